What follows belongs to an exercise in optimizing a design on an open flow for small area, a short achievable clock period and few clock cycles; a production flow would make more cautious choices. At most, simulation tests tie the RTL to the original design; equivalence was not proved. The runs stand in the order in which they began. Some may have run side by side, so a run need not build on the results above it, and the first need not be the original design. Not every run is shown, and edits may drop behaviour that the tests do not exercise. Only the layout flow was run in runs 2 to 4, 9, 20 and 23; the RTL was not checked for function there.

$ cat run.sh
#!/bin/bash
# synth_recipe.tcl (not shown) runs the flow's synth.tcl, then flattens the netlist and writes it again
# the make line also repeats each setting of config.mk as NAME=value (left out here)
make -C /OpenROAD-flow-scripts/flow DESIGN_CONFIG=/design/flow/config.mk WORK_HOME=/design/flow/orfs CLKGATE_MAP_FILE= SYNTH_SCRIPT=/design/flow/synth_recipe.tcl finish
$ cat config.mk
export PLATFORM = sky130hd
export DESIGN_NAME = systolic_mm_top
export DESIGN_NICKNAME = systolic_mm_top
export VERILOG_FILES = /design/flow/design.v
export SDC_FILE = /design/flow/constraint.sdc
export NUM_CORES = 4
export LEC_CHECK = 0
export CAP_MARGIN = 20
export CORE_MARGIN = 2
export CORE_UTILIZATION = 40
export SLEW_MARGIN = 20
$ cat constraint.sdc
create_clock -name core_clock -period 10.0 [get_ports {clk}]
set_input_delay 2.0000 -clock core_clock [delete_from_list [all_inputs] [get_ports {clk}]]
set_output_delay 2.0000 -clock core_clock [all_outputs]
set_load 0.01 [all_outputs]
$ cat design.v
package systolic_mm_pkg;
    typedef logic [4-1:0] data_t;
    typedef logic [16-1:0] accum_t;
    typedef logic [$clog2((8 / 4))-1:0] tile_idx_t;
    typedef logic [$clog2((8 * 8))-1:0] elem_idx_t;
    typedef logic [$clog2((2 * 4 - 1)+1)-1:0] step_t;
    typedef logic [(8 * 8)*4-1:0] matrix_t;
    typedef logic [4*4-1:0] edge_t;
    typedef logic [4*4*16-1:0] tile_sums_t;
    typedef struct packed {
        edge_t left;
        edge_t top;
    } feed_t;
    typedef struct packed {
        tile_idx_t ib;
        tile_idx_t jb;
        tile_idx_t kb;
    } tile_pos_t;
    typedef struct packed {
        elem_idx_t index;
        accum_t value;
    } result_word_t;
    typedef enum logic [2:0] {IDLE, CLEAR, STREAM, FLUSH, COLLECT, NEXT, DRAIN} seq_state_t;
endpackage
`timescale 1ns/10ps
module systolic_mm_top (
    input  logic                          clk,
    input  logic                          rst,
    input  logic                          in_req,
    input  systolic_mm_pkg::data_t        in_data,
    output logic                          in_ack,
    output logic                          out_req,
    output systolic_mm_pkg::result_word_t out_word,
    input  logic                          out_ack,
    output logic                          done
);
    logic [6:0] ph65;
    logic [2:0] ph8;
    logic [7:0] t;
    logic [6:0] tgt_a;
    logic [3:0] d_q;
    logic [2:0] kb_q;
    logic ack_q;
    logic wa_q;
    logic wb1_q;
    logic wb2_pre;
    logic wb2_q;
    wire a_ph = (t[7:6] == 2'b00);
    wire b_ph = (t[7:6] == 2'b01);
    wire t_zero = (t == 8'd0);
    wire b_align = (ph8 == ({t[1:0], 1'b0} - 3'd1));
    wire can_ack = (a_ph & (t_zero | (ph65 == tgt_a))) | (b_ph & b_align);
    wire ack = in_req & ~in_ack & can_ack;
    wire ack_last = ack & (t == 8'd127);
    logic [3:0] ra [65];
    logic [3:0] rb [8][8];
    always_ff @(posedge clk) begin
        ra[0] <= wa_q ? d_q : ra[64];
        for (int n = 1; n < 65; n++) ra[n] <= ra[n-1];
    end
    for (genvar k = 0; k < 8; k++) begin : g_rb
        wire we = (wb1_q | wb2_q) & (kb_q == 3'(k));
        always_ff @(posedge clk) begin
            rb[k][0] <= we ? d_q : rb[k][7];
            for (int n = 1; n < 8; n++) rb[k][n] <= rb[k][n-1];
        end
    end
    always_ff @(posedge clk) begin
        if (!in_ack) begin
            d_q <= in_data;
            kb_q <= t[5:3];
        end
        if (rst) begin
            in_ack <= 1'b0;
            ack_q <= 1'b0;
            wa_q <= 1'b0;
            wb1_q <= 1'b0;
            wb2_pre <= 1'b0;
            wb2_q <= 1'b0;
        end else begin
            in_ack <= in_req & (in_ack | can_ack);
            ack_q <= ack;
            wa_q <= ack & a_ph;
            wb1_q <= ack & b_ph & ~t[2];
            wb2_pre <= ack & b_ph & t[2];
            wb2_q <= wb2_pre;
        end
    end
    logic [6:0] cw;         
    logic [5:0] oidx;
    logic [10:0] oval;
    logic loaded;           
    logic fin;              
    logic [31:0] hold;
    logic [2:0] hrow, hrow_d;
    logic hv, hv_d;
    logic [7:0] prod_q [8];
    wire out_ph = t[7] | (t == 8'd127);
    wire lw = ~out_req & ~loaded & ~cw[6] & out_ph
              & (ph8 == {cw[1:0] + 2'd2, 1'b1})
              & hv_d & (hrow_d == cw[5:3]);
    wire rise = ~out_req & ~out_ack & (loaded | lw) & (t[7] | ack_last);
    wire [6:0] cw_n = lw ? cw + 7'd1 : cw;
    logic [6:0] tgt_row;
    always_comb begin
        case (cw_n[5:3])
            3'd0: tgt_row = 7'd56;
            3'd1: tgt_row = 7'd7;
            3'd2: tgt_row = 7'd23;
            3'd3: tgt_row = 7'd39;
            3'd4: tgt_row = 7'd55;
            3'd5: tgt_row = 7'd6;
            3'd6: tgt_row = 7'd22;
            default: tgt_row = 7'd38;
        endcase
    end
    wire hl = (t[7] | t[6]) & ~cw_n[6] & (ph65 == tgt_row)
              & ~(hv & (hrow == cw_n[5:3]));
    always_ff @(posedge clk) begin
        if (hl) begin
            for (int k = 0; k < 8; k++) hold[4*k +: 4] <= ra[55 - 2*k];
        end
    end
    always_ff @(posedge clk) begin
        for (int k = 0; k < 8; k++) begin
            prod_q[k] <= hold[4*k +: 4] * (cw[2] ? rb[k][2] : rb[k][3]);
        end
    end
    logic [10:0] psum;
    always_comb begin
        psum = '0;
        for (int k = 0; k < 8; k++) psum = psum + 11'(prod_q[k]);
    end
    always_ff @(posedge clk) begin
        if (lw) begin
            oval <= psum;
            oidx <= cw[5:0];
        end
    end
    assign out_word = {oidx, 5'd0, oval};
    always_ff @(posedge clk) begin
        hrow_d <= hrow;
        hv_d <= hv;
        if (rst) begin
            t <= '0;
            out_req <= 1'b0;
            done <= 1'b0;
            loaded <= 1'b0;
            fin <= 1'b0;
            hv <= 1'b0;
            cw <= '0;
            ph65 <= '0;
            ph8 <= '0;
            tgt_a <= '0;
        end else begin
            ph65 <= (ph65 == 7'd64) ? 7'd0 : ph65 + 7'd1;
            ph8 <= ph8 + 3'd1;
            if (ack_q) begin
                t <= t + 8'd1;
                if (t_zero) begin
                    ph65 <= 7'd1;
                    ph8 <= 3'd1;
                    tgt_a <= 7'd1;
                    cw <= '0;
                    hv <= 1'b0;
                    done <= 1'b0;
                end else begin
                    tgt_a <= (tgt_a >= 7'd63) ? tgt_a - 7'd63 : tgt_a + 7'd2;
                end
            end
            if (hl) begin
                hrow <= cw_n[5:3];
                hv <= 1'b1;
            end
            if (lw) cw <= cw + 7'd1;
            loaded <= (loaded | lw) & ~rise;
            if (out_req & out_ack) begin
                out_req <= 1'b0;
                if (oidx == 6'd63) fin <= 1'b1;
            end else if (rise) begin
                out_req <= 1'b1;
            end
            if (fin & ~out_req & ~out_ack) begin
                fin <= 1'b0;
                done <= 1'b1;
                t <= '0;
            end
        end
    end
endmodule
==> impl_results.md, run 1 <==
- Effective utilization at floorplan: between 40% and 50%
- Count of buffer and inverter cells on the critical path: 3
- Number of gates given a new drive strength after cts: 0
- Final Net Count: about 1800
- Antenna violations before repair: 0
- Number of maximum-capacitance constraint violations: 0
- Run status: no timing/DRC/antenna violations
- Hold/Removal Path Class: flip-flop to flip-flop
- Clock-pin transition on the worst setup and hold timing paths: roughly 0.06 ns
- Number of enable-type register cells in the synthesized netlist: 59
- Average size of a mapped cell: approximately 14 µm²
- Length of the first detailed-routing pass in iterations: 5
- Met3 layer usage reported by global route: 2.93%
- Std cell rows: 85
- Total of endpoints with negative setup slack in the final report: 0
- Number of buffers added on ports: 27
- Area grow syn2layout: 15.7%
- Fin. Hold Viols: 0
- Number of standard cells in the final layout excluding fillers: between 2000 and 2500
- Seq/Total Area, Yosys: 66.5%
- RePlAce Congestion: slightly above 0.8
- Largest clock skew in the final design: ~0.018 ns
- Most frequent CP cell: sky130_fd_sc_hd__fa_1
- Cells after synthesis: around 1600
- WS Path Type: flip-flop to flip-flop
- Deepest clock path buffer count: 3
- Shortest period the worst path allows: 4.21 ns
- Capture point of the worst reg-to-reg path: oval[10]$_DFFE_PP_
- Unique masters post-synth: 52
- Max-slew violation total from the final report: 0
- Proportion of layout cells with a drive suffix above 1: between 10 and 15%
- Post-Route WL: 34200 µm
- Hold EP: rb[23][3]$_DFF_P_
- Max-Slew Margin vs Limit: 49.4%
- Number of global-route vias before repair: 11100
- Via total after detailed routing: roughly 10000
- Crit path max fanout: 2
- CTS tree: done
- Netlist area before placement: around 22000 µm²
- Data arrival at the endpoint of the critical path: about 4.6 ns
- Post-CTS Setup Inserts: 0
- Gate family responsible for the most delay along the worst path: adder cells
- Cells along the critical path: fa_1, inv_1, fa_1, fa_1, fa_1, inv_1, ha_1, inv_1, fa_1, nor2b_1, o21ai_0, a21boi_0, o21a_1, o21ai_0, nand2b_1, a21o_1
- Largest net degree at the start of global routing: 33
- Placed insts: 2265
- Antenna-violating nets left: 0
- #FFs+latches synth: a little under 700
- CTS Hold Buffers Added: 0
- FMAX: between 200 and 250 MHz
- Most instantiated flip-flop cell in the synthesis netlist: sky130_fd_sc_hd__dfxtp_1
- Setup slack on the worst flop-to-flop path: approximately 5.8 ns
- Max stage delay cell, worst path: sky130_fd_sc_hd__fa_1
- Skew-Pair Late Insertion Delay: slightly below 0.6 ns
- Setup WS pre-CTS: 5.74 ns
- Ant. Diodes: 0
- Most Crowded Layer GR: met2
- Clock sink count: 686
- Wire length of the first global-routing pass: between 50000 and 60000 µm
- GR Util All Layers: between 10% and 20%
- WL/cell: between 10 and 15 µm
- Setup tns final: 0 ns
- FFs w/ async S/R, synth: 0%
- Required arrival time at the worst endpoint: slightly above 10 ns
- Capturing element type of the critical path: flip-flop
- DP Wirelength: around 24000 µm
- DR DRC count: 0
- Ratio of routed vias to standard cells: between 4 and 5
- Delay of the slowest cell on the worst path: approximately 0.55 ns
- Iteration-0 DRC Markers: 475
- Critical R2R Launch: prod_q[0][2]$_DFF_P_
- Depth of the most critical reg-to-reg path: 16
- Yosys Warn Count: 4
- DIE HEIGHT: 236 µm
- Cell depth of the worst min-delay path: 0
- Boundary pin count: 33
- Final core utilization: a little under half
- GR Util met1: around 17%
- Number of CTS-inserted buffers: 68
- H-tree Lvls: 3
- Hold path startpoint: rb[22][3]$_DFF_P_
- Fin crit share: ~42%
- Global Route met2 Usage: about a fifth
- Slack of the critical path: 5.79 ns
- Transition time at the pin with the least slew margin: around 0.76 ns
- Setup repair after global routing missed its margin: false
- Die Area: approximately 56000 µm²
- Root buffer cell: sky130_fd_sc_hd__clkbuf_16
- Startpoint types: flip-flop
- Number of cells on the critical path: 16
- X dimension of the die: approximately 240 µm
- Core Footprint: 53500 µm²
- Overflow left after global routing: 0
layout make-up:
cell class	count	area, µm²
clock buffer	95	2060
clock inverter	29	246
fill	4676	28600
inverter	115	432
multi-input combinational	739	6710
sequential	686	14300
tap	696	871
timing repair buffer	29	285
per-stage QoR:
step	cell area (µm²)	hold WS [ns]
final	24900	0.313
after global routing	24900	0.319
after CTS	24900	0.312
after detailed placement	22600	0.312
after global placement	22600	0.310
after floorplan	21600	0.310
synthesized netlist by cell type (37+ instances only):
cell / n / area, µm²
sky130_fd_sc_hd__a21oi_1: 42 / 210
sky130_fd_sc_hd__and2_1: 45 / 282
sky130_fd_sc_hd__dfxtp_1: 627 / 12600
sky130_fd_sc_hd__edfxtp_1: 59 / 1770
sky130_fd_sc_hd__fa_1: 79 / 1580
sky130_fd_sc_hd__ha_1: 115 / 1440
sky130_fd_sc_hd__inv_1: 115 / 432
sky130_fd_sc_hd__mux2_2: 59 / 664
sky130_fd_sc_hd__nand2_1: 69 / 259
sky130_fd_sc_hd__nor2_1: 49 / 184
sky130_fd_sc_hd__nor2b_1: 37 / 231
sky130_fd_sc_hd__xnor2_1: 50 / 438
flip-flops by register name, summed over array words and instances, names as in the netlist, 7 cells and up:
name	count
oval	11
t	8
tgt_a	7
ra	260
ph65	7
rb	256
cw	7
hold	32
prod_q	64
cells by family after synthesis:
logic type               share of synthesized area, %
adder cells (fa/ha/maj)                          14.0
buffers and inverters                            2.50
XOR/XNOR                                         3.15
flip-flops                                       66.5
AO/OA/AOI/OAI                                    3.26
other                                          0.0174
multiplexers                                     3.69
AND/OR/NAND/NOR                                  6.91
per-layer routing:
| layer | part of all wire, % | routed length [µm] |
|---|---|---|
| met5 | 0 | 0 |
| met4 | 1.9 | 657 |
| met3 | 3.7 | 1260 |
| met2 | 44 | 15200 |
| met1 | 50 | 17100 |
worst max path at each step:
stage | start | to | slack [ns]
after floorplan | out_req$_SDFFE_PP0P_ | hold[0]$_DFFE_PP_ | 5.08
after global placement | prod_q[0][2]$_DFF_P_ | oval[10]$_DFFE_PP_ | 5.80
after detailed placement | prod_q[0][2]$_DFF_P_ | oval[10]$_DFFE_PP_ | 5.74
after CTS | prod_q[0][2]$_DFF_P_ | oval[10]$_DFFE_PP_ | 5.75
after global routing | prod_q[0][2]$_DFF_P_ | oval[10]$_DFFE_PP_ | 5.56
final | prod_q[0][2]$_DFF_P_ | oval[10]$_DFFE_PP_ | 5.79
layout by cell type, fill, tap and decap left out, drive strengths merged, types with 21 or more instances in the layout:
cell / instances
nand2: 69
clkbuf: 95
nor2b: 37
ha: 115
edfxtp: 59
and2: 45
a21oi: 42
clkinv: 21
fa: 79
xnor2: 50
nor2: 49
clkdlybuf4s50: 27
mux2: 59
dfxtp: 627
inv: 119
xor2: 25
Testbench counts, summed over its fixed seeds: cycles 18,384.
Power of run 1 is not shown: the default activity estimate is doubtful for this run.
==> run 2: changes to the inputs <==
--- a/design.v
+++ b/design.v
@@ -37,3 +37,3 @@
     logic [6:0] ph65;
-    logic [2:0] ph8;
+    logic [3:0] ph16;
     logic [7:0] t;
@@ -50,3 +50,3 @@
     wire t_zero = (t == 8'd0);
-    wire b_align = (ph8 == ({t[1:0], 1'b0} - 3'd1));
+    wire b_align = (ph16 == ({t[2:0], 1'b0} - 4'd1));
     wire can_ack = (a_ph & (t_zero | (ph65 == tgt_a))) | (b_ph & b_align);
@@ -55,3 +55,3 @@
     logic [3:0] ra [65];
-    logic [3:0] rb [8][8];
+    logic [3:0] rb [4][16];
     always_ff @(posedge clk) begin
@@ -60,7 +60,7 @@
     end
-    for (genvar k = 0; k < 8; k++) begin : g_rb
-        wire we = (wb1_q | wb2_q) & (kb_q == 3'(k));
+    for (genvar m = 0; m < 4; m++) begin : g_rb
+        wire we = (wb1_q | wb2_q) & (kb_q[1:0] == 2'(m));
         always_ff @(posedge clk) begin
-            rb[k][0] <= we ? d_q : rb[k][7];
-            for (int n = 1; n < 8; n++) rb[k][n] <= rb[k][n-1];
+            rb[m][0] <= we ? d_q : rb[m][15];
+            for (int n = 1; n < 16; n++) rb[m][n] <= rb[m][n-1];
         end
@@ -83,4 +83,4 @@
             wa_q <= ack & a_ph;
-            wb1_q <= ack & b_ph & ~t[2];
-            wb2_pre <= ack & b_ph & t[2];
+            wb1_q <= ack & b_ph & ~t[5];
+            wb2_pre <= ack & b_ph & t[5];
             wb2_q <= wb2_pre;
@@ -96,7 +96,7 @@
     logic hv, hv_d;
-    logic [7:0] prod_q [8];
+    logic [9:0] s1;
     wire out_ph = t[7] | (t == 8'd127);
     wire lw = ~out_req & ~loaded & ~cw[6] & out_ph
-              & (ph8 == {cw[1:0] + 2'd2, 1'b1})
-              & hv_d & (hrow_d == cw[5:3]);
+              & (ph16 == {cw[2:0] + 3'd6, 1'b1})
+              & hv_d & (hrow_d == cw[5:3]) & hv & (hrow == cw[5:3]);
     wire rise = ~out_req & ~out_ack & (loaded | lw) & (t[7] | ack_last);
@@ -116,19 +116,16 @@
     end
-    wire hl = (t[7] | t[6]) & ~cw_n[6] & (ph65 == tgt_row)
+    wire hl = (t[7] | t[6]) & ~cw_n[6] & (ph65 == tgt_row) & ph16[0]
               & ~(hv & (hrow == cw_n[5:3]));
     always_ff @(posedge clk) begin
-        if (hl) begin
-            for (int k = 0; k < 8; k++) hold[4*k +: 4] <= ra[55 - 2*k];
+        for (int k = 0; k < 8; k++) begin
+            hold[4*k +: 4] <= hl ? ra[55 - 2*k] : hold[4*((k+4)%8) +: 4];
         end
     end
-    always_ff @(posedge clk) begin
-        for (int k = 0; k < 8; k++) begin
-            prod_q[k] <= hold[4*k +: 4] * (cw[2] ? rb[k][2] : rb[k][3]);
-        end
+    logic [9:0] hsum;
+    always_comb begin
+        hsum = '0;
+        for (int m = 0; m < 4; m++) hsum = hsum + 10'(hold[4*m +: 4] * rb[m][11]);
     end
-    logic [10:0] psum;
-    always_comb begin
-        psum = '0;
-        for (int k = 0; k < 8; k++) psum = psum + 11'(prod_q[k]);
-    end
+    always_ff @(posedge clk) s1 <= hsum;
+    wire [10:0] psum = 11'(s1) + 11'(hsum);
     always_ff @(posedge clk) begin
@@ -152,3 +149,3 @@
             ph65 <= '0;
-            ph8 <= '0;
+            ph16 <= '0;
             tgt_a <= '0;
@@ -156,3 +153,3 @@
             ph65 <= (ph65 == 7'd64) ? 7'd0 : ph65 + 7'd1;
-            ph8 <= ph8 + 3'd1;
+            ph16 <= ph16 + 4'd1;
             if (ack_q) begin
@@ -161,3 +158,3 @@
                     ph65 <= 7'd1;
-                    ph8 <= 3'd1;
+                    ph16 <= 4'd1;
                     tgt_a <= 7'd1;
==> impl_results.md, run 2 <==
- Std cell rows: 77
- Skew-Pair Late Insertion Delay: a little under 0.6 ns
- Clock sink count: between 600 and 700
- Fill cell count: 3900
- Root buffer cell: sky130_fd_sc_hd__clkbuf_16
- GR Util All Layers: 11.9%
- Gate family responsible for the most delay along the worst path: adder cells
- Delay of the slowest cell on the worst path: ~0.54 ns
- Shortest period the worst path allows: about 6.1 ns
- #FFs+latches synth: 632
- Netlist area before placement: 17800 µm²
- WS Path Type: flip-flop to flip-flop
- Most frequent cell after synthesis: sky130_fd_sc_hd__dfxtp_1
- Register name with the most flops: ra
- CTS Hold Buffers Added: 0
- Overflow left after global routing: 0
- Boundary pin count: 33
- Number of enable-type register cells in the synthesized netlist: 26
- RePlAce Congestion: between 0.8 and 0.9
- Setup repair after global routing missed its margin: false
- DIE HEIGHT: approximately 210 µm
- Average size of a mapped cell: approximately 14 µm²
- Biggest area contributors in the synthesized netlist: sky130_fd_sc_hd__dfxtp_1 68%, sky130_fd_sc_hd__fa_1 5.5%, sky130_fd_sc_hd__edfxtp_1 4.4%
- Wire length of the first global-routing pass: around 44000 µm
- Top cells by instance count after synthesis: 606 x sky130_fd_sc_hd__dfxtp_1, 88 x sky130_fd_sc_hd__inv_1, 59 x sky130_fd_sc_hd__nand2_1
- Biggest regs: ra: 260 flops, rb: 256 flops, hold: 32 flops
- Number of CTS-inserted buffers: 56
- Total non-filler cell area in the finished layout: ~21000 µm²
- Ant. Diodes: 0
- Standard cell area after detailed placement: between 15000 and 20000 µm²
- Capturing element type of the critical path: flip-flop
- Highest-count cells in the layout ignoring fill and taps: 606 x sky130_fd_sc_hd__dfxtp_1, 88 x sky130_fd_sc_hd__inv_1, 59 x sky130_fd_sc_hd__nand2_1
- Fin. Hold Viols: 0
- Area fraction of the dominant cell type after synthesis: between 60 and 70%
- Largest net degree at the start of global routing: 35
- Cells after synthesis: approximately 1300
- DP Wirelength: approximately 18000 µm
- Post-Route WL: 27200 µm
- Area grow syn2layout: 16.0%
- Via total after detailed routing: 8446
- Count of buffer and inverter cells on the critical path: 1
- Max-Slew Margin vs Limit: between 20% and 30%
- H-tree Lvls: 2
- Number of maximum-capacitance constraint violations: 0
- Number of global-route vias before repair: approximately 8500
- Top cell type by total area after synthesis: sky130_fd_sc_hd__dfxtp_1
- Final Net Count: between 1000 and 1500
- Data arrival at the endpoint of the critical path: 6.45 ns
- Largest clock skew in the final design: between 0.02 and 0.025 ns
- Length of the first detailed-routing pass in iterations: 5
- Startpoint types: flip-flop
- Required arrival time at the worst endpoint: around 10 ns
- Commonest non-fill, non-tap cell in the layout: sky130_fd_sc_hd__dfxtp_1
- CTS tree: done
- Max-slew violation total from the final report: 0
- Antenna violations before repair: 1
- DR DRC count: 0
- X dimension of the die: 215 µm
- Antenna-violating nets left: 0
- Proportion of layout cells with a drive suffix above 1: 11.3%
- Most frequent CP cell: sky130_fd_sc_hd__fa_1
- Seq/Total Area, Yosys: slightly above 70%
- Number of buffers added on ports: 27
- Run status: no timing/DRC/antenna violations
- WL/cell: 13.9 µm
- FFs w/ async S/R, synth: 0%
- Cells along the critical path: nand2_1, fa_1, fa_1, fa_1, fa_1, fa_1, fa_1, inv_1, ha_1, a21oi_1, o21bai_1, a21oi_1, o21bai_1, a21oi_1, xnor2_1, ha_1, nor3b_1, mux2i_1, o2111ai_1
- Largest register FFs: 260
- Setup tns final: 0 ns
- Unique masters post-synth: 54
- Max stage delay cell, worst path: sky130_fd_sc_hd__fa_1
- Effective utilization at floorplan: between 40% and 50%
- Deepest clock path buffer count: 3
- Fin crit share: between 60% and 70%
- Iteration-0 DRC Markers: 348
- Hold/Removal Path Class: flip-flop to flip-flop
- FMAX: around 160 MHz
- Yosys Warn Count: 3
- Ratio of routed vias to standard cells: 4.31
- Post-CTS Setup Inserts: 0
- Transition time at the pin with the least slew margin: between 1 and 1.5 ns
- Crit path max fanout: 8
- Clock-pin transition on the worst setup and hold timing paths: 0.06 ns
- Number of gates given a new drive strength after cts: 0
- Die Area: roughly 46000 µm²
- Core Footprint: 44000 µm²
- Most instantiated flip-flop cell in the synthesis netlist: sky130_fd_sc_hd__dfxtp_1
- Total of endpoints with negative setup slack in the final report: 0
run 2: per-layer routing:
layer / up-vias / wire (µm) / track usage (%)
met5: - / 0 / 0
met2: 135 / 11900 / 18.2
li1: 4187 / - / -
met3: 64 / 1010 / 2.49
met1: 4060 / 13400 / 16.5
met4: 0 / 827 / 4.63
run 2: layout make-up:
type / instances / area (µm²) / area share (%)
Inverter: 88 / 330 / 1.60
Clock buffer: 79 / 1630 / 7.89
Multi-Input combinational cell: 514 / 4450 / 21.5
Sequential cell: 632 / 12900 / 62.5
Clock inverter: 25 / 308 / 1.49
Timing Repair Buffer: 28 / 278 / 1.35
Tap cell: 592 / 741 / 3.59
run 2: kinds of logic (layout without fill, tap and decap cells):
kind of cell / Yosys count / after routing / share of synthesized area (%)
xor gates and xnor gates: 53 / 53 / 2.61
and+or+nand+nor: 214 / 214 / 6.14
adders and majority gates: 105 / 105 / 9.45
DFF: 632 / 632 / 72.5
AOI/OAI and AO/OA: 81 / 81 / 2.99
other: 1 / 5 / 0.0211
muxes: 56 / 56 / 3.69
buffers and inverters: 109 / 220 / 2.57
run 2: final timing paths:
kind / from / end / slack [ns] / depth (start not counted)
worst max-delay path: hold[5]$_DFF_P_ / oval[9]$_DFFE_PP_ / 3.87 / 19
worst min-delay path: rb[48][0]$_DFF_P_ / rb[49][0]$_DFF_P_ / 0.32 / 0
worst max register to register: hold[5]$_DFF_P_ / oval[9]$_DFFE_PP_ / 3.87 / 19
worst min register to register: rb[48][0]$_DFF_P_ / rb[49][0]$_DFF_P_ / 0.32 / 0
run 2: stage by stage:
step	worst slack (ns)	cells	hold slack, ns	util, %
3_5_place_dp	3.86	1854	0.312	42.5
3_3_place_gp	4.05	1854	0.310	42.5
4_1_cts	3.85	1958	0.317	46.9
5_1_grt	3.53	1958	0.326	46.9
6_report	3.87	1958	0.317	46.9
2_1_floorplan	4.31	1255	0.310	-
Power of run 2 is not shown: the default activity estimate is doubtful for this run.
==> run 3: changes to the inputs <==
--- a/design.v
+++ b/design.v
@@ -94,5 +94,6 @@
     logic [31:0] hold;
-    logic [2:0] hrow, hrow_d;
-    logic hv, hv_d;
-    logic [9:0] s1;
+    logic [2:0] hrow, hrow_d1, hrow_d2;
+    logic hv, hv_d1, hv_d2;
+    logic [7:0] pq [4];
+    logic [9:0] q1;
     wire out_ph = t[7] | (t == 8'd127);
@@ -100,32 +101,34 @@
               & (ph16 == {cw[2:0] + 3'd6, 1'b1})
-              & hv_d & (hrow_d == cw[5:3]) & hv & (hrow == cw[5:3]);
+              & hv_d1 & (hrow_d1 == cw[5:3]) & hv_d2 & (hrow_d2 == cw[5:3]);
     wire rise = ~out_req & ~out_ack & (loaded | lw) & (t[7] | ack_last);
-    wire [6:0] cw_n = lw ? cw + 7'd1 : cw;
+    wire row_end = (cw[2:0] == 3'd7) & ~cw[6] & (cw[5:3] != 3'd7)
+                   & (ph16 == 4'd10)
+                   & hv & (hrow == cw[5:3]) & hv_d1 & (hrow_d1 == cw[5:3]);
+    wire [2:0] want = cw[5:3] + {2'b00, row_end};
     logic [6:0] tgt_row;
     always_comb begin
-        case (cw_n[5:3])
-            3'd0: tgt_row = 7'd56;
-            3'd1: tgt_row = 7'd7;
-            3'd2: tgt_row = 7'd23;
-            3'd3: tgt_row = 7'd39;
-            3'd4: tgt_row = 7'd55;
-            3'd5: tgt_row = 7'd6;
-            3'd6: tgt_row = 7'd22;
-            default: tgt_row = 7'd38;
+        case (want)
+            3'd0: tgt_row = 7'd55;
+            3'd1: tgt_row = 7'd6;
+            3'd2: tgt_row = 7'd22;
+            3'd3: tgt_row = 7'd38;
+            3'd4: tgt_row = 7'd54;
+            3'd5: tgt_row = 7'd5;
+            3'd6: tgt_row = 7'd21;
+            default: tgt_row = 7'd37;
         endcase
     end
-    wire hl = (t[7] | t[6]) & ~cw_n[6] & (ph65 == tgt_row) & ph16[0]
-              & ~(hv & (hrow == cw_n[5:3]));
+    wire hl = (t[7] | t[6]) & ~cw[6] & (ph65 == tgt_row) & ~ph16[0]
+              & ~(hv & (hrow == want));
     always_ff @(posedge clk) begin
         for (int k = 0; k < 8; k++) begin
-            hold[4*k +: 4] <= hl ? ra[55 - 2*k] : hold[4*((k+4)%8) +: 4];
+            hold[4*k +: 4] <= hl ? ra[54 - 2*k] : hold[4*((k+4)%8) +: 4];
         end
     end
-    logic [9:0] hsum;
-    always_comb begin
-        hsum = '0;
-        for (int m = 0; m < 4; m++) hsum = hsum + 10'(hold[4*m +: 4] * rb[m][11]);
+    always_ff @(posedge clk) begin
+        for (int m = 0; m < 4; m++) pq[m] <= hold[4*m +: 4] * rb[m][10];
     end
-    always_ff @(posedge clk) s1 <= hsum;
-    wire [10:0] psum = 11'(s1) + 11'(hsum);
+    wire [9:0] qsum = 10'(pq[0]) + 10'(pq[1]) + 10'(pq[2]) + 10'(pq[3]);
+    always_ff @(posedge clk) q1 <= qsum;
+    wire [10:0] psum = 11'(q1) + 11'(qsum);
     always_ff @(posedge clk) begin
@@ -138,4 +141,6 @@
     always_ff @(posedge clk) begin
-        hrow_d <= hrow;
-        hv_d <= hv;
+        hrow_d1 <= hrow;
+        hv_d1 <= hv;
+        hrow_d2 <= hrow_d1;
+        hv_d2 <= hv_d1;
         if (rst) begin
@@ -168,3 +173,3 @@
             if (hl) begin
-                hrow <= cw_n[5:3];
+                hrow <= want;
                 hv <= 1'b1;
--- a/config.mk
+++ b/config.mk
@@ -10,2 +10,6 @@
 export CORE_UTILIZATION = 40
+export CTS_BUF_LIST = sky130_fd_sc_hd__clkbuf_8 sky130_fd_sc_hd__clkbuf_16
+export CTS_CLUSTER_DIAMETER = 60
+export CTS_CLUSTER_SIZE = 20
+export SETUP_SLACK_MARGIN = 5
 export SLEW_MARGIN = 20
==> impl_results.md, run 3 <==
- Overflow left after global routing: 0
- FMAX: between 200 and 250 MHz
- WL/cell: about 13 µm
- Commonest non-fill, non-tap cell in the layout: sky130_fd_sc_hd__dfxtp_1
- Area fraction of the dominant cell type after synthesis: ~69%
- Netlist area before placement: approximately 19000 µm²
- Yosys Warn Count: 4
- Ratio of routed vias to standard cells: about 4.4
- Effective utilization at floorplan: between 40% and 50%
- Top cells by instance count after synthesis: 642 x sky130_fd_sc_hd__dfxtp_1, 81 x sky130_fd_sc_hd__ha_1, 54 x sky130_fd_sc_hd__nor2_1
- Highest-count cells in the layout ignoring fill and taps: 642 x sky130_fd_sc_hd__dfxtp_1, 81 x sky130_fd_sc_hd__ha_1, 54 x sky130_fd_sc_hd__nor2_1
- Capture point of the worst reg-to-reg path: oval[9]$_DFFE_PP_
- Required arrival time at the worst endpoint: 10.28 ns
- X dimension of the die: roughly 220 µm
- GR Util All Layers: 11.5%
- Post-CTS Setup Inserts: 0
- Clock sink count: roughly 670
- Max stage delay cell, worst path: sky130_fd_sc_hd__fa_1
- Root buffer cell: sky130_fd_sc_hd__clkbuf_16
- Std cell rows: between 70 and 80
- Depth of the most critical reg-to-reg path: 15
- Cells after synthesis: 1292
- Via total after detailed routing: 8584
- Antenna violations before repair: 1
- Startpoint types: flip-flop
- CTS tree: done
- Fin crit share: 40.7%
- Register name with the most flops: ra
- Critical path origin: pq[0][1]$_DFF_P_
- Delay of the slowest cell on the worst path: 0.55 ns
- Total of endpoints with negative setup slack in the final report: 0
- Setup tns final: 0 ns
- Gate family responsible for the most delay along the worst path: adder cells
- Number of buffers added on ports: 27
- Critical R2R Launch: pq[0][1]$_DFF_P_
- Count of buffer and inverter cells on the critical path: 1
- Wire length of the first global-routing pass: ~44000 µm
- Deepest clock path buffer count: 3
- Setup repair after global routing missed its margin: false
- Top cell type by total area after synthesis: sky130_fd_sc_hd__dfxtp_1
- Data arrival at the endpoint of the critical path: between 4 and 5 ns
- Capturing element type of the critical path: flip-flop
- Max-slew violation total from the final report: 0
- Run status: no timing/DRC/antenna violations
- Cell depth of the worst min-delay path: 0
- Number of cells on the critical path: 15
- Most frequent cell after synthesis: sky130_fd_sc_hd__dfxtp_1
- WS Path Type: flip-flop to flip-flop
- Largest net degree at the start of global routing: 34
- Unique masters post-synth: 59
- Biggest area contributors in the synthesized netlist: sky130_fd_sc_hd__dfxtp_1 69%, sky130_fd_sc_hd__ha_1 5.5%, sky130_fd_sc_hd__edfxtp_1 4.2%
- Crit path max fanout: 5
- DP Wirelength: 17700 µm
- Number of gates given a new drive strength after cts: 0
- End point of the critical path: oval[9]$_DFFE_PP_
- Number of global-route vias before repair: 8702
- Biggest regs: ra: 260 flops, rb: 256 flops
- Antenna-violating nets left: 0
- Final Net Count: around 1500
- Hold/Removal Path Class: flip-flop to flip-flop
- Shortest period the worst path allows: 4.07 ns
- CTS Hold Buffers Added: 0
- Die Area: between 40000 and 50000 µm²
- Ant. Diodes: 0
- Area grow syn2layout: 12.1%
- Most instantiated flip-flop cell in the synthesis netlist: sky130_fd_sc_hd__dfxtp_1
- RePlAce Congestion: approximately 0.76
- H-tree Lvls: 2
- Clock-pin transition on the worst setup and hold timing paths: roughly 0.08 ns
- Boundary pin count: 33
- DR DRC count: 0
- Largest register FFs: 260
- Core Footprint: between 40000 and 50000 µm²
- Number of maximum-capacitance constraint violations: 0
- Proportion of layout cells with a drive suffix above 1: approximately 9%
- Cells along the critical path: fa_1, fa_1, ha_1, fa_1, a21o_1, a21oi_1, o21bai_1, a21oi_1, o21ai_0, ha_1, inv_1, nor4_1, a21oi_1, o311a_1, o311ai_0
- Post-Route WL: 26400 µm
- Average size of a mapped cell: 14.4 µm²
- #FFs+latches synth: about 670
- Fin. Hold Viols: 0
- Setup slack on the worst flop-to-flop path: 5.93 ns
- Iteration-0 DRC Markers: 387
- DIE HEIGHT: 220 µm
- Skew-Pair Late Insertion Delay: around 0.56 ns
- Transition time at the pin with the least slew margin: between 0.9 and 1 ns
- Largest clock skew in the final design: about 0.012 ns
- Seq/Total Area, Yosys: 73.3%
- Length of the first detailed-routing pass in iterations: 4
- FFs w/ async S/R, synth: 0%
- Max-Slew Margin vs Limit: between 30 and 40%
- Number of CTS-inserted buffers: 44
- Number of enable-type register cells in the synthesized netlist: 26
-- run 3: cells by family after synthesis --
family,after synthesis,synth area share (%)
compound gates,96,3.37
xor+xnor,71,3.35
fa+ha+maj,114,9.01
buf+inv,66,1.50
flops,668,73.3
mux,57,3.43
other cells,1,0.0202
simple gates,219,5.98
-- run 3: through the flow --
step           instance area, µm²  std cells  utilization (%)  hold WS (ns)  worst slack, ns
4_1_cts                     20800       1967             45.7         0.321             5.92
3_5_place_dp                19500       1904             42.9         0.312             5.93
2_1_floorplan               18600       1296                -         0.310             6.23
6_report                    20800       1967             45.7         0.325             5.93
3_3_place_gp                19500       1904             42.9         0.310             6.00
5_1_grt                     20800       1967             45.7         0.325             5.55
-- run 3: worst min path at each step --
stage                 startpoint                end
2_1_floorplan   ra[9][0]$_DFF_P_  ra[10][0]$_DFF_P_
3_3_place_gp    rb[4][0]$_DFF_P_   rb[5][0]$_DFF_P_
3_5_place_dp    ra[9][0]$_DFF_P_  ra[10][0]$_DFF_P_
4_1_cts        rb[51][1]$_DFF_P_  rb[52][1]$_DFF_P_
5_1_grt        rb[50][0]$_DFF_P_  rb[51][0]$_DFF_P_
6_report       ra[18][3]$_DFF_P_  ra[19][3]$_DFF_P_
-- run 3: cell type report --
type / count / area, µm²
flip-flops and latches: 668 / 13600
fillers: 3989 / 24700
inverters: 45 / 169
well taps: 600 / 751
clock buffers: 45 / 1130
clock inverters: 18 / 168
repair buffers: 29 / 285
multi-input cells: 562 / 4700
-- run 3: per-layer routing --
metal  wire, µm  GRT usage (%)  up-vias  part of all wire, %
met5          0              0        -                    0
met2      11700           18.3      102                   44
li1           -              -     4366                    -
met1      13200           15.6     4071                   50
met3        871           2.33       45                  3.3
met4        631           4.25        0                  2.4
Power of run 3 is not shown: the default activity estimate is doubtful for this run.
==> run 4: changes to the inputs <==
--- a/config.mk
+++ b/config.mk
@@ -7,2 +7,3 @@
 export LEC_CHECK = 0
+export ABC_CLOCK_PERIOD_IN_PS = 3000
 export CAP_MARGIN = 20
@@ -10,5 +11,4 @@
 export CORE_UTILIZATION = 40
-export CTS_BUF_LIST = sky130_fd_sc_hd__clkbuf_8 sky130_fd_sc_hd__clkbuf_16
-export CTS_CLUSTER_DIAMETER = 60
-export CTS_CLUSTER_SIZE = 20
+export CTS_CLUSTER_DIAMETER = 80
+export CTS_CLUSTER_SIZE = 25
 export SETUP_SLACK_MARGIN = 5
==> impl_results.md, run 4 <==
- Length of the first detailed-routing pass in iterations: 6
- Setup tns final: 0 ns
- Shortest period the worst path allows: ~4.1 ns
- CTS Hold Buffers Added: 0
- Via total after detailed routing: about 8500
- Proportion of layout cells with a drive suffix above 1: under 10%
- H-tree Lvls: 2
- Cells after synthesis: approximately 1300
- WS Path Type: flip-flop to flip-flop
- Number of global-route vias before repair: about 8600
- Number of gates given a new drive strength after cts: 0
- Overflow left after global routing: 0
- Unique masters post-synth: 59
- Number of maximum-capacitance constraint violations: 0
- Post-Route WL: approximately 26000 µm
- Root buffer cell: sky130_fd_sc_hd__clkbuf_16
- DP Wirelength: 17700 µm
- Max-Slew Margin vs Limit: about 37%
- Average size of a mapped cell: ~14 µm²
- Total non-filler cell area in the finished layout: 20600 µm²
- Clock sink count: between 600 and 700
- Share of cell area taken by muxes after synthesis: 3.43%
- Area grow syn2layout: 10.6%
- RePlAce Congestion: roughly 0.76
- Biggest area contributors in the synthesized netlist: sky130_fd_sc_hd__dfxtp_1 69%, sky130_fd_sc_hd__ha_1 5.5%, sky130_fd_sc_hd__edfxtp_1 4.2%
- CTS tree: done
- Post-synthesis compound-gate area fraction: under 10%
- Max-slew violation total from the final report: 0
- Largest register FFs: 260
- Setup repair after global routing missed its margin: false
- Seq/Total Area, Yosys: roughly three quarters
- Number of standard cells in the final layout excluding fillers: 1951
- Max stage delay cell, worst path: sky130_fd_sc_hd__o41ai_1
- Biggest regs: ra: 260 flops, rb: 256 flops
- Data arrival at the endpoint of the critical path: ~4.4 ns
- Wire length of the first global-routing pass: between 40000 and 50000 µm
- Most instantiated flip-flop cell in the synthesis netlist: sky130_fd_sc_hd__dfxtp_1
- Most frequent CP cell: sky130_fd_sc_hd__fa_1
- Startpoint types: flip-flop
- Std cell rows: just under 80
- Capturing element type of the critical path: flip-flop
- Antenna violations before repair: 1
- Ant. Diodes: 0
- WL/cell: approximately 13 µm
- Total of endpoints with negative setup slack in the final report: 0
- DR DRC count: 0
- Dominant combinational cell family by area after synthesis: adder cells
- Largest clock skew in the final design: 0.0272 ns
- Count of buffer and inverter cells on the critical path: 0
- Number of CTS-inserted buffers: 34
- DIE HEIGHT: about 220 µm
- Top cells by instance count after synthesis: 642 x sky130_fd_sc_hd__dfxtp_1, 81 x sky130_fd_sc_hd__ha_1, 54 x sky130_fd_sc_hd__nor2_1
- Iteration-0 DRC Markers: 373
- Cells along the critical path: fa_1, fa_1, ha_1, fa_1, a21o_1, a21oi_1, o21bai_1, a21oi_1, xnor2_1, ha_1, o41ai_1, o21ai_0
- Gate family responsible for the most delay along the worst path: adder cells
- Deepest clock path buffer count: 3
- Fin. Hold Viols: 0
- Hold/Removal Path Class: flip-flop to flip-flop
- Post-CTS Setup Inserts: 0
- Delay of the slowest cell on the worst path: approximately 0.60 ns
- GR Util All Layers: ~11%
- Commonest non-fill, non-tap cell in the layout: sky130_fd_sc_hd__dfxtp_1
- Number of enable-type register cells in the synthesized netlist: 26
- Antenna-violating nets left: 0
- Largest net degree at the start of global routing: 34
- Boundary pin count: 33
- Post-synthesis adder-cell area fraction: a little under a tenth
- Effective utilization at floorplan: about 41%
- Highest-count cells in the layout ignoring fill and taps: 642 x sky130_fd_sc_hd__dfxtp_1, 81 x sky130_fd_sc_hd__ha_1, 54 x sky130_fd_sc_hd__nor2_1
- Placed insts: 1904
- Clock-pin transition on the worst setup and hold timing paths: 0.10 ns
- Crit path max fanout: 6
- Register name with the most flops: ra
- #FFs+latches synth: 668
- X dimension of the die: approximately 220 µm
- Number of buffers added on ports: 27
- Die Area: 48200 µm²
- Ratio of routed vias to standard cells: approximately 4.4
- Yosys Warn Count: 4
- Transition time at the pin with the least slew margin: 0.937 ns
- Required arrival time at the worst endpoint: a little over 10 ns
- Fin crit share: 40.8%
- Skew-Pair Late Insertion Delay: 0.57 ns
- Standard cell area after detailed placement: approximately 20000 µm²
- Run status: no timing/DRC/antenna violations
- Final Net Count: between 1000 and 1500
- Most frequent cell after synthesis: sky130_fd_sc_hd__dfxtp_1
- Core Footprint: roughly 46000 µm²
- FFs w/ async S/R, synth: 0%
- Netlist area before placement: roughly 19000 µm²
- FMAX: 245 MHz
- Fraction of the mapped netlist area in simple logic gates: about 6%
- Top cell type by total area after synthesis: sky130_fd_sc_hd__dfxtp_1
- Final core utilization: 45.1%
- Area fraction of the dominant cell type after synthesis: 69.1%
- Post-synthesis share of cell area spent on xor and xnor gates: under 10%
run 4: cell counts after synthesis:
No cell type changed its count.
run 4: worst paths after layout:
| path | endpoint | cells after the start | slack, ns | startpoint |
|---|---|---|---|---|
| worst max register to register | oval[10]$_DFFE_PP_ | 12 | 5.92 | pq[0][1]$_DFF_P_ |
| worst min-delay path | rb[28][0]$_DFF_P_ | 0 | 0.31 | rb[27][0]$_DFF_P_ |
| worst min register to register | rb[28][0]$_DFF_P_ | 0 | 0.31 | rb[27][0]$_DFF_P_ |
| worst max-delay path | oval[10]$_DFFE_PP_ | 12 | 5.92 | pq[0][1]$_DFF_P_ |
run 4: per-stage QoR:
step	hold WS, ns	worst slack, ns
4_1_cts	0.330	5.92
6_report	0.315	5.92
3_3_place_gp	0.310	6.00
5_1_grt	0.334	5.54
2_1_floorplan	0.310	6.23
3_5_place_dp	0.312	5.93
run 4: final cells by class:
type	count	area (µm²)
clock inverters	8	126
multi-input cells	562	4700
inverters	45	169
flip-flops and latches	668	13600
clock buffers	39	901
well taps	600	751
fillers	4013	25000
repair buffers	29	285
run 4: logic make-up (layout without fill, tap and decap cells):
group	count (synthesis)	in the layout
compound gates	96	96
fa+ha+maj	114	114
xor+xnor	71	71
buf+inv	66	121
simple gates	219	219
other cells	1	5
flops	668	668
mux	57	57
run 4: per-layer routing:
layer  vias to the layer above  part of all wire [%]  global-route usage [%]
li1                       4333                     -                       -
met1                      4074                    50                    15.4
met2                        89                    44                    18.2
met3                        45                   2.8                    1.95
met4                         0                   2.8                    4.81
met5                         -                     0                       0
Power of run 4 is not shown: the default activity estimate is doubtful for this run.
==> run 5: changes to the inputs <==
--- a/design.v
+++ b/design.v
@@ -94,6 +94,6 @@
     logic [31:0] hold;
-    logic [2:0] hrow, hrow_d1, hrow_d2;
-    logic hv, hv_d1, hv_d2;
+    logic [2:0] hrow, hrow_d1, hrow_d2, hrow_d3;
+    logic hv, hv_d1, hv_d2, hv_d3;
     logic [7:0] pq [4];
-    logic [9:0] q1;
+    logic [9:0] q, q_d;
     wire out_ph = t[7] | (t == 8'd127);
@@ -101,6 +101,6 @@
               & (ph16 == {cw[2:0] + 3'd6, 1'b1})
-              & hv_d1 & (hrow_d1 == cw[5:3]) & hv_d2 & (hrow_d2 == cw[5:3]);
+              & hv_d2 & (hrow_d2 == cw[5:3]) & hv_d3 & (hrow_d3 == cw[5:3]);
     wire rise = ~out_req & ~out_ack & (loaded | lw) & (t[7] | ack_last);
-    wire row_end = (cw[2:0] == 3'd7) & ~cw[6] & (cw[5:3] != 3'd7)
-                   & (ph16 == 4'd10)
+    wire row_end = (cw[2:1] == 2'd3) & ~cw[6] & (cw[5:3] != 3'd7)
+                   & (ph16 == 4'd9)
                    & hv & (hrow == cw[5:3]) & hv_d1 & (hrow_d1 == cw[5:3]);
@@ -110,13 +110,13 @@
         case (want)
-            3'd0: tgt_row = 7'd55;
-            3'd1: tgt_row = 7'd6;
-            3'd2: tgt_row = 7'd22;
-            3'd3: tgt_row = 7'd38;
-            3'd4: tgt_row = 7'd54;
-            3'd5: tgt_row = 7'd5;
-            3'd6: tgt_row = 7'd21;
-            default: tgt_row = 7'd37;
+            3'd0: tgt_row = 7'd54;
+            3'd1: tgt_row = 7'd5;
+            3'd2: tgt_row = 7'd21;
+            3'd3: tgt_row = 7'd37;
+            3'd4: tgt_row = 7'd53;
+            3'd5: tgt_row = 7'd4;
+            3'd6: tgt_row = 7'd20;
+            default: tgt_row = 7'd36;
         endcase
     end
-    wire hl = (t[7] | t[6]) & ~cw[6] & (ph65 == tgt_row) & ~ph16[0]
+    wire hl = (t[7] | t[6]) & ~cw[6] & (ph65 == tgt_row) & ph16[0]
               & ~(hv & (hrow == want));
@@ -124,3 +124,3 @@
         for (int k = 0; k < 8; k++) begin
-            hold[4*k +: 4] <= hl ? ra[54 - 2*k] : hold[4*((k+4)%8) +: 4];
+            hold[4*k +: 4] <= hl ? ra[53 - 2*k] : hold[4*((k+4)%8) +: 4];
         end
@@ -128,7 +128,7 @@
     always_ff @(posedge clk) begin
-        for (int m = 0; m < 4; m++) pq[m] <= hold[4*m +: 4] * rb[m][10];
+        for (int m = 0; m < 4; m++) pq[m] <= hold[4*m +: 4] * rb[m][9];
+        q <= 10'(pq[0]) + 10'(pq[1]) + 10'(pq[2]) + 10'(pq[3]);
+        q_d <= q;
     end
-    wire [9:0] qsum = 10'(pq[0]) + 10'(pq[1]) + 10'(pq[2]) + 10'(pq[3]);
-    always_ff @(posedge clk) q1 <= qsum;
-    wire [10:0] psum = 11'(q1) + 11'(qsum);
+    wire [10:0] psum = 11'(q_d) + 11'(q);
     always_ff @(posedge clk) begin
@@ -145,2 +145,4 @@
         hv_d2 <= hv_d1;
+        hrow_d3 <= hrow_d2;
+        hv_d3 <= hv_d2;
         if (rst) begin
==> flow/run.sh (new file) <==
#!/bin/bash
set -euo pipefail
bash standard.sh \
  "BUFFER_PORTS_ARGS=-buffer_cell sky130_fd_sc_hd__buf_4" \
  SETUP_SLACK_MARGIN=6.7 \
  finish > make_finish.log 2>&1
==> standard.sh (new file) <==
#!/bin/bash
# synth_recipe.tcl (not shown) runs the flow's synth.tcl, then flattens the netlist and writes it again
# the make line also repeats each setting of config.mk as NAME=value (left out here)
make -C /OpenROAD-flow-scripts/flow DESIGN_CONFIG=/design/flow/config.mk WORK_HOME=/design/flow/orfs CLKGATE_MAP_FILE= SYNTH_SCRIPT=/design/flow/synth_recipe.tcl "${@:-finish}"
--- a/config.mk
+++ b/config.mk
@@ -13,3 +13,2 @@
 export CTS_CLUSTER_SIZE = 25
-export SETUP_SLACK_MARGIN = 5
 export SLEW_MARGIN = 20
removed: run.sh
==> impl_results.md, run 5 <==
- Top cell type by total area after synthesis: sky130_fd_sc_hd__dfxtp_1
- Wire length of the first global-routing pass: around 44000 µm
- Largest clock skew in the final design: between 0.02 and 0.025 ns
- Overflow left after global routing: 0
- Capturing element type of the critical path: primary output
- Ratio of routed vias to standard cells: about 4.4
- Max stage delay cell, worst path: sky130_fd_sc_hd__dfxtp_1
- Antenna-violating nets left: 0
- RePlAce Congestion: ~0.76
- Clock sink count: 682
- Fill cell count: 4182
- Setup repair after global routing missed its margin: false
- Effective utilization at floorplan: slightly above 40%
- Fin crit share: between 30 and 40%
- Unique masters post-synth: slightly above 60
- Largest net degree at the start of global routing: 35
- Clock-pin transition on the worst setup and hold timing paths: about 0.11 ns
- Via total after detailed routing: approximately 8600
- Max-slew violation total from the final report: 0
- Number of global-route vias before repair: around 8600
- WL/cell: between 10 and 15 µm
- #FFs+latches synth: about 700
- Delay of the slowest cell on the worst path: ~0.5 ns
- Data arrival at the endpoint of the critical path: roughly 1.2 ns
- DIE HEIGHT: between 200 and 250 µm
- Biggest regs: ra: 260 flops, rb: 256 flops
- Highest-count cells in the layout ignoring fill and taps: 655 x sky130_fd_sc_hd__dfxtp_1, 79 x sky130_fd_sc_hd__ha_1, 56 x sky130_fd_sc_hd__nor2_1
- Number of maximum-capacitance constraint violations: 0
- Hold/Removal Path Class: flip-flop to flip-flop
- Startpoint types: flip-flop
- Area occupied by multi-input gates: between 4000 and 5000 µm²
- Register name with the most flops: ra
- Crit path max fanout: 6
- Core Footprint: ~46000 µm²
- Required arrival time at the worst endpoint: ~8.0 ns
- Count of buffer and inverter cells on the critical path: 1
- DR DRC count: 0
- Ant. Diodes: 0
- Seq/Total Area, Yosys: roughly 74%
- Run status: no timing/DRC/antenna violations
- Slack of the critical path: a little under 7 ns
- Root buffer cell: sky130_fd_sc_hd__clkbuf_16
- Transition time at the pin with the least slew margin: 1.00 ns
- Shortest period the worst path allows: ~3.2 ns
- Gate family responsible for the most delay along the worst path: flip-flops
- Proportion of layout cells with a drive suffix above 1: ~10%
- Setup WS pre-CTS: about 6.5 ns
- Area grow syn2layout: 10.7%
- Std cell rows: 79
- Max-Slew Margin vs Limit: between 30% and 40%
- Number of buffers added on ports: 27
- Most instantiated flip-flop cell in the synthesis netlist: sky130_fd_sc_hd__dfxtp_1
- WS Path Type: flip-flop to primary output
- Number of CTS-inserted buffers: 34
- Antenna violations before repair: 1
- Largest register FFs: 260
- Area fraction of the dominant cell type after synthesis: between 60% and 70%
- Deepest clock path buffer count: 3
- CTS Hold Buffers Added: 0
- Biggest area contributors in the synthesized netlist: sky130_fd_sc_hd__dfxtp_1 70%, sky130_fd_sc_hd__ha_1 5.3%, sky130_fd_sc_hd__edfxtp_1 4.1%
- H-tree Lvls: 2
- FFs w/ async S/R, synth: 0%
- Cells along the critical path: buf_4
- X dimension of the die: roughly 220 µm
- Yosys Warn Count: 4
- Post-Route WL: 27100 µm
- Fin. Hold Viols: 0
- Die Area: around 49000 µm²
- Most frequent cell after synthesis: sky130_fd_sc_hd__dfxtp_1
- Length of the first detailed-routing pass in iterations: 4
- Skew-Pair Late Insertion Delay: 0.56 ns
- DP Wirelength: around 18000 µm
- Netlist area before placement: 18800 µm²
- Commonest non-fill, non-tap cell in the layout: sky130_fd_sc_hd__dfxtp_1
- Boundary pin count: 33
- GR Util All Layers: ~11%
- CTS tree: done
- Setup tns final: 0 ns
- Cells after synthesis: 1300
- Final Net Count: 1477
- Top cells by instance count after synthesis: 656 x sky130_fd_sc_hd__dfxtp_1, 80 x sky130_fd_sc_hd__ha_1, 57 x sky130_fd_sc_hd__nor2_1
- Iteration-0 DRC Markers: between 400 and 500
- Average size of a mapped cell: about 14 µm²
- Number of enable-type register cells in the synthesized netlist: 26
- Total of endpoints with negative setup slack in the final report: 0
- Register area: ~14000 µm²
- FMAX: approximately 310 MHz
## run 5: logic make-up (layout without fill, tap and decap cells)
kind of cell	after synthesis	after routing	share of synthesized area, %
and+or+nand+nor	223	223	5.98
adders and majority gates	113	113	8.83
other	1	5	0.0199
DFF	682	682	73.9
xor gates and xnor gates	67	67	3.16
AOI/OAI and AO/OA	93	93	3.36
buffers and inverters	67	132	1.52
muxes	54	54	3.22
## run 5: stage by stage
stage               std cells  instance area [µm²]  hold slack [ns]  util, %
global route             1976                20800            0.312     44.9
global placement         1918                19700            0.310     42.4
floorplan                1304                18800            0.310        -
detailed placement       1918                19700            0.312     42.4
finish                   1976                20800            0.308     44.9
CTS                      1967                20700            0.310     44.6
## run 5: metal layers
metal / vias to the layer above / part of all wire [%] / global-route usage (%)
li1: 4377 / - / -
met1: 4086 / 52 / 15.9
met2: 98 / 43 / 17.0
met3: 38 / 3.5 / 2.20
met4: 0 / 2.1 / 3.57
met5: - / 0 / 0
## run 5: what timing repair did
action | CTS | global route
gates cloned | 0 | 3
pin swaps | 0 | 4
endpoints found under the setup margin | 35 | 35
setup buffers | 0 | 6
resized for setup | 3 | 10
## run 5: worst paths after layout
kind / from / endpoint / slack [ns] / depth (start not counted)
max: out_req$_SDFFE_PP0P_ / out_req / 6.77 / 1
max reg2reg: cw[5]$_SDFFE_PP0P_ / hold[12]$_DFF_P_ / 6.87 / 13
min: ra[26][3]$_DFF_P_ / ra[27][3]$_DFF_P_ / 0.31 / 0
min reg2reg: ra[26][3]$_DFF_P_ / ra[27][3]$_DFF_P_ / 0.31 / 0
## run 5: layout make-up
class                           count  area share [%]
Clock buffer                       41            4.21
Inverter                           46           0.828
Timing Repair Buffer               37            1.61
Sequential cell                   682            66.8
Tap cell                          607            3.64
Multi-Input combinational cell    555            22.4
Clock inverter                      8           0.564
Testbench counts for the RTL of run 5, summed over its fixed seeds: cycles 18,384.
Power of run 5 is not shown: the default activity estimate is doubtful for this run.
==> run 6: changes to the inputs <==
==> run.sh (new file) <==
#!/bin/bash
# synth_recipe.tcl (not shown) runs the flow's synth.tcl, then flattens the netlist and writes it again
# the make line also repeats each setting of config.mk as NAME=value (left out here)
make -C /OpenROAD-flow-scripts/flow DESIGN_CONFIG=/design/flow/config.mk WORK_HOME=/design/flow/orfs CLKGATE_MAP_FILE= SYNTH_SCRIPT=/design/flow/synth_recipe.tcl finish
--- a/config.mk
+++ b/config.mk
@@ -13,2 +13,3 @@
 export CTS_CLUSTER_SIZE = 25
+export SETUP_SLACK_MARGIN = 5
 export SLEW_MARGIN = 20
removed: flow/run.sh
removed: standard.sh
==> impl_results.md, run 6 <==
- H-tree Lvls: 1
- Data arrival at the endpoint of the critical path: between 1.5 and 2 ns
- CTS tree: done
- Gate family responsible for the most delay along the worst path: buffers and inverters
- Netlist area before placement: 18800 µm²
- Largest net degree at the start of global routing: 35
- Iteration-0 DRC Markers: between 400 and 500
- Effective utilization at floorplan: around two fifths
- Fin crit share: between 30% and 40%
- Total non-filler cell area in the finished layout: about 21000 µm²
- Setup tns final: 0 ns
- Ratio of routed vias to standard cells: 4.38
- Post-synthesis share of cell area spent on xor and xnor gates: 3.16%
- Max-Slew Margin vs Limit: between 30% and 40%
- Seq/Total Area, Yosys: 73.9%
- Cells along the critical path: clkdlybuf4s50_1
- Wire length of the first global-routing pass: ~44000 µm
- Dominant combinational cell family by area after synthesis: adder cells
- Boundary pin count: 33
- DR DRC count: 0
- Post-synthesis adder-cell area fraction: 8.83%
- Share of cell area taken by muxes after synthesis: between 3 and 4%
- Fill cell count: between 4000 and 5000
- Deepest clock path buffer count: 3
- Number of enable-type register cells in the synthesized netlist: 26
- Capturing element type of the critical path: primary output
- Max-slew violation total from the final report: 0
- Std cell rows: 79
- Unique masters post-synth: between 60 and 70
- Top cell type by total area after synthesis: sky130_fd_sc_hd__dfxtp_1
- Number of gates given a new drive strength after cts: 0
- Top cells by instance count after synthesis: 656 x sky130_fd_sc_hd__dfxtp_1, 80 x sky130_fd_sc_hd__ha_1, 57 x sky130_fd_sc_hd__nor2_1
- Root buffer cell: sky130_fd_sc_hd__clkbuf_16
- Delay of the slowest cell on the worst path: 0.59 ns
- Post-Route WL: ~27000 µm
- RePlAce Congestion: 0.749
- Number of global-route vias before repair: ~8500
- Clock sink count: approximately 700
- DP Wirelength: ~18000 µm
- Skew-Pair Late Insertion Delay: about 0.6 ns
- Number of buffers added on ports: 27
- Number of maximum-capacitance constraint violations: 0
- Area fraction of the dominant cell type after synthesis: between 60% and 70%
- Biggest regs: ra: 260 flops, rb: 256 flops
- CTS Hold Buffers Added: 0
- Register name with the most flops: ra
- Standard cell area after detailed placement: ~20000 µm²
- X dimension of the die: roughly 220 µm
- Post-CTS Setup Inserts: 0
- Largest register FFs: 260
- Area grow syn2layout: 9.61%
- Highest-count cells in the layout ignoring fill and taps: 656 x sky130_fd_sc_hd__dfxtp_1, 80 x sky130_fd_sc_hd__ha_1, 57 x sky130_fd_sc_hd__nor2_1
- Antenna violations before repair: 1
- Fraction of the mapped netlist area in simple logic gates: roughly 6%
- Length of the first detailed-routing pass in iterations: 4
- Largest clock skew in the final design: 0.0223 ns
- #FFs+latches synth: slightly below 700
- Final-layout worst hold slack: 0.319 ns
- Die Area: ~49000 µm²
- Startpoint types: flip-flop
- FMAX: between 200 and 300 MHz
- DIE HEIGHT: ~220 µm
- Biggest area contributors in the synthesized netlist: sky130_fd_sc_hd__dfxtp_1 70%, sky130_fd_sc_hd__ha_1 5.3%, sky130_fd_sc_hd__edfxtp_1 4.1%
- Proportion of layout cells with a drive suffix above 1: under 10%
- Final Net Count: 1466
- WS Path Type: flip-flop to primary output
- Most instantiated flip-flop cell in the synthesis netlist: sky130_fd_sc_hd__dfxtp_1
- Clock-pin transition on the worst setup and hold timing paths: roughly 0.10 ns
- Fin. Hold Viols: 0
- WL/cell: between 10 and 15 µm
- GR Util All Layers: ~11%
- Antenna-violating nets left: 0
- Total of endpoints with negative setup slack in the final report: 0
- Yosys Warn Count: 4
- Final core utilization: ~44%
- Run status: no timing/DRC/antenna violations
- Commonest non-fill, non-tap cell in the layout: sky130_fd_sc_hd__dfxtp_1
- Count of buffer and inverter cells on the critical path: 1
- Transition time at the pin with the least slew margin: 0.959 ns
- Cells after synthesis: between 1000 and 1500
- Hold/Removal Path Class: flip-flop to flip-flop
- FFs w/ async S/R, synth: 0%
- Via total after detailed routing: around 8600
- Most frequent cell after synthesis: sky130_fd_sc_hd__dfxtp_1
- Average size of a mapped cell: 14.5 µm²
- Required arrival time at the worst endpoint: around 8 ns
- Shortest period the worst path allows: 3.68 ns
- Overflow left after global routing: 0
- Setup repair after global routing missed its margin: false
- Number of CTS-inserted buffers: 31
- Post-synthesis compound-gate area fraction: around 3.4%
- Crit path max fanout: 6
- Max stage delay cell, worst path: sky130_fd_sc_hd__clkdlybuf4s50_1
- Core Footprint: between 40000 and 50000 µm²
[run 6: cell counts after synthesis]
Identical to the previous run, type by type.
[run 6: kinds of logic after synthesis]
family / Yosys count
flops: 682
simple gates: 223
fa+ha+maj: 113
compound gates: 93
xor+xnor: 67
buf+inv: 67
mux: 54
other cells: 1
[run 6: per-stage QoR]
step | instances | worst slack, ns
5_1_grt | 1959 | 6.17
3_3_place_gp | 1919 | 6.61
2_1_floorplan | 1304 | 6.97
6_report | 1960 | 6.32
3_5_place_dp | 1919 | 6.56
4_1_cts | 1959 | 6.29
[run 6: cell type report]
type | count | area (µm²) | share of cell area (%)
flip-flops and latches | 682 | 13900 | 67.4
multi-input cells | 555 | 4640 | 22.5
clock buffers | 38 | 823 | 3.99
well taps | 607 | 759 | 3.68
repair buffers | 29 | 285 | 1.38
inverters | 46 | 173 | 0.837
clock inverters | 2 | 36.3 | 0.176
diodes | 1 | 2.50 | 0.0121
[run 6: worst paths after layout]
path / from / depth (start not counted) / to / slack [ns]
worst min register to register: rb[33][0]$_DFF_P_ / 0 / rb[34][0]$_DFF_P_ / 0.32
worst max-delay path: out_req$_SDFFE_PP0P_ / 1 / out_req / 6.32
worst max register to register: cw[5]$_SDFFE_PP0P_ / 12 / hold[17]$_DFF_P_ / 6.54
worst min-delay path: rb[33][0]$_DFF_P_ / 0 / rb[34][0]$_DFF_P_ / 0.32
[run 6: metal layers]
metal	track usage, %	wire length [µm]	up-vias
met2	16.6	11300	103
met5	0	0	-
met4	3.36	645	0
met1	16.1	13800	4094
met3	1.93	842	43
li1	-	-	4344
Power of run 6 is not shown: the default activity estimate is doubtful for this run.
==> run 7: changes to the inputs <==
==> flow/run.sh (new file) <==
#!/bin/bash
set -euo pipefail
bash standard.sh \
  "BUFFER_PORTS_ARGS=-buffer_cell sky130_fd_sc_hd__buf_4" \
  SETUP_SLACK_MARGIN=7.3 \
  finish > make_finish.log 2>&1
==> standard.sh (new file) <==
#!/bin/bash
# synth_recipe.tcl (not shown) runs the flow's synth.tcl, then flattens the netlist and writes it again
# the make line also repeats each setting of config.mk as NAME=value (left out here)
make -C /OpenROAD-flow-scripts/flow DESIGN_CONFIG=/design/flow/config.mk WORK_HOME=/design/flow/orfs CLKGATE_MAP_FILE= SYNTH_SCRIPT=/design/flow/synth_recipe.tcl "${@:-finish}"
--- a/config.mk
+++ b/config.mk
@@ -13,3 +13,2 @@
 export CTS_CLUSTER_SIZE = 25
-export SETUP_SLACK_MARGIN = 5
 export SLEW_MARGIN = 20
removed: run.sh
==> impl_results.md, run 7 <==
- Highest-count cells in the layout ignoring fill and taps: 621 x sky130_fd_sc_hd__dfxtp_1, 73 x sky130_fd_sc_hd__ha_1, 54 x sky130_fd_sc_hd__nor2_1
- Setup repair after global routing missed its margin: true
- Ratio of routed vias to standard cells: ~4.4
- Iteration-0 DRC Markers: around 410
- Delay of the slowest cell on the worst path: around 0.45 ns
- Antenna-violating nets left: 0
- Number of CTS-inserted buffers: 34
- Via total after detailed routing: roughly 8700
- Seq/Total Area, Yosys: approximately 74%
- Count of buffer and inverter cells on the critical path: 1
- Die Area: 48800 µm²
- Core Footprint: 46500 µm²
- Register name with the most flops: ra
- X dimension of the die: about 220 µm
- Depth of the most critical reg-to-reg path: 16
- Total of endpoints with negative setup slack in the final report: 0
- Number of maximum-capacitance constraint violations: 0
- Most instantiated flip-flop cell in the synthesis netlist: sky130_fd_sc_hd__dfxtp_1
- Area fraction of the dominant cell type after synthesis: roughly 70%
- Root buffer cell: sky130_fd_sc_hd__clkbuf_16
- Hold/Removal Path Class: flip-flop to flip-flop
- Length of the first detailed-routing pass in iterations: 4
- Required arrival time at the worst endpoint: around 8.0 ns
- Number of cells on the critical path: 1
- Gate family responsible for the most delay along the worst path: flip-flops
- Cells along the critical path: buf_6
- Fill cell count: 4055
- Post-Route WL: ~29000 µm
- Max-slew violation total from the final report: 0
- Crit path max fanout: 2
- Most frequent cell after synthesis: sky130_fd_sc_hd__dfxtp_1
- Max stage delay cell, worst path: sky130_fd_sc_hd__edfxtp_1
- Fin. Hold Viols: 0
- Top cell type by total area after synthesis: sky130_fd_sc_hd__dfxtp_1
- Deepest clock path buffer count: 3
- Shortest period the worst path allows: 3.15 ns
- WS Path Type: flip-flop to primary output
- H-tree Lvls: 2
- Setup tns final: 0 ns
- Fin crit share: approximately a third
- Clock sink count: between 600 and 700
- Area grow syn2layout: 15.5%
- Antenna violations before repair: 1
- Final-layout worst hold slack: ~0.32 ns
- Unique masters post-synth: 62
- Boundary pin count: 33
- Skew-Pair Late Insertion Delay: between 0.5 and 0.6 ns
- Number of buffers added on ports: 27
- Overflow left after global routing: 0
- DP Wirelength: 17800 µm
- Wire length of the first global-routing pass: around 46000 µm
- DR DRC count: 0
- Average size of a mapped cell: approximately 14 µm²
- Largest net degree at the start of global routing: 27
- Max-Slew Margin vs Limit: between 30% and 40%
- Largest register FFs: 260
- Cell depth of the worst min-delay path: 0
- GR Util All Layers: between 10% and 20%
- Cells after synthesis: 1300
- Placed insts: roughly 1900
- Ant. Diodes: 0
- Proportion of layout cells with a drive suffix above 1: 18.0%
- CTS Hold Buffers Added: 0
- Run status: no timing/DRC/antenna violations
- FMAX: 317 MHz
- Transition time at the pin with the least slew margin: about 0.94 ns
- Top cells by instance count after synthesis: 656 x sky130_fd_sc_hd__dfxtp_1, 80 x sky130_fd_sc_hd__ha_1, 57 x sky130_fd_sc_hd__nor2_1
- Commonest non-fill, non-tap cell in the layout: sky130_fd_sc_hd__dfxtp_1
- DIE HEIGHT: approximately 220 µm
- Final Net Count: 1513
- Number of global-route vias before repair: 8868
- FFs w/ async S/R, synth: 0%
- Clock-pin transition on the worst setup and hold timing paths: ~0.10 ns
- CTS tree: done
- Effective utilization at floorplan: a little over 40%
- Largest clock skew in the final design: around 0.015 ns
- Startpoint types: flip-flop
- Biggest area contributors in the synthesized netlist: sky130_fd_sc_hd__dfxtp_1 70%, sky130_fd_sc_hd__ha_1 5.3%, sky130_fd_sc_hd__edfxtp_1 4.1%
- #FFs+latches synth: between 600 and 700
- Data arrival at the endpoint of the critical path: 1.15 ns
- Capturing element type of the critical path: primary output
- Netlist area before placement: approximately 19000 µm²
- RePlAce Congestion: ~0.78
- Yosys Warn Count: 4
- Biggest regs: ra: 260 flops, rb: 256 flops
- Std cell rows: 79
- Number of enable-type register cells in the synthesized netlist: 26
- Number of standard cells in the final layout excluding fillers: between 2000 and 2500
- WL/cell: between 10 and 15 µm
-- run 7: routing by layer --
layer  track usage [%]  vias to the layer above  part of all wire (%)
met5                 0                        -                     0
met4              2.99                        0                   1.5
met3              2.10                       27                   3.3
met2              18.4                       92                    44
met1              17.1                     4176                    51
li1                  -                     4453                     -
-- run 7: kinds of logic (layout without fill, tap and decap cells) --
group | after synthesis | in the layout | share of synthesized area, %
DFF | 682 | 682 | 73.9
and+or+nand+nor | 223 | 224 | 5.98
adders and majority gates | 113 | 113 | 8.83
AOI/OAI and AO/OA | 93 | 93 | 3.36
xor gates and xnor gates | 67 | 67 | 3.16
buffers and inverters | 67 | 165 | 1.52
muxes | 54 | 54 | 3.22
other | 1 | 5 | 0.0199
-- run 7: path summary, 6_finish.rpt --
path	from	to	slack (ns)
hold reg to reg	rb[60][0]$_DFF_P_	rb[61][0]$_DFF_P_	0.32
setup reg to reg	ph16[1]$_SDFF_PP0_	hold[12]$_DFF_P_	6.99
setup / recovery	oidx[1]$_DFFE_PP_	out_word[17]	6.85
hold / removal	rb[60][0]$_DFF_P_	rb[61][0]$_DFF_P_	0.32
-- run 7: what timing repair did --
item,CTS,global route
gates resized for setup,130,34
gates cloned,4,1
setup buffers,32,9
hold endpoints to repair,0,0
endpoints found under the setup margin,71,88
pin swaps,20,36
-- run 7: final cells by class --
type | instances | area, µm² | share of cell area [%]
repair inverters | 1 | 7.51 | 0.0345
repair buffers | 71 | 748 | 3.44
well taps | 607 | 759 | 3.49
multi-input cells | 556 | 5020 | 23.1
clock inverters | 5 | 77.6 | 0.357
flip-flops and latches | 682 | 14000 | 64.5
clock buffers | 42 | 923 | 4.25
inverters | 46 | 176 | 0.812
-- run 7: metrics by stage --
stage               util [%]  area [µm²]  worst slack (ns)
floorplan                  -       18900              7.22
CTS                     46.4       21500              6.81
global placement        42.5       19800              6.60
finish                  46.8       21700              6.85
global route            46.8       21700              6.79
detailed placement      42.5       19800              6.53
Power of run 7 is not shown: the default activity estimate is doubtful for this run.
==> run 8: changes to the inputs <==
--- a/design.v
+++ b/design.v
@@ -89,6 +89,4 @@
     logic [6:0] cw;         
-    logic [5:0] oidx;
     logic [10:0] oval;
     logic loaded;           
-    logic fin;              
     logic [31:0] hold;
@@ -96,2 +94,4 @@
     logic hv, hv_d1, hv_d2, hv_d3;
+    logic hl_q;
+    logic [2:0] want_q;
     logic [7:0] pq [4];
@@ -103,5 +103,4 @@
     wire rise = ~out_req & ~out_ack & (loaded | lw) & (t[7] | ack_last);
-    wire row_end = (cw[2:1] == 2'd3) & ~cw[6] & (cw[5:3] != 3'd7)
-                   & (ph16 == 4'd9)
-                   & hv & (hrow == cw[5:3]) & hv_d1 & (hrow_d1 == cw[5:3]);
+    wire row_end = cw[2] & (cw[1] | cw[0]) & ~cw[6] & (cw[5:3] != 3'd7)
+                   & (ph16 == 4'd8) & hv & (hrow == cw[5:3]);
     wire [2:0] want = cw[5:3] + {2'b00, row_end};
@@ -110,13 +109,13 @@
         case (want)
-            3'd0: tgt_row = 7'd54;
-            3'd1: tgt_row = 7'd5;
-            3'd2: tgt_row = 7'd21;
-            3'd3: tgt_row = 7'd37;
-            3'd4: tgt_row = 7'd53;
-            3'd5: tgt_row = 7'd4;
-            3'd6: tgt_row = 7'd20;
-            default: tgt_row = 7'd36;
+            3'd0: tgt_row = 7'd53;
+            3'd1: tgt_row = 7'd4;
+            3'd2: tgt_row = 7'd20;
+            3'd3: tgt_row = 7'd36;
+            3'd4: tgt_row = 7'd52;
+            3'd5: tgt_row = 7'd3;
+            3'd6: tgt_row = 7'd19;
+            default: tgt_row = 7'd35;
         endcase
     end
-    wire hl = (t[7] | t[6]) & ~cw[6] & (ph65 == tgt_row) & ph16[0]
+    wire hl = (t[7] | t[6]) & ~cw[6] & (ph65 == tgt_row) & ~ph16[0]
               & ~(hv & (hrow == want));
@@ -124,3 +123,3 @@
         for (int k = 0; k < 8; k++) begin
-            hold[4*k +: 4] <= hl ? ra[53 - 2*k] : hold[4*((k+4)%8) +: 4];
+            hold[4*k +: 4] <= hl_q ? ra[53 - 2*k] : hold[4*((k+4)%8) +: 4];
         end
@@ -132,10 +131,6 @@
     end
-    wire [10:0] psum = 11'(q_d) + 11'(q);
     always_ff @(posedge clk) begin
-        if (lw) begin
-            oval <= psum;
-            oidx <= cw[5:0];
-        end
+        if (lw) oval <= 11'(q_d) + 11'(q);
     end
-    assign out_word = {oidx, 5'd0, oval};
+    assign out_word = {cw[5:0], 5'd0, oval};
     always_ff @(posedge clk) begin
@@ -147,2 +142,3 @@
         hv_d3 <= hv_d2;
+        want_q <= want;
         if (rst) begin
@@ -152,4 +148,4 @@
             loaded <= 1'b0;
-            fin <= 1'b0;
             hv <= 1'b0;
+            hl_q <= 1'b0;
             cw <= '0;
@@ -161,2 +157,3 @@
             ph16 <= ph16 + 4'd1;
+            hl_q <= hl;
             if (ack_q) begin
@@ -174,7 +171,6 @@
             end
-            if (hl) begin
-                hrow <= want;
+            if (hl_q) begin
+                hrow <= want_q;
                 hv <= 1'b1;
             end
-            if (lw) cw <= cw + 7'd1;
             loaded <= (loaded | lw) & ~rise;
@@ -182,3 +178,3 @@
                 out_req <= 1'b0;
-                if (oidx == 6'd63) fin <= 1'b1;
+                cw <= cw + 7'd1;
             end else if (rise) begin
@@ -186,4 +182,3 @@
             end
-            if (fin & ~out_req & ~out_ack) begin
-                fin <= 1'b0;
+            if (cw[6] & t[7] & ~out_req & ~out_ack) begin
                 done <= 1'b1;
==> flow/run.sh (replaced) <==
#!/bin/bash
set -euo pipefail
bash standard.sh \
  "BUFFER_PORTS_ARGS=-buffer_cell sky130_fd_sc_hd__buf_4" \
  SETUP_SLACK_MARGIN=6.9 \
  finish > make_finish.log 2>&1
==> impl_results.md, run 8 <==
- Clock sink count: roughly 680
- Count of buffer and inverter cells on the critical path: 1
- WL/cell: 13.3 µm
- Cells after synthesis: between 1000 and 1500
- Root buffer cell: sky130_fd_sc_hd__clkbuf_16
- Max stage delay cell, worst path: sky130_fd_sc_hd__dfxtp_4
- Max-Slew Margin vs Limit: around half
- X dimension of the die: around 220 µm
- FFs w/ async S/R, synth: 0%
- Std cell rows: slightly below 80
- DR DRC count: 0
- Setup repair after global routing missed its margin: true
- Largest register FFs: 260
- Number of maximum-capacitance constraint violations: 0
- Shortest period the worst path allows: about 3.1 ns
- Iteration-0 DRC Markers: between 300 and 400
- Number of buffers added on ports: 27
- Met3 layer usage reported by global route: ~2.2%
- Core Footprint: 46500 µm²
- Highest-count cells in the layout ignoring fill and taps: 651 x sky130_fd_sc_hd__dfxtp_1, 81 x sky130_fd_sc_hd__ha_1, 54 x sky130_fd_sc_hd__nand2_1
- Antenna violations before repair: 0
- Setup tns final: 0 ns
- FMAX: 327 MHz
- Biggest area contributors in the synthesized netlist: sky130_fd_sc_hd__dfxtp_1 70%, sky130_fd_sc_hd__ha_1 5.4%, sky130_fd_sc_hd__fa_1 3.5%
- Cell depth of the worst min-delay path: 0
- Most instantiated flip-flop cell in the synthesis netlist: sky130_fd_sc_hd__dfxtp_1
- Max-slew violation total from the final report: 0
- Die Area: slightly below 50000 µm²
- Global Route met2 Usage: between 10% and 20%
- Fin. Hold Viols: 0
- Delay of the slowest cell on the worst path: about 0.36 ns
- Area fraction of the dominant cell type after synthesis: between 70% and 80%
- Required arrival time at the worst endpoint: roughly 8.0 ns
- GR Util All Layers: about 12%
- Post-Route WL: between 20000 and 30000 µm
- Number of enable-type register cells in the synthesized netlist: 20
- Fin crit share: 30.6%
- Cells along the critical path: buf_4
- Crit path max fanout: 2
- Fill cell count: ~4100
- Register name with the most flops: ra
- H-tree Lvls: 2
- Most frequent cell after synthesis: sky130_fd_sc_hd__dfxtp_1
- DP Wirelength: 17600 µm
- Transition time at the pin with the least slew margin: approximately 0.76 ns
- WS Path Type: flip-flop to primary output
- Slack of the critical path: ~6.9 ns
- Register area: approximately 14000 µm²
- Hold/Removal Path Class: flip-flop to flip-flop
- Overflow left after global routing: 0
- Proportion of layout cells with a drive suffix above 1: a little under an eighth
- Ratio of routed vias to standard cells: around 4.3
- Average size of a mapped cell: approximately 14 µm²
- Setup WS pre-CTS: around 7 ns
- Number of CTS-inserted buffers: 37
- DIE HEIGHT: approximately 220 µm
- GR Util met1: between 15 and 20%
- Commonest non-fill, non-tap cell in the layout: sky130_fd_sc_hd__dfxtp_1
- Unique masters post-synth: 67
- Area occupied by multi-input gates: between 4000 and 5000 µm²
- Largest clock skew in the final design: roughly 0.030 ns
- Capturing element type of the critical path: primary output
- Startpoint types: flip-flop
- Depth of the most critical reg-to-reg path: 10
- Netlist area before placement: 18800 µm²
- Top cells by instance count after synthesis: 659 x sky130_fd_sc_hd__dfxtp_1, 81 x sky130_fd_sc_hd__ha_1, 54 x sky130_fd_sc_hd__nand2_1
- Wire length of the first global-routing pass: roughly 44000 µm
- Number of global-route vias before repair: between 8000 and 9000
- Run status: no timing/DRC/antenna violations
- Largest net degree at the start of global routing: 34
- Most Crowded Layer GR: met2
- Antenna-violating nets left: 0
- CTS tree: done
- Via total after detailed routing: between 8000 and 9000
- Number of cells on the critical path: 1
- Final Net Count: 1485
- Data arrival at the endpoint of the critical path: around 1.1 ns
- Seq/Total Area, Yosys: between 70% and 80%
- RePlAce Congestion: 0.779
- Boundary pin count: 33
- Length of the first detailed-routing pass in iterations: 4
- Skew-Pair Late Insertion Delay: roughly 0.56 ns
- Yosys Warn Count: 4
- Ant. Diodes: 0
- Biggest regs: ra: 260 flops, rb: 256 flops
- Effective utilization at floorplan: about two fifths
- #FFs+latches synth: roughly 680
- Total of endpoints with negative setup slack in the final report: 0
- Deepest clock path buffer count: 3
- Area grow syn2layout: 11.4%
- Top cell type by total area after synthesis: sky130_fd_sc_hd__dfxtp_1
- Clock-pin transition on the worst setup and hold timing paths: around 0.10 ns
- Gate family responsible for the most delay along the worst path: flip-flops
run 8: timing repair:
item,in CTS,in global routing
resized for setup,21,11
setup buffers,7,1
hold endpoints to repair,0,0
hold buffers,0,0
setup endpoints to repair,19,12
run 8: cell families (layout without fill, tap and decap cells):
kind of cell / Yosys count / after routing / share of synthesized area, %
mux: 54 / 54 / 3.23
buf+inv: 81 / 143 / 1.91
fa+ha+maj: 114 / 114 / 8.92
xor+xnor: 67 / 67 / 3.13
compound gates: 93 / 93 / 3.26
other cells: 1 / 5 / 0.0200
flops: 679 / 679 / 73.5
simple gates: 222 / 222 / 6.03
run 8: path summary, 6_finish.rpt:
kind / start / to / slack [ns]
worst max-delay path: out_req$_SDFFE_PP0P_ / out_req / 6.94
worst min register to register: rb[12][3]$_DFF_P_ / rb[13][3]$_DFF_P_ / 0.32
worst max register to register: rb[25][3]$_DFF_P_ / pq[1][7]$_DFF_P_ / 7.19
worst min-delay path: rb[12][3]$_DFF_P_ / rb[13][3]$_DFF_P_ / 0.32
run 8: metrics by stage:
step | utilization (%) | cells | cell area, µm² | hold slack, ns
floorplan | - | 1315 | 18800 | 0.310
global placement | 42.2 | 1923 | 19600 | 0.310
detailed placement | 42.2 | 1923 | 19600 | 0.312
CTS | 44.9 | 1983 | 20900 | 0.326
global route | 45.0 | 1984 | 20900 | 0.334
finish | 45.0 | 1984 | 20900 | 0.324
run 8: layout make-up:
class                           instances  area share, %
Clock buffer                           42           4.72
Timing Repair Buffer                   37           1.63
Tap cell                              607           3.63
Sequential cell                       679           66.1
Clock inverter                         11          0.760
Multi-Input combinational cell        555           22.2
Inverter                               53          0.952
run 8: per-layer routing:
metal,up-vias,wire [µm]
li1,4374,-
met1,4009,13100
met2,83,11700
met3,45,806
met4,0,699
met5,-,0
Testbench counts for the RTL of run 8, summed over its fixed seeds: cycles 18,384.
Power of run 8 is not shown: the default activity estimate is doubtful for this run.
==> run 9: changes to the inputs <==
--- a/design.v
+++ b/design.v
@@ -92,8 +92,8 @@
     logic [31:0] hold;
-    logic [2:0] hrow, hrow_d1, hrow_d2, hrow_d3;
-    logic hv, hv_d1, hv_d2, hv_d3;
+    logic [2:0] hrow, hrow_d1, hrow_d2;
+    logic hv, hv_d1, hv_d2;
     logic hl_q;
     logic [2:0] want_q;
-    logic [7:0] pq [4];
-    logic [9:0] q, q_d;
+    logic [8:0] sa, sb;
+    logic [9:0] acc;
     wire out_ph = t[7] | (t == 8'd127);
@@ -101,6 +101,6 @@
               & (ph16 == {cw[2:0] + 3'd6, 1'b1})
-              & hv_d2 & (hrow_d2 == cw[5:3]) & hv_d3 & (hrow_d3 == cw[5:3]);
+              & hv_d1 & (hrow_d1 == cw[5:3]) & hv_d2 & (hrow_d2 == cw[5:3]);
     wire rise = ~out_req & ~out_ack & (loaded | lw) & (t[7] | ack_last);
     wire row_end = cw[2] & (cw[1] | cw[0]) & ~cw[6] & (cw[5:3] != 3'd7)
-                   & (ph16 == 4'd8) & hv & (hrow == cw[5:3]);
+                   & (ph16 == 4'd9) & hv & (hrow == cw[5:3]);
     wire [2:0] want = cw[5:3] + {2'b00, row_end};
@@ -109,13 +109,13 @@
         case (want)
-            3'd0: tgt_row = 7'd53;
-            3'd1: tgt_row = 7'd4;
-            3'd2: tgt_row = 7'd20;
-            3'd3: tgt_row = 7'd36;
-            3'd4: tgt_row = 7'd52;
-            3'd5: tgt_row = 7'd3;
-            3'd6: tgt_row = 7'd19;
-            default: tgt_row = 7'd35;
+            3'd0: tgt_row = 7'd54;
+            3'd1: tgt_row = 7'd5;
+            3'd2: tgt_row = 7'd21;
+            3'd3: tgt_row = 7'd37;
+            3'd4: tgt_row = 7'd53;
+            3'd5: tgt_row = 7'd4;
+            3'd6: tgt_row = 7'd20;
+            default: tgt_row = 7'd36;
         endcase
     end
-    wire hl = (t[7] | t[6]) & ~cw[6] & (ph65 == tgt_row) & ~ph16[0]
+    wire hl = (t[7] | t[6]) & ~cw[6] & (ph65 == tgt_row) & ph16[0]
               & ~(hv & (hrow == want));
@@ -123,3 +123,3 @@
         for (int k = 0; k < 8; k++) begin
-            hold[4*k +: 4] <= hl_q ? ra[53 - 2*k] : hold[4*((k+4)%8) +: 4];
+            hold[4*k +: 4] <= hl_q ? ra[54 - 2*k] : hold[4*((k+4)%8) +: 4];
         end
@@ -127,8 +127,8 @@
     always_ff @(posedge clk) begin
-        for (int m = 0; m < 4; m++) pq[m] <= hold[4*m +: 4] * rb[m][9];
-        q <= 10'(pq[0]) + 10'(pq[1]) + 10'(pq[2]) + 10'(pq[3]);
-        q_d <= q;
+        sa <= 9'(hold[3:0] * rb[0][10]) + 9'(hold[7:4] * rb[1][10]);
+        sb <= 9'(hold[11:8] * rb[2][10]) + 9'(hold[15:12] * rb[3][10]);
+        acc <= 10'(sa) + 10'(sb);
     end
     always_ff @(posedge clk) begin
-        if (lw) oval <= 11'(q_d) + 11'(q);
+        if (lw) oval <= 11'(acc) + 11'(sa) + 11'(sb);
     end
@@ -140,4 +140,2 @@
         hv_d2 <= hv_d1;
-        hrow_d3 <= hrow_d2;
-        hv_d3 <= hv_d2;
         want_q <= want;
==> impl_results.md, run 9 <==
- Run status: no timing/DRC/antenna violations
- Number of buffers added on ports: 27
- Max-slew violation total from the final report: 0
- Setup repair after global routing missed its margin: true
- Number of global-route vias before repair: approximately 8600
- X dimension of the die: between 200 and 250 µm
- Data arrival at the endpoint of the critical path: 4.05 ns
- WL/cell: around 13 µm
- FMAX: 280 MHz
- Largest clock skew in the final design: ~0.012 ns
- Clock sink count: around 650
- Cells after synthesis: between 1000 and 1500
- Highest routed layer: met4
- DR DRC count: 0
- Final Net Count: about 1500
- Most frequent cell after synthesis: sky130_fd_sc_hd__dfxtp_1
- #FFs+latches synth: between 600 and 700
- Via total after detailed routing: ~8500
- Top cell type by total area after synthesis: sky130_fd_sc_hd__dfxtp_1
- Overflow left after global routing: 0
- Number of CTS-inserted buffers: 31
- WS Path Type: flip-flop to flip-flop
- Biggest regs: ra: 260 flops, rb: 256 flops, hold: 32 flops
- Total of endpoints with negative setup slack in the final report: 0
- CTS Hold Buffers Added: 0
- Proportion of layout cells with a drive suffix above 1: between 15 and 20%
- Required arrival time at the worst endpoint: between 10 and 15 ns
- Root buffer cell: sky130_fd_sc_hd__clkbuf_16
- DIE HEIGHT: between 200 and 250 µm
- Std cell rows: 78
- GR Util All Layers: between 10% and 20%
- Highest-count cells in the layout ignoring fill and taps: 598 x sky130_fd_sc_hd__dfxtp_1, 83 x sky130_fd_sc_hd__inv_1, 71 x sky130_fd_sc_hd__ha_1
- Antenna-violating nets left: 0
- Skew-Pair Late Insertion Delay: between 0.5 and 0.6 ns
- Startpoint types: flip-flop
- Iteration-0 DRC Markers: ~440
- Area grow syn2layout: 11.5%
- Fin crit share: 35.7%
- RePlAce Congestion: roughly 0.8
- Setup tns final: 0 ns
- Die Area: approximately 48000 µm²
- Effective utilization at floorplan: 40.6%
- Antenna violations before repair: 1
- Boundary pin count: 33
- Yosys Warn Count: 3
- Register name with the most flops: ra
- Transition time at the pin with the least slew margin: a little under 0.7 ns
- Length of the first detailed-routing pass in iterations: 4
- Detailed-route wire length on metal 1: approximately 13000 µm
- Hold/Removal Path Class: flip-flop to flip-flop
- Ratio of routed vias to standard cells: 4.29
- Commonest non-fill, non-tap cell in the layout: sky130_fd_sc_hd__dfxtp_1
- Biggest area contributors in the synthesized netlist: sky130_fd_sc_hd__dfxtp_1 68%, sky130_fd_sc_hd__fa_1 5.1%, sky130_fd_sc_hd__ha_1 5.0%
- Top cells by instance count after synthesis: 631 x sky130_fd_sc_hd__dfxtp_1, 91 x sky130_fd_sc_hd__inv_1, 74 x sky130_fd_sc_hd__ha_1
- Unique masters post-synth: between 60 and 70
- Number of enable-type register cells in the synthesized netlist: 20
- Crit path max fanout: 2
- Met3 WL post-DR: between 800 and 900 µm
- Average size of a mapped cell: 14.0 µm²
- Most instantiated flip-flop cell in the synthesis netlist: sky130_fd_sc_hd__dfxtp_1
- Number of maximum-capacitance constraint violations: 0
- Clock-pin transition on the worst setup and hold timing paths: 0.09 ns
- Seq/Total Area, Yosys: between 70% and 80%
- Largest register FFs: 260
- Core Footprint: ~45000 µm²
- Wire length on met2: approximately 12000 µm
- FFs w/ async S/R, synth: 0%
- Max-Slew Margin vs Limit: roughly 54%
- Wire length of the first global-routing pass: between 40000 and 50000 µm
- Area fraction of the dominant cell type after synthesis: 68.4%
- Capturing element type of the critical path: flip-flop
- Shortest period the worst path allows: about 3.6 ns
- Deepest clock path buffer count: 3
- CTS tree: done
- H-tree Lvls: 1
- Post-Route WL: between 20000 and 30000 µm
- Netlist area before placement: around 18000 µm²
- Fin. Hold Viols: 0
- Largest net degree at the start of global routing: 34
- DP Wirelength: 17700 µm
[run 9: cell count changes after synthesis, sizes merged, moves of 6 or more]
cell and delta:
inv +39, dfxtp -28, fa +14, nand2 -11, and2 +10, nor3 -8
xor2 -8, clkbuf +7, ha -7, o21ai +7, a21oi -6
[run 9: cell type report]
cell class / instances / area [µm²]
diodes: 1 / 2.50
clock buffers: 33 / 805
clock inverters: 7 / 70.1
fillers: 4123 / 24900
inverters: 92 / 345
multi-input cells: 547 / 4860
flip-flops and latches: 651 / 13300
well taps: 600 / 751
repair buffers: 49 / 450
[run 9: logic make-up (layout without fill, tap and decap cells)]
kind of cell	after synthesis	count (layout)	synth area share (%)
xor gates and xnor gates	55	55	2.68
muxes	54	54	3.28
DFF	651	651	71.6
adders and majority gates	121	121	10.1
AOI/OAI and AO/OA	86	86	2.90
and+or+nand+nor	226	226	6.63
other	1	6	0.0203
buffers and inverters	124	181	2.78
[run 9: metal layers]
| metal | track usage [%] | up-vias |
|---|---|---|
| met5 | 0 | - |
| met4 | 3.42 | 0 |
| met3 | 1.80 | 36 |
| met2 | 18.1 | 91 |
| met1 | 15.3 | 4027 |
| li1 | - | 4335 |
[run 9: worst paths after layout]
check                    start                 to  slack, ns  cells after the start
max            hold[1]$_DFF_P_      sa[8]$_DFF_P_       6.43                     14
min          rb[57][2]$_DFF_P_  rb[58][2]$_DFF_P_       0.32                      0
max reg2reg    hold[1]$_DFF_P_      sa[8]$_DFF_P_       6.43                     14
min reg2reg  rb[57][2]$_DFF_P_  rb[58][2]$_DFF_P_       0.32                      0
[run 9: worst max-delay path, stage by stage (launching register included)]
cell and delay [ns]:
sky130_fd_sc_hd__dfxtp_4 0.38, sky130_fd_sc_hd__nand2_4 0.05, sky130_fd_sc_hd__fa_1 0.56, sky130_fd_sc_hd__fa_1 0.45, sky130_fd_sc_hd__fa_1 0.51, sky130_fd_sc_hd__inv_2 0.04
sky130_fd_sc_hd__fa_1 0.50, sky130_fd_sc_hd__inv_1 0.06, sky130_fd_sc_hd__fa_2 0.34, sky130_fd_sc_hd__inv_2 0.05, sky130_fd_sc_hd__a21o_1 0.11, sky130_fd_sc_hd__a21oi_2 0.06
sky130_fd_sc_hd__o21bai_1 0.13, sky130_fd_sc_hd__a21oi_1 0.09, sky130_fd_sc_hd__xnor2_1 0.12
[run 9: what timing repair did]
item / CTS / global route
setup buffers: 17 / 3
endpoints found under the setup margin: 32 / 32
hold endpoints to repair: 0 / 0
gates resized for setup: 48 / 29
pin swaps: 16 / 12
[run 9: stage by stage]
stage / std cells / cell area [µm²] / hold WS (ns) / worst slack, ns / utilization [%]
2_1_floorplan: 1322 / 18600 / 0.310 / 6.52 / -
3_3_place_gp: 1919 / 19400 / 0.310 / 6.40 / 42.6
3_5_place_dp: 1919 / 19400 / 0.312 / 6.34 / 42.6
4_1_cts: 1976 / 20500 / 0.326 / 6.42 / 45.1
5_1_grt: 1979 / 20600 / 0.332 / 6.29 / 45.3
6_report: 1980 / 20600 / 0.324 / 6.43 / 45.3
Power of run 9 is not shown: the default activity estimate is doubtful for this run.
==> run 10: changes to the inputs <==
==> design.v: back to that of run 8 <==
==> flow/run.sh (replaced) <==
#!/bin/bash
set -euo pipefail
bash standard.sh \
  "BUFFER_PORTS_ARGS=-buffer_cell sky130_fd_sc_hd__buf_4" \
  SETUP_SLACK_MARGIN=7.0 \
  finish > make_finish.log 2>&1
--- a/config.mk
+++ b/config.mk
@@ -10,5 +10,6 @@
 export CORE_MARGIN = 2
-export CORE_UTILIZATION = 40
-export CTS_CLUSTER_DIAMETER = 80
-export CTS_CLUSTER_SIZE = 25
+export CORE_UTILIZATION = 65
+export CTS_CLUSTER_DIAMETER = 100
+export CTS_CLUSTER_SIZE = 30
+export PLACE_DENSITY = 0.75
 export SLEW_MARGIN = 20
==> impl_results.md, run 10 <==
- Final Net Count: between 1000 and 1500
- Root buffer cell: sky130_fd_sc_hd__clkbuf_16
- Final-layout worst hold slack: 0.325 ns
- Core Footprint: 28500 µm²
- Standard cell area after detailed placement: just under 20000 µm²
- Most frequent cell after synthesis: sky130_fd_sc_hd__dfxtp_1
- Register name with the most flops: ra
- Average size of a mapped cell: 14.3 µm²
- H-tree Lvls: 1
- Post-synthesis adder-cell area fraction: a little under 9%
- RePlAce Congestion: between 0.8 and 0.9
- Clock-pin transition on the worst setup and hold timing paths: approximately 0.11 ns
- Largest net degree at the start of global routing: 34
- DIE HEIGHT: roughly 170 µm
- Most instantiated flip-flop cell in the synthesis netlist: sky130_fd_sc_hd__dfxtp_1
- Post-synthesis compound-gate area fraction: 3.26%
- Critical R2R Launch: pq[0][1]$_DFF_P_
- Ant. Diodes: 0
- Share of cell area taken by muxes after synthesis: under 10%
- Fraction of the mapped netlist area in simple logic gates: around 6.0%
- Largest register FFs: 260
- Wire length of the first global-routing pass: between 40000 and 50000 µm
- Iteration-0 DRC Markers: about 450
- Largest clock skew in the final design: between 0.015 and 0.02 ns
- FFs w/ async S/R, synth: 0%
- Effective utilization at floorplan: approximately 66%
- Transition time at the pin with the least slew margin: 0.745 ns
- #FFs+latches synth: 679
- Hold EP: rb[55][0]$_DFF_P_
- Area grow syn2layout: 7.54%
- Biggest area contributors in the synthesized netlist: sky130_fd_sc_hd__dfxtp_1 70%, sky130_fd_sc_hd__ha_1 5.4%, sky130_fd_sc_hd__fa_1 3.5%
- Ratio of routed vias to standard cells: just under 5
- Total of endpoints with negative setup slack in the final report: 0
- Run status: no timing/DRC/antenna violations
- Number of global-route vias before repair: roughly 8700
- Top cell type by total area after synthesis: sky130_fd_sc_hd__dfxtp_1
- DP Wirelength: approximately 18000 µm
- Max stage delay cell, worst path: sky130_fd_sc_hd__edfxtp_1
- GR Util All Layers: 18.6%
- Post-Route WL: ~27000 µm
- Shortest period the worst path allows: about 3.1 ns
- Setup tns final: 0 ns
- Length of the first detailed-routing pass in iterations: 6
- Fin. Hold Viols: 0
- Antenna violations before repair: 2
- Biggest regs: ra: 260 flops, rb: 256 flops
- Seq/Total Area, Yosys: 73.5%
- Gate family responsible for the most delay along the worst path: flip-flops
- Delay of the slowest cell on the worst path: 0.41 ns
- Number of maximum-capacitance constraint violations: 0
- Startpoint types: flip-flop
- Crit path max fanout: 1
- Count of buffer and inverter cells on the critical path: 1
- Max-Slew Margin vs Limit: 50.0%
- Unique masters post-synth: 67
- Deepest clock path buffer count: 3
- Number of enable-type register cells in the synthesized netlist: 20
- Fin crit share: 31.2%
- Number of CTS-inserted buffers: 26
- Boundary pin count: 33
- WL/cell: ~16 µm
- Proportion of layout cells with a drive suffix above 1: about a tenth
- Post-synthesis share of cell area spent on xor and xnor gates: under 10%
- Dominant combinational cell family by area after synthesis: adder cells
- Register area: ~14000 µm²
- X dimension of the die: roughly 170 µm
- CTS tree: done
- Netlist area before placement: between 15000 and 20000 µm²
- Max-slew violation total from the final report: 0
- Area fraction of the dominant cell type after synthesis: approximately 70%
- Cells after synthesis: 1311
- Cells along the critical path: buf_6
- DR DRC count: 0
- Capturing element type of the critical path: primary output
- Data arrival at the endpoint of the critical path: roughly 1.1 ns
- Skew-Pair Late Insertion Delay: between 0.5 and 0.6 ns
- Yosys Warn Count: 4
- Via total after detailed routing: 8611
- FMAX: 321 MHz
- Number of buffers added on ports: 27
- Fill cell count: 1970
- Die Area: between 30000 and 40000 µm²
- Top cells by instance count after synthesis: 659 x sky130_fd_sc_hd__dfxtp_1, 81 x sky130_fd_sc_hd__ha_1, 54 x sky130_fd_sc_hd__nand2_1
- Capture point of the worst reg-to-reg path: q[9]$_DFF_P_
- Clock sink count: 679
- Setup slack on the worst flop-to-flop path: just over 7 ns
- Total non-filler cell area in the finished layout: around 20000 µm²
- Cell depth of the worst min-delay path: 0
- Hold path startpoint: rb[54][0]$_DFF_P_
- Std cell rows: just over 60
- Highest-count cells in the layout ignoring fill and taps: 648 x sky130_fd_sc_hd__dfxtp_1, 81 x sky130_fd_sc_hd__ha_1, 54 x sky130_fd_sc_hd__nand2_1
- Depth of the most critical reg-to-reg path: 11
- WS Path Type: flip-flop to primary output
- Commonest non-fill, non-tap cell in the layout: sky130_fd_sc_hd__dfxtp_1
- Antenna-violating nets left: 0
- Hold/Removal Path Class: flip-flop to flip-flop
- Required arrival time at the worst endpoint: about 8 ns
- Area occupied by multi-input gates: 4630 µm²
- Overflow left after global routing: 0
- Setup repair after global routing missed its margin: true
## run 10: cell count changes after synthesis, sizes merged, moves of 5 or more
cell | before | now
inv | 92 | 53
dfxtp | 631 | 659
fa | 47 | 33
nand2 | 43 | 54
and2 | 49 | 39
nor3 | 10 | 18
xor2 | 20 | 28
clkbuf | 19 | 12
ha | 74 | 81
o21ai | 19 | 12
a21oi | 30 | 36
nor2 | 48 | 53
xnor2 | 34 | 39
## run 10: layout make-up
type / count / share of cell area, %
Clock buffer: 29 / 3.28
Multi-Input combinational cell: 555 / 23.0
Sequential cell: 679 / 68.5
Inverter: 53 / 0.986
Timing Repair Buffer: 38 / 1.73
Tap cell: 384 / 2.38
Clock inverter: 2 / 0.161
## run 10: stage by stage
step                      std cells  utilization [%]  setup slack (ns)
final                          1740             70.7              6.88
after global routing           1740             70.7              6.82
after CTS                      1740             70.7              6.86
after detailed placement       1700             67.7              7.00
after global placement         1700             67.7              7.02
after floorplan                1315                -              7.24
## run 10: logic make-up after synthesis
group	Yosys count
muxes	54
other	1
AOI/OAI and AO/OA	93
xor gates and xnor gates	67
adders and majority gates	114
buffers and inverters	81
DFF	679
and+or+nand+nor	222
## run 10: timing repair
action | in CTS | in global routing
endpoints found under the setup margin | 20 | 22
gates resized for setup | 32 | 3
pin swaps | 0 | 0
setup buffers | 9 | 0
hold buffers | 0 | 0
## run 10: worst max-delay path by stage
stage,from,end,slack (ns),cells past startpoint
global placement,out_ack,cw[6]$_SDFFE_PP0P_,7.02,7
CTS,oval[7]$_DFFE_PP_,out_word[7],6.86,1
floorplan,out_ack,cw[6]$_SDFFE_PP0P_,7.24,6
detailed placement,rst,wb1_q$_SDFF_PP0_,7.00,4
global route,oval[4]$_DFFE_PP_,out_word[4],6.82,1
finish,oval[7]$_DFFE_PP_,out_word[7],6.88,1
## run 10: per-layer routing
layer	up-vias	global-route usage (%)	share of wire, %
li1	4342	-	-
met5	-	0	0
met2	111	32.4	48
met4	0	4.31	1.5
met3	35	2.71	3.5
met1	4123	24.9	47
Testbench counts for the RTL of run 10, summed over its fixed seeds: cycles 18,384.
Power of run 10 is not shown: the default activity estimate is doubtful for this run.
==> run 11: changes to the inputs <==
==> flow/run.sh (replaced) <==
#!/bin/bash
set -euo pipefail
bash standard.sh \
  "BUFFER_PORTS_ARGS=-buffer_cell sky130_fd_sc_hd__buf_4" \
  SETUP_SLACK_MARGIN=7.1 \
  finish > make_finish.log 2>&1
--- a/config.mk
+++ b/config.mk
@@ -10,6 +10,6 @@
 export CORE_MARGIN = 2
-export CORE_UTILIZATION = 65
+export CORE_UTILIZATION = 70
 export CTS_CLUSTER_DIAMETER = 100
 export CTS_CLUSTER_SIZE = 30
-export PLACE_DENSITY = 0.75
+export PLACE_DENSITY = 0.8
 export SLEW_MARGIN = 20
==> impl_results.md, run 11 <==
- Delay of the slowest cell on the worst path: 0.40 ns
- Fin crit share: a little under a third
- Highest-count cells in the layout ignoring fill and taps: 643 x sky130_fd_sc_hd__dfxtp_1, 81 x sky130_fd_sc_hd__ha_1, 54 x sky130_fd_sc_hd__nand2_1
- Deepest clock path buffer count: 3
- RePlAce Congestion: 0.798
- Final Net Count: approximately 1500
- GR Util All Layers: 20.9%
- Clock-pin transition on the worst setup and hold timing paths: about 0.11 ns
- DIE HEIGHT: between 150 and 200 µm
- Wire length on met2: 14000 µm
- CTS tree: done
- FFs w/ async S/R, synth: 0%
- Detailed-route wire length on metal 1: around 13000 µm
- Number of buffers added on ports: 27
- Critical R2R Launch: rb[25][3]$_DFF_P_
- Setup tns final: 0 ns
- Wire length of the first global-routing pass: between 40000 and 50000 µm
- Run status: no timing/DRC/antenna violations
- Transition time at the pin with the least slew margin: ~0.82 ns
- Most instantiated flip-flop cell in the synthesis netlist: sky130_fd_sc_hd__dfxtp_1
- Largest clock skew in the final design: 0.0143 ns
- Std cell rows: 59
- X dimension of the die: about 170 µm
- WS Path Type: flip-flop to primary output
- Max-Slew Margin vs Limit: 44.9%
- Length of the first detailed-routing pass in iterations: 5
- Number of maximum-capacitance constraint violations: 0
- DP Wirelength: between 15000 and 20000 µm
- Fin. Hold Viols: 0
- Placed insts: around 1700
- Number of enable-type register cells in the synthesized netlist: 20
- Clock sink count: approximately 680
- Shortest period the worst path allows: 3.10 ns
- Via total after detailed routing: 8755
- Number of global-route vias before repair: just over 9000
- Post-Route WL: between 20000 and 30000 µm
- Root buffer cell: sky130_fd_sc_hd__clkbuf_16
- Number of standard cells in the final layout excluding fillers: ~1700
- Top cell type by total area after synthesis: sky130_fd_sc_hd__dfxtp_1
- Number of CTS-inserted buffers: 26
- CTS Hold Buffers Added: 0
- Required arrival time at the worst endpoint: about 8.0 ns
- Largest net degree at the start of global routing: 33
- Netlist area before placement: between 15000 and 20000 µm²
- Hold/Removal Path Class: flip-flop to flip-flop
- Boundary pin count: 33
- Cells along the critical path: buf_6
- Hold path startpoint: rb[53][0]$_DFF_P_
- Crit path max fanout: 1
- Most frequent cell after synthesis: sky130_fd_sc_hd__dfxtp_1
- Biggest area contributors in the synthesized netlist: sky130_fd_sc_hd__dfxtp_1 70%, sky130_fd_sc_hd__ha_1 5.4%, sky130_fd_sc_hd__fa_1 3.5%
- Capturing element type of the critical path: primary output
- Register name with the most flops: ra
- Core Footprint: 26200 µm²
- Max-slew violation total from the final report: 0
- Gate family responsible for the most delay along the worst path: flip-flops
- Met3 WL post-DR: 768 µm
- WL/cell: ~17 µm
- Area fraction of the dominant cell type after synthesis: a little over two thirds
- Skew-Pair Late Insertion Delay: around 0.57 ns
- Largest register FFs: 260
- Critical path origin: oval[2]$_DFFE_PP_
- #FFs+latches synth: between 600 and 700
- Antenna violations before repair: 2
- Ant. Diodes: 0
- Highest routed layer: met4
- Seq/Total Area, Yosys: 73.5%
- Top cells by instance count after synthesis: 659 x sky130_fd_sc_hd__dfxtp_1, 81 x sky130_fd_sc_hd__ha_1, 54 x sky130_fd_sc_hd__nand2_1
- Unique masters post-synth: 67
- Count of buffer and inverter cells on the critical path: 1
- Average size of a mapped cell: around 14 µm²
- Startpoint types: flip-flop
- Proportion of layout cells with a drive suffix above 1: about 11%
- Commonest non-fill, non-tap cell in the layout: sky130_fd_sc_hd__dfxtp_1
- Area grow syn2layout: 7.48%
- Die Area: ~28000 µm²
- Biggest regs: ra: 260 flops, rb: 256 flops
- Max stage delay cell, worst path: sky130_fd_sc_hd__edfxtp_1
- DR DRC count: 0
- H-tree Lvls: 1
- Ratio of routed vias to standard cells: 5.18
- Setup repair after global routing missed its margin: true
- Antenna-violating nets left: 0
- FMAX: about 320 MHz
- Effective utilization at floorplan: ~72%
- Total of endpoints with negative setup slack in the final report: 0
- Overflow left after global routing: 0
- Yosys Warn Count: 4
- Cells after synthesis: roughly 1300
- Iteration-0 DRC Markers: slightly above 500
- Data arrival at the endpoint of the critical path: around 1.1 ns
run 11: cells by family after synthesis:
| logic type | after synthesis | synth area share, % |
|---|---|---|
| flops | 679 | 73.5 |
| simple gates | 222 | 6.03 |
| fa+ha+maj | 114 | 8.92 |
| compound gates | 93 | 3.26 |
| buf+inv | 81 | 1.91 |
| xor+xnor | 67 | 3.13 |
| mux | 54 | 3.23 |
| other cells | 1 | 0.0200 |
run 11: worst paths after layout:
kind,to,cells past startpoint,slack [ns]
setup / recovery,out_word[2],1,6.90
hold reg to reg,rb[54][0]$_DFF_P_,0,0.33
setup reg to reg,pq[1][7]$_DFF_P_,10,7.21
hold / removal,rb[54][0]$_DFF_P_,0,0.33
run 11: through the flow:
| stage | util [%] | hold slack, ns | cell area [µm²] | setup slack [ns] |
|---|---|---|---|---|
| floorplan | - | 0.310 | 18800 | 7.24 |
| detailed placement | 73.5 | 0.312 | 19300 | 6.98 |
| finish | 77.0 | 0.325 | 20200 | 6.90 |
| CTS | 76.8 | 0.329 | 20100 | 6.86 |
| global placement | 73.5 | 0.310 | 19300 | 7.02 |
| global route | 77.0 | 0.338 | 20200 | 6.85 |
run 11: repair_timing:
action | CTS | global route
setup endpoints to repair | 20 | 25
setup buffers | 8 | 0
gates resized for setup | 34 | 16
pin swaps | 0 | 1
run 11: final cells by class:
cell class	instances	area (µm²)
Clock buffer	30	676
Multi-Input combinational cell	555	4660
Fill cell	1508	6040
Inverter	53	199
Timing Repair Buffer	37	359
Tap cell	335	419
Sequential cell	679	13800
Clock inverter	2	27.5
run 11: routing by layer:
| layer | vias up | global-route usage, % |
|---|---|---|
| met1 | 4258 | 28.3 |
| met5 | - | 0 |
| met2 | 137 | 36.4 |
| met3 | 31 | 2.53 |
| met4 | 0 | 5.03 |
| li1 | 4329 | - |
Power of run 11 is not shown: the default activity estimate is doubtful for this run.
==> run 12: changes to the inputs <==
--- a/design.v
+++ b/design.v
@@ -42,3 +42,2 @@
     logic [2:0] kb_q;
-    logic ack_q;
     logic wa_q;
@@ -74,3 +73,2 @@
             in_ack <= 1'b0;
-            ack_q <= 1'b0;
             wa_q <= 1'b0;
@@ -81,3 +79,2 @@
             in_ack <= in_req & (in_ack | can_ack);
-            ack_q <= ack;
             wa_q <= ack & a_ph;
@@ -132,3 +129,4 @@
     always_ff @(posedge clk) begin
-        if (lw) oval <= 11'(q_d) + 11'(q);
+        if (rst) oval <= '0;
+        else if (lw) oval <= 11'(q_d) + 11'(q);
     end
@@ -158,3 +156,3 @@
             hl_q <= hl;
-            if (ack_q) begin
+            if (wa_q | wb1_q | wb2_pre) begin
                 t <= t + 8'd1;
--- a/config.mk
+++ b/config.mk
@@ -10,6 +10,6 @@
 export CORE_MARGIN = 2
-export CORE_UTILIZATION = 70
+export CORE_UTILIZATION = 80
 export CTS_CLUSTER_DIAMETER = 100
 export CTS_CLUSTER_SIZE = 30
-export PLACE_DENSITY = 0.8
+export PLACE_DENSITY = 0.86
 export SLEW_MARGIN = 20
==> impl_results.md, run 12 <==
- Run status: no timing/DRC/antenna violations
- Setup repair after global routing missed its margin: true
- DIE HEIGHT: 157 µm
- Average size of a mapped cell: between 10 and 15 µm²
- Most frequent cell after synthesis: sky130_fd_sc_hd__dfxtp_1
- Largest register FFs: between 200 and 300
- RePlAce Congestion: approximately 0.83
- Via total after detailed routing: 10200
- Ant. Diodes: 0
- Biggest regs: ra: 260 flops, rb: 256 flops
- Top cells by instance count after synthesis: 669 x sky130_fd_sc_hd__dfxtp_1, 81 x sky130_fd_sc_hd__ha_1, 57 x sky130_fd_sc_hd__nand2_1
- Fin crit share: between 30% and 40%
- Critical path origin: hold[4]$_DFF_P_
- GR Util All Layers: a little over a third
- Largest clock skew in the final design: ~0.020 ns
- Max-slew violation total from the final report: 0
- Netlist area before placement: 18800 µm²
- WS Path Type: flip-flop to flip-flop
- Area fraction of the dominant cell type after synthesis: a little under three quarters
- Biggest area contributors in the synthesized netlist: sky130_fd_sc_hd__dfxtp_1 71%, sky130_fd_sc_hd__ha_1 5.4%, sky130_fd_sc_hd__fa_1 3.5%
- Startpoint types: flip-flop
- Seq/Total Area, Yosys: 72.7%
- #FFs+latches synth: approximately 680
- Clock-pin transition on the worst setup and hold timing paths: around 0.12 ns
- Highest-count cells in the layout ignoring fill and taps: 625 x sky130_fd_sc_hd__dfxtp_1, 80 x sky130_fd_sc_hd__ha_1, 55 x sky130_fd_sc_hd__nand2_1, 55 x sky130_fd_sc_hd__nor2_1, 54 x sky130_fd_sc_hd__mux2_2
- Largest net degree at the start of global routing: 37
- Unique masters post-synth: between 50 and 60
- Std cell rows: 56
- Commonest non-fill, non-tap cell in the layout: sky130_fd_sc_hd__dfxtp_1
- Crit path max fanout: 5
- Critical R2R Launch: hold[4]$_DFF_P_
- Wire length of the first global-routing pass: between 60000 and 70000 µm
- Number of CTS-inserted buffers: 26
- Ratio of routed vias to standard cells: between 5 and 6
- Die Area: between 20000 and 25000 µm²
- Data arrival at the endpoint of the critical path: between 3 and 4 ns
- Hold path startpoint: ra[40][2]$_DFF_P_
- Capturing element type of the critical path: flip-flop
- Fin. Hold Viols: 0
- Max-Slew Margin vs Limit: between 20% and 30%
- Length of the first detailed-routing pass in iterations: 5
- Yosys Warn Count: 4
- Skew-Pair Late Insertion Delay: about 0.58 ns
- Effective utilization at floorplan: 80.8%
- CTS tree: done
- Boundary pin count: 33
- Root buffer cell: sky130_fd_sc_hd__clkbuf_16
- Shortest period the worst path allows: ~3.1 ns
- DR DRC count: 0
- Hold/Removal Path Class: flip-flop to flip-flop
- Delay of the slowest cell on the worst path: around 0.57 ns
- Area grow syn2layout: 8.31%
- Post-Route WL: around 44000 µm
- Transition time at the pin with the least slew margin: between 1 and 1.5 ns
- Number of maximum-capacitance constraint violations: 0
- Deepest clock path buffer count: 3
- WL/cell: 25.6 µm
- Cells along the critical path: nand2_1, fa_1, fa_1, inv_1, ha_1, a21o_1, a21oi_2, o21bai_1, a21oi_2, xnor2_1
- Antenna-violating nets left: 0
- Number of enable-type register cells in the synthesized netlist: 9
- Top cell type by total area after synthesis: sky130_fd_sc_hd__dfxtp_1
- Number of buffers added on ports: 27
- Required arrival time at the worst endpoint: around 10 ns
- Clock sink count: between 600 and 700
- Proportion of layout cells with a drive suffix above 1: between 10% and 20%
- Antenna violations before repair: 1
- Cells after synthesis: 1336
- X dimension of the die: approximately 160 µm
- Register name with the most flops: ra
- Max stage delay cell, worst path: sky130_fd_sc_hd__fa_1
- Number of global-route vias before repair: around 11000
- Most instantiated flip-flop cell in the synthesis netlist: sky130_fd_sc_hd__dfxtp_1
- DP Wirelength: roughly 22000 µm
- Final Net Count: about 1500
- Iteration-0 DRC Markers: between 1000 and 1500
- CTS Hold Buffers Added: 0
- Total of endpoints with negative setup slack in the final report: 0
- FMAX: around 320 MHz
- Overflow left after global routing: 0
- H-tree Lvls: 1
- FFs w/ async S/R, synth: 0%
- Setup tns final: 0 ns
- Core Footprint: about 23000 µm²
run 12: worst paths after layout:
| path | end | cells past startpoint | slack [ns] |
|---|---|---|---|
| min | ra[41][2]$_DFF_P_ | 0 | 0.32 |
| max | pq[1][7]$_DFF_P_ | 10 | 6.88 |
| max reg2reg | pq[1][7]$_DFF_P_ | 10 | 6.88 |
| min reg2reg | ra[41][2]$_DFF_P_ | 0 | 0.32 |
run 12: kinds of logic (layout without fill, tap and decap cells):
family,count (synthesis),in the layout,synth area share [%]
muxes,63,63,3.72
DFF,678,678,72.7
buffers and inverters,83,130,1.97
AOI/OAI and AO/OA,108,108,3.68
other,1,5,0.0200
and+or+nand+nor,222,222,5.87
xor gates and xnor gates,67,67,3.12
adders and majority gates,114,114,8.91
run 12: worst max-delay path, delay by kind of cell (launching register included):
family	cells	cell delay, ns
DFF	1	0.41
AOI/OAI and AO/OA	4	0.74
adders and majority gates	3	1.43
buffers and inverters	1	0.08
xor gates and xnor gates	1	0.21
and+or+nand+nor	1	0.12
run 12: stage by stage:
step | instances | hold slack [ns] | setup WS (ns) | area [µm²] | utilization, %
4_1_cts | 1698 | 0.329 | 6.93 | 20200 | 86.9
2_1_floorplan | 1340 | 0.310 | 7.10 | 18800 | -
3_5_place_dp | 1655 | 0.312 | 6.98 | 19200 | 82.7
6_report | 1706 | 0.319 | 6.88 | 20400 | 87.5
3_3_place_gp | 1655 | 0.310 | 7.03 | 19200 | 82.7
5_1_grt | 1706 | 0.325 | 6.89 | 20400 | 87.5
run 12: per-layer routing:
| layer | up-vias | track usage, % | routed length [µm] | share of wire [%] |
|---|---|---|---|---|
| met2 | 610 | 60.7 | 21400 | 49 |
| li1 | 4426 | - | - | - |
| met5 | - | 0 | 13 | 0.030 |
| met4 | 2 | 17.8 | 2910 | 6.7 |
| met3 | 208 | 5.86 | 3020 | 6.9 |
| met1 | 4957 | 43.7 | 16400 | 37 |
run 12: cell type report:
class | instances | area [µm²]
sequential | 678 | 13800
multi-input combinational | 579 | 4850
fill | 873 | 2910
clock buffer | 31 | 691
timing repair buffer | 47 | 428
tap | 319 | 399
inverter | 51 | 191
clock inverter | 1 | 16.3
run 12: repair_timing:
| item | CTS | global route |
|---|---|---|
| gates resized for setup | 80 | 28 |
| hold endpoints to repair | 0 | 0 |
| setup buffers | 11 | 8 |
| pin swaps | 0 | 5 |
| setup endpoints to repair | 29 | 30 |
Testbench counts for the RTL of run 12, summed over its fixed seeds: cycles 18,384.
Power of run 12 is not shown: the default activity estimate is doubtful for this run.
==> run 13: changes to the inputs <==
--- a/config.mk
+++ b/config.mk
@@ -10,6 +10,6 @@
 export CORE_MARGIN = 2
-export CORE_UTILIZATION = 80
+export CORE_UTILIZATION = 70
 export CTS_CLUSTER_DIAMETER = 100
 export CTS_CLUSTER_SIZE = 30
-export PLACE_DENSITY = 0.86
+export PLACE_DENSITY = 0.8
 export SLEW_MARGIN = 20
==> impl_results.md, run 13 <==
- Run status: no timing/DRC/antenna violations
- FMAX: roughly 330 MHz
- Largest net degree at the start of global routing: 37
- Largest register FFs: between 200 and 300
- Final Net Count: between 1000 and 1500
- Post-Route WL: between 20000 and 30000 µm
- Hold path startpoint: ra[57][0]$_DFF_P_
- Std cell rows: 59
- Standard cell area after detailed placement: slightly below 20000 µm²
- Commonest non-fill, non-tap cell in the layout: sky130_fd_sc_hd__dfxtp_1
- Seq/Total Area, Yosys: between 70 and 80%
- Proportion of layout cells with a drive suffix above 1: about an eighth
- Max stage delay cell, worst path: sky130_fd_sc_hd__dfxtp_4
- Most frequent cell after synthesis: sky130_fd_sc_hd__dfxtp_1
- Register name with the most flops: ra
- Required arrival time at the worst endpoint: approximately 8.0 ns
- Highest-count cells in the layout ignoring fill and taps: 629 x sky130_fd_sc_hd__dfxtp_1, 81 x sky130_fd_sc_hd__ha_1, 57 x sky130_fd_sc_hd__nand2_1
- Antenna violations before repair: 0
- Number of enable-type register cells in the synthesized netlist: 9
- Largest clock skew in the final design: 0.0322 ns
- Iteration-0 DRC Markers: 489
- Crit path max fanout: 2
- Top cell type by total area after synthesis: sky130_fd_sc_hd__dfxtp_1
- Hold/Removal Path Class: flip-flop to flip-flop
- Die Area: approximately 28000 µm²
- Average size of a mapped cell: approximately 14 µm²
- Final core utilization: a little under 80%
- Shortest period the worst path allows: roughly 3.1 ns
- Deepest clock path buffer count: 3
- Fin. Hold Viols: 0
- Max-Slew Margin vs Limit: between 30% and 40%
- Total non-filler cell area in the finished layout: about 20000 µm²
- Number of maximum-capacitance constraint violations: 0
- Cells along the critical path: buf_6
- Number of buffers added on ports: 27
- H-tree Lvls: 1
- Setup tns final: 0 ns
- Boundary pin count: 33
- Netlist area before placement: between 15000 and 20000 µm²
- Overflow left after global routing: 0
- Skew-Pair Late Insertion Delay: 0.59 ns
- Yosys Warn Count: 4
- Length of the first detailed-routing pass in iterations: 6
- DIE HEIGHT: between 150 and 200 µm
- DP Wirelength: 19600 µm
- Area fraction of the dominant cell type after synthesis: a little under three quarters
- RePlAce Congestion: about 0.82
- Number of CTS-inserted buffers: 26
- Number of global-route vias before repair: around 9000
- Top cells by instance count after synthesis: 669 x sky130_fd_sc_hd__dfxtp_1, 81 x sky130_fd_sc_hd__ha_1, 57 x sky130_fd_sc_hd__nand2_1
- #FFs+latches synth: between 600 and 700
- CTS tree: done
- Gate family responsible for the most delay along the worst path: flip-flops
- Setup repair after global routing missed its margin: true
- Critical path origin: cw[3]$_SDFFE_PP0P_
- Transition time at the pin with the least slew margin: 1.02 ns
- Number of standard cells in the final layout excluding fillers: about 1700
- FFs w/ async S/R, synth: 0%
- Ratio of routed vias to standard cells: about 5.1
- Startpoint types: flip-flop
- DR DRC count: 0
- GR Util All Layers: about a fifth
- Critical R2R Launch: pq[0][1]$_DFF_P_
- Max-slew violation total from the final report: 0
- Total of endpoints with negative setup slack in the final report: 0
- Fin crit share: 30.6%
- Clock-pin transition on the worst setup and hold timing paths: between 0.1 and 0.15 ns
- Ant. Diodes: 0
- Root buffer cell: sky130_fd_sc_hd__clkbuf_16
- Placed insts: between 1500 and 2000
- Antenna-violating nets left: 0
- X dimension of the die: around 170 µm
- Effective utilization at floorplan: roughly 72%
- Wire length of the first global-routing pass: around 47000 µm
- Unique masters post-synth: between 50 and 60
- WS Path Type: flip-flop to primary output
- Data arrival at the endpoint of the critical path: approximately 1.1 ns
- Count of buffer and inverter cells on the critical path: 1
- Area grow syn2layout: 7.60%
- Capturing element type of the critical path: primary output
- Cells after synthesis: about 1300
- Biggest regs: ra: 260 flops, rb: 256 flops
- WL/cell: ~17 µm
- Clock sink count: around 680
- Biggest area contributors in the synthesized netlist: sky130_fd_sc_hd__dfxtp_1 71%, sky130_fd_sc_hd__ha_1 5.4%, sky130_fd_sc_hd__fa_1 3.5%
- Core Footprint: approximately 26000 µm²
- Delay of the slowest cell on the worst path: around 0.37 ns
- Via total after detailed routing: 8819
- Most instantiated flip-flop cell in the synthesis netlist: sky130_fd_sc_hd__dfxtp_1
## run 13: path summary, 6_finish.rpt
path                             to  slack, ns  depth (start not counted)
hold reg to reg   ra[58][0]$_DFF_P_       0.32                          0
setup / recovery       out_word[19]       6.94                          1
setup reg to reg       q[9]$_DFF_P_       7.24                         11
hold / removal    ra[58][0]$_DFF_P_       0.32                          0
## run 13: final cells by class
| cell class | instances | area (µm²) |
|---|---|---|
| Multi-Input combinational cell | 579 | 4800 |
| Sequential cell | 678 | 13700 |
| Tap cell | 335 | 419 |
| Clock buffer | 30 | 666 |
| Fill cell | 1522 | 5990 |
| Clock inverter | 3 | 46.3 |
| Inverter | 51 | 191 |
| Timing Repair Buffer | 39 | 368 |
## run 13: logic make-up (layout without fill, tap and decap cells)
family | count (synthesis) | in the layout | synth area share, %
compound gates | 108 | 108 | 3.68
xor+xnor | 67 | 67 | 3.12
fa+ha+maj | 114 | 114 | 8.91
buf+inv | 83 | 123 | 1.97
flops | 678 | 678 | 72.7
mux | 63 | 63 | 3.72
other cells | 1 | 5 | 0.0200
simple gates | 222 | 222 | 5.87
## run 13: what timing repair did
item                                    CTS  global route
pin swaps                                 0             1
endpoints found under the setup margin   21            27
setup buffers                             9             2
gates resized for setup                  49            24
hold buffers                              0             0
gates cloned                              0             0
## run 13: metal layers
layer  routed length, µm  part of all wire, %  vias to the layer above  GRT usage, %
met5                   0                    0                        -             0
met4                 576                  2.0                        0          4.57
met3                 985                  3.3                       43          2.73
met2               14600                   50                      142          37.8
met1               13200                   45                     4227          28.5
li1                    -                    -                     4407             -
## run 13: through the flow
step | hold slack [ns] | setup slack, ns
2_1_floorplan | 0.310 | 7.10
3_3_place_gp | 0.310 | 7.02
3_5_place_dp | 0.312 | 6.99
4_1_cts | 0.315 | 6.92
5_1_grt | 0.321 | 6.90
6_report | 0.322 | 6.94
Power of run 13 is not shown: the default activity estimate is doubtful for this run.
==> run 14: changes to the inputs <==
==> flow/run.sh (replaced) <==
#!/bin/bash
set -euo pipefail
bash standard.sh \
  "BUFFER_PORTS_ARGS=-buffer_cell sky130_fd_sc_hd__buf_4" \
  SETUP_SLACK_MARGIN=6.95 \
  finish > make_finish.log 2>&1
==> impl_results.md, run 14 <==
- Run status: no timing/DRC/antenna violations
- Most instantiated flip-flop cell in the synthesis netlist: sky130_fd_sc_hd__dfxtp_1
- Largest register FFs: between 200 and 300
- Netlist area before placement: approximately 19000 µm²
- Unique masters post-synth: 53
- Final Net Count: 1498
- Top cell type by total area after synthesis: sky130_fd_sc_hd__dfxtp_1
- Clock-pin transition on the worst setup and hold timing paths: around 0.12 ns
- Via total after detailed routing: 8757
- Gate family responsible for the most delay along the worst path: flip-flops
- Capturing element type of the critical path: primary output
- Biggest area contributors in the synthesized netlist: sky130_fd_sc_hd__dfxtp_1 71%, sky130_fd_sc_hd__ha_1 5.4%, sky130_fd_sc_hd__fa_1 3.5%
- Startpoint types: flip-flop
- Max-slew violation total from the final report: 0
- Biggest regs: ra: 260 flops, rb: 256 flops
- Skew-Pair Late Insertion Delay: ~0.59 ns
- Required arrival time at the worst endpoint: around 8 ns
- Transition time at the pin with the least slew margin: between 0.9 and 1 ns
- DR DRC count: 0
- Effective utilization at floorplan: between 70% and 80%
- Largest clock skew in the final design: ~0.025 ns
- Number of buffers added on ports: 27
- Fin crit share: between 30% and 40%
- Commonest non-fill, non-tap cell in the layout: sky130_fd_sc_hd__dfxtp_1
- CTS Hold Buffers Added: 0
- Area fraction of the dominant cell type after synthesis: 71.3%
- Cell depth of the worst min-delay path: 0
- Fin. Hold Viols: 0
- Std cell rows: 59
- DP Wirelength: between 15000 and 20000 µm
- CTS tree: done
- Crit path max fanout: 2
- Iteration-0 DRC Markers: 457
- Antenna violations before repair: 1
- Overflow left after global routing: 0
- Count of buffer and inverter cells on the critical path: 1
- Ratio of routed vias to standard cells: approximately 5
- Cells along the critical path: buf_6
- RePlAce Congestion: just over 0.8
- GR Util All Layers: between 20 and 25%
- Setup tns final: 0 ns
- #FFs+latches synth: about 680
- Largest net degree at the start of global routing: 37
- Top cells by instance count after synthesis: 669 x sky130_fd_sc_hd__dfxtp_1, 81 x sky130_fd_sc_hd__ha_1, 57 x sky130_fd_sc_hd__nand2_1
- Hold path startpoint: ra[30][0]$_DFF_P_
- Register area: between 10000 and 15000 µm²
- Length of the first detailed-routing pass in iterations: 5
- WS Path Type: flip-flop to primary output
- Setup slack on the worst flop-to-flop path: 7.09 ns
- Yosys Warn Count: 4
- Core Footprint: 26200 µm²
- Hold EP: ra[31][0]$_DFF_P_
- DIE HEIGHT: ~170 µm
- Capture point of the worst reg-to-reg path: pq[0][7]$_DFF_P_
- Delay of the slowest cell on the worst path: 0.38 ns
- Proportion of layout cells with a drive suffix above 1: between 10% and 20%
- Antenna-violating nets left: 0
- Post-Route WL: approximately 30000 µm
- Die Area: around 28000 µm²
- Boundary pin count: 33
- Area grow syn2layout: 7.44%
- Depth of the most critical reg-to-reg path: 10
- Shortest period the worst path allows: around 3.1 ns
- Critical R2R Launch: rb[9][1]$_DFF_P_
- Highest-count cells in the layout ignoring fill and taps: 649 x sky130_fd_sc_hd__dfxtp_1, 81 x sky130_fd_sc_hd__ha_1, 57 x sky130_fd_sc_hd__nand2_1
- Area occupied by multi-input gates: between 4000 and 5000 µm²
- Number of global-route vias before repair: 8791
- H-tree Lvls: 1
- FMAX: 325 MHz
- Max stage delay cell, worst path: sky130_fd_sc_hd__dfxtp_4
- Data arrival at the endpoint of the critical path: around 1.1 ns
- Root buffer cell: sky130_fd_sc_hd__clkbuf_16
- Max-Slew Margin vs Limit: about a third
- Total of endpoints with negative setup slack in the final report: 0
- Seq/Total Area, Yosys: 72.7%
- Number of CTS-inserted buffers: 26
- Most frequent cell after synthesis: sky130_fd_sc_hd__dfxtp_1
- X dimension of the die: approximately 170 µm
- Setup repair after global routing missed its margin: true
- Number of enable-type register cells in the synthesized netlist: 9
- Wire length of the first global-routing pass: roughly 48000 µm
- WL/cell: about 17 µm
- Number of maximum-capacitance constraint violations: 0
- Hold/Removal Path Class: flip-flop to flip-flop
- Register name with the most flops: ra
- Fill cell count: 1539
- Clock sink count: 678
- FFs w/ async S/R, synth: 0%
- Deepest clock path buffer count: 3
- Cells after synthesis: roughly 1300
- Average size of a mapped cell: about 14 µm²
-- run 14: changes by cell type in the layout (fill, tap and decap cells not counted), sizes merged --
cell	previous run	this run
diode	0	1
buf	39	40
clkinv	2	1
clkbuf	30	32
-- run 14: per-layer routing --
layer | global-route usage [%] | wire [µm] | part of all wire (%)
met1 | 28.8 | 13700 | 46
met2 | 38.8 | 14900 | 50
met3 | 2.52 | 784 | 2.6
met4 | 4.35 | 515 | 1.7
met5 | 0 | 0 | 0
-- run 14: per-stage QoR --
stage | setup slack [ns] | utilization [%] | hold WS [ns] | cell area (µm²) | instances
global route | 6.89 | 77.0 | 0.337 | 20200 | 1717
global placement | 7.02 | 73.5 | 0.310 | 19300 | 1671
CTS | 6.91 | 77.0 | 0.329 | 20200 | 1716
finish | 6.93 | 77.0 | 0.325 | 20200 | 1718
detailed placement | 7.00 | 73.5 | 0.312 | 19300 | 1671
floorplan | 7.05 | - | 0.310 | 18800 | 1340
-- run 14: layout make-up --
type	instances	area share, %
sequential	678	67.9
multi-input combinational	579	23.6
clock buffer	32	3.38
tap	335	2.08
timing repair buffer	40	1.86
inverter	51	0.948
clock inverter	2	0.192
antenna	1	0.0124
-- run 14: worst max path at each step --
| stage | startpoint | to | slack [ns] | depth (start not counted) |
|---|---|---|---|---|
| finish | cw[5]$_SDFFE_PP0P_ | out_word[21] | 6.93 | 1 |
| global route | cw[5]$_SDFFE_PP0P_ | out_word[21] | 6.89 | 1 |
| CTS | cw[3]$_SDFFE_PP0P_ | out_word[19] | 6.91 | 1 |
| detailed placement | out_ack | cw[6]$_SDFFE_PP0P_ | 7.00 | 5 |
| global placement | out_ack | cw[6]$_SDFFE_PP0P_ | 7.02 | 5 |
| floorplan | rst | cw[0]$_SDFFE_PP0P_ | 7.05 | 4 |
-- run 14: repair_timing --
| action | 4_1_cts | 5_1_grt |
|---|---|---|
| setup buffers | 11 | 1 |
| gates resized for setup | 47 | 0 |
| setup endpoints to repair | 20 | 20 |
-- run 14: logic make-up (layout without fill, tap and decap cells) --
group,count (synthesis),count (layout),synth area share (%)
XOR/XNOR,67,67,3.12
buffers and inverters,83,125,1.97
multiplexers,63,63,3.72
AO/OA/AOI/OAI,108,108,3.68
adder cells (fa/ha/maj),114,114,8.91
other,1,6,0.0200
flip-flops,678,678,72.7
AND/OR/NAND/NOR,222,222,5.87
Power of run 14 is not shown: the default activity estimate is doubtful for this run.
==> run 15: changes to the inputs <==
--- a/design.v
+++ b/design.v
@@ -94,5 +94,7 @@
     logic [7:0] pq [4];
-    logic [9:0] q, q_d;
+    logic [9:0] q;
+    logic ld1_q;            
     wire out_ph = t[7] | (t == 8'd127);
-    wire lw = ~out_req & ~loaded & ~cw[6] & out_ph
+    wire ld1 = (~out_req | out_ack) & ~loaded;
+    wire lw = ld1_q & ~out_req & ~loaded & ~cw[6] & out_ph
               & (ph16 == {cw[2:0] + 3'd6, 1'b1})
@@ -126,3 +128,2 @@
         q <= 10'(pq[0]) + 10'(pq[1]) + 10'(pq[2]) + 10'(pq[3]);
-        q_d <= q;
     end
@@ -130,3 +131,4 @@
         if (rst) oval <= '0;
-        else if (lw) oval <= 11'(q_d) + 11'(q);
+        else if (lw) oval <= oval + 11'(q);
+        else if (ld1) oval <= 11'(q);
     end
@@ -148,2 +150,3 @@
             hl_q <= 1'b0;
+            ld1_q <= 1'b0;
             cw <= '0;
@@ -156,2 +159,3 @@
             hl_q <= hl;
+            ld1_q <= ld1;
             if (wa_q | wb1_q | wb2_pre) begin
==> flow/run.sh (replaced) <==
#!/bin/bash
set -euo pipefail
bash standard.sh \
  "BUFFER_PORTS_ARGS=-buffer_cell sky130_fd_sc_hd__buf_4" \
  SETUP_SLACK_MARGIN=7.1 \
  finish > make_finish.log 2>&1
==> impl_results.md, run 15 <==
- Boundary pin count: 33
- Area occupied by multi-input gates: approximately 4900 µm²
- Fill cell count: roughly 1500
- Cells along the critical path: buf_6
- Cells after synthesis: approximately 1300
- Root buffer cell: sky130_fd_sc_hd__clkbuf_16
- Clock sink count: about 670
- DR DRC count: 0
- H-tree Lvls: 1
- Die Area: around 28000 µm²
- Seq/Total Area, Yosys: roughly 70%
- Most frequent cell after synthesis: sky130_fd_sc_hd__dfxtp_1
- Unique masters post-synth: 57
- WS Path Type: flip-flop to primary output
- Max-Slew Margin vs Limit: between 40% and 50%
- Number of CTS-inserted buffers: 26
- Commonest non-fill, non-tap cell in the layout: sky130_fd_sc_hd__dfxtp_1
- Clock-pin transition on the worst setup and hold timing paths: between 0.1 and 0.15 ns
- Iteration-0 DRC Markers: approximately 560
- Proportion of layout cells with a drive suffix above 1: a little over an eighth
- Largest register FFs: 260
- GR Util All Layers: between 20% and 30%
- Netlist area before placement: 18700 µm²
- #FFs+latches synth: 669
- Core Footprint: 26100 µm²
- Hold/Removal Path Class: flip-flop to flip-flop
- DP Wirelength: a little under 20000 µm
- Highest-count cells in the layout ignoring fill and taps: 618 x sky130_fd_sc_hd__dfxtp_1, 81 x sky130_fd_sc_hd__ha_1, 63 x sky130_fd_sc_hd__nor2_1
- X dimension of the die: about 170 µm
- Crit path max fanout: 2
- Transition time at the pin with the least slew margin: between 0.8 and 0.9 ns
- WL/cell: approximately 17 µm
- Fin crit share: 30.5%
- Run status: no timing/DRC/antenna violations
- CTS tree: done
- FFs w/ async S/R, synth: 0%
- Largest clock skew in the final design: a little over 0.02 ns
- FMAX: around 330 MHz
- Placed insts: about 1700
- Ratio of routed vias to standard cells: between 5 and 6
- Max-slew violation total from the final report: 0
- Setup repair after global routing missed its margin: true
- Wire length of the first global-routing pass: around 48000 µm
- CTS Hold Buffers Added: 0
- Number of global-route vias before repair: roughly 9000
- Post-Route WL: 30200 µm
- Antenna-violating nets left: 0
- Register area: 13600 µm²
- Biggest area contributors in the synthesized netlist: sky130_fd_sc_hd__dfxtp_1 71%, sky130_fd_sc_hd__ha_1 5.4%, sky130_fd_sc_hd__fa_1 3.5%
- Biggest regs: ra: 260 flops, rb: 256 flops
- Skew-Pair Late Insertion Delay: around 0.57 ns
- Most instantiated flip-flop cell in the synthesis netlist: sky130_fd_sc_hd__dfxtp_1
- Length of the first detailed-routing pass in iterations: 15
- Gate family responsible for the most delay along the worst path: flip-flops
- Area grow syn2layout: 8.11%
- Deepest clock path buffer count: 3
- Total of endpoints with negative setup slack in the final report: 0
- Effective utilization at floorplan: around 72%
- Register name with the most flops: ra
- Capturing element type of the critical path: primary output
- Number of buffers added on ports: 27
- Antenna violations before repair: 1
- Via total after detailed routing: approximately 9000
- DIE HEIGHT: ~170 µm
- Fin. Hold Viols: 0
- Area fraction of the dominant cell type after synthesis: 70.6%
- Largest net degree at the start of global routing: 36
- Required arrival time at the worst endpoint: roughly 8.0 ns
- Setup tns final: 0 ns
- Top cell type by total area after synthesis: sky130_fd_sc_hd__dfxtp_1
- Delay of the slowest cell on the worst path: between 0.3 and 0.4 ns
- Ant. Diodes: 0
- RePlAce Congestion: 0.812
- Yosys Warn Count: 4
- Std cell rows: slightly below 60
- Startpoint types: flip-flop
- Overflow left after global routing: 0
- Final Net Count: roughly 1500
- Number of enable-type register cells in the synthesized netlist: 9
- Max stage delay cell, worst path: sky130_fd_sc_hd__dfxtp_4
- Data arrival at the endpoint of the critical path: roughly 1.1 ns
- Number of standard cells in the final layout excluding fillers: 1734
- Count of buffer and inverter cells on the critical path: 1
- Number of maximum-capacitance constraint violations: 0
- Top cells by instance count after synthesis: 660 x sky130_fd_sc_hd__dfxtp_1, 81 x sky130_fd_sc_hd__ha_1, 63 x sky130_fd_sc_hd__nor2_1
- Shortest period the worst path allows: slightly above 3 ns
- Final core utilization: between 70% and 80%
- Average size of a mapped cell: around 14 µm²
[run 15: cell count changes in the layout (fill, tap and decap cells not counted), sizes merged, moves of 5 or more]
cell	change
xnor2	+6
xor2	-5
a22oi	+9
and2	+6
inv	-8
nor2	+8
nand2	+5
buf	+10
nand3	+6
mux2i	-6
dfxtp	-9
[run 15: metal layers]
layer  global-route usage, %  vias to the layer above  part of all wire, %
met5                       0                        -                    0
met4                    5.78                        0                  2.4
met3                    2.25                       54                  2.4
met2                    37.9                      144                   49
met1                    30.0                     4347                   46
li1                        -                     4493                    -
[run 15: metrics by stage]
stage / hold slack [ns] / worst slack [ns] / cell area, µm²
2_1_floorplan: 0.310 / 7.14 / 18700
3_3_place_gp: 0.310 / 6.80 / 19200
3_5_place_dp: 0.312 / 6.72 / 19200
4_1_cts: 0.320 / 6.93 / 20100
5_1_grt: 0.324 / 6.92 / 20200
6_report: 0.324 / 6.95 / 20200
[run 15: final timing paths]
path / start / end / slack [ns] / depth (start not counted)
hold reg to reg: ra[48][1]$_DFF_P_ / ra[49][1]$_DFF_P_ / 0.32 / 0
setup reg to reg: hold[0]$_DFF_P_ / pq[0][7]$_DFF_P_ / 7.26 / 10
setup / recovery: cw[2]$_SDFFE_PP0P_ / out_word[18] / 6.95 / 1
hold / removal: ra[48][1]$_DFF_P_ / ra[49][1]$_DFF_P_ / 0.32 / 0
[run 15: repair_timing]
action | 4_1_cts | 5_1_grt
pin swaps | 0 | 1
resized for setup | 48 | 32
setup buffers | 20 | 2
setup endpoints to repair | 20 | 27
[run 15: cell families (layout without fill, tap and decap cells)]
logic type      Yosys count  after routing  share of synthesized area, %
compound gates          110            110                          3.89
xor+xnor                 68             68                          3.18
fa+ha+maj               114            114                          8.95
buf+inv                  78            125                          1.86
flops                   669            669                          72.1
mux                      56             56                          3.35
other cells               1              5                        0.0200
simple gates            252            252                          6.66
[run 15: worst reg2reg max path, cell delays in order, from the launching register on]
cell and delay [ns]:
sky130_fd_sc_hd__dfxtp_2 0.38, sky130_fd_sc_hd__nand2_1 0.08, sky130_fd_sc_hd__fa_1 0.51, sky130_fd_sc_hd__fa_1 0.54, sky130_fd_sc_hd__inv_1 0.06, sky130_fd_sc_hd__ha_1 0.28
sky130_fd_sc_hd__a21o_1 0.19, sky130_fd_sc_hd__a21oi_2 0.18, sky130_fd_sc_hd__o21bai_1 0.11, sky130_fd_sc_hd__a21oi_1 0.22, sky130_fd_sc_hd__xnor2_1 0.13
[run 15: final cells by class]
cell class,count,share of cell area (%)
clock buffers,29,3.27
clock inverters,2,0.229
inverters,44,0.817
multi-input cells,605,24.3
flip-flops and latches,669,67.1
well taps,335,2.07
repair buffers,50,2.23
Testbench counts for the RTL of run 15, summed over its fixed seeds: cycles 18,384.
Power of run 15 is not shown: the default activity estimate is doubtful for this run.
==> run 16: changes to the inputs <==
--- a/config.mk
+++ b/config.mk
@@ -7,3 +7,3 @@
 export LEC_CHECK = 0
-export ABC_CLOCK_PERIOD_IN_PS = 3000
+export ABC_AREA = 1
 export CAP_MARGIN = 20
==> impl_results.md, run 16 <==
- DIE HEIGHT: around 170 µm
- Data arrival at the endpoint of the critical path: 1.07 ns
- Cells along the critical path: buf_6
- Shortest period the worst path allows: between 3 and 4 ns
- Top cell type by total area after synthesis: sky130_fd_sc_hd__dfxtp_1
- Required arrival time at the worst endpoint: about 8 ns
- Wire length on met2: around 17000 µm
- Gate family responsible for the most delay along the worst path: flip-flops
- Clock-pin transition on the worst setup and hold timing paths: 0.12 ns
- Top cells by instance count after synthesis: 660 x sky130_fd_sc_hd__dfxtp_1, 345 x sky130_fd_sc_hd__nand2_1, 168 x sky130_fd_sc_hd__inv_1
- Biggest area contributors in the synthesized netlist: sky130_fd_sc_hd__dfxtp_1 69%, sky130_fd_sc_hd__nand2_1 6.8%, sky130_fd_sc_hd__ha_1 5.3%
- Number of global-route vias before repair: 10600
- Post-Route WL: about 34000 µm
- Area grow syn2layout: 7.79%
- Number of maximum-capacitance constraint violations: 0
- X dimension of the die: between 150 and 200 µm
- Total non-filler cell area in the finished layout: 20600 µm²
- Hold path startpoint: rb[36][0]$_DFF_P_
- Max stage delay cell, worst path: sky130_fd_sc_hd__dfxtp_4
- Unique masters post-synth: 39
- WL/cell: between 15 and 20 µm
- FFs w/ async S/R, synth: 0%
- Startpoint types: flip-flop
- Antenna violations before repair: 0
- CTS Hold Buffers Added: 0
- Die Area: 28700 µm²
- Effective utilization at floorplan: 71.2%
- Run status: no timing/DRC/antenna violations
- Number of CTS-inserted buffers: 26
- Root buffer cell: sky130_fd_sc_hd__clkbuf_16
- DP Wirelength: 22100 µm
- Biggest regs: ra: 260 flops, rb: 256 flops
- Delay of the slowest cell on the worst path: about 0.37 ns
- Max-slew violation total from the final report: 0
- Number of enable-type register cells in the synthesized netlist: 9
- Ratio of routed vias to standard cells: between 5 and 6
- Number of buffers added on ports: 27
- Register name with the most flops: ra
- Boundary pin count: 33
- CTS tree: done
- Wire length of the first global-routing pass: approximately 55000 µm
- Highest-count cells in the layout ignoring fill and taps: 637 x sky130_fd_sc_hd__dfxtp_1, 345 x sky130_fd_sc_hd__nand2_1, 168 x sky130_fd_sc_hd__inv_1
- Most instantiated flip-flop cell in the synthesis netlist: sky130_fd_sc_hd__dfxtp_1
- H-tree Lvls: 1
- Yosys Warn Count: 4
- Met3 WL post-DR: between 1000 and 1500 µm
- Standard cell area after detailed placement: ~20000 µm²
- Highest routed layer: met4
- Crit path max fanout: 2
- Core Footprint: approximately 27000 µm²
- FMAX: ~330 MHz
- Total of endpoints with negative setup slack in the final report: 0
- Cells after synthesis: approximately 1700
- DR DRC count: 0
- Critical R2R Launch: rb[9][3]$_DFF_P_
- Std cell rows: 60
- Hold/Removal Path Class: flip-flop to flip-flop
- RePlAce Congestion: between 0.8 and 0.9
- Via total after detailed routing: approximately 10000
- Fin. Hold Viols: 0
- GR Util All Layers: approximately a quarter
- Critical path origin: cw[2]$_SDFFE_PP0P_
- Antenna-violating nets left: 0
- Detailed-route wire length on metal 1: between 15000 and 20000 µm
- Count of buffer and inverter cells on the critical path: 1
- Length of the first detailed-routing pass in iterations: 5
- Deepest clock path buffer count: 3
- Clock sink count: between 600 and 700
- Largest register FFs: 260
- Capturing element type of the critical path: primary output
- Setup tns final: 0 ns
- Largest net degree at the start of global routing: 34
- Final Net Count: between 1500 and 2000
- Iteration-0 DRC Markers: between 600 and 700
- Most frequent cell after synthesis: sky130_fd_sc_hd__dfxtp_1
- Overflow left after global routing: 0
- Average size of a mapped cell: around 12 µm²
- Fin crit share: between 30% and 40%
- #FFs+latches synth: approximately 670
- WS Path Type: flip-flop to primary output
- Commonest non-fill, non-tap cell in the layout: sky130_fd_sc_hd__dfxtp_1
- Netlist area before placement: ~19000 µm²
- Largest clock skew in the final design: roughly 0.028 ns
- Proportion of layout cells with a drive suffix above 1: 7.38%
- Skew-Pair Late Insertion Delay: ~0.6 ns
- Seq/Total Area, Yosys: 70.5%
- Setup repair after global routing missed its margin: true
- Ant. Diodes: 0
- Area fraction of the dominant cell type after synthesis: 69.1%
==> run 16: layer usage <==
metal  vias to the layer above  global-route usage (%)
met5                         -                       0
met4                         0                    5.17
met3                        43                    2.64
met2                       205                    43.7
met1                      4969                    32.4
li1                       5249                       -
==> run 16: final timing paths <==
check | to | slack (ns) | cells after the start
max | out_word[18] | 6.93 | 1
min | rb[37][0]$_DFF_P_ | 0.32 | 0
max reg2reg | pq[0][7]$_DFF_P_ | 7.26 | 11
min reg2reg | rb[37][0]$_DFF_P_ | 0.32 | 0
==> run 16: timing repair <==
item / in CTS / in global routing
setup buffers: 18 / 1
resized for setup: 49 / 7
endpoints found under the setup margin: 20 / 23
gates cloned: 0 / 0
==> run 16: through the flow <==
step	setup slack (ns)	util, %	cells	hold WS (ns)
4_1_cts	6.91	76.6	2060	0.326
6_report	6.93	76.7	2061	0.318
5_1_grt	6.89	76.7	2061	0.326
2_1_floorplan	7.12	-	1667	0.310
3_3_place_gp	6.79	73.0	2010	0.310
3_5_place_dp	6.72	73.0	2010	0.312
==> run 16: cell type report <==
class,count,area (µm²)
flip-flops and latches,669,13500
fillers,1663,6250
multi-input cells,793,4840
inverters,177,667
clock buffers,30,666
repair buffers,49,443
well taps,341,427
clock inverters,2,46.3
==> run 16: cells by family after synthesis <==
| logic type | count (synthesis) | share of synthesized area [%] |
|---|---|---|
| xor+xnor | 40 | 1.83 |
| fa+ha+maj | 114 | 8.75 |
| other cells | 1 | 0.0196 |
| flops | 669 | 70.5 |
| simple gates | 508 | 10.9 |
| buf+inv | 205 | 4.41 |
| compound gates | 126 | 3.66 |
Power of run 16 is not shown: the default activity estimate is doubtful for this run.
==> run 17: changes to the inputs <==
==> run.sh (new file) <==
#!/bin/bash
# synth_recipe.tcl (not shown) runs the flow's synth.tcl, then flattens the netlist and writes it again
# the make line also repeats each setting of config.mk as NAME=value (left out here)
make -C /OpenROAD-flow-scripts/flow DESIGN_CONFIG=/design/flow/config.mk WORK_HOME=/design/flow/orfs CLKGATE_MAP_FILE= SYNTH_SCRIPT=/design/flow/synth_recipe.tcl finish
--- a/config.mk
+++ b/config.mk
@@ -7,3 +7,3 @@
 export LEC_CHECK = 0
-export ABC_AREA = 1
+export ABC_CLOCK_PERIOD_IN_PS = 3000
 export CAP_MARGIN = 20
@@ -14,2 +14,3 @@
 export PLACE_DENSITY = 0.8
+export SETUP_SLACK_MARGIN = 5
 export SLEW_MARGIN = 20
removed: flow/run.sh
removed: standard.sh
==> impl_results.md, run 17 <==
- Run status: no timing/DRC/antenna violations
- Transition time at the pin with the least slew margin: 0.903 ns
- WL/cell: roughly 18 µm
- Total non-filler cell area in the finished layout: 19900 µm²
- Length of the first detailed-routing pass in iterations: 16
- Slack of the critical path: around 6.3 ns
- Area fraction of the dominant cell type after synthesis: approximately 71%
- Overflow left after global routing: 0
- Top cells by instance count after synthesis: 660 x sky130_fd_sc_hd__dfxtp_1, 81 x sky130_fd_sc_hd__ha_1, 63 x sky130_fd_sc_hd__nor2_1
- Top cell type by total area after synthesis: sky130_fd_sc_hd__dfxtp_1
- Number of gates given a new drive strength after cts: 0
- GR Util All Layers: 22.3%
- DR DRC count: 0
- Setup slack on the worst flop-to-flop path: 7.06 ns
- Area grow syn2layout: 6.64%
- Fin. Hold Viols: 0
- Iteration-0 DRC Markers: slightly below 500
- Max-slew violation total from the final report: 0
- Area occupied by multi-input gates: 4890 µm²
- Ratio of routed vias to standard cells: about 5.2
- Biggest regs: ra: 260 flops, rb: 256 flops
- Post-Route WL: between 30000 and 40000 µm
- WS Path Type: flip-flop to primary output
- DIE HEIGHT: approximately 170 µm
- Cells after synthesis: 1348
- Wire length of the first global-routing pass: around 50000 µm
- Gate family responsible for the most delay along the worst path: buffers and inverters
- Commonest non-fill, non-tap cell in the layout: sky130_fd_sc_hd__dfxtp_1
- Highest-count cells in the layout ignoring fill and taps: 660 x sky130_fd_sc_hd__dfxtp_1, 81 x sky130_fd_sc_hd__ha_1, 63 x sky130_fd_sc_hd__nor2_1
- Capturing element type of the critical path: primary output
- Number of maximum-capacitance constraint violations: 0
- Largest register FFs: 260
- Netlist area before placement: roughly 19000 µm²
- FFs w/ async S/R, synth: 0%
- Deepest clock path buffer count: 3
- #FFs+latches synth: about 670
- Fin crit share: 37.3%
- Number of enable-type register cells in the synthesized netlist: 9
- Ant. Diodes: 0
- Seq/Total Area, Yosys: between 70% and 80%
- Largest clock skew in the final design: ~0.019 ns
- Post-CTS Setup Inserts: 0
- Cells along the critical path: clkdlybuf4s50_1
- Delay of the slowest cell on the worst path: 0.61 ns
- Core Footprint: 26100 µm²
- Effective utilization at floorplan: between 70% and 80%
- Antenna-violating nets left: 0
- Unique masters post-synth: 57
- Standard cell area after detailed placement: approximately 19000 µm²
- Final core utilization: 76.3%
- Startpoint types: flip-flop
- Setup repair after global routing missed its margin: false
- DP Wirelength: between 15000 and 20000 µm
- Required arrival time at the worst endpoint: around 8 ns
- Setup tns final: 0 ns
- CTS Hold Buffers Added: 0
- Skew-Pair Late Insertion Delay: ~0.58 ns
- Crit path max fanout: 9
- Number of CTS-inserted buffers: 26
- RePlAce Congestion: 0.798
- Clock-pin transition on the worst setup and hold timing paths: 0.11 ns
- H-tree Lvls: 1
- Std cell rows: 59
- Most instantiated flip-flop cell in the synthesis netlist: sky130_fd_sc_hd__dfxtp_1
- Max-Slew Margin vs Limit: about 39%
- Total of endpoints with negative setup slack in the final report: 0
- Data arrival at the endpoint of the critical path: ~1.7 ns
- Number of global-route vias before repair: a little over 9000
- Fill cell count: 1561
- Average size of a mapped cell: between 10 and 15 µm²
- Boundary pin count: 33
- Proportion of layout cells with a drive suffix above 1: 6.39%
- Final Net Count: between 1000 and 1500
- Root buffer cell: sky130_fd_sc_hd__clkbuf_16
- X dimension of the die: 167 µm
- FMAX: 268 MHz
- CTS tree: done
- Most frequent cell after synthesis: sky130_fd_sc_hd__dfxtp_1
- Setup WS pre-CTS: 6.30 ns
- Register name with the most flops: ra
- Largest net degree at the start of global routing: 36
- Die Area: around 28000 µm²
- Via total after detailed routing: between 8000 and 9000
- Biggest area contributors in the synthesized netlist: sky130_fd_sc_hd__dfxtp_1 71%, sky130_fd_sc_hd__ha_1 5.4%, sky130_fd_sc_hd__fa_1 3.5%
- Count of buffer and inverter cells on the critical path: 1
- Register area: 13500 µm²
- Hold/Removal Path Class: flip-flop to flip-flop
- Number of buffers added on ports: 27
- Antenna violations before repair: 1
- Max stage delay cell, worst path: sky130_fd_sc_hd__clkdlybuf4s50_1
- Yosys Warn Count: 4
- Clock sink count: 669
- Shortest period the worst path allows: approximately 3.7 ns
run 17: cell types whose count changed in the layout (fill, tap and decap cells not counted), sizes merged, moves of 15 or more:
cell	change
nand2	-288
mux2	+53
xnor2	+31
nand3	-35
and2	+43
inv	-131
o21ai	-37
clkdlybuf4s50	+27
buf	-47
a21oi	-15
run 17: worst paths after layout:
path | from | endpoint | cells after the start
setup / recovery | cw[5]$_SDFFE_PP0P_ | out_word[21] | 1
hold reg to reg | ra[15][0]$_DFF_P_ | ra[16][0]$_DFF_P_ | 0
setup reg to reg | hold[13]$_DFF_P_ | pq[3][7]$_DFF_P_ | 10
hold / removal | ra[15][0]$_DFF_P_ | ra[16][0]$_DFF_P_ | 0
run 17: final cells by class:
type | count | area share, %
clock buffers | 28 | 3.30
clock inverters | 2 | 0.232
inverters | 44 | 0.828
multi-input cells | 605 | 24.5
flip-flops and latches | 669 | 67.6
well taps | 335 | 2.10
repair buffers | 29 | 1.43
run 17: cell families after synthesis:
kind of cell / count (synthesis) / synth area share (%)
muxes: 56 / 3.35
buffers and inverters: 78 / 1.86
DFF: 669 / 72.1
adders and majority gates: 114 / 8.95
and+or+nand+nor: 252 / 6.66
other: 1 / 0.0200
xor gates and xnor gates: 68 / 3.18
AOI/OAI and AO/OA: 110 / 3.89
run 17: routing by layer:
layer	share of wire, %	vias up	GRT usage [%]
met5	0.043	-	0
met4	1.9	2	5.33
met3	2.8	37	2.58
met2	49	112	39.1
met1	47	4308	30.0
li1	-	4455	-
run 17: per-stage QoR:
stage               cells  hold WS, ns
finish               1712        0.322
global route         1712        0.323
CTS                  1712        0.322
detailed placement   1682        0.312
global placement     1682        0.309
floorplan            1352        0.310
Power of run 17 is not shown: the default activity estimate is doubtful for this run.
==> run 18: changes to the inputs <==
==> flow/run.sh (new file) <==
#!/bin/bash
set -euo pipefail
bash standard.sh \
  "BUFFER_PORTS_ARGS=-buffer_cell sky130_fd_sc_hd__buf_4" \
  SETUP_SLACK_MARGIN=7.1 \
  finish > make_finish.log 2>&1
==> standard.sh (new file) <==
#!/bin/bash
# synth_recipe.tcl (not shown) runs the flow's synth.tcl, then flattens the netlist and writes it again
# the make line also repeats each setting of config.mk as NAME=value (left out here)
make -C /OpenROAD-flow-scripts/flow DESIGN_CONFIG=/design/flow/config.mk WORK_HOME=/design/flow/orfs CLKGATE_MAP_FILE= SYNTH_SCRIPT=/design/flow/synth_recipe.tcl "${@:-finish}"
--- a/config.mk
+++ b/config.mk
@@ -7,3 +7,3 @@
 export LEC_CHECK = 0
-export ABC_CLOCK_PERIOD_IN_PS = 3000
+export ABC_CLOCK_PERIOD_IN_PS = 6000
 export CAP_MARGIN = 20
@@ -14,3 +14,2 @@
 export PLACE_DENSITY = 0.8
-export SETUP_SLACK_MARGIN = 5
 export SLEW_MARGIN = 20
removed: run.sh
==> impl_results.md, run 18 <==
- Antenna-violating nets left: 0
- Final-layout worst hold slack: 0.324 ns
- Setup repair after global routing missed its margin: true
- Global Route met2 Usage: a little under two fifths
- Number of CTS-inserted buffers: 26
- Transition time at the pin with the least slew margin: 0.848 ns
- Data arrival at the endpoint of the critical path: around 1.1 ns
- Unique masters post-synth: 57
- Length of the first detailed-routing pass in iterations: 15
- FMAX: 328 MHz
- FFs w/ async S/R, synth: 0%
- X dimension of the die: approximately 170 µm
- Startpoint types: flip-flop
- Core Footprint: around 26000 µm²
- Most frequent cell after synthesis: sky130_fd_sc_hd__dfxtp_1
- Top cell type by total area after synthesis: sky130_fd_sc_hd__dfxtp_1
- Final Net Count: 1518
- Placed insts: approximately 1700
- Biggest area contributors in the synthesized netlist: sky130_fd_sc_hd__dfxtp_1 71%, sky130_fd_sc_hd__ha_1 5.4%, sky130_fd_sc_hd__fa_1 3.5%
- RePlAce Congestion: around 0.8
- Proportion of layout cells with a drive suffix above 1: 13.2%
- Skew-Pair Late Insertion Delay: approximately 0.57 ns
- Std cell rows: 59
- Overflow left after global routing: 0
- Max stage delay cell, worst path: sky130_fd_sc_hd__dfxtp_4
- Antenna violations before repair: 1
- Shortest period the worst path allows: 3.05 ns
- Highest-count cells in the layout ignoring fill and taps: 618 x sky130_fd_sc_hd__dfxtp_1, 81 x sky130_fd_sc_hd__ha_1, 63 x sky130_fd_sc_hd__nor2_1
- Max-slew violation total from the final report: 0
- Largest clock skew in the final design: about 0.020 ns
- Boundary pin count: 33
- Number of buffers added on ports: 27
- Fin crit share: a little over 30%
- Clock sink count: about 670
- Commonest non-fill, non-tap cell in the layout: sky130_fd_sc_hd__dfxtp_1
- Cells along the critical path: buf_6
- Post-Route WL: a little over 30000 µm
- Most instantiated flip-flop cell in the synthesis netlist: sky130_fd_sc_hd__dfxtp_1
- Seq/Total Area, Yosys: 72.1%
- Root buffer cell: sky130_fd_sc_hd__clkbuf_16
- GR Util All Layers: 21.9%
- #FFs+latches synth: 669
- Netlist area before placement: 18700 µm²
- Gate family responsible for the most delay along the worst path: flip-flops
- Number of enable-type register cells in the synthesized netlist: 9
- Count of buffer and inverter cells on the critical path: 1
- Average size of a mapped cell: between 10 and 15 µm²
- Yosys Warn Count: 4
- Final core utilization: between 70% and 80%
- Via total after detailed routing: between 9000 and 10000
- Run status: no timing/DRC/antenna violations
- Setup tns final: 0 ns
- Largest register FFs: 260
- Deepest clock path buffer count: 3
- Effective utilization at floorplan: between 70% and 80%
- Biggest regs: ra: 260 flops, rb: 256 flops
- H-tree Lvls: 1
- Area fraction of the dominant cell type after synthesis: 70.6%
- DR DRC count: 0
- Hold/Removal Path Class: flip-flop to flip-flop
- Required arrival time at the worst endpoint: around 8.0 ns
- Most Crowded Layer GR: met2
- CTS tree: done
- CTS Hold Buffers Added: 0
- Ratio of routed vias to standard cells: around 5.2
- Max-Slew Margin vs Limit: 43.0%
- Total of endpoints with negative setup slack in the final report: 0
- Number of standard cells in the final layout excluding fillers: 1734
- Fin. Hold Viols: 0
- Die Area: ~28000 µm²
- Cells after synthesis: between 1000 and 1500
- Met3 layer usage reported by global route: under 10%
- Clock-pin transition on the worst setup and hold timing paths: 0.11 ns
- WS Path Type: flip-flop to primary output
- Wire length of the first global-routing pass: between 40000 and 50000 µm
- Largest net degree at the start of global routing: 36
- DP Wirelength: between 15000 and 20000 µm
- Crit path max fanout: 2
- Delay of the slowest cell on the worst path: between 0.3 and 0.4 ns
- Register name with the most flops: ra
- Ant. Diodes: 0
- Fill cell count: approximately 1500
- WL/cell: roughly 17 µm
- Number of global-route vias before repair: just over 9000
- Iteration-0 DRC Markers: about 560
- Number of maximum-capacitance constraint violations: 0
- GR Util met1: between 30 and 40%
- Area grow syn2layout: 8.11%
- Capturing element type of the critical path: primary output
- DIE HEIGHT: approximately 170 µm
- Top cells by instance count after synthesis: 660 x sky130_fd_sc_hd__dfxtp_1, 81 x sky130_fd_sc_hd__ha_1, 63 x sky130_fd_sc_hd__nor2_1
run 18: cell counts after synthesis:
No cell type changed its count.
run 18: per-layer routing:
metal  wire, µm  up-vias
met5          0        -
met3        721       54
met4        737        0
met1      14000     4347
li1           -     4493
met2      14700      144
run 18: area by class of cell:
cell class              instances  area [µm²]  share of cell area, %
flip-flops and latches        669       13600                   67.1
well taps                     335         419                   2.07
multi-input cells             605        4920                   24.3
clock inverters                 2        46.3                  0.229
repair buffers                 50         450                   2.23
inverters                      44         165                  0.817
clock buffers                  29         662                   3.27
run 18: kinds of logic (layout without fill, tap and decap cells):
group | after synthesis | after routing | synth area share (%)
and+or+nand+nor | 252 | 252 | 6.66
DFF | 669 | 669 | 72.1
adders and majority gates | 114 | 114 | 8.95
other | 1 | 5 | 0.0200
AOI/OAI and AO/OA | 110 | 110 | 3.89
buffers and inverters | 78 | 125 | 1.86
xor gates and xnor gates | 68 | 68 | 3.18
muxes | 56 | 56 | 3.35
run 18: timing repair:
| item | in CTS | in global routing |
|---|---|---|
| setup buffers | 20 | 2 |
| gates resized for setup | 48 | 32 |
| endpoints found under the setup margin | 20 | 27 |
| pin swaps | 0 | 1 |
run 18: path summary, 6_finish.rpt:
kind / start / end / slack (ns) / cells past startpoint
max: cw[2]$_SDFFE_PP0P_ / out_word[18] / 6.95 / 1
min: ra[48][1]$_DFF_P_ / ra[49][1]$_DFF_P_ / 0.32 / 0
max reg2reg: hold[0]$_DFF_P_ / pq[0][7]$_DFF_P_ / 7.26 / 10
min reg2reg: ra[48][1]$_DFF_P_ / ra[49][1]$_DFF_P_ / 0.32 / 0
run 18: through the flow:
stage | worst slack [ns] | cell area [µm²]
after floorplan | 7.14 | 18700
after global placement | 6.80 | 19200
after detailed placement | 6.72 | 19200
after CTS | 6.93 | 20100
after global routing | 6.92 | 20200
final | 6.95 | 20200
Power of run 18 is not shown: the default activity estimate is doubtful for this run.
==> run 19: changes to the inputs <==
--- a/design.v
+++ b/design.v
@@ -39,5 +39,3 @@
     logic [7:0] t;
-    logic [6:0] tgt_a;
     logic [3:0] d_q;
-    logic [2:0] kb_q;
     logic wa_q;
@@ -50,3 +48,4 @@
     wire b_align = (ph16 == ({t[2:0], 1'b0} - 4'd1));
-    wire can_ack = (a_ph & (t_zero | (ph65 == tgt_a))) | (b_ph & b_align);
+    wire a_align = ~ph65[6] & (ph65[5:1] == t[4:0]) & (ph65[0] == ~t[5]);
+    wire can_ack = (a_ph & (t_zero | a_align)) | (b_ph & b_align);
     wire ack = in_req & ~in_ack & can_ack;
@@ -59,4 +58,6 @@
     end
+    wire [1:0] kb1 = t[4:3];
+    wire [1:0] kb2 = t[4:3] - {1'b0, t[2:0] == 3'd0};
     for (genvar m = 0; m < 4; m++) begin : g_rb
-        wire we = (wb1_q | wb2_q) & (kb_q[1:0] == 2'(m));
+        wire we = (wb1_q & (kb1 == 2'(m))) | (wb2_q & (kb2 == 2'(m)));
         always_ff @(posedge clk) begin
@@ -67,6 +68,3 @@
     always_ff @(posedge clk) begin
-        if (!in_ack) begin
-            d_q <= in_data;
-            kb_q <= t[5:3];
-        end
+        if (!in_ack) d_q <= in_data;
         if (rst) begin
@@ -108,10 +106,10 @@
         case (want)
-            3'd0: tgt_row = 7'd53;
-            3'd1: tgt_row = 7'd4;
-            3'd2: tgt_row = 7'd20;
-            3'd3: tgt_row = 7'd36;
-            3'd4: tgt_row = 7'd52;
-            3'd5: tgt_row = 7'd3;
-            3'd6: tgt_row = 7'd19;
-            default: tgt_row = 7'd35;
+            3'd0: tgt_row = 7'd55;
+            3'd1: tgt_row = 7'd6;
+            3'd2: tgt_row = 7'd22;
+            3'd3: tgt_row = 7'd38;
+            3'd4: tgt_row = 7'd54;
+            3'd5: tgt_row = 7'd5;
+            3'd6: tgt_row = 7'd21;
+            default: tgt_row = 7'd37;
         endcase
@@ -154,3 +152,2 @@
             ph16 <= '0;
-            tgt_a <= '0;
         end else begin
@@ -163,5 +160,4 @@
                 if (t_zero) begin
-                    ph65 <= 7'd1;
+                    ph65 <= 7'd3;
                     ph16 <= 4'd1;
-                    tgt_a <= 7'd1;
                     cw <= '0;
@@ -169,4 +165,2 @@
                     done <= 1'b0;
-                end else begin
-                    tgt_a <= (tgt_a >= 7'd63) ? tgt_a - 7'd63 : tgt_a + 7'd2;
                 end
--- a/config.mk
+++ b/config.mk
@@ -7,3 +7,3 @@
 export LEC_CHECK = 0
-export ABC_CLOCK_PERIOD_IN_PS = 6000
+export ABC_CLOCK_PERIOD_IN_PS = 3000
 export CAP_MARGIN = 20
==> impl_results.md, run 19 <==
- Length of the first detailed-routing pass in iterations: 5
- Number of buffers added on ports: 27
- Data arrival at the endpoint of the critical path: around 1.0 ns
- Largest net degree at the start of global routing: 38
- Area grow syn2layout: 8.34%
- H-tree Lvls: 1
- Post-synthesis share of cell area spent on xor and xnor gates: 2.91%
- Most instantiated flip-flop cell in the synthesis netlist: sky130_fd_sc_hd__dfxtp_1
- Total non-filler cell area in the finished layout: 19900 µm²
- Max-slew violation total from the final report: 0
- DIE HEIGHT: about 170 µm
- FMAX: around 330 MHz
- Placed insts: 1649
- Iteration-0 DRC Markers: ~440
- Seq/Total Area, Yosys: a little over 70%
- Setup tns final: 0 ns
- Gate family responsible for the most delay along the worst path: flip-flops
- Largest register FFs: 260
- Setup repair after global routing missed its margin: true
- Top cell type by total area after synthesis: sky130_fd_sc_hd__dfxtp_1
- Depth of the most critical reg-to-reg path: 10
- DR DRC count: 0
- Average size of a mapped cell: roughly 14 µm²
- Required arrival time at the worst endpoint: ~8 ns
- Fin crit share: a little under a third
- Netlist area before placement: about 18000 µm²
- #FFs+latches synth: 660
- Via total after detailed routing: around 8700
- Number of cells on the critical path: 1
- Clock sink count: 660
- WL/cell: between 15 and 20 µm
- Shortest period the worst path allows: 3.04 ns
- Total of endpoints with negative setup slack in the final report: 0
- Hold/Removal Path Class: flip-flop to flip-flop
- Ant. Diodes: 0
- Skew-Pair Late Insertion Delay: roughly 0.56 ns
- Number of maximum-capacitance constraint violations: 0
- Boundary pin count: 33
- Top cells by instance count after synthesis: 653 x sky130_fd_sc_hd__dfxtp_1, 80 x sky130_fd_sc_hd__ha_1, 59 x sky130_fd_sc_hd__nand2_1
- Critical path origin: cw[1]$_SDFFE_PP0P_
- Proportion of layout cells with a drive suffix above 1: 13.4%
- Final Net Count: approximately 1500
- Cell depth of the worst min-delay path: 0
- Highest-count cells in the layout ignoring fill and taps: 617 x sky130_fd_sc_hd__dfxtp_1, 80 x sky130_fd_sc_hd__ha_1, 59 x sky130_fd_sc_hd__nand2_1
- Effective utilization at floorplan: 70.8%
- Root buffer cell: sky130_fd_sc_hd__clkbuf_16
- Capture point of the worst reg-to-reg path: pq[3][7]$_DFF_P_
- Register name with the most flops: ra
- Unique masters post-synth: 61
- Crit path max fanout: 2
- Ratio of routed vias to standard cells: around 5.1
- RePlAce Congestion: roughly 0.82
- Clock-pin transition on the worst setup and hold timing paths: 0.11 ns
- Antenna-violating nets left: 0
- Capturing element type of the critical path: primary output
- Fraction of the mapped netlist area in simple logic gates: approximately 6.4%
- Deepest clock path buffer count: 3
- FFs w/ async S/R, synth: 0%
- Cells along the critical path: buf_6
- Post-synthesis compound-gate area fraction: under 10%
- Fin. Hold Viols: 0
- Highest routed layer: met4
- Cells after synthesis: about 1300
- Max-Slew Margin vs Limit: between 30% and 40%
- Core Footprint: ~26000 µm²
- Biggest regs: ra: 260 flops, rb: 256 flops
- Post-synthesis adder-cell area fraction: 9.06%
- Run status: no timing/DRC/antenna violations
- Wire length of the first global-routing pass: 48100 µm
- Area fraction of the dominant cell type after synthesis: between 70% and 80%
- Critical R2R Launch: rb[57][1]$_DFF_P_
- Met3 WL post-DR: about 950 µm
- Standard cell area after detailed placement: ~19000 µm²
- CTS tree: done
- Transition time at the pin with the least slew margin: about 0.9 ns
- Yosys Warn Count: 4
- Antenna violations before repair: 2
- Dominant combinational cell family by area after synthesis: adder cells
- Count of buffer and inverter cells on the critical path: 1
- DP Wirelength: ~19000 µm
- End point of the critical path: out_word[17]
- Number of CTS-inserted buffers: 26
- Number of enable-type register cells in the synthesized netlist: 7
- Detailed-route wire length on metal 1: around 13000 µm
- Max stage delay cell, worst path: sky130_fd_sc_hd__dfxtp_4
- Fill cell count: ~1500
- Setup WS pre-CTS: a little under 7 ns
- GR Util All Layers: ~22%
- Wire length on met2: roughly 15000 µm
- Biggest area contributors in the synthesized netlist: sky130_fd_sc_hd__dfxtp_1 71%, sky130_fd_sc_hd__ha_1 5.5%, sky130_fd_sc_hd__fa_1 3.6%
- Delay of the slowest cell on the worst path: ~0.36 ns
- Die Area: between 20000 and 30000 µm²
- Area occupied by multi-input gates: 4760 µm²
- Setup slack on the worst flop-to-flop path: 7.14 ns
- X dimension of the die: 166 µm
- Overflow left after global routing: 0
- Slack of the critical path: about 7.0 ns
- Most frequent cell after synthesis: sky130_fd_sc_hd__dfxtp_1
- Largest clock skew in the final design: approximately 0.027 ns
- Commonest non-fill, non-tap cell in the layout: sky130_fd_sc_hd__dfxtp_1
- Register area: 13300 µm²
- Share of cell area taken by muxes after synthesis: 3.25%
- Post-Route WL: 29700 µm
- Number of standard cells in the final layout excluding fillers: about 1700
- WS Path Type: flip-flop to primary output
- Number of global-route vias before repair: approximately 9000
- Std cell rows: 59
- Startpoint types: flip-flop
-- run 19: logic make-up (layout without fill, tap and decap cells) --
group                      Yosys count  after routing
AOI/OAI and AO/OA                  116            116
adders and majority gates          113            113
xor gates and xnor gates            61             61
DFF                                660            660
muxes                               53             53
other                                1              5
buffers and inverters               80            128
and+or+nand+nor                    231            231
-- run 19: layout make-up --
class	instances	area share, %
clock inverters	2	0.189
clock buffers	30	3.46
multi-input cells	579	23.9
well taps	335	2.11
flip-flops and latches	660	67.2
inverters	47	0.888
repair buffers	49	2.23
-- run 19: metal layers --
metal	track usage (%)	up-vias
li1	-	4355
met1	29.5	4188
met2	38.8	123
met3	2.79	42
met4	5.90	0
met5	0	-
-- run 19: how the worst min path moves through the flow --
| stage | startpoint | end | slack [ns] |
|---|---|---|---|
| final | ra[21][2]$_DFF_P_ | ra[22][2]$_DFF_P_ | 0.31 |
| after floorplan | hrow_d1[0]$_DFF_P_ | hrow_d2[0]$_DFF_P_ | 0.31 |
| after global placement | rb[40][2]$_DFF_P_ | rb[41][2]$_DFF_P_ | 0.31 |
| after CTS | ra[21][2]$_DFF_P_ | ra[22][2]$_DFF_P_ | 0.31 |
| after detailed placement | ra[16][3]$_DFF_P_ | ra[17][3]$_DFF_P_ | 0.31 |
| after global routing | ra[21][2]$_DFF_P_ | ra[22][2]$_DFF_P_ | 0.31 |
-- run 19: per-stage QoR --
step / hold WS (ns) / util (%)
3_3_place_gp: 0.310 / 72.6
4_1_cts: 0.315 / 76.4
5_1_grt: 0.315 / 76.7
2_1_floorplan: 0.310 / -
3_5_place_dp: 0.312 / 72.6
6_report: 0.308 / 76.7
-- run 19: repair_timing --
item                                   in CTS  in global routing
setup buffers                              19                  2
resized for setup                          49                 25
endpoints found under the hold margin       0                  0
setup endpoints to repair                  21                 29
hold buffers                                0                  0
pin swaps                                   0                  4
Testbench counts for the RTL of run 19, summed over its fixed seeds: cycles 18,384.
Power of run 19 is not shown: the default activity estimate is doubtful for this run.
==> run 20: changes to the inputs <==
--- a/design.v
+++ b/design.v
@@ -87,4 +87,5 @@
     logic [31:0] hold;
-    logic [2:0] hrow, hrow_d1, hrow_d2, hrow_d3;
-    logic hv, hv_d1, hv_d2, hv_d3;
+    logic [2:0] hrow, hrow_p;
+    logic hv, hv_p;
+    logic [2:0] hld;
     logic hl_q;
@@ -95,2 +96,4 @@
     wire out_ph = t[7] | (t == 8'd127);
+    wire hold_ok = ~hld[2] & ((hld[1] | hld[0]) ? (hv_p & (hrow_p == cw[5:3]))
+                                                 : (hv & (hrow == cw[5:3])));
     wire ld1 = (~out_req | out_ack) & ~loaded;
@@ -98,3 +101,3 @@
               & (ph16 == {cw[2:0] + 3'd6, 1'b1})
-              & hv_d2 & (hrow_d2 == cw[5:3]) & hv_d3 & (hrow_d3 == cw[5:3]);
+              & hold_ok;
     wire rise = ~out_req & ~out_ack & (loaded | lw) & (t[7] | ack_last);
@@ -134,8 +137,3 @@
     always_ff @(posedge clk) begin
-        hrow_d1 <= hrow;
-        hv_d1 <= hv;
-        hrow_d2 <= hrow_d1;
-        hv_d2 <= hv_d1;
-        hrow_d3 <= hrow_d2;
-        hv_d3 <= hv_d2;
+        hld <= {hld[1:0], hl_q};
         want_q <= want;
@@ -168,2 +166,4 @@
             if (hl_q) begin
+                hrow_p <= hrow;
+                hv_p <= hv;
                 hrow <= want_q;
==> impl_results.md, run 20 <==
- Cells along the critical path: buf_6
- Max-Slew Margin vs Limit: between 50% and 60%
- Core Footprint: roughly 26000 µm²
- Largest register FFs: 260
- Average size of a mapped cell: roughly 14 µm²
- Setup slack on the worst flop-to-flop path: between 7 and 8 ns
- Fill cell count: approximately 1500
- Dominant combinational cell family by area after synthesis: adder cells
- Post-synthesis adder-cell area fraction: under 10%
- Data arrival at the endpoint of the critical path: ~1.1 ns
- Die Area: roughly 27000 µm²
- Number of maximum-capacitance constraint violations: 0
- Setup repair after global routing missed its margin: true
- Count of buffer and inverter cells on the critical path: 1
- Transition time at the pin with the least slew margin: between 0.6 and 0.7 ns
- GR Util All Layers: 22.0%
- Area fraction of the dominant cell type after synthesis: 70.5%
- Post-synthesis share of cell area spent on xor and xnor gates: ~3.2%
- Proportion of layout cells with a drive suffix above 1: approximately 14%
- Biggest regs: ra: 260 flops, rb: 256 flops
- Highest-count cells in the layout ignoring fill and taps: 607 x sky130_fd_sc_hd__dfxtp_1, 80 x sky130_fd_sc_hd__ha_1, 57 x sky130_fd_sc_hd__nand2_1
- Fin crit share: between 30 and 40%
- Gate family responsible for the most delay along the worst path: flip-flops
- Most frequent cell after synthesis: sky130_fd_sc_hd__dfxtp_1
- Biggest area contributors in the synthesized netlist: sky130_fd_sc_hd__dfxtp_1 71%, sky130_fd_sc_hd__ha_1 5.5%, sky130_fd_sc_hd__fa_1 3.6%
- Startpoint types: flip-flop
- Yosys Warn Count: 4
- Top cells by instance count after synthesis: 644 x sky130_fd_sc_hd__dfxtp_1, 80 x sky130_fd_sc_hd__ha_1, 57 x sky130_fd_sc_hd__nand2_1
- Largest clock skew in the final design: ~0.028 ns
- Wire length of the first global-routing pass: approximately 46000 µm
- Unique masters post-synth: 64
- Number of CTS-inserted buffers: 25
- Total of endpoints with negative setup slack in the final report: 0
- Number of buffers added on ports: 27
- RePlAce Congestion: between 0.8 and 0.9
- Max stage delay cell, worst path: sky130_fd_sc_hd__dfxtp_4
- Share of cell area taken by muxes after synthesis: 3.26%
- Commonest non-fill, non-tap cell in the layout: sky130_fd_sc_hd__dfxtp_1
- Critical R2R Launch: rb[57][2]$_DFF_P_
- Area grow syn2layout: 8.15%
- H-tree Lvls: 1
- Hold/Removal Path Class: flip-flop to flip-flop
- Largest net degree at the start of global routing: 35
- Hold path startpoint: rb[54][0]$_DFF_P_
- Deepest clock path buffer count: 3
- Final-layout worst hold slack: between 0.3 and 0.4 ns
- Fraction of the mapped netlist area in simple logic gates: between 5 and 6%
- X dimension of the die: 166 µm
- Max-slew violation total from the final report: 0
- Root buffer cell: sky130_fd_sc_hd__clkbuf_16
- Netlist area before placement: roughly 18000 µm²
- FFs w/ async S/R, synth: 0%
- Run status: no timing/DRC/antenna violations
- Std cell rows: a little under 60
- Number of enable-type register cells in the synthesized netlist: 11
- Overflow left after global routing: 0
- WL/cell: between 15 and 20 µm
- Cells after synthesis: approximately 1300
- Ant. Diodes: 0
- Number of global-route vias before repair: roughly 8700
- Clock-pin transition on the worst setup and hold timing paths: ~0.11 ns
- CTS tree: done
- Capturing element type of the critical path: primary output
- Post-synthesis compound-gate area fraction: under 10%
- FMAX: ~330 MHz
- #FFs+latches synth: between 600 and 700
- Required arrival time at the worst endpoint: ~8 ns
- Final Net Count: approximately 1500
- Setup tns final: 0 ns
- Shortest period the worst path allows: between 3 and 4 ns
- Post-Route WL: 29700 µm
- DR DRC count: 0
- WS Path Type: flip-flop to primary output
- Length of the first detailed-routing pass in iterations: 5
- Boundary pin count: 33
- Clock sink count: about 660
- Crit path max fanout: 2
- Critical path origin: cw[2]$_SDFFE_PP0P_
- Iteration-0 DRC Markers: 413
- Register name with the most flops: ra
- Skew-Pair Late Insertion Delay: about 0.57 ns
- CTS Hold Buffers Added: 0
- Most instantiated flip-flop cell in the synthesis netlist: sky130_fd_sc_hd__dfxtp_1
- DP Wirelength: about 19000 µm
- Antenna-violating nets left: 0
- Delay of the slowest cell on the worst path: 0.37 ns
- Fin. Hold Viols: 0
- Top cell type by total area after synthesis: sky130_fd_sc_hd__dfxtp_1
- Ratio of routed vias to standard cells: slightly above 5
- Effective utilization at floorplan: between 70% and 80%
- Seq/Total Area, Yosys: 72.3%
- DIE HEIGHT: approximately 170 µm
- Antenna violations before repair: 0
- Via total after detailed routing: about 8700
## run 20: cell types whose count changed after synthesis, moves of 3 or more
| cell | before | now |
|---|---|---|
| sky130_fd_sc_hd__and3_1 | 7 | 4 |
| sky130_fd_sc_hd__xnor2_1 | 34 | 41 |
| sky130_fd_sc_hd__nor2_1 | 57 | 45 |
| sky130_fd_sc_hd__dfxtp_1 | 653 | 644 |
| sky130_fd_sc_hd__edfxtp_1 | 7 | 11 |
| sky130_fd_sc_hd__buf_1 | 5 | 1 |
| sky130_fd_sc_hd__clkbuf_8 | 0 | 3 |
| sky130_fd_sc_hd__nand4_1 | 6 | 11 |
## run 20: path summary, 6_finish.rpt
kind	cells past startpoint	endpoint
max	1	out_word[18]
min	0	rb[55][0]$_DFF_P_
max reg2reg	10	pq[3][7]$_DFF_P_
min reg2reg	0	rb[55][0]$_DFF_P_
## run 20: layout make-up
type	instances	area, µm²	area share, %
sequential	655	13300	67.3
multi-input combinational	566	4730	23.9
clock buffer	29	641	3.24
timing repair buffer	50	450	2.28
tap	335	419	2.12
inverter	49	184	0.930
clock inverter	2	38.8	0.196
## run 20: repair_timing
| action | 4_1_cts | 5_1_grt |
|---|---|---|
| gates resized for setup | 58 | 24 |
| pin swaps | 0 | 3 |
| setup buffers | 19 | 2 |
| setup endpoints to repair | 24 | 33 |
## run 20: logic make-up (layout without fill, tap and decap cells)
logic type               Yosys count  after routing
AO/OA/AOI/OAI                    115            115
multiplexers                      53             53
other                              1              5
AND/OR/NAND/NOR                  214            214
buffers and inverters             81            130
adder cells (fa/ha/maj)          113            113
XOR/XNOR                          66             66
flip-flops                       655            655
## run 20: per-stage QoR
step | instances | area [µm²] | worst slack, ns | utilization [%]
after floorplan | 1302 | 18300 | 7.13 | -
after global placement | 1634 | 18700 | 6.58 | 72.5
after detailed placement | 1634 | 18700 | 6.58 | 72.5
after CTS | 1684 | 19700 | 6.91 | 76.2
after global routing | 1686 | 19800 | 6.89 | 76.5
final | 1686 | 19800 | 6.94 | 76.5
## run 20: layer usage
layer	vias to the layer above	GRT usage, %	wire length (µm)	share of wire [%]
met5	-	0	0	0
met4	0	7.01	859	2.9
met3	53	3.05	951	3.2
met2	144	39.6	14700	49
met1	4152	27.6	13200	45
li1	4324	-	-	-
Power of run 20 is not shown: the default activity estimate is doubtful for this run.
==> run 21: changes to the inputs <==
--- a/design.v
+++ b/design.v
@@ -94,3 +94,2 @@
     logic [9:0] q;
-    logic ld1_q;            
     wire out_ph = t[7] | (t == 8'd127);
@@ -99,3 +98,3 @@
     wire ld1 = (~out_req | out_ack) & ~loaded;
-    wire lw = ld1_q & ~out_req & ~loaded & ~cw[6] & out_ph
+    wire lw = ~out_req & ~loaded & ~cw[6] & out_ph
               & (ph16 == {cw[2:0] + 3'd6, 1'b1})
@@ -146,3 +145,2 @@
             hl_q <= 1'b0;
-            ld1_q <= 1'b0;
             cw <= '0;
@@ -154,3 +152,2 @@
             hl_q <= hl;
-            ld1_q <= ld1;
             if (wa_q | wb1_q | wb2_pre) begin
==> flow/run.sh (replaced) <==
#!/bin/bash
set -euo pipefail
bash standard.sh \
  "BUFFER_PORTS_ARGS=-buffer_cell sky130_fd_sc_hd__buf_2" \
  SETUP_SLACK_MARGIN=7.1 \
  finish > make_finish.log 2>&1
==> impl_results.md, run 21 <==
- Cells along the critical path: buf_6
- Total non-filler cell area in the finished layout: about 20000 µm²
- CTS Hold Buffers Added: 0
- Data arrival at the endpoint of the critical path: between 1 and 1.5 ns
- DIE HEIGHT: 165 µm
- Setup tns final: 0 ns
- Die Area: 27300 µm²
- RePlAce Congestion: ~0.8
- Hold path startpoint: rb[44][0]$_DFF_P_
- Netlist area before placement: 18200 µm²
- Total of endpoints with negative setup slack in the final report: 0
- Deepest clock path buffer count: 3
- Length of the first detailed-routing pass in iterations: 4
- Proportion of layout cells with a drive suffix above 1: 13.3%
- DR DRC count: 0
- Commonest non-fill, non-tap cell in the layout: sky130_fd_sc_hd__dfxtp_1
- Max-Slew Margin vs Limit: approximately 43%
- Core Footprint: between 20000 and 30000 µm²
- Area fraction of the dominant cell type after synthesis: between 70% and 80%
- Top cell type by total area after synthesis: sky130_fd_sc_hd__dfxtp_1
- Depth of the most critical reg-to-reg path: 10
- H-tree Lvls: 1
- Cells after synthesis: about 1300
- Clock sink count: between 600 and 700
- Capturing element type of the critical path: primary output
- WS Path Type: flip-flop to primary output
- Gate family responsible for the most delay along the worst path: flip-flops
- DP Wirelength: ~19000 µm
- Slack of the critical path: around 7.0 ns
- Biggest area contributors in the synthesized netlist: sky130_fd_sc_hd__dfxtp_1 71%, sky130_fd_sc_hd__ha_1 5.5%, sky130_fd_sc_hd__fa_1 3.6%
- Final Net Count: 1470
- Max-slew violation total from the final report: 0
- Setup slack on the worst flop-to-flop path: 7.17 ns
- Dominant combinational cell family by area after synthesis: adder cells
- Setup repair after global routing missed its margin: true
- #FFs+latches synth: around 650
- Antenna violations before repair: 0
- Highest-count cells in the layout ignoring fill and taps: 603 x sky130_fd_sc_hd__dfxtp_1, 80 x sky130_fd_sc_hd__ha_1, 60 x sky130_fd_sc_hd__nand2_1
- Average size of a mapped cell: 14.0 µm²
- Number of global-route vias before repair: about 8800
- Overflow left after global routing: 0
- Number of enable-type register cells in the synthesized netlist: 11
- Boundary pin count: 33
- Register name with the most flops: ra
- Largest clock skew in the final design: approximately 0.03 ns
- Final core utilization: between 70% and 80%
- Number of CTS-inserted buffers: 25
- Wire length of the first global-routing pass: about 47000 µm
- Top cells by instance count after synthesis: 643 x sky130_fd_sc_hd__dfxtp_1, 80 x sky130_fd_sc_hd__ha_1, 60 x sky130_fd_sc_hd__nand2_1
- Skew-Pair Late Insertion Delay: ~0.58 ns
- Count of buffer and inverter cells on the critical path: 1
- Setup WS pre-CTS: between 6 and 7 ns
- Unique masters post-synth: 54
- Yosys Warn Count: 4
- Standard cell area after detailed placement: ~19000 µm²
- GR Util All Layers: between 20% and 30%
- Via total after detailed routing: between 8000 and 9000
- Required arrival time at the worst endpoint: roughly 8 ns
- Most frequent cell after synthesis: sky130_fd_sc_hd__dfxtp_1
- Fin. Hold Viols: 0
- Crit path max fanout: 2
- Cell depth of the worst min-delay path: 0
- Ant. Diodes: 0
- Fin crit share: a little under a third
- Area grow syn2layout: 8.15%
- Std cell rows: 59
- Fraction of the mapped netlist area in simple logic gates: under 10%
- Biggest regs: ra: 260 flops, rb: 256 flops
- Most instantiated flip-flop cell in the synthesis netlist: sky130_fd_sc_hd__dfxtp_1
- Post-synthesis adder-cell area fraction: under 10%
- Transition time at the pin with the least slew margin: roughly 0.85 ns
- Antenna-violating nets left: 0
- Iteration-0 DRC Markers: between 400 and 500
- Post-synthesis share of cell area spent on xor and xnor gates: roughly 3.2%
- Post-Route WL: between 20000 and 30000 µm
- Clock-pin transition on the worst setup and hold timing paths: 0.11 ns
- CTS tree: done
- WL/cell: approximately 18 µm
- Share of cell area taken by muxes after synthesis: approximately 3.3%
- Critical R2R Launch: hold[4]$_DFF_P_
- Capture point of the worst reg-to-reg path: pq[1][7]$_DFF_P_
- Max stage delay cell, worst path: sky130_fd_sc_hd__dfxtp_4
- FMAX: roughly 330 MHz
- Effective utilization at floorplan: 70.5%
- FFs w/ async S/R, synth: 0%
- Root buffer cell: sky130_fd_sc_hd__clkbuf_16
- Startpoint types: flip-flop
- Largest register FFs: 260
- Shortest period the worst path allows: between 3 and 4 ns
- Run status: no timing/DRC/antenna violations
- Delay of the slowest cell on the worst path: 0.37 ns
- Hold/Removal Path Class: flip-flop to flip-flop
- Number of maximum-capacitance constraint violations: 0
- Number of buffers added on ports: 27
- X dimension of the die: between 150 and 200 µm
- Ratio of routed vias to standard cells: 5.14
- Seq/Total Area, Yosys: 72.5%
- Largest net degree at the start of global routing: 36
- Post-synthesis compound-gate area fraction: 4.08%
- Hold EP: rb[45][0]$_DFF_P_
## run 21: metal layers
metal  track usage (%)  vias to the layer above  wire [µm]
met5                 0                        -          0
met1              29.1                     4197      13200
met2              40.0                      112      15200
met3              2.57                       45        720
li1                  -                     4333          -
met4              6.03                        0        752
## run 21: cell type report
cell class                 instances  area, µm²
clock buffer                      31        648
clock inverter                     2       26.3
fill                            1508       6140
inverter                          48        180
multi-input combinational        569       4700
sequential                       654      13300
tap                              335        419
timing repair buffer              51        440
## run 21: worst max path at each step
stage | cells past startpoint | end | slack (ns) | from
floorplan | 6 | oval[9]$_SDFFE_PP0P_ | 7.14 | out_ack
global placement | 6 | oval[8]$_SDFFE_PP0P_ | 6.62 | out_ack
detailed placement | 6 | oval[8]$_SDFFE_PP0P_ | 6.57 | out_ack
CTS | 1 | out_req | 6.93 | out_req$_SDFFE_PP0P_
global route | 1 | out_req | 6.91 | out_req$_SDFFE_PP0P_
finish | 1 | out_word[18] | 6.95 | cw[2]$_SDFFE_PP0P_
## run 21: logic make-up (layout without fill, tap and decap cells)
kind of cell             count (synthesis)  in the layout
AO/OA/AOI/OAI                          116            116
adder cells (fa/ha/maj)                113            113
flip-flops                             654            654
XOR/XNOR                                66             66
AND/OR/NAND/NOR                        216            216
buffers and inverters                   79            132
other                                    1              5
multiplexers                            53             53
## run 21: stage by stage
step                      hold WS (ns)  cells
after CTS                        0.304   1686
after detailed placement         0.312   1634
after global placement           0.310   1634
after global routing             0.314   1690
final                            0.310   1690
after floorplan                  0.310   1302
## run 21: timing repair
item	4_1_cts	5_1_grt
resized for setup	58	17
endpoints found under the setup margin	23	30
pin swaps	0	3
setup buffers	19	4
Testbench counts for the RTL of run 21, summed over its fixed seeds: cycles 18,384.
Power of run 21 is not shown: the default activity estimate is doubtful for this run.
==> run 22: changes to the inputs <==
==> flow/run.sh (replaced) <==
#!/bin/bash
set -euo pipefail
bash standard.sh \
  "BUFFER_PORTS_ARGS=-buffer_cell sky130_fd_sc_hd__buf_4" \
  SETUP_SLACK_MARGIN=7.1 \
  finish > make_finish.log 2>&1
==> impl_results.md, run 22 <==
- Transition time at the pin with the least slew margin: 0.828 ns
- Commonest non-fill, non-tap cell in the layout: sky130_fd_sc_hd__dfxtp_1
- Data arrival at the endpoint of the critical path: ~1.0 ns
- Top cells by instance count after synthesis: 643 x sky130_fd_sc_hd__dfxtp_1, 80 x sky130_fd_sc_hd__ha_1, 60 x sky130_fd_sc_hd__nand2_1
- RePlAce Congestion: 0.819
- Setup slack on the worst flop-to-flop path: around 7.3 ns
- Critical R2R Launch: hold[13]$_DFF_P_
- Max stage delay cell, worst path: sky130_fd_sc_hd__dfxtp_4
- Biggest area contributors in the synthesized netlist: sky130_fd_sc_hd__dfxtp_1 71%, sky130_fd_sc_hd__ha_1 5.5%, sky130_fd_sc_hd__fa_1 3.6%
- Most instantiated flip-flop cell in the synthesis netlist: sky130_fd_sc_hd__dfxtp_1
- Overflow left after global routing: 0
- Top cell type by total area after synthesis: sky130_fd_sc_hd__dfxtp_1
- Unique masters post-synth: 54
- Shortest period the worst path allows: roughly 3 ns
- Skew-Pair Late Insertion Delay: between 0.5 and 0.6 ns
- GR Util All Layers: 21.7%
- Boundary pin count: 33
- Register name with the most flops: ra
- Startpoint types: flip-flop
- CTS tree: done
- Number of enable-type register cells in the synthesized netlist: 11
- #FFs+latches synth: ~650
- Area fraction of the dominant cell type after synthesis: between 70% and 80%
- Most frequent cell after synthesis: sky130_fd_sc_hd__dfxtp_1
- Cells after synthesis: 1298
- Setup tns final: 0 ns
- Run status: no timing/DRC/antenna violations
- FMAX: between 300 and 400 MHz
- Core Footprint: 25800 µm²
- X dimension of the die: roughly 170 µm
- Final core utilization: 76.2%
- Capturing element type of the critical path: primary output
- Gate family responsible for the most delay along the worst path: flip-flops
- CTS Hold Buffers Added: 0
- Number of buffers added on ports: 27
- Clock sink count: between 600 and 700
- Antenna-violating nets left: 0
- Biggest regs: ra: 260 flops, rb: 256 flops
- Area occupied by multi-input gates: ~4700 µm²
- Max-Slew Margin vs Limit: between 40% and 50%
- Average size of a mapped cell: ~14 µm²
- Count of buffer and inverter cells on the critical path: 1
- Hold path startpoint: ra[57][3]$_DFF_P_
- Die Area: roughly 27000 µm²
- Crit path max fanout: 2
- Largest register FFs: between 200 and 300
- H-tree Lvls: 1
- Largest net degree at the start of global routing: 36
- Antenna violations before repair: 1
- Effective utilization at floorplan: 70.5%
- DIE HEIGHT: between 150 and 200 µm
- Number of CTS-inserted buffers: 25
- Std cell rows: between 50 and 60
- Total of endpoints with negative setup slack in the final report: 0
- DP Wirelength: approximately 19000 µm
- Deepest clock path buffer count: 3
- Post-Route WL: 29100 µm
- Max-slew violation total from the final report: 0
- Yosys Warn Count: 4
- Delay of the slowest cell on the worst path: around 0.37 ns
- WS Path Type: flip-flop to primary output
- Iteration-0 DRC Markers: roughly 500
- Cells along the critical path: buf_6
- Setup repair after global routing missed its margin: true
- Number of global-route vias before repair: around 8700
- Largest clock skew in the final design: 0.0247 ns
- Wire length of the first global-routing pass: between 40000 and 50000 µm
- Seq/Total Area, Yosys: around 72%
- FFs w/ async S/R, synth: 0%
- Clock-pin transition on the worst setup and hold timing paths: about 0.12 ns
- Ant. Diodes: 0
- Critical path origin: cw[5]$_SDFFE_PP0P_
- Area grow syn2layout: 8.13%
- Register area: around 13000 µm²
- Root buffer cell: sky130_fd_sc_hd__clkbuf_16
- Fin. Hold Viols: 0
- Length of the first detailed-routing pass in iterations: 4
- Netlist area before placement: around 18000 µm²
- Required arrival time at the worst endpoint: approximately 8 ns
- Number of maximum-capacitance constraint violations: 0
- WL/cell: 17.3 µm
- Fill cell count: ~1500
- Hold/Removal Path Class: flip-flop to flip-flop
- Via total after detailed routing: 8567
- Proportion of layout cells with a drive suffix above 1: a little over an eighth
- DR DRC count: 0
- Ratio of routed vias to standard cells: 5.08
- Fin crit share: about 30%
- Highest-count cells in the layout ignoring fill and taps: 602 x sky130_fd_sc_hd__dfxtp_1, 80 x sky130_fd_sc_hd__ha_1, 60 x sky130_fd_sc_hd__nand2_1
- Final Net Count: around 1500
==> run 22: changes by cell type in the layout (fill, tap and decap cells not counted), sizes merged <==
cell	previous run	this run
inv	50	49
clkbuf	31	28
buf	51	49
clkinv	0	1
==> run 22: cells by family after synthesis <==
group	count (synthesis)	share of synthesized area, %
xor gates and xnor gates	66	3.17
muxes	53	3.27
adders and majority gates	113	9.12
AOI/OAI and AO/OA	116	4.08
other	1	0.0206
and+or+nand+nor	216	5.96
DFF	654	72.5
buffers and inverters	79	1.88
==> run 22: per-layer routing <==
metal | share of wire [%] | track usage [%] | wire (µm) | up-vias
met3 | 2.4 | 2.60 | 685 | 40
met4 | 1.7 | 4.43 | 506 | 2
met5 | 0.045 | 0 | 13 | -
li1 | - | - | - | 4313
met2 | 49 | 38.4 | 14300 | 78
met1 | 47 | 29.1 | 13600 | 4134
==> run 22: what timing repair did <==
item / CTS / global route
hold endpoints to repair: 0 / 0
setup buffers: 20 / 0
setup endpoints to repair: 21 / 28
gates resized for setup: 50 / 30
==> run 22: layout make-up <==
class                      count  share of cell area (%)
sequential                   654                    67.4
tap                          335                    2.13
inverter                      48                   0.915
clock buffer                  28                    3.23
multi-input combinational    569                    24.0
clock inverter                 2                  0.0889
timing repair buffer          49                    2.25
==> run 22: through the flow <==
| step | worst slack, ns | hold WS (ns) | instance area [µm²] | std cells |
|---|---|---|---|---|
| final | 6.96 | 0.322 | 19700 | 1685 |
| after global routing | 6.93 | 0.326 | 19700 | 1685 |
| after CTS | 6.95 | 0.322 | 19600 | 1685 |
| after detailed placement | 6.63 | 0.312 | 18700 | 1635 |
| after global placement | 6.65 | 0.310 | 18700 | 1635 |
| after floorplan | 7.14 | 0.310 | 18200 | 1302 |
==> run 22: final timing paths <==
check / end / depth (start not counted)
setup / recovery: out_word[21] / 1
hold / removal: ra[58][3]$_DFF_P_ / 0
setup reg to reg: pq[3][7]$_DFF_P_ / 10
hold reg to reg: ra[58][3]$_DFF_P_ / 0
Power of run 22 is not shown: the default activity estimate is doubtful for this run.
==> run 23: changes to the inputs <==
--- a/design.v
+++ b/design.v
@@ -69,15 +69,8 @@
         if (!in_ack) d_q <= in_data;
-        if (rst) begin
-            in_ack <= 1'b0;
-            wa_q <= 1'b0;
-            wb1_q <= 1'b0;
-            wb2_pre <= 1'b0;
-            wb2_q <= 1'b0;
-        end else begin
-            in_ack <= in_req & (in_ack | can_ack);
-            wa_q <= ack & a_ph;
-            wb1_q <= ack & b_ph & ~t[5];
-            wb2_pre <= ack & b_ph & t[5];
-            wb2_q <= wb2_pre;
-        end
+        wa_q <= ack & a_ph;
+        wb1_q <= ack & b_ph & ~t[5];
+        wb2_pre <= ack & b_ph & t[5];
+        wb2_q <= wb2_pre;
+        if (rst) in_ack <= 1'b0;
+        else in_ack <= in_req & (in_ack | can_ack);
     end
@@ -135,2 +128,4 @@
     assign out_word = {cw[5:0], 5'd0, oval};
+    wire took = wa_q | wb1_q | wb2_pre;     
+    wire start_q = took & t_zero;           
     always_ff @(posedge clk) begin
@@ -138,2 +133,19 @@
         want_q <= want;
+        ph65 <= (ph65 == 7'd64) ? 7'd0 : ph65 + 7'd1;
+        ph16 <= ph16 + 4'd1;
+        if (hl_q) begin
+            hrow_p <= hrow;
+            hv_p <= hv;
+            hrow <= want_q;
+            hv <= 1'b1;
+        end
+        if (out_req & out_ack) cw <= cw + 7'd1;
+        if (start_q) begin
+            ph65 <= 7'd3;
+            ph16 <= 4'd1;
+            cw <= '0;
+            hv <= 1'b0;
+        end
+    end
+    always_ff @(posedge clk) begin
         if (rst) begin
@@ -143,27 +155,7 @@
             loaded <= 1'b0;
-            hv <= 1'b0;
             hl_q <= 1'b0;
-            cw <= '0;
-            ph65 <= '0;
-            ph16 <= '0;
         end else begin
-            ph65 <= (ph65 == 7'd64) ? 7'd0 : ph65 + 7'd1;
-            ph16 <= ph16 + 4'd1;
             hl_q <= hl;
-            if (wa_q | wb1_q | wb2_pre) begin
-                t <= t + 8'd1;
-                if (t_zero) begin
-                    ph65 <= 7'd3;
-                    ph16 <= 4'd1;
-                    cw <= '0;
-                    hv <= 1'b0;
-                    done <= 1'b0;
-                end
-            end
-            if (hl_q) begin
-                hrow_p <= hrow;
-                hv_p <= hv;
-                hrow <= want_q;
-                hv <= 1'b1;
-            end
+            if (took) t <= t + 8'd1;
+            if (start_q) done <= 1'b0;
             loaded <= (loaded | lw) & ~rise;
@@ -171,3 +163,2 @@
                 out_req <= 1'b0;
-                cw <= cw + 7'd1;
             end else if (rise) begin
==> impl_results.md, run 23 <==
- Run status: no timing/DRC/antenna violations
- Seq/Total Area, Yosys: 72.5%
- Count of buffer and inverter cells on the critical path: 1
- Hold path startpoint: rb[19][0]$_DFF_P_
- Boundary pin count: 33
- Top cell type by total area after synthesis: sky130_fd_sc_hd__dfxtp_1
- Fin crit share: between 30% and 40%
- Proportion of layout cells with a drive suffix above 1: 14.1%
- Root buffer cell: sky130_fd_sc_hd__clkbuf_16
- Required arrival time at the worst endpoint: 8.00 ns
- RePlAce Congestion: roughly 0.84
- Length of the first detailed-routing pass in iterations: 6
- Max-slew violation total from the final report: 0
- Number of CTS-inserted buffers: 25
- Register name with the most flops: ra
- Top cells by instance count after synthesis: 643 x sky130_fd_sc_hd__dfxtp_1, 80 x sky130_fd_sc_hd__ha_1, 52 x sky130_fd_sc_hd__mux2_2, 52 x sky130_fd_sc_hd__nand2_1, 48 x sky130_fd_sc_hd__inv_1
- Biggest regs: ra: 260 flops, rb: 256 flops
- H-tree Lvls: 1
- Iteration-0 DRC Markers: about 480
- Max-Slew Margin vs Limit: a little under a third
- Transition time at the pin with the least slew margin: between 1 and 1.5 ns
- Final core utilization: 76.4%
- Via total after detailed routing: between 8000 and 9000
- Antenna-violating nets left: 0
- Gate family responsible for the most delay along the worst path: flip-flops
- WL/cell: 16.9 µm
- Capturing element type of the critical path: primary output
- Antenna violations before repair: 0
- Unique masters post-synth: 60
- Fin. Hold Viols: 0
- Area fraction of the dominant cell type after synthesis: between 70% and 80%
- FFs w/ async S/R, synth: 0%
- Startpoint types: flip-flop
- Number of enable-type register cells in the synthesized netlist: 11
- Final-layout worst hold slack: 0.320 ns
- Std cell rows: slightly below 60
- Data arrival at the endpoint of the critical path: between 1 and 1.5 ns
- Crit path max fanout: 2
- Largest clock skew in the final design: around 0.022 ns
- Critical path origin: cw[0]$_SDFFE_PP0P_
- Core Footprint: roughly 26000 µm²
- FMAX: roughly 330 MHz
- Ant. Diodes: 0
- Skew-Pair Late Insertion Delay: 0.58 ns
- Area grow syn2layout: 8.17%
- X dimension of the die: between 150 and 200 µm
- Netlist area before placement: roughly 18000 µm²
- DP Wirelength: roughly 18000 µm
- Ratio of routed vias to standard cells: slightly above 5
- Clock-pin transition on the worst setup and hold timing paths: between 0.1 and 0.15 ns
- Biggest area contributors in the synthesized netlist: sky130_fd_sc_hd__dfxtp_1 71%, sky130_fd_sc_hd__ha_1 5.5%, sky130_fd_sc_hd__fa_1 3.6%
- Yosys Warn Count: 4
- Die Area: approximately 27000 µm²
- Cells along the critical path: buf_6
- Post-Route WL: about 28000 µm
- Number of buffers added on ports: 27
- GR Util All Layers: a little over a fifth
- CTS tree: done
- Deepest clock path buffer count: 3
- WS Path Type: flip-flop to primary output
- Final Net Count: roughly 1500
- Most frequent cell after synthesis: sky130_fd_sc_hd__dfxtp_1
- Clock sink count: between 600 and 700
- Hold/Removal Path Class: flip-flop to flip-flop
- DR DRC count: 0
- Setup tns final: 0 ns
- Max stage delay cell, worst path: sky130_fd_sc_hd__dfxtp_4
- Total of endpoints with negative setup slack in the final report: 0
- Shortest period the worst path allows: between 3 and 4 ns
- Number of global-route vias before repair: between 8000 and 9000
- Delay of the slowest cell on the worst path: 0.37 ns
- Effective utilization at floorplan: a little over two thirds
- Commonest non-fill, non-tap cell in the layout: sky130_fd_sc_hd__dfxtp_1
- Average size of a mapped cell: approximately 14 µm²
- Critical R2R Launch: pq[0][2]$_DFF_P_
- CTS Hold Buffers Added: 0
- DIE HEIGHT: 165 µm
- Highest-count cells in the layout ignoring fill and taps: 603 x sky130_fd_sc_hd__dfxtp_1, 80 x sky130_fd_sc_hd__ha_1, 52 x sky130_fd_sc_hd__nand2_1, 52 x sky130_fd_sc_hd__mux2_2, 48 x sky130_fd_sc_hd__inv_1
- Largest register FFs: 260
- #FFs+latches synth: 654
- Number of maximum-capacitance constraint violations: 0
- Setup repair after global routing missed its margin: true
- Largest net degree at the start of global routing: 42
- Wire length of the first global-routing pass: about 45000 µm
- Most instantiated flip-flop cell in the synthesis netlist: sky130_fd_sc_hd__dfxtp_1
- Overflow left after global routing: 0
- Cells after synthesis: between 1000 and 1500
[run 23: cell count changes after synthesis, sizes merged, moves of 4 or more]
| cell | previous run | this run |
|---|---|---|
| a21oi | 42 | 37 |
| a31oi | 10 | 1 |
| nand2 | 60 | 52 |
| nand3 | 14 | 10 |
| nor2b | 11 | 4 |
| nor3 | 11 | 16 |
| xor2 | 24 | 34 |
[run 23: cell type report]
type / count / area (µm²)
Clock buffer: 28 / 637
Clock inverter: 2 / 28.8
Fill cell: 1524 / 6080
Inverter: 48 / 180
Multi-Input combinational cell: 551 / 4680
Sequential cell: 654 / 13300
Tap cell: 335 / 419
Timing Repair Buffer: 52 / 465
[run 23: kinds of logic (layout without fill, tap and decap cells)]
logic type / Yosys count / in the layout / share of synthesized area [%]
multiplexers: 52 / 52 / 3.22
flip-flops: 654 / 654 / 72.5
AO/OA/AOI/OAI: 99 / 99 / 3.68
adder cells (fa/ha/maj): 113 / 113 / 9.13
other: 1 / 5 / 0.0206
buffers and inverters: 82 / 130 / 1.98
AND/OR/NAND/NOR: 209 / 209 / 5.92
XOR/XNOR: 73 / 73 / 3.51
[run 23: final timing paths]
check                                         end  slack [ns]  cells after the start
worst max-delay path                 out_word[16]        6.93                      1
worst min-delay path            rb[20][0]$_DFF_P_        0.32                      0
worst max register to register       q[8]$_DFF_P_        7.20                      8
worst min register to register  rb[20][0]$_DFF_P_        0.32                      0
[run 23: repair_timing]
action | CTS | global route
resized for setup | 47 | 28
setup endpoints to repair | 21 | 29
pin swaps | 1 | 1
setup buffers | 24 | 0
endpoints found under the hold margin | 0 | 0
[run 23: metrics by stage]
stage / cells / instance area [µm²] / setup slack, ns
4_1_cts: 1670 / 19600 / 6.90
3_3_place_gp: 1616 / 18700 / 6.89
2_1_floorplan: 1287 / 18200 / 7.15
5_1_grt: 1670 / 19700 / 6.88
3_5_place_dp: 1616 / 18700 / 6.90
6_report: 1670 / 19700 / 6.93
[run 23: routing by layer]
metal | part of all wire [%] | vias up | track usage (%)
met5 | 0 | - | 0
met3 | 2.5 | 33 | 2.57
met1 | 45 | 4022 | 28.0
li1 | - | 4248 | -
met2 | 50 | 105 | 38.5
met4 | 1.8 | 0 | 5.14
Power of run 23 is not shown: the default activity estimate is doubtful for this run.
==> run 24: changes to the inputs <==
==> design.v: back to that of run 21 <==
--- a/config.mk
+++ b/config.mk
@@ -10,6 +10,6 @@
 export CORE_MARGIN = 2
-export CORE_UTILIZATION = 70
+export CORE_UTILIZATION = 65
 export CTS_CLUSTER_DIAMETER = 100
 export CTS_CLUSTER_SIZE = 30
-export PLACE_DENSITY = 0.8
+export PLACE_DENSITY = 0.75
 export SLEW_MARGIN = 20
==> impl_results.md, run 24 <==
- Core Footprint: 27700 µm²
- Number of buffers added on ports: 27
- Top cell type by total area after synthesis: sky130_fd_sc_hd__dfxtp_1
- Number of maximum-capacitance constraint violations: 0
- Ratio of routed vias to standard cells: roughly 4.9
- Via total after detailed routing: ~8500
- Antenna violations before repair: 1
- Post-synthesis share of cell area spent on xor and xnor gates: 3.17%
- Average size of a mapped cell: 14.0 µm²
- FMAX: approximately 330 MHz
- Run status: no timing/DRC/antenna violations
- Shortest period the worst path allows: 3.05 ns
- Seq/Total Area, Yosys: roughly 72%
- Hold/Removal Path Class: flip-flop to flip-flop
- Depth of the most critical reg-to-reg path: 10
- Critical path origin: cw[2]$_SDFFE_PP0P_
- Number of enable-type register cells in the synthesized netlist: 11
- Area grow syn2layout: 8.35%
- Number of CTS-inserted buffers: 25
- Root buffer cell: sky130_fd_sc_hd__clkbuf_16
- Hold EP: ra[53][1]$_DFF_P_
- Clock-pin transition on the worst setup and hold timing paths: about 0.11 ns
- CTS tree: done
- Largest net degree at the start of global routing: 36
- Final Net Count: between 1000 and 1500
- GR Util All Layers: a little under a fifth
- Fill cell count: 1847
- Max-Slew Margin vs Limit: between 40% and 50%
- Most instantiated flip-flop cell in the synthesis netlist: sky130_fd_sc_hd__dfxtp_1
- Largest register FFs: 260
- DIE HEIGHT: 171 µm
- #FFs+latches synth: between 600 and 700
- FFs w/ async S/R, synth: 0%
- Cells after synthesis: around 1300
- DP Wirelength: ~18000 µm
- Overflow left after global routing: 0
- Top cells by instance count after synthesis: 643 x sky130_fd_sc_hd__dfxtp_1, 80 x sky130_fd_sc_hd__ha_1, 60 x sky130_fd_sc_hd__nand2_1
- Count of buffer and inverter cells on the critical path: 1
- Required arrival time at the worst endpoint: about 8.0 ns
- Register name with the most flops: ra
- H-tree Lvls: 1
- Fraction of the mapped netlist area in simple logic gates: 5.96%
- Dominant combinational cell family by area after synthesis: adder cells
- Cell depth of the worst min-delay path: 0
- Unique masters post-synth: between 50 and 60
- Wire length of the first global-routing pass: about 44000 µm
- Yosys Warn Count: 4
- Biggest regs: ra: 260 flops, rb: 256 flops
- Max stage delay cell, worst path: sky130_fd_sc_hd__dfxtp_4
- Standard cell area after detailed placement: 18800 µm²
- Wire length on met2: around 13000 µm
- Die Area: 29400 µm²
- DR DRC count: 0
- Iteration-0 DRC Markers: roughly 370
- Capturing element type of the critical path: primary output
- Proportion of layout cells with a drive suffix above 1: about an eighth
- Placed insts: roughly 1700
- Total non-filler cell area in the finished layout: between 15000 and 20000 µm²
- Skew-Pair Late Insertion Delay: approximately 0.57 ns
- Setup tns final: 0 ns
- Detailed-route wire length on metal 1: 12700 µm
- Length of the first detailed-routing pass in iterations: 4
- Highest-count cells in the layout ignoring fill and taps: 603 x sky130_fd_sc_hd__dfxtp_1, 80 x sky130_fd_sc_hd__ha_1, 60 x sky130_fd_sc_hd__nand2_1
- Capture point of the worst reg-to-reg path: pq[0][7]$_DFF_P_
- Post-synthesis adder-cell area fraction: under 10%
- Number of global-route vias before repair: 8480
- Critical R2R Launch: rb[9][2]$_DFF_P_
- Most frequent cell after synthesis: sky130_fd_sc_hd__dfxtp_1
- Std cell rows: a little over 60
- Clock sink count: 654
- Hold path startpoint: ra[52][1]$_DFF_P_
- Setup repair after global routing missed its margin: true
- Total of endpoints with negative setup slack in the final report: 0
- Share of cell area taken by muxes after synthesis: 3.27%
- Effective utilization at floorplan: roughly 66%
- Met3 WL post-DR: just under 900 µm
- Transition time at the pin with the least slew margin: approximately 0.9 ns
- Biggest area contributors in the synthesized netlist: sky130_fd_sc_hd__dfxtp_1 71%, sky130_fd_sc_hd__ha_1 5.5%, sky130_fd_sc_hd__fa_1 3.6%
- Post-Route WL: ~27000 µm
- Highest routed layer: met4
- Delay of the slowest cell on the worst path: 0.37 ns
- Max-slew violation total from the final report: 0
- Cells along the critical path: buf_6
- Fin crit share: roughly 31%
- Deepest clock path buffer count: 3
- X dimension of the die: 171 µm
- WS Path Type: flip-flop to primary output
- Post-synthesis compound-gate area fraction: ~4.1%
- Number of cells on the critical path: 1
- Final-layout worst hold slack: ~0.32 ns
- Largest clock skew in the final design: about 0.015 ns
- Ant. Diodes: 0
- CTS Hold Buffers Added: 0
- Commonest non-fill, non-tap cell in the layout: sky130_fd_sc_hd__dfxtp_1
- Antenna-violating nets left: 0
- Netlist area before placement: ~18000 µm²
- RePlAce Congestion: between 0.7 and 0.8
- Setup slack on the worst flop-to-flop path: 7.22 ns
- Boundary pin count: 33
- WL/cell: between 15 and 20 µm
- Area fraction of the dominant cell type after synthesis: between 70% and 80%
- Crit path max fanout: 2
- Gate family responsible for the most delay along the worst path: flip-flops
- Number of standard cells in the final layout excluding fillers: between 1500 and 2000
- Data arrival at the endpoint of the critical path: roughly 1.1 ns
- Fin. Hold Viols: 0
- Startpoint types: flip-flop
run 24: area by class of cell:
cell class | count | area [µm²] | share of cell area [%]
clock buffer | 29 | 641 | 3.25
clock inverter | 2 | 28.8 | 0.146
inverter | 48 | 180 | 0.913
multi-input combinational | 569 | 4700 | 23.8
sequential | 654 | 13300 | 67.2
tap | 378 | 473 | 2.40
timing repair buffer | 48 | 435 | 2.21
run 24: how the worst max path moves through the flow:
stage / end / slack, ns
after floorplan: oval[9]$_SDFFE_PP0P_ / 7.14
after global placement: oval[8]$_SDFFE_PP0P_ / 6.65
after detailed placement: oval[8]$_SDFFE_PP0P_ / 6.60
after CTS: out_word[18] / 6.92
after global routing: out_word[18] / 6.90
final: out_word[18] / 6.95
run 24: what timing repair did:
action                     CTS  global route
gates cloned                 0             0
setup buffers               20             0
pin swaps                    0             1
resized for setup           48            23
setup endpoints to repair   21            28
run 24: cell families after synthesis:
family / Yosys count
compound gates: 116
other cells: 1
fa+ha+maj: 113
xor+xnor: 66
simple gates: 216
buf+inv: 79
mux: 53
flops: 654
run 24: stage by stage:
step / util, % / worst slack (ns)
after floorplan: - / 7.14
after global placement: 67.7 / 6.65
after detailed placement: 67.7 / 6.60
after CTS: 71.1 / 6.92
after global routing: 71.2 / 6.90
final: 71.2 / 6.95
run 24: routing by layer:
metal | global-route usage [%] | vias to the layer above
met2 | 32.2 | 105
li1 | - | 4314
met3 | 2.39 | 39
met4 | 5.53 | 0
met1 | 25.7 | 4077
met5 | 0 | -
Testbench counts for the RTL of run 24, summed over its fixed seeds: cycles 18,384.
Power of run 24 is not shown: the default activity estimate is doubtful for this run.
==> run 25: changes to the inputs <==
--- a/config.mk
+++ b/config.mk
@@ -10,6 +10,6 @@
 export CORE_MARGIN = 2
-export CORE_UTILIZATION = 65
+export CORE_UTILIZATION = 75
 export CTS_CLUSTER_DIAMETER = 100
 export CTS_CLUSTER_SIZE = 30
-export PLACE_DENSITY = 0.75
+export PLACE_DENSITY = 0.85
 export SLEW_MARGIN = 20
==> impl_results.md, run 25 <==
- Run status: no timing/DRC/antenna violations
- Skew-Pair Late Insertion Delay: around 0.58 ns
- Ant. Diodes: 0
- Gate family responsible for the most delay along the worst path: flip-flops
- GR Util All Layers: between 20% and 30%
- Root buffer cell: sky130_fd_sc_hd__clkbuf_16
- Depth of the most critical reg-to-reg path: 10
- Critical path origin: in_ack$_SDFF_PP0_
- Setup tns final: 0 ns
- Antenna-violating nets left: 0
- Biggest regs: ra: 260 flops, rb: 256 flops
- Number of CTS-inserted buffers: 25
- Die Area: 25500 µm²
- Deepest clock path buffer count: 3
- Required arrival time at the worst endpoint: 8.00 ns
- Wire length of the first global-routing pass: 53400 µm
- RePlAce Congestion: 0.819
- Clock-pin transition on the worst setup and hold timing paths: between 0.1 and 0.15 ns
- Max-slew violation total from the final report: 0
- Largest register FFs: 260
- Register name with the most flops: ra
- Hold EP: rb[1][1]$_DFF_P_
- Total of endpoints with negative setup slack in the final report: 0
- Cells after synthesis: ~1300
- CTS Hold Buffers Added: 0
- Fin. Hold Viols: 0
- Count of buffer and inverter cells on the critical path: 1
- Final Net Count: between 1000 and 1500
- Average size of a mapped cell: roughly 14 µm²
- Length of the first detailed-routing pass in iterations: 5
- X dimension of the die: roughly 160 µm
- Largest net degree at the start of global routing: 36
- Iteration-0 DRC Markers: ~670
- WL/cell: about 20 µm
- Boundary pin count: 33
- Most frequent cell after synthesis: sky130_fd_sc_hd__dfxtp_1
- Hold/Removal Path Class: flip-flop to flip-flop
- Proportion of layout cells with a drive suffix above 1: roughly 14%
- Netlist area before placement: 18200 µm²
- Effective utilization at floorplan: 75.6%
- Highest-count cells in the layout ignoring fill and taps: 605 x sky130_fd_sc_hd__dfxtp_1, 80 x sky130_fd_sc_hd__ha_1, 60 x sky130_fd_sc_hd__nand2_1
- Clock sink count: around 650
- Setup repair after global routing missed its margin: true
- Critical R2R Launch: rb[57][2]$_DFF_P_
- Area fraction of the dominant cell type after synthesis: 70.7%
- Yosys Warn Count: 4
- DR DRC count: 0
- Commonest non-fill, non-tap cell in the layout: sky130_fd_sc_hd__dfxtp_1
- #FFs+latches synth: between 600 and 700
- Seq/Total Area, Yosys: between 70% and 80%
- Data arrival at the endpoint of the critical path: ~1.1 ns
- Top cells by instance count after synthesis: 643 x sky130_fd_sc_hd__dfxtp_1, 80 x sky130_fd_sc_hd__ha_1, 60 x sky130_fd_sc_hd__nand2_1
- Unique masters post-synth: 54
- Shortest period the worst path allows: between 3 and 4 ns
- Number of enable-type register cells in the synthesized netlist: 11
- Top cell type by total area after synthesis: sky130_fd_sc_hd__dfxtp_1
- FMAX: about 330 MHz
- Capture point of the worst reg-to-reg path: pq[3][7]$_DFF_P_
- Number of buffers added on ports: 27
- Transition time at the pin with the least slew margin: roughly 0.84 ns
- Ratio of routed vias to standard cells: between 5 and 6
- Crit path max fanout: 2
- Biggest area contributors in the synthesized netlist: sky130_fd_sc_hd__dfxtp_1 71%, sky130_fd_sc_hd__ha_1 5.5%, sky130_fd_sc_hd__fa_1 3.6%
- Startpoint types: flip-flop
- Number of maximum-capacitance constraint violations: 0
- Number of global-route vias before repair: approximately 9600
- Capturing element type of the critical path: primary output
- FFs w/ async S/R, synth: 0%
- DP Wirelength: between 20000 and 25000 µm
- Post-Route WL: about 34000 µm
- H-tree Lvls: 1
- Area grow syn2layout: 8.69%
- Core Footprint: between 20000 and 25000 µm²
- Max-Slew Margin vs Limit: between 40% and 50%
- WS Path Type: flip-flop to primary output
- Via total after detailed routing: around 9100
- Std cell rows: 57
- CTS tree: done
- Fin crit share: between 30 and 40%
- Cells along the critical path: buf_6
- Antenna violations before repair: 1
- Most instantiated flip-flop cell in the synthesis netlist: sky130_fd_sc_hd__dfxtp_1
- Max stage delay cell, worst path: sky130_fd_sc_hd__dfxtp_4
- Cell depth of the worst min-delay path: 0
- Hold path startpoint: rb[0][1]$_DFF_P_
- Delay of the slowest cell on the worst path: about 0.36 ns
- Overflow left after global routing: 0
- Setup slack on the worst flop-to-flop path: around 7 ns
- Largest clock skew in the final design: ~0.021 ns
- DIE HEIGHT: 160 µm
-- run 25: changes by cell type in the layout (fill, tap and decap cells not counted), sizes merged --
cell / previous run / this run
buf: 48 / 58
-- run 25: worst max path at each step --
stage	to	slack (ns)	cells after the start
2_1_floorplan	oval[9]$_SDFFE_PP0P_	7.14	6
3_3_place_gp	oval[8]$_SDFFE_PP0P_	6.66	6
3_5_place_dp	oval[8]$_SDFFE_PP0P_	6.60	6
4_1_cts	out_word[20]	6.93	1
5_1_grt	out_word[16]	6.92	1
6_report	in_ack	6.95	1
-- run 25: timing repair --
item                       in CTS  in global routing
setup buffers                  20                 10
cloned                          0                  0
resized for setup              60                 28
pin swaps                       0                 11
setup endpoints to repair      22                 33
-- run 25: routing by layer --
layer	track usage, %	vias up	wire length, µm
met2	49.4	229	17700
met1	33.7	4406	14200
met5	0	-	11
met4	9.87	2	1240
met3	3.56	74	1320
li1	-	4343	-
-- run 25: layout make-up --
| cell class | instances | area (µm²) |
|---|---|---|
| clock inverters | 2 | 17.5 |
| well taps | 324 | 405 |
| repair buffers | 58 | 523 |
| clock buffers | 29 | 641 |
| flip-flops and latches | 654 | 13300 |
| fillers | 1140 | 4310 |
| multi-input cells | 569 | 4730 |
| inverters | 48 | 180 |
-- run 25: cells by family after synthesis --
group                      after synthesis  share of synthesized area (%)
AOI/OAI and AO/OA                      116                           4.08
xor gates and xnor gates                66                           3.17
adders and majority gates              113                           9.12
buffers and inverters                   79                           1.88
DFF                                    654                           72.5
muxes                                   53                           3.27
other                                    1                         0.0206
and+or+nand+nor                        216                           5.96
-- run 25: through the flow --
step / hold WS (ns) / utilization (%) / worst slack [ns] / cells / cell area (µm²)
2_1_floorplan: 0.310 / - / 7.14 / 1302 / 18200
3_3_place_gp: 0.310 / 77.5 / 6.66 / 1623 / 18700
3_5_place_dp: 0.312 / 77.5 / 6.60 / 1623 / 18700
4_1_cts: 0.326 / 81.4 / 6.93 / 1674 / 19600
5_1_grt: 0.326 / 82.1 / 6.92 / 1684 / 19800
6_report: 0.324 / 82.1 / 6.95 / 1684 / 19800
Power of run 25 is not shown: the default activity estimate is doubtful for this run.
==> run 26: changes to the inputs <==
--- a/config.mk
+++ b/config.mk
@@ -10,6 +10,6 @@
 export CORE_MARGIN = 2
-export CORE_UTILIZATION = 75
-export CTS_CLUSTER_DIAMETER = 100
-export CTS_CLUSTER_SIZE = 30
-export PLACE_DENSITY = 0.85
+export CORE_UTILIZATION = 70
+export CTS_CLUSTER_DIAMETER = 110
+export CTS_CLUSTER_SIZE = 34
+export PLACE_DENSITY = 0.8
 export SLEW_MARGIN = 20
==> impl_results.md, run 26 <==
- Run status: no timing/DRC/antenna violations
- Delay of the slowest cell on the worst path: approximately 0.37 ns
- Biggest regs: ra: 260 flops, rb: 256 flops
- Final Net Count: between 1000 and 1500
- Post-Route WL: 28400 µm
- Antenna-violating nets left: 0
- Number of buffers added on ports: 27
- Seq/Total Area, Yosys: between 70 and 80%
- Setup slack on the worst flop-to-flop path: approximately 7.2 ns
- Top cell type by total area after synthesis: sky130_fd_sc_hd__dfxtp_1
- Boundary pin count: 33
- Cell depth of the worst min-delay path: 0
- Count of buffer and inverter cells on the critical path: 1
- Critical R2R Launch: pq[0][1]$_DFF_P_
- Effective utilization at floorplan: 70.5%
- RePlAce Congestion: slightly above 0.8
- H-tree Lvls: 1
- WL/cell: 16.9 µm
- Hold path startpoint: ra[33][2]$_DFF_P_
- Data arrival at the endpoint of the critical path: around 1.0 ns
- CTS Hold Buffers Added: 0
- X dimension of the die: between 150 and 200 µm
- Shortest period the worst path allows: approximately 3.0 ns
- Max-Slew Margin vs Limit: 43.3%
- Transition time at the pin with the least slew margin: between 0.8 and 0.9 ns
- Unique masters post-synth: between 50 and 60
- Skew-Pair Late Insertion Delay: between 0.5 and 0.6 ns
- Std cell rows: just under 60
- Number of enable-type register cells in the synthesized netlist: 11
- Largest net degree at the start of global routing: 36
- Core Footprint: about 26000 µm²
- Depth of the most critical reg-to-reg path: 11
- Deepest clock path buffer count: 3
- DR DRC count: 0
- Cells along the critical path: buf_6
- CTS tree: done
- Ratio of routed vias to standard cells: 5.08
- Most frequent cell after synthesis: sky130_fd_sc_hd__dfxtp_1
- Root buffer cell: sky130_fd_sc_hd__clkbuf_16
- Highest-count cells in the layout ignoring fill and taps: 601 x sky130_fd_sc_hd__dfxtp_1, 80 x sky130_fd_sc_hd__ha_1, 60 x sky130_fd_sc_hd__nand2_1
- Largest clock skew in the final design: approximately 0.024 ns
- FMAX: 329 MHz
- Clock-pin transition on the worst setup and hold timing paths: approximately 0.12 ns
- WS Path Type: flip-flop to primary output
- Wire length of the first global-routing pass: around 44000 µm
- Area fraction of the dominant cell type after synthesis: between 70% and 80%
- Final core utilization: about three quarters
- Netlist area before placement: around 18000 µm²
- Biggest area contributors in the synthesized netlist: sky130_fd_sc_hd__dfxtp_1 71%, sky130_fd_sc_hd__ha_1 5.5%, sky130_fd_sc_hd__fa_1 3.6%
- Capturing element type of the critical path: primary output
- Yosys Warn Count: 4
- Clock sink count: 654
- Antenna violations before repair: 0
- Hold EP: ra[34][2]$_DFF_P_
- Setup tns final: 0 ns
- Area grow syn2layout: 7.97%
- Total non-filler cell area in the finished layout: a little under 20000 µm²
- Largest register FFs: 260
- DIE HEIGHT: around 170 µm
- Startpoint types: flip-flop
- Ant. Diodes: 0
- Crit path max fanout: 2
- Gate family responsible for the most delay along the worst path: flip-flops
- Die Area: approximately 27000 µm²
- FFs w/ async S/R, synth: 0%
- Required arrival time at the worst endpoint: about 8.0 ns
- Cells after synthesis: about 1300
- GR Util All Layers: approximately a fifth
- Number of CTS-inserted buffers: 23
- DP Wirelength: roughly 19000 µm
- Standard cell area after detailed placement: between 15000 and 20000 µm²
- Fin. Hold Viols: 0
- Number of maximum-capacitance constraint violations: 0
- Via total after detailed routing: ~8500
- Register name with the most flops: ra
- Top cells by instance count after synthesis: 643 x sky130_fd_sc_hd__dfxtp_1, 80 x sky130_fd_sc_hd__ha_1, 60 x sky130_fd_sc_hd__nand2_1
- Overflow left after global routing: 0
- Most instantiated flip-flop cell in the synthesis netlist: sky130_fd_sc_hd__dfxtp_1
- Max-slew violation total from the final report: 0
- #FFs+latches synth: roughly 650
- Hold/Removal Path Class: flip-flop to flip-flop
- Max stage delay cell, worst path: sky130_fd_sc_hd__dfxtp_4
- Total of endpoints with negative setup slack in the final report: 0
- Setup repair after global routing missed its margin: true
- Average size of a mapped cell: around 14 µm²
- Commonest non-fill, non-tap cell in the layout: sky130_fd_sc_hd__dfxtp_1
- Iteration-0 DRC Markers: 443
- Capture point of the worst reg-to-reg path: q[7]$_DFF_P_
- Proportion of layout cells with a drive suffix above 1: 13.4%
- Number of global-route vias before repair: approximately 8500
- Fin crit share: between 30% and 40%
- Length of the first detailed-routing pass in iterations: 4
==> run 26: cell counts after synthesis <==
Identical to the previous run, type by type.
==> run 26: layer usage <==
layer  up-vias  track usage (%)  part of all wire (%)
met2        95             37.2                    49
met4         0             4.19                   1.6
met3        29             2.32                   2.2
li1       4314                -                     -
met5         -                0                     0
met1      4104             28.8                    47
==> run 26: worst max-delay path by stage <==
stage | from | end | slack, ns | cells past startpoint
2_1_floorplan | out_ack | oval[9]$_SDFFE_PP0P_ | 7.14 | 6
3_3_place_gp | out_ack | oval[8]$_SDFFE_PP0P_ | 6.65 | 6
3_5_place_dp | out_ack | oval[8]$_SDFFE_PP0P_ | 6.63 | 6
4_1_cts | in_ack$_SDFF_PP0_ | in_ack | 6.94 | 1
5_1_grt | in_ack$_SDFF_PP0_ | in_ack | 6.91 | 1
6_report | cw[5]$_SDFFE_PP0P_ | out_word[21] | 6.96 | 1
==> run 26: what timing repair did <==
action	in CTS	in global routing
setup buffers	20	0
endpoints found under the setup margin	21	29
gates cloned	0	0
resized for setup	49	31
==> run 26: kinds of logic (layout without fill, tap and decap cells) <==
family / Yosys count / in the layout / share of synthesized area [%]
xor+xnor: 66 / 66 / 3.17
simple gates: 216 / 216 / 5.96
flops: 654 / 654 / 72.5
compound gates: 116 / 116 / 4.08
mux: 53 / 53 / 3.27
other cells: 1 / 5 / 0.0206
buf+inv: 79 / 125 / 1.88
fa+ha+maj: 113 / 113 / 9.12
==> run 26: through the flow <==
step	setup slack, ns	hold WS [ns]	instances
global route	6.91	0.311	1683
detailed placement	6.63	0.312	1635
CTS	6.94	0.318	1683
floorplan	7.14	0.310	1302
finish	6.96	0.312	1683
global placement	6.65	0.310	1635
==> run 26: layout make-up <==
class | count | area (µm²)
clock buffers | 26 | 587
clock inverters | 2 | 38.8
fillers | 1541 | 6170
inverters | 48 | 180
multi-input cells | 569 | 4720
flip-flops and latches | 654 | 13300
well taps | 335 | 419
repair buffers | 49 | 443
Power of run 26 is not shown: the default activity estimate is doubtful for this run.
==> run 27: changes to the inputs <==
--- a/config.mk
+++ b/config.mk
@@ -11,4 +11,4 @@
 export CORE_UTILIZATION = 70
-export CTS_CLUSTER_DIAMETER = 110
-export CTS_CLUSTER_SIZE = 34
+export CTS_CLUSTER_DIAMETER = 80
+export CTS_CLUSTER_SIZE = 25
 export PLACE_DENSITY = 0.8
==> impl_results.md, run 27 <==
- Run status: no timing/DRC/antenna violations
- RePlAce Congestion: between 0.8 and 0.9
- Largest register FFs: 260
- Biggest regs: ra: 260 flops, rb: 256 flops
- Max-Slew Margin vs Limit: a little over two fifths
- Max stage delay cell, worst path: sky130_fd_sc_hd__dfxtp_4
- WL/cell: ~17 µm
- Most instantiated flip-flop cell in the synthesis netlist: sky130_fd_sc_hd__dfxtp_1
- Wire length on met2: approximately 14000 µm
- Number of enable-type register cells in the synthesized netlist: 11
- GR Util All Layers: a little over a fifth
- Wire length of the first global-routing pass: ~46000 µm
- Largest net degree at the start of global routing: 36
- Overflow left after global routing: 0
- Fin. Hold Viols: 0
- Setup slack on the worst flop-to-flop path: between 7 and 8 ns
- Seq/Total Area, Yosys: a little over 70%
- Die Area: about 27000 µm²
- Yosys Warn Count: 4
- Clock sink count: between 600 and 700
- Number of CTS-inserted buffers: 30
- Setup tns final: 0 ns
- FFs w/ async S/R, synth: 0%
- Antenna-violating nets left: 0
- Netlist area before placement: roughly 18000 µm²
- Most frequent cell after synthesis: sky130_fd_sc_hd__dfxtp_1
- Effective utilization at floorplan: 70.5%
- Std cell rows: 59
- Top cells by instance count after synthesis: 643 x sky130_fd_sc_hd__dfxtp_1, 80 x sky130_fd_sc_hd__ha_1, 60 x sky130_fd_sc_hd__nand2_1
- Area grow syn2layout: 9.01%
- CTS tree: done
- Total of endpoints with negative setup slack in the final report: 0
- Clock-pin transition on the worst setup and hold timing paths: 0.10 ns
- Skew-Pair Late Insertion Delay: 0.58 ns
- Count of buffer and inverter cells on the critical path: 1
- Transition time at the pin with the least slew margin: approximately 0.86 ns
- Delay of the slowest cell on the worst path: roughly 0.36 ns
- Number of buffers added on ports: 27
- Cells after synthesis: about 1300
- #FFs+latches synth: ~650
- Crit path max fanout: 2
- Core Footprint: ~26000 µm²
- Root buffer cell: sky130_fd_sc_hd__clkbuf_16
- Proportion of layout cells with a drive suffix above 1: between 10% and 20%
- Register name with the most flops: ra
- WS Path Type: flip-flop to primary output
- Deepest clock path buffer count: 3
- Number of standard cells in the final layout excluding fillers: 1694
- DIE HEIGHT: ~170 µm
- Ant. Diodes: 0
- Met3 WL post-DR: between 800 and 900 µm
- Hold EP: ra[30][3]$_DFF_P_
- Data arrival at the endpoint of the critical path: ~1.1 ns
- Top cell type by total area after synthesis: sky130_fd_sc_hd__dfxtp_1
- Capture point of the worst reg-to-reg path: pq[0][7]$_DFF_P_
- Number of maximum-capacitance constraint violations: 0
- DR DRC count: 0
- Average size of a mapped cell: 14.0 µm²
- Shortest period the worst path allows: between 3 and 4 ns
- Hold path startpoint: ra[29][3]$_DFF_P_
- Required arrival time at the worst endpoint: 8.00 ns
- Post-Route WL: 29100 µm
- Via total after detailed routing: about 8500
- X dimension of the die: roughly 170 µm
- Highest-count cells in the layout ignoring fill and taps: 603 x sky130_fd_sc_hd__dfxtp_1, 80 x sky130_fd_sc_hd__ha_1, 60 x sky130_fd_sc_hd__nand2_1
- Ratio of routed vias to standard cells: 5.04
- Boundary pin count: 33
- Area fraction of the dominant cell type after synthesis: between 70 and 80%
- Placed insts: between 1500 and 2000
- Unique masters post-synth: 54
- Number of global-route vias before repair: ~8700
- Max-slew violation total from the final report: 0
- Setup repair after global routing missed its margin: true
- Depth of the most critical reg-to-reg path: 10
- Cells along the critical path: buf_6
- Antenna violations before repair: 0
- Startpoint types: flip-flop
- Length of the first detailed-routing pass in iterations: 5
- Iteration-0 DRC Markers: between 300 and 400
- Hold/Removal Path Class: flip-flop to flip-flop
- Biggest area contributors in the synthesized netlist: sky130_fd_sc_hd__dfxtp_1 71%, sky130_fd_sc_hd__ha_1 5.5%, sky130_fd_sc_hd__fa_1 3.6%
- Capturing element type of the critical path: primary output
- Final Net Count: between 1000 and 1500
- Largest clock skew in the final design: roughly 0.020 ns
- DP Wirelength: ~19000 µm
- Cell depth of the worst min-delay path: 0
- Critical R2R Launch: hold[0]$_DFF_P_
- H-tree Lvls: 1
- Gate family responsible for the most delay along the worst path: flip-flops
- Fin crit share: 30.6%
- Detailed-route wire length on metal 1: 13600 µm
- Commonest non-fill, non-tap cell in the layout: sky130_fd_sc_hd__dfxtp_1
- FMAX: between 300 and 400 MHz
- Highest routed layer: met4
-- run 27: cell count changes in the layout (fill, tap and decap cells not counted), sizes merged --
cell    delta
clkbuf     +9
buf        +1
inv        +1
-- run 27: cell type report --
class / count / area, µm²
clock buffer: 35 / 769
inverter: 48 / 180
clock inverter: 3 / 38.8
sequential: 654 / 13300
multi-input combinational: 569 / 4720
tap: 335 / 419
fill: 1509 / 5980
timing repair buffer: 50 / 450
-- run 27: worst max path at each step --
stage,startpoint,to,slack (ns),depth (start not counted)
global placement,out_ack,oval[8]$_SDFFE_PP0P_,6.65,6
detailed placement,out_ack,oval[8]$_SDFFE_PP0P_,6.63,6
finish,cw[5]$_SDFFE_PP0P_,out_word[21],6.94,1
CTS,cw[0]$_SDFFE_PP0P_,out_word[16],6.92,1
global route,cw[5]$_SDFFE_PP0P_,out_word[21],6.90,1
floorplan,out_ack,oval[9]$_SDFFE_PP0P_,7.14,6
-- run 27: per-layer routing --
| metal | global-route usage, % | vias to the layer above |
|---|---|---|
| li1 | - | 4331 |
| met3 | 2.95 | 33 |
| met4 | 4.70 | 0 |
| met2 | 37.9 | 97 |
| met1 | 29.5 | 4085 |
| met5 | 0 | - |
-- run 27: per-stage QoR --
step           hold slack [ns]  worst slack (ns)  util (%)  instance area, µm²
3_5_place_dp             0.312              6.63      72.4               18700
3_3_place_gp             0.310              6.65      72.4               18700
6_report                 0.321              6.94      76.8               19900
5_1_grt                  0.323              6.90      76.8               19900
2_1_floorplan            0.310              7.14         -               18200
4_1_cts                  0.320              6.92      76.6               19800
-- run 27: cell families (layout without fill, tap and decap cells) --
family	count (synthesis)	in the layout	share of synthesized area [%]
other	1	5	0.0206
AND/OR/NAND/NOR	216	216	5.96
flip-flops	654	654	72.5
buffers and inverters	79	136	1.88
XOR/XNOR	66	66	3.17
AO/OA/AOI/OAI	116	116	4.08
adder cells (fa/ha/maj)	113	113	9.12
multiplexers	53	53	3.27
-- run 27: what timing repair did --
action / in CTS / in global routing
endpoints found under the setup margin: 21 / 28
setup buffers: 20 / 1
resized for setup: 50 / 29
gates cloned: 0 / 0
hold buffers: 0 / 0
Power of run 27 is not shown: the default activity estimate is doubtful for this run.

what the ideal ports hide:
In the flow no input, the clock included, has a driving cell. The finished layouts below were timed again as built, in two steps.
Step 1 (the two cells are an assumption about what drives the block):
set clk [get_ports {clk}]
set_driving_cell -lib_cell sky130_fd_sc_hd__clkbuf_16 $clk
set_driving_cell -lib_cell sky130_fd_sc_hd__buf_2 [delete_from_list [all_inputs] $clk]
Step 2 also shifts input and output timing later by t, the mid clock arrival at the registers, as if the neighbouring blocks saw the same clock.
Slacks: ideal ports / drivers / drivers and shift; pairs: ideal ports / drivers.
| run | t, ns | slack for setup (ns) | pins driven straight from the clock port |
|---|---|---|---|
| run 1 | 0.629 | 5.787 / 5.787 / 5.787 | 1 |
| run 2 | 0.633 | 3.866 / 3.866 / 3.866 | 1 |
| run 3 | 0.612 | 5.934 / 5.934 / 5.934 | 1 |
| run 4 | 0.607 | 5.919 / 5.919 / 5.919 | 1 |
| run 5 | 0.596 | 6.772 / 6.718 / 6.868 | 1 |
| run 6 | 0.649 | 6.323 / 6.268 / 6.539 | 1 |
| run 7 | 0.593 | 6.849 / 6.793 / 6.989 | 1 |
| run 8 | 0.600 | 6.939 / 6.888 / 6.962 | 1 |
| run 9 | 0.643 | 6.433 / 6.433 / 6.433 | 1 |
| run 10 | 0.616 | 6.884 / 6.836 / 6.968 | 1 |
| run 11 | 0.615 | 6.900 / 6.848 / 6.911 | 1 |
| run 12 | 0.621 | 6.876 / 6.876 / 6.876 | 1 |
| run 13 | 0.621 | 6.939 / 6.890 / 6.933 | 1 |
| run 14 | 0.623 | 6.925 / 6.878 / 6.970 | 1 |
| run 15 | 0.607 | 6.947 / 6.899 / 6.666 | 1 |
| run 16 | 0.621 | 6.934 / 6.884 / 6.719 | 1 |
| run 17 | 0.619 | 6.268 / 6.220 / 6.284 | 1 |
| run 18 | 0.607 | 6.947 / 6.899 / 6.666 | 1 |
| run 19 | 0.603 | 6.960 / 6.910 / 6.746 | 1 |
| run 20 | 0.607 | 6.939 / 6.892 / 6.784 | 1 |
| run 21 | 0.619 | 6.955 / 6.906 / 6.595 | 1 |
| run 22 | 0.605 | 6.964 / 6.915 / 6.601 | 1 |
| run 23 | 0.619 | 6.935 / 6.885 / 6.839 | 1 |
| run 24 | 0.609 | 6.950 / 6.901 / 6.609 | 1 |
| run 25 | 0.619 | 6.947 / 6.898 / 6.605 | 1 |
| run 26 | 0.594 | 6.956 / 6.908 / 6.610 | 1 |
| run 27 | 0.620 | 6.942 / 6.894 / 6.599 | 1 |
After both steps setup and hold are still met in every run listed. For run 22, which loses most, drivers alone change the setup slack by -0.049 ns; drivers and shift together by -0.363 ns.
